Context: an optimization exercise on an open-source flow, tuned for a short achievable clock period and few clock cycles. The choices shown serve that exercise and are no tape-out recipe.
At most, simulation tests tie the RTL to the original design; equivalence was not proved.
Runs are listed by start time; runs that overlapped did not see each other's results, and the first one shown may already differ from the original design.
Not every run is shown, and edits may drop behaviour that the tests do not exercise.
No functional check of the RTL was part of runs 2, 4, 6 to 8, 10, 14 and 17.

File: design.v
localparam integer FLAG_C = 0;
localparam integer FLAG_L = 1;
localparam integer FLAG_F = 2;
localparam integer FLAG_Z = 3;
localparam integer FLAG_N = 4;
localparam logic [3:0] ST_FETCH      = 4'd0;
localparam logic [3:0] ST_FETCH_WAIT = 4'd1;
localparam logic [3:0] ST_DECODE     = 4'd2;
localparam logic [3:0] ST_EXEC       = 4'd3;
localparam logic [3:0] ST_MEM        = 4'd4;
localparam logic [3:0] ST_MEM_WAIT   = 4'd5;
localparam logic [3:0] COND_EQ = 4'b0000;
localparam logic [3:0] COND_NE = 4'b0001;
localparam logic [3:0] COND_CS = 4'b0010;
localparam logic [3:0] COND_CC = 4'b0011;
localparam logic [3:0] COND_FS = 4'b0100;
localparam logic [3:0] COND_FC = 4'b0101;
localparam logic [3:0] COND_LT = 4'b0110;
localparam logic [3:0] COND_LO = 4'b1000;
localparam logic [3:0] COND_GE = 4'b1011;
localparam logic [3:0] COND_HS = 4'b1101;
localparam logic [3:0] COND_UC = 4'b1110;
localparam logic [2:0] ALU_ADD  = 3'd0;
localparam logic [2:0] ALU_SUB  = 3'd1;
localparam logic [2:0] ALU_AND  = 3'd2;
localparam logic [2:0] ALU_OR   = 3'd3;
localparam logic [2:0] ALU_XOR  = 3'd4;
localparam logic [2:0] ALU_PASS = 3'd5;
localparam logic [3:0] OP_EXT   = 4'b0000;
localparam logic [3:0] OP_ADDI  = 4'b0001;
localparam logic [3:0] OP_SUBI  = 4'b0100;
localparam logic [3:0] OP_CMPI  = 4'b0101;
localparam logic [3:0] OP_ANDI  = 4'b0111;
localparam logic [3:0] OP_ORI   = 4'b1000;
localparam logic [3:0] OP_XORI  = 4'b1001;
localparam logic [3:0] OP_MOVIL = 4'b1010;
localparam logic [3:0] OP_MOVIU = 4'b1011;
localparam logic [3:0] OP_BCOND = 4'b1100;
localparam logic [3:0] OP_MEM   = 4'b1111;
localparam logic [3:0] EXT_ADD   = 4'b0000;
localparam logic [3:0] EXT_SUB   = 4'b0011;
localparam logic [3:0] EXT_CMP   = 4'b0100;
localparam logic [3:0] EXT_AND   = 4'b0110;
localparam logic [3:0] EXT_OR    = 4'b0111;
localparam logic [3:0] EXT_XOR   = 4'b1000;
localparam logic [3:0] EXT_MOV   = 4'b0001;
localparam logic [3:0] EXT_LOAD  = 4'b1010;
localparam logic [3:0] EXT_STORE = 4'b1011;
module cr16_alu (
    input  logic [2:0]  op,
    input  logic [15:0] a,
    input  logic [15:0] b,
    output logic [15:0] result,
    output logic [4:0]  flags
);
localparam integer FLAG_C = 0;
localparam integer FLAG_L = 1;
localparam integer FLAG_F = 2;
localparam integer FLAG_Z = 3;
localparam integer FLAG_N = 4;
localparam logic [3:0] ST_FETCH      = 4'd0;
localparam logic [3:0] ST_FETCH_WAIT = 4'd1;
localparam logic [3:0] ST_DECODE     = 4'd2;
localparam logic [3:0] ST_EXEC       = 4'd3;
localparam logic [3:0] ST_MEM        = 4'd4;
localparam logic [3:0] ST_MEM_WAIT   = 4'd5;
localparam logic [3:0] COND_EQ = 4'b0000;
localparam logic [3:0] COND_NE = 4'b0001;
localparam logic [3:0] COND_CS = 4'b0010;
localparam logic [3:0] COND_CC = 4'b0011;
localparam logic [3:0] COND_FS = 4'b0100;
localparam logic [3:0] COND_FC = 4'b0101;
localparam logic [3:0] COND_LT = 4'b0110;
localparam logic [3:0] COND_LO = 4'b1000;
localparam logic [3:0] COND_GE = 4'b1011;
localparam logic [3:0] COND_HS = 4'b1101;
localparam logic [3:0] COND_UC = 4'b1110;
localparam logic [2:0] ALU_ADD  = 3'd0;
localparam logic [2:0] ALU_SUB  = 3'd1;
localparam logic [2:0] ALU_AND  = 3'd2;
localparam logic [2:0] ALU_OR   = 3'd3;
localparam logic [2:0] ALU_XOR  = 3'd4;
localparam logic [2:0] ALU_PASS = 3'd5;
localparam logic [3:0] OP_EXT   = 4'b0000;
localparam logic [3:0] OP_ADDI  = 4'b0001;
localparam logic [3:0] OP_SUBI  = 4'b0100;
localparam logic [3:0] OP_CMPI  = 4'b0101;
localparam logic [3:0] OP_ANDI  = 4'b0111;
localparam logic [3:0] OP_ORI   = 4'b1000;
localparam logic [3:0] OP_XORI  = 4'b1001;
localparam logic [3:0] OP_MOVIL = 4'b1010;
localparam logic [3:0] OP_MOVIU = 4'b1011;
localparam logic [3:0] OP_BCOND = 4'b1100;
localparam logic [3:0] OP_MEM   = 4'b1111;
localparam logic [3:0] EXT_ADD   = 4'b0000;
localparam logic [3:0] EXT_SUB   = 4'b0011;
localparam logic [3:0] EXT_CMP   = 4'b0100;
localparam logic [3:0] EXT_AND   = 4'b0110;
localparam logic [3:0] EXT_OR    = 4'b0111;
localparam logic [3:0] EXT_XOR   = 4'b1000;
localparam logic [3:0] EXT_MOV   = 4'b0001;
localparam logic [3:0] EXT_LOAD  = 4'b1010;
localparam logic [3:0] EXT_STORE = 4'b1011;
    logic [16:0] sum;
    always_comb begin
        sum    = '0;
        result = '0;
        flags  = '0;
        case (op)
            ALU_ADD: begin
                sum           = {1'b0, a} + {1'b0, b};
                result        = sum[15:0];
                flags[FLAG_C] = sum[16];
                flags[FLAG_F] = (a[15] == b[15]) && (result[15] != a[15]);
            end
            ALU_SUB: begin
                sum           = {1'b0, a} - {1'b0, b};
                result        = sum[15:0];
                flags[FLAG_C] = sum[16];
                flags[FLAG_F] = (a[15] != b[15]) && (result[15] != a[15]);
                flags[FLAG_L] = a < b;
                flags[FLAG_N] = $signed(a) < $signed(b);
            end
            ALU_AND: result = a & b;
            ALU_OR: result = a | b;
            ALU_XOR: result = a ^ b;
            default: result = b;
        endcase
        flags[FLAG_Z] = (result == '0);
    end
endmodule
module cr16_decoder (
    input  logic [15:0] instr,
    input  logic [4:0]  flags,
    output logic [3:0]  rdest,
    output logic [3:0]  rsrc,
    output logic [2:0]  alu_op,
    output logic [15:0] imm,
    output logic        uses_imm,
    output logic        is_alu,
    output logic        writes_flags,
    output logic        writes_reg,
    output logic        is_mov,
    output logic        is_load,
    output logic        is_store,
    output logic        is_branch,
    output logic        branch_taken,
    output logic [15:0] disp
);
localparam integer FLAG_C = 0;
localparam integer FLAG_L = 1;
localparam integer FLAG_F = 2;
localparam integer FLAG_Z = 3;
localparam integer FLAG_N = 4;
localparam logic [3:0] ST_FETCH      = 4'd0;
localparam logic [3:0] ST_FETCH_WAIT = 4'd1;
localparam logic [3:0] ST_DECODE     = 4'd2;
localparam logic [3:0] ST_EXEC       = 4'd3;
localparam logic [3:0] ST_MEM        = 4'd4;
localparam logic [3:0] ST_MEM_WAIT   = 4'd5;
localparam logic [3:0] COND_EQ = 4'b0000;
localparam logic [3:0] COND_NE = 4'b0001;
localparam logic [3:0] COND_CS = 4'b0010;
localparam logic [3:0] COND_CC = 4'b0011;
localparam logic [3:0] COND_FS = 4'b0100;
localparam logic [3:0] COND_FC = 4'b0101;
localparam logic [3:0] COND_LT = 4'b0110;
localparam logic [3:0] COND_LO = 4'b1000;
localparam logic [3:0] COND_GE = 4'b1011;
localparam logic [3:0] COND_HS = 4'b1101;
localparam logic [3:0] COND_UC = 4'b1110;
localparam logic [2:0] ALU_ADD  = 3'd0;
localparam logic [2:0] ALU_SUB  = 3'd1;
localparam logic [2:0] ALU_AND  = 3'd2;
localparam logic [2:0] ALU_OR   = 3'd3;
localparam logic [2:0] ALU_XOR  = 3'd4;
localparam logic [2:0] ALU_PASS = 3'd5;
localparam logic [3:0] OP_EXT   = 4'b0000;
localparam logic [3:0] OP_ADDI  = 4'b0001;
localparam logic [3:0] OP_SUBI  = 4'b0100;
localparam logic [3:0] OP_CMPI  = 4'b0101;
localparam logic [3:0] OP_ANDI  = 4'b0111;
localparam logic [3:0] OP_ORI   = 4'b1000;
localparam logic [3:0] OP_XORI  = 4'b1001;
localparam logic [3:0] OP_MOVIL = 4'b1010;
localparam logic [3:0] OP_MOVIU = 4'b1011;
localparam logic [3:0] OP_BCOND = 4'b1100;
localparam logic [3:0] OP_MEM   = 4'b1111;
localparam logic [3:0] EXT_ADD   = 4'b0000;
localparam logic [3:0] EXT_SUB   = 4'b0011;
localparam logic [3:0] EXT_CMP   = 4'b0100;
localparam logic [3:0] EXT_AND   = 4'b0110;
localparam logic [3:0] EXT_OR    = 4'b0111;
localparam logic [3:0] EXT_XOR   = 4'b1000;
localparam logic [3:0] EXT_MOV   = 4'b0001;
localparam logic [3:0] EXT_LOAD  = 4'b1010;
localparam logic [3:0] EXT_STORE = 4'b1011;
    logic [3:0] opcode;
    logic [3:0] ext;
    logic [7:0] imm8;
    logic       is_cmp;
    assign opcode = instr[15:12];
    assign ext    = instr[7:4];
    assign imm8   = instr[7:0];
    assign rdest  = instr[11:8];
    assign rsrc   = instr[3:0];
    assign disp   = {{8{imm8[7]}}, imm8};
    always_comb begin
        alu_op = ALU_PASS;
        is_alu = 1'b1;
        case (opcode)
            OP_EXT: begin
                case (ext)
                    EXT_ADD: alu_op = ALU_ADD;
                    EXT_SUB, EXT_CMP: alu_op = ALU_SUB;
                    EXT_AND: alu_op = ALU_AND;
                    EXT_OR: alu_op = ALU_OR;
                    EXT_XOR: alu_op = ALU_XOR;
                    default: is_alu = 1'b0;
                endcase
            end
            OP_ADDI: alu_op = ALU_ADD;
            OP_SUBI, OP_CMPI: alu_op = ALU_SUB;
            OP_ANDI: alu_op = ALU_AND;
            OP_ORI: alu_op = ALU_OR;
            OP_XORI: alu_op = ALU_XOR;
            default: is_alu = 1'b0;
        endcase
    end
    always_comb begin
        case (opcode)
            OP_ADDI, OP_SUBI, OP_CMPI: imm = {{8{imm8[7]}}, imm8};
            OP_MOVIU: imm = {imm8, 8'h00};
            default: imm = {8'h00, imm8};
        endcase
    end
    assign is_cmp    = (opcode == OP_CMPI) || (opcode == OP_EXT && ext == EXT_CMP);
    assign is_mov    = (opcode == OP_MEM && ext == EXT_MOV) || opcode == OP_MOVIL
                       || opcode == OP_MOVIU;
    assign is_load   = (opcode == OP_MEM) && (ext == EXT_LOAD);
    assign is_store  = (opcode == OP_MEM) && (ext == EXT_STORE);
    assign is_branch = (opcode == OP_BCOND);
    assign uses_imm  = (is_alu && opcode != OP_EXT) || opcode == OP_MOVIL
                       || opcode == OP_MOVIU;
    assign writes_flags = is_alu && (alu_op == ALU_ADD || alu_op == ALU_SUB);
    assign writes_reg   = (is_alu && !is_cmp) || is_mov || is_load;
    always_comb begin
        case (rdest)
            COND_EQ: branch_taken = flags[FLAG_Z];
            COND_NE: branch_taken = !flags[FLAG_Z];
            COND_CS: branch_taken = flags[FLAG_C];
            COND_CC: branch_taken = !flags[FLAG_C];
            COND_FS: branch_taken = flags[FLAG_F];
            COND_FC: branch_taken = !flags[FLAG_F];
            COND_LO: branch_taken = flags[FLAG_L];
            COND_HS: branch_taken = !flags[FLAG_L];
            COND_LT: branch_taken = flags[FLAG_N];
            COND_GE: branch_taken = !flags[FLAG_N];
            COND_UC: branch_taken = 1'b1;
            default: branch_taken = 1'b0;
        endcase
    end
endmodule
module cr16_regfile (
    input  logic        I_CLK,
    input  logic        I_NRESET,
    input  logic        we,
    input  logic [3:0]  waddr,
    input  logic [15:0] wdata,
    input  logic [3:0]  raddr_a,
    input  logic [3:0]  raddr_b,
    output logic [15:0] rdata_a,
    output logic [15:0] rdata_b
);
    logic [15:0] regs [16];
    always_ff @(posedge I_CLK or negedge I_NRESET) begin
        if (!I_NRESET) begin
            for (int i = 0; i < 16; i++) begin
                regs[i] <= '0;
            end
        end else if (we) begin
            regs[waddr] <= wdata;
        end
    end
    assign rdata_a = regs[raddr_a];
    assign rdata_b = regs[raddr_b];
endmodule
module cr16_pc #(
    parameter logic [15:0] P_RESET_VECTOR = 16'h0000
) (
    input  logic        I_CLK,
    input  logic        I_NRESET,
    input  logic        inc,
    input  logic        branch,
    input  logic [15:0] disp,
    output logic [15:0] pc
);
    always_ff @(posedge I_CLK or negedge I_NRESET) begin
        if (!I_NRESET) begin
            pc <= P_RESET_VECTOR;
        end else if (inc) begin
            pc <= pc + 16'd1;
        end else if (branch) begin
            pc <= pc + disp;
        end
    end
endmodule
module cr16_mem_port (
    input  logic        I_CLK,
    input  logic        I_NRESET,
    input  logic        start,
    input  logic        write,
    input  logic [15:0] target,
    input  logic [15:0] data,
    output logic        done,
    output logic [15:0] rdata,
    output logic        mem_req,
    output logic        mem_we,
    output logic [15:0] mem_addr,
    output logic [15:0] mem_wdata,
    input  logic        mem_ack,
    input  logic [15:0] mem_rdata
);
    logic pend;
    always_ff @(posedge I_CLK or negedge I_NRESET) begin
        if (!I_NRESET) begin
            pend    <= 1'b0;
            mem_req <= 1'b0;
            mem_we  <= 1'b0;
            done    <= 1'b0;
        end else begin
            done <= 1'b0;
            if (start) begin
                pend   <= 1'b1;
                mem_we <= write;
            end else if (pend && !mem_ack) begin
                pend    <= 1'b0;
                mem_req <= 1'b1;
            end else if (mem_req && mem_ack) begin
                mem_req <= 1'b0;
                mem_we  <= 1'b0;
                done    <= 1'b1;
            end
        end
    end
    always_ff @(posedge I_CLK) begin
        if (start) begin
            mem_addr  <= target;
            mem_wdata <= data;
        end
        if (mem_req && mem_ack) begin
            rdata <= mem_rdata;
        end
    end
endmodule
module cr16_control (
    input  logic        I_CLK,
    input  logic        I_NRESET,
    input  logic        is_alu,
    input  logic        uses_imm,
    input  logic        writes_flags,
    input  logic        writes_reg,
    input  logic        is_mov,
    input  logic        is_load,
    input  logic        is_store,
    input  logic        is_branch,
    input  logic        branch_taken,
    input  logic [15:0] alu_result,
    input  logic [4:0]  alu_flags,
    input  logic [15:0] imm,
    input  logic [15:0] reg_a,
    input  logic [15:0] reg_b,
    input  logic        mem_done,
    input  logic [15:0] mem_rdata,
    input  logic [15:0] pc,
    output logic [15:0] instr,
    output logic        mem_start,
    output logic        mem_write,
    output logic [15:0] mem_target,
    output logic [15:0] mem_data,
    output logic        reg_we,
    output logic [15:0] wr_data,
    output logic        pc_inc,
    output logic        pc_branch,
    output logic [4:0]  status_flags
);
localparam integer FLAG_C = 0;
localparam integer FLAG_L = 1;
localparam integer FLAG_F = 2;
localparam integer FLAG_Z = 3;
localparam integer FLAG_N = 4;
localparam logic [3:0] ST_FETCH      = 4'd0;
localparam logic [3:0] ST_FETCH_WAIT = 4'd1;
localparam logic [3:0] ST_DECODE     = 4'd2;
localparam logic [3:0] ST_EXEC       = 4'd3;
localparam logic [3:0] ST_MEM        = 4'd4;
localparam logic [3:0] ST_MEM_WAIT   = 4'd5;
localparam logic [3:0] COND_EQ = 4'b0000;
localparam logic [3:0] COND_NE = 4'b0001;
localparam logic [3:0] COND_CS = 4'b0010;
localparam logic [3:0] COND_CC = 4'b0011;
localparam logic [3:0] COND_FS = 4'b0100;
localparam logic [3:0] COND_FC = 4'b0101;
localparam logic [3:0] COND_LT = 4'b0110;
localparam logic [3:0] COND_LO = 4'b1000;
localparam logic [3:0] COND_GE = 4'b1011;
localparam logic [3:0] COND_HS = 4'b1101;
localparam logic [3:0] COND_UC = 4'b1110;
localparam logic [2:0] ALU_ADD  = 3'd0;
localparam logic [2:0] ALU_SUB  = 3'd1;
localparam logic [2:0] ALU_AND  = 3'd2;
localparam logic [2:0] ALU_OR   = 3'd3;
localparam logic [2:0] ALU_XOR  = 3'd4;
localparam logic [2:0] ALU_PASS = 3'd5;
localparam logic [3:0] OP_EXT   = 4'b0000;
localparam logic [3:0] OP_ADDI  = 4'b0001;
localparam logic [3:0] OP_SUBI  = 4'b0100;
localparam logic [3:0] OP_CMPI  = 4'b0101;
localparam logic [3:0] OP_ANDI  = 4'b0111;
localparam logic [3:0] OP_ORI   = 4'b1000;
localparam logic [3:0] OP_XORI  = 4'b1001;
localparam logic [3:0] OP_MOVIL = 4'b1010;
localparam logic [3:0] OP_MOVIU = 4'b1011;
localparam logic [3:0] OP_BCOND = 4'b1100;
localparam logic [3:0] OP_MEM   = 4'b1111;
localparam logic [3:0] EXT_ADD   = 4'b0000;
localparam logic [3:0] EXT_SUB   = 4'b0011;
localparam logic [3:0] EXT_CMP   = 4'b0100;
localparam logic [3:0] EXT_AND   = 4'b0110;
localparam logic [3:0] EXT_OR    = 4'b0111;
localparam logic [3:0] EXT_XOR   = 4'b1000;
localparam logic [3:0] EXT_MOV   = 4'b0001;
localparam logic [3:0] EXT_LOAD  = 4'b1010;
localparam logic [3:0] EXT_STORE = 4'b1011;
    logic [3:0] state;
    logic [3:0] state_next;
    logic       load_done;
    always_ff @(posedge I_CLK or negedge I_NRESET) begin
        if (!I_NRESET) begin
            state        <= ST_FETCH;
            instr        <= '0;
            status_flags <= '0;
        end else begin
            state <= state_next;
            if (state == ST_FETCH_WAIT && mem_done) begin
                instr <= mem_rdata;
            end
            if (state == ST_EXEC && is_alu && writes_flags) begin
                status_flags <= alu_flags;
            end
        end
    end
    always_comb begin
        state_next = state;
        case (state)
            ST_FETCH: state_next = ST_FETCH_WAIT;
            ST_FETCH_WAIT: begin
                if (mem_done) begin
                    state_next = ST_DECODE;
                end
            end
            ST_DECODE: state_next = ST_EXEC;
            ST_EXEC: state_next = (is_load || is_store) ? ST_MEM : ST_FETCH;
            ST_MEM: state_next = ST_MEM_WAIT;
            ST_MEM_WAIT: begin
                if (mem_done) begin
                    state_next = ST_FETCH;
                end
            end
            default: state_next = ST_FETCH;
        endcase
    end
    assign mem_start  = (state == ST_FETCH) || (state == ST_MEM);
    assign mem_write  = (state == ST_MEM) && is_store;
    assign mem_target = (state == ST_MEM) ? (is_store ? reg_b : reg_a) : pc;
    assign mem_data   = reg_a;
    assign pc_inc    = (state == ST_FETCH_WAIT) && mem_done;
    assign pc_branch = (state == ST_EXEC) && is_branch && branch_taken;
    assign load_done = (state == ST_MEM_WAIT) && mem_done;
    assign reg_we    = ((state == ST_EXEC) && writes_reg && !is_load) || (load_done && is_load);
    always_comb begin
        if (load_done && is_load) begin
            wr_data = mem_rdata;
        end else if (is_mov && uses_imm) begin
            wr_data = imm;
        end else begin
            wr_data = alu_result;
        end
    end
endmodule
module cr16_core #(
    parameter logic [15:0] P_RESET_VECTOR = 16'h0000
) (
    input  logic        I_CLK,
    input  logic        I_NRESET,
    input  logic        mem_ack,
    input  logic [15:0] mem_rdata,
    output logic        mem_req,
    output logic        mem_we,
    output logic [15:0] mem_addr,
    output logic [15:0] mem_wdata,
    output logic [4:0]  status_flags
);
    logic [15:0] instr;
    logic [3:0]  rdest;
    logic [3:0]  rsrc;
    logic [2:0]  alu_op;
    logic [15:0] imm;
    logic [15:0] disp;
    logic        uses_imm, is_alu, writes_flags, writes_reg;
    logic        is_mov, is_load, is_store, is_branch, branch_taken;
    logic [15:0] reg_a;
    logic [15:0] reg_b;
    logic [15:0] alu_b;
    logic [15:0] alu_result;
    logic [4:0]  alu_flags;
    logic [15:0] pc;
    logic        pc_inc, pc_branch;
    logic        mem_start, mem_write, mem_done;
    logic [15:0] mem_target;
    logic [15:0] mem_data;
    logic [15:0] port_rdata;
    logic        reg_we;
    logic [15:0] wr_data;
    assign alu_b = uses_imm ? imm : reg_a;
    cr16_control u_control (
        .I_CLK(I_CLK), .I_NRESET(I_NRESET),
        .is_alu(is_alu), .uses_imm(uses_imm), .writes_flags(writes_flags),
        .writes_reg(writes_reg), .is_mov(is_mov), .is_load(is_load), .is_store(is_store),
        .is_branch(is_branch), .branch_taken(branch_taken),
        .alu_result(alu_result), .alu_flags(alu_flags), .imm(imm),
        .reg_a(reg_a), .reg_b(reg_b), .mem_done(mem_done), .mem_rdata(port_rdata),
        .pc(pc), .instr(instr), .mem_start(mem_start), .mem_write(mem_write),
        .mem_target(mem_target), .mem_data(mem_data), .reg_we(reg_we), .wr_data(wr_data),
        .pc_inc(pc_inc), .pc_branch(pc_branch), .status_flags(status_flags)
    );
    cr16_decoder u_decoder (
        .instr(instr), .flags(status_flags), .rdest(rdest), .rsrc(rsrc), .alu_op(alu_op),
        .imm(imm), .uses_imm(uses_imm), .is_alu(is_alu), .writes_flags(writes_flags),
        .writes_reg(writes_reg), .is_mov(is_mov), .is_load(is_load), .is_store(is_store),
        .is_branch(is_branch), .branch_taken(branch_taken), .disp(disp)
    );
    cr16_alu u_alu (
        .op(alu_op), .a(reg_b), .b(alu_b),
        .result(alu_result), .flags(alu_flags)
    );
    cr16_regfile u_regfile (
        .I_CLK(I_CLK), .I_NRESET(I_NRESET),
        .we(reg_we), .waddr(rdest), .wdata(wr_data),
        .raddr_a(rsrc), .raddr_b(rdest),
        .rdata_a(reg_a), .rdata_b(reg_b)
    );
    cr16_pc #(.P_RESET_VECTOR(P_RESET_VECTOR)) u_pc (
        .I_CLK(I_CLK), .I_NRESET(I_NRESET),
        .inc(pc_inc), .branch(pc_branch), .disp(disp), .pc(pc)
    );
    cr16_mem_port u_mem_port (
        .I_CLK(I_CLK), .I_NRESET(I_NRESET),
        .start(mem_start), .write(mem_write), .target(mem_target), .data(mem_data),
        .done(mem_done), .rdata(port_rdata), .mem_req(mem_req), .mem_we(mem_we),
        .mem_addr(mem_addr), .mem_wdata(mem_wdata), .mem_ack(mem_ack), .mem_rdata(mem_rdata)
    );
endmodule
File: run.sh
#!/bin/bash
# synth_recipe.tcl (not shown) runs the flow's synth.tcl, then flattens the netlist and writes it again
# the make line also repeats each setting of config.mk as NAME=value (left out here)
make -C /OpenROAD-flow-scripts/flow DESIGN_CONFIG=/design/flow/config.mk WORK_HOME=/design/flow/orfs CLKGATE_MAP_FILE= SYNTH_SCRIPT=/design/flow/synth_recipe.tcl finish
File: config.mk
export PLATFORM = sky130hd
export DESIGN_NAME = cr16_core
export DESIGN_NICKNAME = cr16_core
export VERILOG_FILES = /design/flow/design.v
export SDC_FILE = /design/flow/constraint.sdc
export NUM_CORES = 4
export LEC_CHECK = 0
export CAP_MARGIN = 20
export CORE_MARGIN = 2
export CORE_UTILIZATION = 40
export SLEW_MARGIN = 20
File: constraint.sdc
create_clock -name core_clock -period 6.0 [get_ports {I_CLK}]
set_input_delay 1.2000 -clock core_clock [delete_from_list [all_inputs] [get_ports {I_CLK}]]
set_output_delay 1.2000 -clock core_clock [all_outputs]
set_load 0.01 [all_outputs]
==> results.cfg, run 1 <==
[die]
die_area_um2 = 54100
die_w_um = 233
initial_core_util = 0.406
core-area_um2 = 51500
die_h_um = 233
io_pins = 58
std_cell_rows = 83

[logic_synthesis]
avgSynthCellArea_um2 = 9.01
ys_warn_count = 7
netlist-cell-type-count = 105
synth-seq-cells = 348
netlist_area_um2 = 20900
synth-edff-count = 48
syn_inst = 2321
ys.flop_type = dfrtp_1
async_flop_share = 0.862
synth-seq-area-share = 0.428

[timing]
setup_viol = 0
period_needed_ns = 5.59
grt_setup_unrepaired = false
fmax_ghz = 0.179
setup_slack_ns = 0.412
finalClockSkew_ns = 0.0397
period_share = 0.931
fin_setup_tns_ns = 0
max_slew.worst_pin.slew_ns = 1.08
drv_slew = 0
max_slew_margin = 0.280
hold_viol_final = 0

[cts]
clock_latency_ns = 0.61
root_buffer = clkbuf_16
cts_resized = 0
cts.htree.levels = 2
cts_buffer_depth = 3
post-cts-setup-buffer-count = 0
cts_num_sinks = 348
ctsHoldBuffers = 0
cts_tree = done
cts.reportedPaths.clkPinSlew_ns = 0.06
numCtsBuffers = 40

[grt]
grt-ovfl-total = 0
antenna_found_initial = 0
grt_max_degree = 133
track_usage = 0.330
grt_pass1_wl_um = 131000
grt_pass1_vias = 19100

[drt]
viasPerCell = 6.44
drtAntennaViolNets = 0
drt-initial-drc-count = 2959
drt_first_pass_iters = 9
drt_drc_violations_left = 0
wl_per_cell_um = 28.8
drt-total-wl_um = 89100
via_count = 20000

[placed_design]
pre_cts_slack_ns = 0.516
place_congestion = 1.03
dp_cells = 3025
place_area_um2 = 22800
io_buffers = 57
post-dp-hpwl_um = 62600

[cells_and_area]
final_nets = 2472
area_growth_syn_to_layout_pct = 15.6
fin_cells = 3100
drive_gt1_frac = 0.144
finalInstanceArea_um2 = 24200

[setup_path]
crit_fanout = 27
arrival_ns = 6.02
cp-start-kind = register
worstPathRequired_ns = 6.43
cp-end-kind = register
criticalPathCategory = register to register
rrSetupSlack_ns = 0.41

[hold_path]
min_path_type = register to register

[flow_run]
cap_violations = 0

[run_status]
run_status = no timing/DRC/antenna violations
-- layer usage --
layer  track usage  vias up  share of wire
li1              -     8604              -
met1         0.461     9720           0.42
met2         0.472     1316           0.42
met3        0.0816      322           0.10
met4         0.168        0          0.059
met5       0.00184        -              0
-- logic make-up (layout without fill, tap and decap cells) --
group	Yosys count	in the layout	share of synthesized area
buf+inv	261	359	0.0569
other cells	0	1	0
fa+ha+maj	66	66	0.0406
compound gates	801	801	0.255
simple gates	729	729	0.160
mux	99	99	0.0531
xor+xnor	17	17	0.00712
flops	348	348	0.428
-- cells in the final DEF (no fill, tap or decap), drive strengths merged, types with 19 or more instances in the layout --
| cell | Yosys | final |
|---|---|---|
| a21o | 19 | 19 |
| a21oi | 124 | 124 |
| a221oi | 25 | 25 |
| a22o | 27 | 27 |
| a22oi | 108 | 108 |
| buf | 87 | 154 |
| clkbuf | 99 | 57 |
| clkdlybuf4s50 | 0 | 56 |
| dfrtp | 300 | 300 |
| edfxtp | 48 | 48 |
| ha | 63 | 63 |
| inv | 74 | 77 |
| mux2 | 59 | 59 |
| mux2i | 37 | 37 |
| nand2 | 363 | 363 |
| nand3 | 43 | 43 |
| nand4 | 28 | 28 |
| nor2 | 130 | 130 |
| nor2b | 20 | 20 |
| nor3 | 34 | 34 |
| o211ai | 19 | 19 |
| o21ai | 296 | 296 |
-- metrics by stage --
step | util | hold WS [ns]
floorplan | - | 0.432
global placement | 0.442 | 0.458
detailed placement | 0.443 | 0.461
CTS | 0.469 | 0.479
global route | 0.470 | 0.505
finish | 0.470 | 0.478
-- synth_stat cells, drive strengths merged, types with 27 or more instances --
cell | count | share of area
a21oi | 124 | 0.030
a22o | 27 | 0.011
a22oi | 108 | 0.039
buf | 87 | 0.025
clkbuf | 99 | 0.018
dfrtp | 300 | 0.36
edfxtp | 48 | 0.069
ha | 63 | 0.038
inv | 74 | 0.013
mux2 | 59 | 0.032
mux2i | 37 | 0.018
nand2 | 363 | 0.065
nand3 | 43 | 0.010
nand4 | 28 | 0.0084
nor2 | 130 | 0.023
nor3 | 34 | 0.0081
o21ai | 296 | 0.073
-- sequential cells by signal (all words and copies together) (netlist names), 3 cells and up --
signal / cells
u_mem_port.mem_wdata: 16
u_regfile.regs: 256
u_control.state: 3
u_mem_port.rdata: 16
u_control.status_flags: 5
u_control.instr: 16
u_mem_port.mem_addr: 16
u_pc.pc: 16
-- worst max-delay path, stage by stage (launching register included) --
cell,delay [ns]
dfrtp_2,0.74
buf_12,0.24
nor2b_1,0.35
a22oi_1,0.18
o32ai_1,0.17
a21oi_1,0.08
o211ai_1,0.09
o21a_1,0.37
a21o_1,0.24
ha_1,0.20
inv_1,0.07
fa_1,0.47
nand2b_1,0.15
a2111oi_0,0.14
or3b_1,0.46
a32oi_1,0.21
buf_4,0.17
a311o_1,0.23
a2bb2oi_1,0.18
o211ai_1,0.11
o21ai_1,0.12
o21a_1,0.18
buf_12,0.15
o21ai_0,0.09
-- cell type report --
| type | instances | area, um2 |
|---|---|---|
| inverter | 75 | 282 |
| clock inverter | 17 | 193 |
| sequential | 348 | 8950 |
| timing repair buffer | 210 | 1890 |
| antenna | 1 | 2.50 |
| clock buffer | 57 | 1180 |
| fill | 4969 | 27300 |
| multi-input combinational | 1712 | 10800 |
| tap | 680 | 851 |
-- path summary, 6_finish.rpt --
path / endpoint / start / cells after the start
worst min-delay path: u_mem_port.pend / u_mem_port.pend / 2
worst max-delay path: u_regfile.regs[15][14] / u_control.instr[0] / 23
min in group asynchronous: u_regfile.regs[15][14] / I_NRESET / 1
worst min register to register: u_mem_port.pend / u_mem_port.pend / 2
max in group asynchronous: u_control.state[2] / I_NRESET / 2
worst max register to register: u_regfile.regs[15][14] / u_control.instr[0] / 23
Testbench counts, summed over its fixed seeds: cycles 93,168.
Power of run 1 is not shown: the default activity estimate is doubtful for this run.
==> run 2, diff against run 1 <==
==> design.v (replaced) <==
localparam integer FLAG_C = 0;
localparam integer FLAG_L = 1;
localparam integer FLAG_F = 2;
localparam integer FLAG_Z = 3;
localparam integer FLAG_N = 4;
localparam logic [3:0] ST_FETCH      = 4'd0;
localparam logic [3:0] ST_FETCH_WAIT = 4'd1;
localparam logic [3:0] ST_DECODE     = 4'd2;
localparam logic [3:0] ST_EXEC       = 4'd3;
localparam logic [3:0] ST_MEM        = 4'd4;
localparam logic [3:0] ST_MEM_WAIT   = 4'd5;
localparam logic [3:0] COND_EQ = 4'b0000;
localparam logic [3:0] COND_NE = 4'b0001;
localparam logic [3:0] COND_CS = 4'b0010;
localparam logic [3:0] COND_CC = 4'b0011;
localparam logic [3:0] COND_FS = 4'b0100;
localparam logic [3:0] COND_FC = 4'b0101;
localparam logic [3:0] COND_LT = 4'b0110;
localparam logic [3:0] COND_LO = 4'b1000;
localparam logic [3:0] COND_GE = 4'b1011;
localparam logic [3:0] COND_HS = 4'b1101;
localparam logic [3:0] COND_UC = 4'b1110;
localparam logic [2:0] ALU_ADD  = 3'd0;
localparam logic [2:0] ALU_SUB  = 3'd1;
localparam logic [2:0] ALU_AND  = 3'd2;
localparam logic [2:0] ALU_OR   = 3'd3;
localparam logic [2:0] ALU_XOR  = 3'd4;
localparam logic [2:0] ALU_PASS = 3'd5;
localparam logic [3:0] OP_EXT   = 4'b0000;
localparam logic [3:0] OP_ADDI  = 4'b0001;
localparam logic [3:0] OP_SUBI  = 4'b0100;
localparam logic [3:0] OP_CMPI  = 4'b0101;
localparam logic [3:0] OP_ANDI  = 4'b0111;
localparam logic [3:0] OP_ORI   = 4'b1000;
localparam logic [3:0] OP_XORI  = 4'b1001;
localparam logic [3:0] OP_MOVIL = 4'b1010;
localparam logic [3:0] OP_MOVIU = 4'b1011;
localparam logic [3:0] OP_BCOND = 4'b1100;
localparam logic [3:0] OP_MEM   = 4'b1111;
localparam logic [3:0] EXT_ADD   = 4'b0000;
localparam logic [3:0] EXT_SUB   = 4'b0011;
localparam logic [3:0] EXT_CMP   = 4'b0100;
localparam logic [3:0] EXT_AND   = 4'b0110;
localparam logic [3:0] EXT_OR    = 4'b0111;
localparam logic [3:0] EXT_XOR   = 4'b1000;
localparam logic [3:0] EXT_MOV   = 4'b0001;
localparam logic [3:0] EXT_LOAD  = 4'b1010;
localparam logic [3:0] EXT_STORE = 4'b1011;
module cr16_alu (
    input  logic        cin,
    input  logic [3:0]  sel,       
    input  logic        pass,      
    input  logic [15:0] p,
    input  logic [15:0] g,
    input  logic [15:0] b,
    output logic [15:0] result,
    output logic [4:0]  flags
);
localparam integer FLAG_C = 0;
localparam integer FLAG_L = 1;
localparam integer FLAG_F = 2;
localparam integer FLAG_Z = 3;
localparam integer FLAG_N = 4;
localparam logic [3:0] ST_FETCH      = 4'd0;
localparam logic [3:0] ST_FETCH_WAIT = 4'd1;
localparam logic [3:0] ST_DECODE     = 4'd2;
localparam logic [3:0] ST_EXEC       = 4'd3;
localparam logic [3:0] ST_MEM        = 4'd4;
localparam logic [3:0] ST_MEM_WAIT   = 4'd5;
localparam logic [3:0] COND_EQ = 4'b0000;
localparam logic [3:0] COND_NE = 4'b0001;
localparam logic [3:0] COND_CS = 4'b0010;
localparam logic [3:0] COND_CC = 4'b0011;
localparam logic [3:0] COND_FS = 4'b0100;
localparam logic [3:0] COND_FC = 4'b0101;
localparam logic [3:0] COND_LT = 4'b0110;
localparam logic [3:0] COND_LO = 4'b1000;
localparam logic [3:0] COND_GE = 4'b1011;
localparam logic [3:0] COND_HS = 4'b1101;
localparam logic [3:0] COND_UC = 4'b1110;
localparam logic [2:0] ALU_ADD  = 3'd0;
localparam logic [2:0] ALU_SUB  = 3'd1;
localparam logic [2:0] ALU_AND  = 3'd2;
localparam logic [2:0] ALU_OR   = 3'd3;
localparam logic [2:0] ALU_XOR  = 3'd4;
localparam logic [2:0] ALU_PASS = 3'd5;
localparam logic [3:0] OP_EXT   = 4'b0000;
localparam logic [3:0] OP_ADDI  = 4'b0001;
localparam logic [3:0] OP_SUBI  = 4'b0100;
localparam logic [3:0] OP_CMPI  = 4'b0101;
localparam logic [3:0] OP_ANDI  = 4'b0111;
localparam logic [3:0] OP_ORI   = 4'b1000;
localparam logic [3:0] OP_XORI  = 4'b1001;
localparam logic [3:0] OP_MOVIL = 4'b1010;
localparam logic [3:0] OP_MOVIU = 4'b1011;
localparam logic [3:0] OP_BCOND = 4'b1100;
localparam logic [3:0] OP_MEM   = 4'b1111;
localparam logic [3:0] EXT_ADD   = 4'b0000;
localparam logic [3:0] EXT_SUB   = 4'b0011;
localparam logic [3:0] EXT_CMP   = 4'b0100;
localparam logic [3:0] EXT_AND   = 4'b0110;
localparam logic [3:0] EXT_OR    = 4'b0111;
localparam logic [3:0] EXT_XOR   = 4'b1000;
localparam logic [3:0] EXT_MOV   = 4'b0001;
localparam logic [3:0] EXT_LOAD  = 4'b1010;
localparam logic [3:0] EXT_STORE = 4'b1011;
    logic [15:0] t, sum;
    logic [16:0] carry;
    logic        cout, c15, zero;
    assign t = g | p;
    cr16_carry u_carry (.cin(cin), .p(p), .g(g), .c(carry));
    assign sum  = p ^ carry[15:0];
    assign cout = carry[16];
    assign c15  = carry[15];
    assign zero = (p == {t[14:0], cin});
    always_comb begin
        flags         = '0;
        flags[FLAG_Z] = zero;
        flags[FLAG_F] = cout ^ c15;
        if (cin) begin
            flags[FLAG_C] = ~cout;
            flags[FLAG_L] = ~cout;
            flags[FLAG_N] = p[15] ^ cout;
        end else begin
            flags[FLAG_C] = cout;
        end
    end
    assign result = ({16{sel[0]}} & sum) | ({16{sel[1]}} & g) | ({16{sel[2]}} & t)
                    | ({16{sel[3]}} & p) | ({16{pass}} & b);
endmodule
module cr16_carry (
    input  logic        cin,
    input  logic [15:0] p,
    input  logic [15:0] g,
    output logic [16:0] c
);
    logic [16:0] gg [6];
    logic [16:0] pp [6];
    assign gg[0] = {g, cin};
    assign pp[0] = {p, 1'b0};
    genvar l, k;
    generate
        for (l = 0; l < 5; l++) begin : lvl
            for (k = 0; k < 17; k++) begin : pos
                if (k >= (1 << l)) begin : comb
                    assign gg[l+1][k] = gg[l][k] | (pp[l][k] & gg[l][k - (1 << l)]);
                    assign pp[l+1][k] = pp[l][k] & pp[l][k - (1 << l)];
                end else begin : pass_through
                    assign gg[l+1][k] = gg[l][k];
                    assign pp[l+1][k] = pp[l][k];
                end
            end
        end
    endgenerate
    assign c = gg[5];
endmodule
module cr16_regfile (
    input  logic        I_CLK,
    input  logic        I_NRESET,
    input  logic [15:0] ld_we,
    input  logic [15:0] ld_data,
    input  logic [15:0] fwd_sel,
    input  logic [15:0] fwd_data,
    input  logic [15:0] rsel_a,
    input  logic [15:0] rsel_b,
    output logic [15:0] rdata_a,
    output logic [15:0] rdata_b
);
    logic [15:0] regs [16];
    logic [15:0] view [16];
    always_ff @(posedge I_CLK or negedge I_NRESET) begin
        if (!I_NRESET) begin
            for (int i = 0; i < 16; i++) begin
                regs[i] <= '0;
            end
        end else begin
            for (int i = 0; i < 16; i++) begin
                if (ld_we[i]) begin
                    regs[i] <= ld_data;
                end else if (fwd_sel[i]) begin
                    regs[i] <= fwd_data;
                end
            end
        end
    end
    always_comb begin
        rdata_a = '0;
        rdata_b = '0;
        for (int i = 0; i < 16; i++) begin
            view[i] = fwd_sel[i] ? fwd_data : regs[i];
            rdata_a = rdata_a | ({16{rsel_a[i]}} & view[i]);
            rdata_b = rdata_b | ({16{rsel_b[i]}} & view[i]);
        end
    end
endmodule
module cr16_core #(
    parameter logic [15:0] P_RESET_VECTOR = 16'h0000
) (
    input  logic        I_CLK,
    input  logic        I_NRESET,
    input  logic        mem_ack,
    input  logic [15:0] mem_rdata,
    output logic        mem_req,
    output logic        mem_we,
    output logic [15:0] mem_addr,
    output logic [15:0] mem_wdata,
    output logic [4:0]  status_flags
);
localparam integer FLAG_C = 0;
localparam integer FLAG_L = 1;
localparam integer FLAG_F = 2;
localparam integer FLAG_Z = 3;
localparam integer FLAG_N = 4;
localparam logic [3:0] ST_FETCH      = 4'd0;
localparam logic [3:0] ST_FETCH_WAIT = 4'd1;
localparam logic [3:0] ST_DECODE     = 4'd2;
localparam logic [3:0] ST_EXEC       = 4'd3;
localparam logic [3:0] ST_MEM        = 4'd4;
localparam logic [3:0] ST_MEM_WAIT   = 4'd5;
localparam logic [3:0] COND_EQ = 4'b0000;
localparam logic [3:0] COND_NE = 4'b0001;
localparam logic [3:0] COND_CS = 4'b0010;
localparam logic [3:0] COND_CC = 4'b0011;
localparam logic [3:0] COND_FS = 4'b0100;
localparam logic [3:0] COND_FC = 4'b0101;
localparam logic [3:0] COND_LT = 4'b0110;
localparam logic [3:0] COND_LO = 4'b1000;
localparam logic [3:0] COND_GE = 4'b1011;
localparam logic [3:0] COND_HS = 4'b1101;
localparam logic [3:0] COND_UC = 4'b1110;
localparam logic [2:0] ALU_ADD  = 3'd0;
localparam logic [2:0] ALU_SUB  = 3'd1;
localparam logic [2:0] ALU_AND  = 3'd2;
localparam logic [2:0] ALU_OR   = 3'd3;
localparam logic [2:0] ALU_XOR  = 3'd4;
localparam logic [2:0] ALU_PASS = 3'd5;
localparam logic [3:0] OP_EXT   = 4'b0000;
localparam logic [3:0] OP_ADDI  = 4'b0001;
localparam logic [3:0] OP_SUBI  = 4'b0100;
localparam logic [3:0] OP_CMPI  = 4'b0101;
localparam logic [3:0] OP_ANDI  = 4'b0111;
localparam logic [3:0] OP_ORI   = 4'b1000;
localparam logic [3:0] OP_XORI  = 4'b1001;
localparam logic [3:0] OP_MOVIL = 4'b1010;
localparam logic [3:0] OP_MOVIU = 4'b1011;
localparam logic [3:0] OP_BCOND = 4'b1100;
localparam logic [3:0] OP_MEM   = 4'b1111;
localparam logic [3:0] EXT_ADD   = 4'b0000;
localparam logic [3:0] EXT_SUB   = 4'b0011;
localparam logic [3:0] EXT_CMP   = 4'b0100;
localparam logic [3:0] EXT_AND   = 4'b0110;
localparam logic [3:0] EXT_OR    = 4'b0111;
localparam logic [3:0] EXT_XOR   = 4'b1000;
localparam logic [3:0] EXT_MOV   = 4'b0001;
localparam logic [3:0] EXT_LOAD  = 4'b1010;
localparam logic [3:0] EXT_STORE = 4'b1011;
    logic        pend;        
    logic        tx_fetch;    
    logic        tx_load;     
    logic        exec;        
    logic        ld_pend;     
    logic        done;
    logic [15:0] pc;          
    logic [15:0] iw;          
    logic [15:0] op_a;        
    logic [15:0] op_bx;       
    logic [15:0] op_p;        
    logic [15:0] op_g;        
    logic [15:0] tgt;         
    logic        x_cin, x_pass, x_wreg, x_wflags, x_load, x_store, x_branch;
    logic [3:0]  x_sel;
    logic [3:0]  d_op, d_ext;
    logic [15:0] d_imm, d_bx, d_a;
    logic        d_imm_sel, d_alu, d_sub, d_pass, d_wreg, d_wflags;
    logic [3:0]  d_sel;
    logic [15:0] rsel_a, rsel_b;
    logic [15:0] rf_a, rf_b;
    logic [15:0] d_disp, d_tp, d_tg;
    logic [16:0] d_tc;
    logic [15:0] alu_result;
    logic [4:0]  alu_flags;
    logic        taken;
    logic [15:0] next_pc;
    logic [15:0] pc_inc;
    logic [16:0] inc_c;
    logic [15:0] res;
    logic [15:0] res_sel;     
    logic [3:0]  ld_rd;
    logic [15:0] ld_we;
    assign done = mem_req && mem_ack;
    assign d_op  = mem_rdata[15:12];
    assign d_ext = mem_rdata[7:4];
    always_comb begin
        d_alu    = 1'b1;
        d_sub    = 1'b0;
        d_sel    = 4'b0001;
        d_wflags = 1'b0;
        case (d_op)
            OP_EXT: begin
                case (d_ext)
                    EXT_ADD: d_wflags = 1'b1;
                    EXT_SUB, EXT_CMP: begin
                        d_sub    = 1'b1;
                        d_wflags = 1'b1;
                    end
                    EXT_AND: d_sel = 4'b0010;
                    EXT_OR: d_sel = 4'b0100;
                    EXT_XOR: d_sel = 4'b1000;
                    default: d_alu = 1'b0;
                endcase
            end
            OP_ADDI: d_wflags = 1'b1;
            OP_SUBI, OP_CMPI: begin
                d_sub    = 1'b1;
                d_wflags = 1'b1;
            end
            OP_ANDI: d_sel = 4'b0010;
            OP_ORI: d_sel = 4'b0100;
            OP_XORI: d_sel = 4'b1000;
            default: d_alu = 1'b0;
        endcase
    end
    always_comb begin
        case (d_op)
            OP_ADDI, OP_SUBI, OP_CMPI: d_imm = {{8{mem_rdata[7]}}, mem_rdata[7:0]};
            OP_MOVIU: d_imm = {mem_rdata[7:0], 8'h00};
            default: d_imm = {8'h00, mem_rdata[7:0]};
        endcase
    end
    always_comb begin
        case (d_op)
            OP_ADDI, OP_SUBI, OP_CMPI, OP_ANDI, OP_ORI, OP_XORI, OP_MOVIL, OP_MOVIU:
                d_imm_sel = 1'b1;
            default: d_imm_sel = 1'b0;
        endcase
    end
    assign d_pass    = (d_op == OP_MEM && d_ext == EXT_MOV) || d_op == OP_MOVIL
                       || d_op == OP_MOVIU;
    assign d_wreg    = (d_alu && !(d_op == OP_CMPI || (d_op == OP_EXT && d_ext == EXT_CMP)))
                       || d_pass;
    always_comb begin
        for (int i = 0; i < 16; i++) begin
            rsel_a[i] = mem_rdata[11:8] == 4'(i);
            rsel_b[i] = mem_rdata[3:0] == 4'(i) && !d_imm_sel;
        end
    end
    cr16_regfile u_regfile (
        .I_CLK(I_CLK), .I_NRESET(I_NRESET),
        .ld_we(ld_we), .ld_data(iw),
        .fwd_sel(res_sel), .fwd_data(res),
        .rsel_a(rsel_a), .rsel_b(rsel_b),
        .rdata_a(rf_a), .rdata_b(rf_b)
    );
    assign d_a  = rf_a;
    assign d_bx = (rf_b | ({16{d_imm_sel}} & d_imm)) ^ {16{d_sub}};
    assign d_disp = {{8{mem_rdata[7]}}, mem_rdata[7:0]};
    assign d_tp   = pc ^ d_disp;
    assign d_tg   = pc & d_disp;
    cr16_carry u_tgt (.cin(1'b1), .p(d_tp), .g(d_tg), .c(d_tc));
    always_ff @(posedge I_CLK or negedge I_NRESET) begin
        if (!I_NRESET) begin
            iw       <= '0;
            op_a     <= '0;
            op_bx    <= '0;
            op_p     <= '0;
            op_g     <= '0;
            tgt      <= '0;
            x_cin    <= 1'b0;
            x_sel    <= '0;
            x_pass   <= 1'b0;
            x_wreg   <= 1'b0;
            x_wflags <= 1'b0;
            x_load   <= 1'b0;
            x_store  <= 1'b0;
            x_branch <= 1'b0;
        end else begin
            iw       <= mem_rdata;
            op_a     <= d_a;
            op_bx    <= d_bx;
            op_p     <= d_a ^ d_bx;
            op_g     <= d_a & d_bx;
            tgt      <= d_tp ^ d_tc[15:0];
            x_cin    <= d_sub;
            x_sel    <= d_alu ? d_sel : 4'b0000;
            x_pass   <= d_pass;
            x_wreg   <= d_wreg;
            x_wflags <= d_wflags;
            x_load   <= (d_op == OP_MEM) && (d_ext == EXT_LOAD);
            x_store  <= (d_op == OP_MEM) && (d_ext == EXT_STORE);
            x_branch <= d_op == OP_BCOND;
        end
    end
    cr16_alu u_alu (
        .cin(x_cin), .sel(x_sel), .pass(x_pass), .p(op_p), .g(op_g), .b(op_bx),
        .result(alu_result), .flags(alu_flags)
    );
    always_comb begin
        case (iw[11:8])
            COND_EQ: taken = status_flags[FLAG_Z];
            COND_NE: taken = !status_flags[FLAG_Z];
            COND_CS: taken = status_flags[FLAG_C];
            COND_CC: taken = !status_flags[FLAG_C];
            COND_FS: taken = status_flags[FLAG_F];
            COND_FC: taken = !status_flags[FLAG_F];
            COND_LO: taken = status_flags[FLAG_L];
            COND_HS: taken = !status_flags[FLAG_L];
            COND_LT: taken = status_flags[FLAG_N];
            COND_GE: taken = !status_flags[FLAG_N];
            COND_UC: taken = 1'b1;
            default: taken = 1'b0;
        endcase
    end
    assign next_pc = (x_branch && taken) ? tgt : pc;
    cr16_carry u_inc (.cin(1'b1), .p(pc), .g(16'd0), .c(inc_c));
    assign pc_inc = pc ^ inc_c[15:0];
    always_comb begin
        for (int i = 0; i < 16; i++) begin
            ld_we[i] = ld_pend && ld_rd == 4'(i);
        end
    end
    always_ff @(posedge I_CLK or negedge I_NRESET) begin
        if (!I_NRESET) begin
            pend         <= 1'b1;
            tx_fetch     <= 1'b1;
            tx_load      <= 1'b0;
            exec         <= 1'b0;
            ld_pend      <= 1'b0;
            mem_req      <= 1'b0;
            mem_we       <= 1'b0;
            mem_addr     <= P_RESET_VECTOR;
            mem_wdata    <= '0;
            pc           <= P_RESET_VECTOR;
            status_flags <= '0;
            ld_rd        <= '0;
            res          <= '0;
            res_sel      <= '0;
        end else begin
            exec    <= done && tx_fetch;
            ld_pend <= done && !tx_fetch && tx_load;
            if (done) begin
                mem_req <= 1'b0;
                pend    <= 1'b1;
            end else if (pend && !mem_ack) begin
                mem_req <= 1'b1;
                pend    <= 1'b0;
            end
            if (done && tx_fetch) begin
                pc <= pc_inc;
            end
            if (done && !tx_fetch) begin
                tx_fetch <= 1'b1;
            end
            if (exec) begin
                pc <= next_pc;
                if (x_wflags) begin
                    status_flags <= alu_flags;
                end
                res <= alu_result;
                for (int i = 0; i < 16; i++) begin
                    res_sel[i] <= x_wreg && iw[11:8] == 4'(i);
                end
                tx_fetch  <= !(x_load || x_store);
                tx_load   <= x_load;
                ld_rd     <= iw[11:8];
                mem_we    <= x_store;
                mem_addr  <= x_store ? op_a : (x_load ? op_bx : next_pc);
                mem_wdata <= op_bx;
            end else if (!mem_req && tx_fetch) begin
                mem_we   <= 1'b0;
                mem_addr <= pc;
            end
        end
    end
endmodule
--- a/config.mk
+++ b/config.mk
@@ -9,3 +9,4 @@
 export CORE_MARGIN = 2
-export CORE_UTILIZATION = 40
+export CORE_UTILIZATION = 50
+export SETUP_SLACK_MARGIN = 3.7
 export SLEW_MARGIN = 20
==> run 2 against run 1 <==
  * Critical path depth fell by 13
  * Highest routed layer is now met5
  * Wire length rose by 36%
  * Flip-flop and latch count rose by 111
  * Still clean on timing, DRC and antenna
  * Synthesized cell count rose by 20%
  * Via count rose by 26%
  * First-iteration DRC count rose by 25%
  * Register-to-register slack improved by 2.7 ns
  * Clock-buffer cell count rose by 15
==> results.cfg, run 2 <==
[cells_and_area]
largest_reg_flops = 256
layout_common_cells = 437 x dfrtp_1, 383 x nor2_1, 340 x a21oi_1
final_nets = 3006
final.fill_count = 3973
multiInputGateArea_um2 = 14800
area_growth_syn_to_layout_pct = 30.7
num_antenna_cells = 0
final_common_cell = dfrtp_1
drive_gt1_frac = 0.273
regArea_um2 = 11500
top_register = u_regfile.regs

[setup_path]
cp-end-kind = register
worstPathRequired_ns = 6.50
cp-start-kind = input pin
criticalPathCategory = input pin to register
crit_fanout = 6
arrival_ns = 3.45
rrSetupSlack_ns = 3.13

[cts]
cts.htree.levels = 2
root_buffer = clkbuf_16
clock_latency_ns = 0.63
cts_buffer_depth = 3
cts.reportedPaths.clkPinSlew_ns = 0.06
cts_tree = done
cts_num_sinks = 459
ctsHoldBuffers = 0
numCtsBuffers = 51

[timing]
period_share = 0.491
max_slew_margin = 0.305
hold_viol_final = 0
finalClockSkew_ns = 0.0268
fmax_ghz = 0.339
grt_setup_unrepaired = true
setup_viol = 0
drv_slew = 0
fin_setup_tns_ns = 0
period_needed_ns = 2.95
max_slew.worst_pin.slew_ns = 1.04

[logic_synthesis]
synth_most_common_cell = dfrtp_1
synth_top_area_cell = dfrtp_1
synth_top_area_share = 0.449
synth-seq-cells = 459
ys_warn_count = 8
synth-seq-area-share = 0.451
async_flop_share = 1.00
netlist-cell-type-count = 71
ys_top_cells_by_area = dfrtp_1 45%, mux2i_1 11%, a21oi_1 6.8%
synth_common_cells = 457 x dfrtp_1, 394 x nor2_1, 348 x a21oi_1
syn_inst = 2790
avgSynthCellArea_um2 = 9.12
ys.flop_type = dfrtp_1
synth-edff-count = 0
netlist_area_um2 = 25500

[drt]
drt_first_pass_iters = 12
drtAntennaViolNets = 0
drt-initial-drc-count = 3704
drt-total-wl_um = 121000
viasPerCell = 6.87
wl_per_cell_um = 33.1
drt_drc_violations_left = 0
via_count = 25200

[grt]
grt_pass1_vias = 23800
grt-ovfl-total = 0
grt_max_degree = 161
antenna_found_initial = 3
grt_pass1_wl_um = 168000
track_usage = 0.442

[die]
std_cell_rows = 82
initial_core_util = 0.507
die_w_um = 230
io_pins = 58
core-area_um2 = 50200
die_h_um = 230
die_area_um2 = 52700

[placed_design]
place_congestion = 0.995
post-dp-hpwl_um = 73200
io_buffers = 57

[flow_run]
cap_violations = 0

[run_status]
run_status = no timing/DRC/antenna violations

[hold_path]
min_path_type = input pin to asynchronous set/reset pin
## run 2: changes by cell type after synthesis, moves of 97 or more
| cell | previous run | this run |
|---|---|---|
| nand2_1 | 362 | 123 |
| dfrtp_1 | 300 | 457 |
| mux2i_1 | 35 | 284 |
| o22ai_1 | 18 | 222 |
| a22oi_1 | 108 | 7 |
| o21ai_0 | 271 | 79 |
| a21oi_1 | 120 | 348 |
| clkbuf_1 | 96 | 193 |
| nor2_1 | 129 | 394 |
## run 2: final cells by class
| type | instances | share of cell area |
|---|---|---|
| Sequential cell | 459 | 0.347 |
| Inverter | 69 | 0.00854 |
| Tap cell | 672 | 0.0253 |
| Multi-Input combinational cell | 2011 | 0.445 |
| Timing Repair Buffer | 360 | 0.123 |
| Clock inverter | 23 | 0.00805 |
| Clock buffer | 72 | 0.0441 |
## run 2: layer usage
metal	share of wire	vias up	track usage
met5	0.00044	-	0
met4	0.093	6	0.301
met3	0.12	627	0.105
met2	0.43	1881	0.671
met1	0.36	12200	0.561
li1	-	10500	-
## run 2: stage by stage
step / hold WS (ns) / instance area (um2) / worst slack, ns / utilization / cells
after global routing: 0.460 / 33300 / 3.11 / 0.663 / 3666
after detailed placement: 0.464 / 26600 / 1.21 / 0.529 / 3318
after CTS: 0.441 / 31300 / 3.17 / 0.624 / 3572
final: 0.451 / 33300 / 3.05 / 0.663 / 3666
after global placement: 0.450 / 26600 / 1.34 / 0.529 / 3318
after floorplan: 0.438 / 25800 / 3.04 / - / 2790
## run 2: worst paths after layout
path	start	endpoint	cells past startpoint
max in group asynchronous	I_NRESET	u_regfile.regs[4][3]	2
min in group core_clock	op_a[0]	mem_addr[0]	2
worst max-delay path	mem_rdata[3]	op_p[4]	10
worst min-delay path	I_NRESET	pc[8]	1
worst min register to register	op_a[0]	mem_addr[0]	2
worst max register to register	res_sel[13]	op_p[2]	8
## run 2: logic make-up (layout without fill, tap and decap cells)
| family | after synthesis | in the layout | synth area share |
|---|---|---|---|
| xor gates and xnor gates | 58 | 58 | 0.0200 |
| adders and majority gates | 35 | 35 | 0.0172 |
| muxes | 325 | 325 | 0.130 |
| AOI/OAI and AO/OA | 844 | 844 | 0.202 |
| buffers and inverters | 331 | 524 | 0.0515 |
| DFF | 459 | 459 | 0.451 |
| and+or+nand+nor | 738 | 749 | 0.128 |
## run 2: repair_timing
| item | CTS | global route |
|---|---|---|
| hold endpoints to repair | 0 | 0 |
| gates resized for setup | 625 | 196 |
| pin swaps | 117 | 95 |
| gates cloned | 18 | 5 |
| endpoints found under the setup margin | 184 | 179 |
| setup buffers | 141 | 89 |
## run 2: critical path, stage by stage
cell and delay, ns:
buf_16 0.12, buf_12 0.12, buf_12 0.11, mux2i_1 0.52, nor2_1 0.10, o32a_1 0.37, o22ai_1 0.18, nand3b_1 0.28
xnor2_2 0.17, ha_1 0.26
Power of run 2 is not shown: the default activity estimate is doubtful for this run.
==> run 3, diff against run 2 <==
--- a/design.v
+++ b/design.v
@@ -52,5 +52,4 @@
     input  logic        pass,      
-    input  logic [15:0] p,
-    input  logic [15:0] g,
-    input  logic [15:0] b,
+    input  logic [15:0] a,
+    input  logic [15:0] bx,
     output logic [15:0] result,
@@ -106,34 +105,9 @@
 localparam logic [3:0] EXT_STORE = 4'b1011;
-    logic [15:0] t, sum;
-    logic [16:0] carry;
-    logic        cout, c15, zero;
-    assign t = g | p;
-    cr16_carry u_carry (.cin(cin), .p(p), .g(g), .c(carry));
-    assign sum  = p ^ carry[15:0];
-    assign cout = carry[16];
-    assign c15  = carry[15];
-    assign zero = (p == {t[14:0], cin});
-    always_comb begin
-        flags         = '0;
-        flags[FLAG_Z] = zero;
-        flags[FLAG_F] = cout ^ c15;
-        if (cin) begin
-            flags[FLAG_C] = ~cout;
-            flags[FLAG_L] = ~cout;
-            flags[FLAG_N] = p[15] ^ cout;
-        end else begin
-            flags[FLAG_C] = cout;
-        end
-    end
-    assign result = ({16{sel[0]}} & sum) | ({16{sel[1]}} & g) | ({16{sel[2]}} & t)
-                    | ({16{sel[3]}} & p) | ({16{pass}} & b);
-endmodule
-module cr16_carry (
-    input  logic        cin,
-    input  logic [15:0] p,
-    input  logic [15:0] g,
-    output logic [16:0] c
-);
+    logic [15:0] g, p, t, sum;
     logic [16:0] gg [6];
     logic [16:0] pp [6];
+    logic        cout, c15, zero;
+    assign g = a & bx;
+    assign p = a ^ bx;
+    assign t = a | bx;
     assign gg[0] = {g, cin};
@@ -154,3 +128,20 @@
     endgenerate
-    assign c = gg[5];
+    assign sum  = p ^ gg[5][15:0];
+    assign cout = gg[5][16];
+    assign c15  = gg[5][15];
+    assign zero = (p == {t[14:0], cin});
+    always_comb begin
+        flags         = '0;
+        flags[FLAG_Z] = zero;
+        flags[FLAG_F] = cout ^ c15;
+        if (cin) begin
+            flags[FLAG_C] = ~cout;
+            flags[FLAG_L] = ~cout;
+            flags[FLAG_N] = p[15] ^ cout;
+        end else begin
+            flags[FLAG_C] = cout;
+        end
+    end
+    assign result = ({16{sel[0]}} & sum) | ({16{sel[1]}} & g) | ({16{sel[2]}} & t)
+                    | ({16{sel[3]}} & p) | ({16{pass}} & bx);
 endmodule
@@ -159,8 +150,10 @@
     input  logic        I_NRESET,
-    input  logic [15:0] ld_we,
-    input  logic [15:0] ld_data,
-    input  logic [15:0] fwd_sel,
+    input  logic        we,
+    input  logic [3:0]  waddr,
+    input  logic [15:0] wdata,
+    input  logic        fwd,
+    input  logic [3:0]  fwd_addr,
     input  logic [15:0] fwd_data,
-    input  logic [15:0] rsel_a,
-    input  logic [15:0] rsel_b,
+    input  logic [3:0]  raddr_a,
+    input  logic [3:0]  raddr_b,
     output logic [15:0] rdata_a,
@@ -175,10 +168,4 @@
             end
-        end else begin
-            for (int i = 0; i < 16; i++) begin
-                if (ld_we[i]) begin
-                    regs[i] <= ld_data;
-                end else if (fwd_sel[i]) begin
-                    regs[i] <= fwd_data;
-                end
-            end
+        end else if (we) begin
+            regs[waddr] <= wdata;
         end
@@ -186,10 +173,8 @@
     always_comb begin
-        rdata_a = '0;
-        rdata_b = '0;
         for (int i = 0; i < 16; i++) begin
-            view[i] = fwd_sel[i] ? fwd_data : regs[i];
-            rdata_a = rdata_a | ({16{rsel_a[i]}} & view[i]);
-            rdata_b = rdata_b | ({16{rsel_b[i]}} & view[i]);
+            view[i] = (fwd && fwd_addr == 4'(i)) ? fwd_data : regs[i];
         end
     end
+    assign rdata_a = view[raddr_a];
+    assign rdata_b = view[raddr_b];
 endmodule
@@ -266,5 +251,2 @@
     logic [15:0] op_bx;       
-    logic [15:0] op_p;        
-    logic [15:0] op_g;        
-    logic [15:0] tgt;         
     logic        x_cin, x_pass, x_wreg, x_wflags, x_load, x_store, x_branch;
@@ -272,9 +254,6 @@
     logic [3:0]  d_op, d_ext;
-    logic [15:0] d_imm, d_bx, d_a;
+    logic [15:0] d_imm, d_b;
     logic        d_imm_sel, d_alu, d_sub, d_pass, d_wreg, d_wflags;
     logic [3:0]  d_sel;
-    logic [15:0] rsel_a, rsel_b;
     logic [15:0] rf_a, rf_b;
-    logic [15:0] d_disp, d_tp, d_tg;
-    logic [16:0] d_tc;
     logic [15:0] alu_result;
@@ -283,8 +262,10 @@
     logic [15:0] next_pc;
-    logic [15:0] pc_inc;
-    logic [16:0] inc_c;
     logic [15:0] res;
-    logic [15:0] res_sel;     
+    logic [3:0]  res_rd;
+    logic        res_valid;   
+    logic        wb;          
     logic [3:0]  ld_rd;
-    logic [15:0] ld_we;
+    logic        rf_we;
+    logic [3:0]  rf_waddr;
+    logic [15:0] rf_wdata;
     assign done = mem_req && mem_ack;
@@ -329,9 +310,3 @@
     end
-    always_comb begin
-        case (d_op)
-            OP_ADDI, OP_SUBI, OP_CMPI, OP_ANDI, OP_ORI, OP_XORI, OP_MOVIL, OP_MOVIU:
-                d_imm_sel = 1'b1;
-            default: d_imm_sel = 1'b0;
-        endcase
-    end
+    assign d_imm_sel = (d_alu && d_op != OP_EXT) || d_op == OP_MOVIL || d_op == OP_MOVIU;
     assign d_pass    = (d_op == OP_MEM && d_ext == EXT_MOV) || d_op == OP_MOVIL
@@ -340,21 +315,10 @@
                        || d_pass;
-    always_comb begin
-        for (int i = 0; i < 16; i++) begin
-            rsel_a[i] = mem_rdata[11:8] == 4'(i);
-            rsel_b[i] = mem_rdata[3:0] == 4'(i) && !d_imm_sel;
-        end
-    end
     cr16_regfile u_regfile (
         .I_CLK(I_CLK), .I_NRESET(I_NRESET),
-        .ld_we(ld_we), .ld_data(iw),
-        .fwd_sel(res_sel), .fwd_data(res),
-        .rsel_a(rsel_a), .rsel_b(rsel_b),
+        .we(rf_we), .waddr(rf_waddr), .wdata(rf_wdata),
+        .fwd(res_valid), .fwd_addr(res_rd), .fwd_data(res),
+        .raddr_a(mem_rdata[11:8]), .raddr_b(mem_rdata[3:0]),
         .rdata_a(rf_a), .rdata_b(rf_b)
     );
-    assign d_a  = rf_a;
-    assign d_bx = (rf_b | ({16{d_imm_sel}} & d_imm)) ^ {16{d_sub}};
-    assign d_disp = {{8{mem_rdata[7]}}, mem_rdata[7:0]};
-    assign d_tp   = pc ^ d_disp;
-    assign d_tg   = pc & d_disp;
-    cr16_carry u_tgt (.cin(1'b1), .p(d_tp), .g(d_tg), .c(d_tc));
+    assign d_b = d_imm_sel ? d_imm : rf_b;
     always_ff @(posedge I_CLK or negedge I_NRESET) begin
@@ -364,5 +328,2 @@
             op_bx    <= '0;
-            op_p     <= '0;
-            op_g     <= '0;
-            tgt      <= '0;
             x_cin    <= 1'b0;
@@ -377,7 +338,4 @@
             iw       <= mem_rdata;
-            op_a     <= d_a;
-            op_bx    <= d_bx;
-            op_p     <= d_a ^ d_bx;
-            op_g     <= d_a & d_bx;
-            tgt      <= d_tp ^ d_tc[15:0];
+            op_a     <= rf_a;
+            op_bx    <= d_b ^ {16{d_sub}};
             x_cin    <= d_sub;
@@ -393,3 +351,3 @@
     cr16_alu u_alu (
-        .cin(x_cin), .sel(x_sel), .pass(x_pass), .p(op_p), .g(op_g), .b(op_bx),
+        .cin(x_cin), .sel(x_sel), .pass(x_pass), .a(op_a), .bx(op_bx),
         .result(alu_result), .flags(alu_flags)
@@ -412,10 +370,6 @@
     end
-    assign next_pc = (x_branch && taken) ? tgt : pc;
-    cr16_carry u_inc (.cin(1'b1), .p(pc), .g(16'd0), .c(inc_c));
-    assign pc_inc = pc ^ inc_c[15:0];
-    always_comb begin
-        for (int i = 0; i < 16; i++) begin
-            ld_we[i] = ld_pend && ld_rd == 4'(i);
-        end
-    end
+    assign next_pc = (x_branch && taken) ? pc + {{8{iw[7]}}, iw[7:0]} : pc;
+    assign rf_we    = wb || ld_pend;
+    assign rf_waddr = wb ? res_rd : ld_rd;
+    assign rf_wdata = wb ? res : iw;
     always_ff @(posedge I_CLK or negedge I_NRESET) begin
@@ -435,3 +389,5 @@
             res          <= '0;
-            res_sel      <= '0;
+            res_rd       <= '0;
+            res_valid    <= 1'b0;
+            wb           <= 1'b0;
         end else begin
@@ -439,2 +395,3 @@
             ld_pend <= done && !tx_fetch && tx_load;
+            wb      <= exec && x_wreg;
             if (done) begin
@@ -447,3 +404,3 @@
             if (done && tx_fetch) begin
-                pc <= pc_inc;
+                pc <= pc + 16'd1;
             end
@@ -457,6 +414,5 @@
                 end
-                res <= alu_result;
-                for (int i = 0; i < 16; i++) begin
-                    res_sel[i] <= x_wreg && iw[11:8] == 4'(i);
-                end
+                res       <= alu_result;
+                res_rd    <= iw[11:8];
+                res_valid <= x_wreg;
                 tx_fetch  <= !(x_load || x_store);
--- a/config.mk
+++ b/config.mk
@@ -9,4 +9,4 @@
 export CORE_MARGIN = 2
-export CORE_UTILIZATION = 50
-export SETUP_SLACK_MARGIN = 3.7
+export CORE_UTILIZATION = 40
+export SETUP_SLACK_MARGIN = 4.0
 export SLEW_MARGIN = 20
==> run 3 against run 2 <==
  * Critical path depth up 2
  * Synthesized cell count down 7.9%
  * Fmax up 6.1%
  * Die area is 14% higher
  * Global-route usage fell by 8.4 points
  * Flip-flop and latch count shrank 62
  * Final area down 0.71%
==> results.cfg, run 3 <==
[cells_and_area]
final.fill_count = 4703
layout_common_cells = 356 x dfrtp_1, 247 x nor2_1, 242 x a21oi_1
final_core_util = 0.573
final_common_cell = dfrtp_1
top_register = u_regfile.regs
largest_reg_flops = 256
multiInputGateArea_um2 = 15900
final_nets = 2860
area_growth_syn_to_layout_pct = 41.6
regArea_um2 = 9990
drive_gt1_frac = 0.361
fin_cells = 3591

[run_status]
run_status = no timing/DRC/antenna violations

[flow_run]
cap_violations = 0

[grt]
grt_pass1_wl_um = 157000
antenna_found_initial = 3
grt-ovfl-total = 0
grt_pass1_vias = 23200
grt_max_degree = 132
track_usage = 0.358

[placed_design]
pre_cts_slack_ns = 1.78
io_buffers = 57
post-dp-hpwl_um = 60000
place_congestion = 0.944
dp_cells = 3213

[hold_path]
min_path_type = register to register

[drt]
via_count = 24400
drt-total-wl_um = 114000
drt_drc_violations_left = 0
wl_per_cell_um = 31.8
drt-initial-drc-count = 3806
drtAntennaViolNets = 0
viasPerCell = 6.80
drt_first_pass_iters = 9

[logic_synthesis]
ys_warn_count = 7
synth-seq-area-share = 0.426
synth_common_cells = 395 x dfrtp_1, 289 x mux2i_1, 268 x nor2_1
synth_top_area_cell = dfrtp_1
syn_inst = 2569
netlist-cell-type-count = 74
ys_top_cells_by_area = dfrtp_1 42%, mux2i_1 12%, o22ai_1 6.1%
avgSynthCellArea_um2 = 9.08
synth_most_common_cell = dfrtp_1
async_flop_share = 1.00
synth_top_area_share = 0.424
synth-edff-count = 0
synth-seq-cells = 397
ys.flop_type = dfrtp_1
netlist_area_um2 = 23300

[die]
io_pins = 58
die_h_um = 246
die_area_um2 = 60300
core-area_um2 = 57700
initial_core_util = 0.404
die_w_um = 246
std_cell_rows = 88

[timing]
hold_viol_final = 0
finalClockSkew_ns = 0.0150
grt_setup_unrepaired = true
fmax_ghz = 0.360
max_slew_margin = 0.196
period_needed_ns = 2.78
drv_slew = 0
setup_slack_ns = 3.22
setup_viol = 0
period_share = 0.463
max_slew.worst_pin.slew_ns = 1.21
fin_setup_tns_ns = 0

[cts]
numCtsBuffers = 45
cts_num_sinks = 397
clock_latency_ns = 0.61
cts_buffer_depth = 3
ctsHoldBuffers = 0
root_buffer = clkbuf_16
cts.reportedPaths.clkPinSlew_ns = 0.07
cts.htree.levels = 2
cts_tree = done

[setup_path]
path_cells = inv_2 > ha_4 > a211oi_4 > o21bai_1 > a211o_1 > a2111oi_4 > o31ai_4 > nand2_2 > buf_4 > buf_4 > nand3b_1 > a31oi_1
cpPeakStageDelay_ns = 0.49
worstPathRequired_ns = 6.51
crit_top_cell = buf_4
criticalPathCategory = register to register
arrival_ns = 3.29
slowest_stage = a2111oi_4
cp-start-kind = register
cp-end-kind = register
crit_fanout = 4
[run 3: cells by family (layout without fill, tap and decap cells)]
logic type / after synthesis / count (layout) / synth area share
DFF: 397 / 397 / 0.426
buffers and inverters: 265 / 517 / 0.0468
AOI/OAI and AO/OA: 792 / 792 / 0.202
adders and majority gates: 52 / 52 / 0.0284
and+or+nand+nor: 673 / 675 / 0.131
other: 0 / 3 / 0
xor gates and xnor gates: 64 / 64 / 0.0240
muxes: 326 / 326 / 0.142
[run 3: worst paths after layout]
kind / slack (ns) / to / start / cells after the start
max: 3.22 / res[14] / op_bx[0] / 12
min: 0.49 / u_regfile.regs[5][6] / u_regfile.regs[5][6] / 2
max reg2reg: 3.22 / res[14] / op_bx[0] / 12
min reg2reg: 0.49 / u_regfile.regs[5][6] / u_regfile.regs[5][6] / 2
max in group asynchronous: 4.22 / u_regfile.regs[5][10] / I_NRESET / 2
min in group asynchronous: 0.56 / pc[14] / I_NRESET / 1
[run 3: critical path: cells and delay by family, from the launching register on]
| kind | cells | cell delay (ns) |
|---|---|---|
| adders and majority gates | 1 | 0.21 |
| and+or+nand+nor | 2 | 0.17 |
| AOI/OAI and AO/OA | 6 | 1.50 |
| DFF | 1 | 0.48 |
| buffers and inverters | 3 | 0.31 |
[run 3: final cells by class]
type | count | share of cell area
Antenna cell | 3 | 0.000227
Clock buffer | 66 | 0.0411
Clock inverter | 14 | 0.00708
Inverter | 50 | 0.00655
Multi-Input combinational cell | 1909 | 0.480
Sequential cell | 397 | 0.302
Tap cell | 765 | 0.0290
Timing Repair Buffer | 386 | 0.133
Timing Repair inverter | 1 | 0.000341
[run 3: layer usage]
layer,track usage,routed length (um),vias up
li1,-,-,9827
met1,0.438,39900,11900
met2,0.529,47900,1985
met3,0.123,15600,754
met4,0.249,10400,4
met5,0,175,-
[run 3: through the flow]
stage          hold slack [ns]  area, um2
3_3_place_gp             0.462      25000
4_1_cts                  0.483      30700
5_1_grt                  0.510      33000
3_5_place_dp             0.470      25100
2_1_floorplan            0.449      24500
6_report                 0.493      33000
[run 3: timing repair]
item                                   in CTS  in global routing
endpoints found under the hold margin       0                  0
setup buffers                             205                 75
cloned                                     12                  3
setup endpoints to repair                 343                509
resized for setup                         613                308
pin swaps                                 157                139
Testbench counts for the RTL of run 3, summed over its fixed seeds: cycles 53,159.
Power of run 3 is not shown: the default activity estimate is doubtful for this run.
==> run 4, diff against run 3 <==
--- a/design.v
+++ b/design.v
@@ -49,7 +49,9 @@
 module cr16_alu (
-    input  logic        cin,
+    input  logic        sub,
     input  logic [3:0]  sel,       
     input  logic        pass,      
-    input  logic [15:0] a,
-    input  logic [15:0] bx,
+    input  logic [15:0] pa,
+    input  logic [15:0] ga,
+    input  logic [15:0] gs,
+    input  logic [15:0] b,
     output logic [15:0] result,
@@ -105,9 +107,39 @@
 localparam logic [3:0] EXT_STORE = 4'b1011;
-    logic [15:0] g, p, t, sum;
+    logic [15:0] ps, ta, sum_a, sum_s;
+    logic [16:0] ca, cs;
+    logic        zero_a, zero_s;
+    assign ps = ~pa;
+    assign ta = ga | pa;
+    cr16_carry u_add (.cin(1'b0), .p(pa), .g(ga), .c(ca));
+    cr16_carry u_sub (.cin(1'b1), .p(ps), .g(gs), .c(cs));
+    assign sum_a = pa ^ ca[15:0];
+    assign sum_s = ps ^ cs[15:0];
+    assign zero_a = (pa == {ta[14:0], 1'b0});
+    assign zero_s = (pa == 16'd0);
+    always_comb begin
+        flags = '0;
+        if (sub) begin
+            flags[FLAG_Z] = zero_s;
+            flags[FLAG_F] = cs[16] ^ cs[15];
+            flags[FLAG_C] = ~cs[16];
+            flags[FLAG_L] = ~cs[16];
+            flags[FLAG_N] = ps[15] ^ cs[16];
+        end else begin
+            flags[FLAG_Z] = zero_a;
+            flags[FLAG_F] = ca[16] ^ ca[15];
+            flags[FLAG_C] = ca[16];
+        end
+    end
+    assign result = ({16{sel[0] & ~sub}} & sum_a) | ({16{sel[0] & sub}} & sum_s)
+                    | ({16{sel[1]}} & ga) | ({16{sel[2]}} & ta)
+                    | ({16{sel[3]}} & pa) | ({16{pass}} & b);
+endmodule
+module cr16_carry (
+    input  logic        cin,
+    input  logic [15:0] p,
+    input  logic [15:0] g,
+    output logic [16:0] c
+);
     logic [16:0] gg [6];
     logic [16:0] pp [6];
-    logic        cout, c15, zero;
-    assign g = a & bx;
-    assign p = a ^ bx;
-    assign t = a | bx;
     assign gg[0] = {g, cin};
@@ -128,20 +160,146 @@
     endgenerate
-    assign sum  = p ^ gg[5][15:0];
-    assign cout = gg[5][16];
-    assign c15  = gg[5][15];
-    assign zero = (p == {t[14:0], cin});
+    assign c = gg[5];
+endmodule
+module cr16_decoder (
+    input  logic [15:0] instr,
+    input  logic [4:0]  flags,
+    output logic [15:0] rsel_a,    
+    output logic [15:0] rsel_b,    
+    output logic        imm_sel,
+    output logic [15:0] imm,
+    output logic        sub,
+    output logic [3:0]  sel,       
+    output logic        pass,
+    output logic        wreg,
+    output logic        wflags,
+    output logic        load,
+    output logic        store,
+    output logic        taken
+);
+localparam integer FLAG_C = 0;
+localparam integer FLAG_L = 1;
+localparam integer FLAG_F = 2;
+localparam integer FLAG_Z = 3;
+localparam integer FLAG_N = 4;
+localparam logic [3:0] ST_FETCH      = 4'd0;
+localparam logic [3:0] ST_FETCH_WAIT = 4'd1;
+localparam logic [3:0] ST_DECODE     = 4'd2;
+localparam logic [3:0] ST_EXEC       = 4'd3;
+localparam logic [3:0] ST_MEM        = 4'd4;
+localparam logic [3:0] ST_MEM_WAIT   = 4'd5;
+localparam logic [3:0] COND_EQ = 4'b0000;
+localparam logic [3:0] COND_NE = 4'b0001;
+localparam logic [3:0] COND_CS = 4'b0010;
+localparam logic [3:0] COND_CC = 4'b0011;
+localparam logic [3:0] COND_FS = 4'b0100;
+localparam logic [3:0] COND_FC = 4'b0101;
+localparam logic [3:0] COND_LT = 4'b0110;
+localparam logic [3:0] COND_LO = 4'b1000;
+localparam logic [3:0] COND_GE = 4'b1011;
+localparam logic [3:0] COND_HS = 4'b1101;
+localparam logic [3:0] COND_UC = 4'b1110;
+localparam logic [2:0] ALU_ADD  = 3'd0;
+localparam logic [2:0] ALU_SUB  = 3'd1;
+localparam logic [2:0] ALU_AND  = 3'd2;
+localparam logic [2:0] ALU_OR   = 3'd3;
+localparam logic [2:0] ALU_XOR  = 3'd4;
+localparam logic [2:0] ALU_PASS = 3'd5;
+localparam logic [3:0] OP_EXT   = 4'b0000;
+localparam logic [3:0] OP_ADDI  = 4'b0001;
+localparam logic [3:0] OP_SUBI  = 4'b0100;
+localparam logic [3:0] OP_CMPI  = 4'b0101;
+localparam logic [3:0] OP_ANDI  = 4'b0111;
+localparam logic [3:0] OP_ORI   = 4'b1000;
+localparam logic [3:0] OP_XORI  = 4'b1001;
+localparam logic [3:0] OP_MOVIL = 4'b1010;
+localparam logic [3:0] OP_MOVIU = 4'b1011;
+localparam logic [3:0] OP_BCOND = 4'b1100;
+localparam logic [3:0] OP_MEM   = 4'b1111;
+localparam logic [3:0] EXT_ADD   = 4'b0000;
+localparam logic [3:0] EXT_SUB   = 4'b0011;
+localparam logic [3:0] EXT_CMP   = 4'b0100;
+localparam logic [3:0] EXT_AND   = 4'b0110;
+localparam logic [3:0] EXT_OR    = 4'b0111;
+localparam logic [3:0] EXT_XOR   = 4'b1000;
+localparam logic [3:0] EXT_MOV   = 4'b0001;
+localparam logic [3:0] EXT_LOAD  = 4'b1010;
+localparam logic [3:0] EXT_STORE = 4'b1011;
+    logic [3:0] op, ext;
+    logic       alu;
+    assign op  = instr[15:12];
+    assign ext = instr[7:4];
     always_comb begin
-        flags         = '0;
-        flags[FLAG_Z] = zero;
-        flags[FLAG_F] = cout ^ c15;
-        if (cin) begin
-            flags[FLAG_C] = ~cout;
-            flags[FLAG_L] = ~cout;
-            flags[FLAG_N] = p[15] ^ cout;
-        end else begin
-            flags[FLAG_C] = cout;
+        for (int i = 0; i < 16; i++) begin
+            rsel_a[i] = instr[11:8] == 4'(i);
+            rsel_b[i] = instr[3:0] == 4'(i);
+        end
+    end
+    always_comb begin
+        alu    = 1'b1;
+        sub    = 1'b0;
+        sel    = 4'b0001;
+        wflags = 1'b0;
+        case (op)
+            OP_EXT: begin
+                case (ext)
+                    EXT_ADD: wflags = 1'b1;
+                    EXT_SUB, EXT_CMP: begin
+                        sub    = 1'b1;
+                        wflags = 1'b1;
+                    end
+                    EXT_AND: sel = 4'b0010;
+                    EXT_OR: sel = 4'b0100;
+                    EXT_XOR: sel = 4'b1000;
+                    default: alu = 1'b0;
+                endcase
+            end
+            OP_ADDI: wflags = 1'b1;
+            OP_SUBI, OP_CMPI: begin
+                sub    = 1'b1;
+                wflags = 1'b1;
+            end
+            OP_ANDI: sel = 4'b0010;
+            OP_ORI: sel = 4'b0100;
+            OP_XORI: sel = 4'b1000;
+            default: alu = 1'b0;
+        endcase
+        if (!alu) begin
+            sel = 4'b0000;
         end
     end
-    assign result = ({16{sel[0]}} & sum) | ({16{sel[1]}} & g) | ({16{sel[2]}} & t)
-                    | ({16{sel[3]}} & p) | ({16{pass}} & bx);
+    always_comb begin
+        case (op)
+            OP_ADDI, OP_SUBI, OP_CMPI: imm = {{8{instr[7]}}, instr[7:0]};
+            OP_MOVIU: imm = {instr[7:0], 8'h00};
+            default: imm = {8'h00, instr[7:0]};
+        endcase
+    end
+    always_comb begin
+        case (op)
+            OP_ADDI, OP_SUBI, OP_CMPI, OP_ANDI, OP_ORI, OP_XORI, OP_MOVIL, OP_MOVIU:
+                imm_sel = 1'b1;
+            default: imm_sel = 1'b0;
+        endcase
+    end
+    assign pass  = (op == OP_MEM && ext == EXT_MOV) || op == OP_MOVIL || op == OP_MOVIU;
+    assign wreg  = (alu && !(op == OP_CMPI || (op == OP_EXT && ext == EXT_CMP))) || pass;
+    assign load  = (op == OP_MEM) && (ext == EXT_LOAD);
+    assign store = (op == OP_MEM) && (ext == EXT_STORE);
+    always_comb begin
+        case (instr[11:8])
+            COND_EQ: taken = flags[FLAG_Z];
+            COND_NE: taken = !flags[FLAG_Z];
+            COND_CS: taken = flags[FLAG_C];
+            COND_CC: taken = !flags[FLAG_C];
+            COND_FS: taken = flags[FLAG_F];
+            COND_FC: taken = !flags[FLAG_F];
+            COND_LO: taken = flags[FLAG_L];
+            COND_HS: taken = !flags[FLAG_L];
+            COND_LT: taken = flags[FLAG_N];
+            COND_GE: taken = !flags[FLAG_N];
+            COND_UC: taken = 1'b1;
+            default: taken = 1'b0;
+        endcase
+        taken = taken && op == OP_BCOND;
+    end
 endmodule
@@ -150,10 +308,8 @@
     input  logic        I_NRESET,
-    input  logic        we,
-    input  logic [3:0]  waddr,
-    input  logic [15:0] wdata,
-    input  logic        fwd,
-    input  logic [3:0]  fwd_addr,
+    input  logic [15:0] ld_we,
+    input  logic [15:0] ld_data,
+    input  logic [15:0] fwd_sel,
     input  logic [15:0] fwd_data,
-    input  logic [3:0]  raddr_a,
-    input  logic [3:0]  raddr_b,
+    input  logic [15:0] rsel_a,
+    input  logic [15:0] rsel_b,
     output logic [15:0] rdata_a,
@@ -168,4 +324,10 @@
             end
-        end else if (we) begin
-            regs[waddr] <= wdata;
+        end else begin
+            for (int i = 0; i < 16; i++) begin
+                if (ld_we[i]) begin
+                    regs[i] <= ld_data;
+                end else if (fwd_sel[i]) begin
+                    regs[i] <= fwd_data;
+                end
+            end
         end
@@ -173,8 +335,38 @@
     always_comb begin
+        rdata_a = '0;
+        rdata_b = '0;
         for (int i = 0; i < 16; i++) begin
-            view[i] = (fwd && fwd_addr == 4'(i)) ? fwd_data : regs[i];
+            view[i] = fwd_sel[i] ? fwd_data : regs[i];
+            rdata_a = rdata_a | ({16{rsel_a[i]}} & view[i]);
+            rdata_b = rdata_b | ({16{rsel_b[i]}} & view[i]);
         end
     end
-    assign rdata_a = view[raddr_a];
-    assign rdata_b = view[raddr_b];
+endmodule
+module cr16_branch_target (
+    input  logic [15:0] pc,
+    input  logic [7:0]  imm8,
+    output logic [15:0] tgt
+);
+    logic [15:0] disp, p, g;
+    logic [16:0] c;
+    assign disp = {{8{imm8[7]}}, imm8};
+    assign p    = pc ^ disp;
+    assign g    = pc & disp;
+    cr16_carry u_carry (.cin(1'b1), .p(p), .g(g), .c(c));
+    assign tgt = p ^ c[15:0];
+endmodule
+module cr16_operands (
+    input  logic [15:0] rf_a,
+    input  logic [15:0] rf_b,
+    input  logic        imm_sel,
+    input  logic [15:0] imm,
+    output logic [15:0] b,
+    output logic [15:0] pa,    
+    output logic [15:0] ga,    
+    output logic [15:0] gs     
+);
+    assign b  = imm_sel ? imm : rf_b;
+    assign pa = rf_a ^ b;
+    assign ga = rf_a & b;
+    assign gs = rf_a & ~b;
 endmodule
@@ -250,9 +442,14 @@
     logic [15:0] op_a;        
-    logic [15:0] op_bx;       
-    logic        x_cin, x_pass, x_wreg, x_wflags, x_load, x_store, x_branch;
+    logic [15:0] op_b;        
+    logic [15:0] op_pa;       
+    logic [15:0] op_ga;       
+    logic [15:0] op_gs;       
+    logic [15:0] tgt;         
+    logic        x_sub, x_pass, x_wreg, x_wflags;
+    logic        x_load, x_store, x_jump, x_next;   
     logic [3:0]  x_sel;
-    logic [3:0]  d_op, d_ext;
-    logic [15:0] d_imm, d_b;
-    logic        d_imm_sel, d_alu, d_sub, d_pass, d_wreg, d_wflags;
+    logic [15:0] d_imm, d_b, d_pa, d_ga, d_gs, d_tgt;
+    logic        d_imm_sel, d_sub, d_pass, d_wreg, d_wflags, d_load, d_store, d_taken;
     logic [3:0]  d_sel;
+    logic [15:0] rsel_a, rsel_b;
     logic [15:0] rf_a, rf_b;
@@ -260,65 +457,28 @@
     logic [4:0]  alu_flags;
-    logic        taken;
     logic [15:0] next_pc;
+    logic [15:0] pc_inc;
+    logic [16:0] inc_c;
     logic [15:0] res;
-    logic [3:0]  res_rd;
-    logic        res_valid;   
-    logic        wb;          
+    logic [15:0] res_sel;     
     logic [3:0]  ld_rd;
-    logic        rf_we;
-    logic [3:0]  rf_waddr;
-    logic [15:0] rf_wdata;
+    logic [15:0] ld_we;
     assign done = mem_req && mem_ack;
-    assign d_op  = mem_rdata[15:12];
-    assign d_ext = mem_rdata[7:4];
-    always_comb begin
-        d_alu    = 1'b1;
-        d_sub    = 1'b0;
-        d_sel    = 4'b0001;
-        d_wflags = 1'b0;
-        case (d_op)
-            OP_EXT: begin
-                case (d_ext)
-                    EXT_ADD: d_wflags = 1'b1;
-                    EXT_SUB, EXT_CMP: begin
-                        d_sub    = 1'b1;
-                        d_wflags = 1'b1;
-                    end
-                    EXT_AND: d_sel = 4'b0010;
-                    EXT_OR: d_sel = 4'b0100;
-                    EXT_XOR: d_sel = 4'b1000;
-                    default: d_alu = 1'b0;
-                endcase
-            end
-            OP_ADDI: d_wflags = 1'b1;
-            OP_SUBI, OP_CMPI: begin
-                d_sub    = 1'b1;
-                d_wflags = 1'b1;
-            end
-            OP_ANDI: d_sel = 4'b0010;
-            OP_ORI: d_sel = 4'b0100;
-            OP_XORI: d_sel = 4'b1000;
-            default: d_alu = 1'b0;
-        endcase
-    end
-    always_comb begin
-        case (d_op)
-            OP_ADDI, OP_SUBI, OP_CMPI: d_imm = {{8{mem_rdata[7]}}, mem_rdata[7:0]};
-            OP_MOVIU: d_imm = {mem_rdata[7:0], 8'h00};
-            default: d_imm = {8'h00, mem_rdata[7:0]};
-        endcase
-    end
-    assign d_imm_sel = (d_alu && d_op != OP_EXT) || d_op == OP_MOVIL || d_op == OP_MOVIU;
-    assign d_pass    = (d_op == OP_MEM && d_ext == EXT_MOV) || d_op == OP_MOVIL
-                       || d_op == OP_MOVIU;
-    assign d_wreg    = (d_alu && !(d_op == OP_CMPI || (d_op == OP_EXT && d_ext == EXT_CMP)))
-                       || d_pass;
+    cr16_decoder u_decoder (
+        .instr(mem_rdata), .flags(status_flags),
+        .rsel_a(rsel_a), .rsel_b(rsel_b), .imm_sel(d_imm_sel), .imm(d_imm),
+        .sub(d_sub), .sel(d_sel), .pass(d_pass), .wreg(d_wreg), .wflags(d_wflags),
+        .load(d_load), .store(d_store), .taken(d_taken)
+    );
     cr16_regfile u_regfile (
         .I_CLK(I_CLK), .I_NRESET(I_NRESET),
-        .we(rf_we), .waddr(rf_waddr), .wdata(rf_wdata),
-        .fwd(res_valid), .fwd_addr(res_rd), .fwd_data(res),
-        .raddr_a(mem_rdata[11:8]), .raddr_b(mem_rdata[3:0]),
+        .ld_we(ld_we), .ld_data(iw),
+        .fwd_sel(res_sel), .fwd_data(res),
+        .rsel_a(rsel_a), .rsel_b(rsel_b),
         .rdata_a(rf_a), .rdata_b(rf_b)
     );
-    assign d_b = d_imm_sel ? d_imm : rf_b;
+    cr16_operands u_operands (
+        .rf_a(rf_a), .rf_b(rf_b), .imm_sel(d_imm_sel), .imm(d_imm),
+        .b(d_b), .pa(d_pa), .ga(d_ga), .gs(d_gs)
+    );
+    cr16_branch_target u_target (.pc(pc), .imm8(mem_rdata[7:0]), .tgt(d_tgt));
     always_ff @(posedge I_CLK or negedge I_NRESET) begin
@@ -327,4 +487,8 @@
             op_a     <= '0;
-            op_bx    <= '0;
-            x_cin    <= 1'b0;
+            op_b     <= '0;
+            op_pa    <= '0;
+            op_ga    <= '0;
+            op_gs    <= '0;
+            tgt      <= '0;
+            x_sub    <= 1'b0;
             x_sel    <= '0;
@@ -335,3 +499,4 @@
             x_store  <= 1'b0;
-            x_branch <= 1'b0;
+            x_jump   <= 1'b0;
+            x_next   <= 1'b0;
         end else begin
@@ -339,5 +504,9 @@
             op_a     <= rf_a;
-            op_bx    <= d_b ^ {16{d_sub}};
-            x_cin    <= d_sub;
-            x_sel    <= d_alu ? d_sel : 4'b0000;
+            op_b     <= d_b;
+            op_pa    <= d_pa;
+            op_ga    <= d_ga;
+            op_gs    <= d_gs;
+            tgt      <= d_tgt;
+            x_sub    <= d_sub;
+            x_sel    <= d_sel;
             x_pass   <= d_pass;
@@ -345,5 +514,6 @@
             x_wflags <= d_wflags;
-            x_load   <= (d_op == OP_MEM) && (d_ext == EXT_LOAD);
-            x_store  <= (d_op == OP_MEM) && (d_ext == EXT_STORE);
-            x_branch <= d_op == OP_BCOND;
+            x_load   <= d_load;
+            x_store  <= d_store;
+            x_jump   <= d_taken;
+            x_next   <= !(d_load || d_store || d_taken);
         end
@@ -351,25 +521,14 @@
     cr16_alu u_alu (
-        .cin(x_cin), .sel(x_sel), .pass(x_pass), .a(op_a), .bx(op_bx),
+        .sub(x_sub), .sel(x_sel), .pass(x_pass), .pa(op_pa), .ga(op_ga), .gs(op_gs),
+        .b(op_b),
         .result(alu_result), .flags(alu_flags)
     );
+    assign next_pc = x_jump ? tgt : pc;
+    cr16_carry u_inc (.cin(1'b1), .p(pc), .g(16'd0), .c(inc_c));
+    assign pc_inc = pc ^ inc_c[15:0];
     always_comb begin
-        case (iw[11:8])
-            COND_EQ: taken = status_flags[FLAG_Z];
-            COND_NE: taken = !status_flags[FLAG_Z];
-            COND_CS: taken = status_flags[FLAG_C];
-            COND_CC: taken = !status_flags[FLAG_C];
-            COND_FS: taken = status_flags[FLAG_F];
-            COND_FC: taken = !status_flags[FLAG_F];
-            COND_LO: taken = status_flags[FLAG_L];
-            COND_HS: taken = !status_flags[FLAG_L];
-            COND_LT: taken = status_flags[FLAG_N];
-            COND_GE: taken = !status_flags[FLAG_N];
-            COND_UC: taken = 1'b1;
-            default: taken = 1'b0;
-        endcase
+        for (int i = 0; i < 16; i++) begin
+            ld_we[i] = ld_pend && ld_rd == 4'(i);
+        end
     end
-    assign next_pc = (x_branch && taken) ? pc + {{8{iw[7]}}, iw[7:0]} : pc;
-    assign rf_we    = wb || ld_pend;
-    assign rf_waddr = wb ? res_rd : ld_rd;
-    assign rf_wdata = wb ? res : iw;
     always_ff @(posedge I_CLK or negedge I_NRESET) begin
@@ -389,5 +548,3 @@
             res          <= '0;
-            res_rd       <= '0;
-            res_valid    <= 1'b0;
-            wb           <= 1'b0;
+            res_sel      <= '0;
         end else begin
@@ -395,3 +552,2 @@
             ld_pend <= done && !tx_fetch && tx_load;
-            wb      <= exec && x_wreg;
             if (done) begin
@@ -404,3 +560,3 @@
             if (done && tx_fetch) begin
-                pc <= pc + 16'd1;
+                pc <= pc_inc;
             end
@@ -414,5 +570,6 @@
                 end
-                res       <= alu_result;
-                res_rd    <= iw[11:8];
-                res_valid <= x_wreg;
+                res <= alu_result;
+                for (int i = 0; i < 16; i++) begin
+                    res_sel[i] <= x_wreg && iw[11:8] == 4'(i);
+                end
                 tx_fetch  <= !(x_load || x_store);
@@ -421,4 +578,5 @@
                 mem_we    <= x_store;
-                mem_addr  <= x_store ? op_a : (x_load ? op_bx : next_pc);
-                mem_wdata <= op_bx;
+                mem_addr  <= ({16{x_store}} & op_a) | ({16{x_load}} & op_b)
+                             | ({16{x_jump}} & tgt) | ({16{x_next}} & pc);
+                mem_wdata <= op_b;
             end else if (!mem_req && tx_fetch) begin
--- a/config.mk
+++ b/config.mk
@@ -9,4 +9,6 @@
 export CORE_MARGIN = 2
-export CORE_UTILIZATION = 40
-export SETUP_SLACK_MARGIN = 4.0
+export CORE_UTILIZATION = 50
+export SETUP_SLACK_MARGIN = 3.7
 export SLEW_MARGIN = 20
+export SYNTH_HIERARCHICAL = 1
+export SYNTH_MINIMUM_KEEP_SIZE = 0
==> run 4 against run 3 <==
  * Cell count fell by 5.7%
  * Wire length fell by 11%
  * Synthesized cell count fell by 6.3%
  * Critical path depth fell by 1
  * Sequential share of layout area rose by 3.7 points
  * Global-route usage fell by 0.80 points
  * Clock-buffer cell count rose by 11
==> results.cfg, run 4 <==
[run_status]
run_status = no timing/DRC/antenna violations

[placed_design]
place_congestion = 1.03
pre_cts_slack_ns = 1.70
place_area_um2 = 30000
post-dp-hpwl_um = 65800
io_buffers = 57

[logic_synthesis]
ys_warn_count = 15
netlist_area_um2 = 27900
avgSynthCellArea_um2 = 11.6
syn_inst = 2407

[cts]
cts_buffer_depth = 3
ctsHoldBuffers = 0
cts_tree = done
cts_num_sinks = 476
cts.reportedPaths.clkPinSlew_ns = 0.06
root_buffer = clkbuf_16
numCtsBuffers = 54
cts.htree.levels = 2
clock_latency_ns = 0.63

[timing]
max_slew_margin = 0.258
period_needed_ns = 2.68
setup_viol = 0
grt_setup_unrepaired = true
fmax_ghz = 0.373
drv_slew = 0
finalClockSkew_ns = 0.0248
setup_slack_ns = 3.32
fin_setup_tns_ns = 0
max_slew.worst_pin.slew_ns = 1.11
period_share = 0.447
hold_viol_final = 0

[setup_path]
criticalPathCategory = input pin to register
cp-end-kind = register
crit_fanout = 8
cp-start-kind = input pin
startpoint = mem_rdata[9]
r2r_start = res[6]
arrival_ns = 3.20
worstPathRequired_ns = 6.51

[drt]
drt-total-wl_um = 101000
via_count = 22000
wl_per_cell_um = 30.0
drt-initial-drc-count = 1912
viasPerCell = 6.50
drt_first_pass_iters = 6
drt_drc_violations_left = 0
drtAntennaViolNets = 0

[hold_path]
min_path_type = register to register
min_from = tx_load

[die]
io_pins = 58
initial_core_util = 0.506
die_w_um = 240
core-area_um2 = 55100
die_h_um = 240
die_area_um2 = 57600
std_cell_rows = 86

[flow_run]
cap_violations = 0

[cells_and_area]
largest_reg_flops = 256
num_antenna_cells = 0
top_register = u_regfile.regs
final_common_cell = mux2_2
drive_gt1_frac = 0.514
area_growth_syn_to_layout_pct = 26.6
final.fill_count = 4206
final_nets = 2665
finalInstanceArea_um2 = 35300
layout_common_cells = 529 x mux2_2, 435 x dfrtp_1, 174 x buf_4

[grt]
grt-ovfl-total = 0
grt_pass1_wl_um = 148000
grt_max_degree = 129
track_usage = 0.350
grt_pass1_vias = 21700
antenna_found_initial = 1
-- run 4: worst paths after layout --
path,depth (start not counted),slack (ns),endpoint
max reg2reg,7,3.41,op_pa[6]
min,1,0.50,tx_load
min in group asynchronous,1,0.57,exec
max in group asynchronous,2,4.06,u_regfile.regs[14][9]
min reg2reg,1,0.50,tx_load
max,11,3.32,op_pa[12]
-- run 4: routing by layer --
layer / vias up / wire, um / global-route usage
met3: 251 / 7630 / 0.0727
met2: 961 / 47000 / 0.556
met5: - / 0 / 0.00173
li1: 9437 / - / -
met1: 11400 / 42500 / 0.470
met4: 0 / 4280 / 0.135
-- run 4: critical path: stages --
cell and delay [ns]:
buf_12 0.11, buf_8 0.13, or2b_4 0.27, nor2_4 0.05, buf_8 0.14, buf_12 0.15
a22o_1 0.22, a221oi_2 0.19, nand4_1 0.28, ha_2 0.41, inv_1 0.03
-- run 4: area by class of cell --
type / instances / area [um2] / share of cell area
clock buffer: 77 / 1590 / 0.0451
clock inverter: 19 / 255 / 0.00724
inverter: 51 / 194 / 0.00550
multi-input combinational: 1685 / 17000 / 0.482
sequential: 476 / 12000 / 0.340
tap: 748 / 936 / 0.0265
timing repair buffer: 330 / 3300 / 0.0935
-- run 4: stage by stage --
step,hold slack (ns),utilization,instances
global placement,0.483,0.545,3081
global route,0.521,0.640,3386
CTS,0.510,0.621,3331
finish,0.504,0.640,3386
floorplan,0.473,-,2441
detailed placement,0.495,0.545,3081
-- run 4: what timing repair did --
item | in CTS | in global routing
pin swaps | 108 | 93
setup buffers | 143 | 55
hold endpoints to repair | 0 | 0
endpoints found under the setup margin | 178 | 144
gates resized for setup | 523 | 110
cloned | 11 | 0
Power of run 4 is not shown: the default activity estimate is doubtful for this run.
==> run 5, diff against run 4 <==
--- a/design.v
+++ b/design.v
@@ -162,145 +162,2 @@
 endmodule
-module cr16_decoder (
-    input  logic [15:0] instr,
-    input  logic [4:0]  flags,
-    output logic [15:0] rsel_a,    
-    output logic [15:0] rsel_b,    
-    output logic        imm_sel,
-    output logic [15:0] imm,
-    output logic        sub,
-    output logic [3:0]  sel,       
-    output logic        pass,
-    output logic        wreg,
-    output logic        wflags,
-    output logic        load,
-    output logic        store,
-    output logic        taken
-);
-localparam integer FLAG_C = 0;
-localparam integer FLAG_L = 1;
-localparam integer FLAG_F = 2;
-localparam integer FLAG_Z = 3;
-localparam integer FLAG_N = 4;
-localparam logic [3:0] ST_FETCH      = 4'd0;
-localparam logic [3:0] ST_FETCH_WAIT = 4'd1;
-localparam logic [3:0] ST_DECODE     = 4'd2;
-localparam logic [3:0] ST_EXEC       = 4'd3;
-localparam logic [3:0] ST_MEM        = 4'd4;
-localparam logic [3:0] ST_MEM_WAIT   = 4'd5;
-localparam logic [3:0] COND_EQ = 4'b0000;
-localparam logic [3:0] COND_NE = 4'b0001;
-localparam logic [3:0] COND_CS = 4'b0010;
-localparam logic [3:0] COND_CC = 4'b0011;
-localparam logic [3:0] COND_FS = 4'b0100;
-localparam logic [3:0] COND_FC = 4'b0101;
-localparam logic [3:0] COND_LT = 4'b0110;
-localparam logic [3:0] COND_LO = 4'b1000;
-localparam logic [3:0] COND_GE = 4'b1011;
-localparam logic [3:0] COND_HS = 4'b1101;
-localparam logic [3:0] COND_UC = 4'b1110;
-localparam logic [2:0] ALU_ADD  = 3'd0;
-localparam logic [2:0] ALU_SUB  = 3'd1;
-localparam logic [2:0] ALU_AND  = 3'd2;
-localparam logic [2:0] ALU_OR   = 3'd3;
-localparam logic [2:0] ALU_XOR  = 3'd4;
-localparam logic [2:0] ALU_PASS = 3'd5;
-localparam logic [3:0] OP_EXT   = 4'b0000;
-localparam logic [3:0] OP_ADDI  = 4'b0001;
-localparam logic [3:0] OP_SUBI  = 4'b0100;
-localparam logic [3:0] OP_CMPI  = 4'b0101;
-localparam logic [3:0] OP_ANDI  = 4'b0111;
-localparam logic [3:0] OP_ORI   = 4'b1000;
-localparam logic [3:0] OP_XORI  = 4'b1001;
-localparam logic [3:0] OP_MOVIL = 4'b1010;
-localparam logic [3:0] OP_MOVIU = 4'b1011;
-localparam logic [3:0] OP_BCOND = 4'b1100;
-localparam logic [3:0] OP_MEM   = 4'b1111;
-localparam logic [3:0] EXT_ADD   = 4'b0000;
-localparam logic [3:0] EXT_SUB   = 4'b0011;
-localparam logic [3:0] EXT_CMP   = 4'b0100;
-localparam logic [3:0] EXT_AND   = 4'b0110;
-localparam logic [3:0] EXT_OR    = 4'b0111;
-localparam logic [3:0] EXT_XOR   = 4'b1000;
-localparam logic [3:0] EXT_MOV   = 4'b0001;
-localparam logic [3:0] EXT_LOAD  = 4'b1010;
-localparam logic [3:0] EXT_STORE = 4'b1011;
-    logic [3:0] op, ext;
-    logic       alu;
-    assign op  = instr[15:12];
-    assign ext = instr[7:4];
-    always_comb begin
-        for (int i = 0; i < 16; i++) begin
-            rsel_a[i] = instr[11:8] == 4'(i);
-            rsel_b[i] = instr[3:0] == 4'(i);
-        end
-    end
-    always_comb begin
-        alu    = 1'b1;
-        sub    = 1'b0;
-        sel    = 4'b0001;
-        wflags = 1'b0;
-        case (op)
-            OP_EXT: begin
-                case (ext)
-                    EXT_ADD: wflags = 1'b1;
-                    EXT_SUB, EXT_CMP: begin
-                        sub    = 1'b1;
-                        wflags = 1'b1;
-                    end
-                    EXT_AND: sel = 4'b0010;
-                    EXT_OR: sel = 4'b0100;
-                    EXT_XOR: sel = 4'b1000;
-                    default: alu = 1'b0;
-                endcase
-            end
-            OP_ADDI: wflags = 1'b1;
-            OP_SUBI, OP_CMPI: begin
-                sub    = 1'b1;
-                wflags = 1'b1;
-            end
-            OP_ANDI: sel = 4'b0010;
-            OP_ORI: sel = 4'b0100;
-            OP_XORI: sel = 4'b1000;
-            default: alu = 1'b0;
-        endcase
-        if (!alu) begin
-            sel = 4'b0000;
-        end
-    end
-    always_comb begin
-        case (op)
-            OP_ADDI, OP_SUBI, OP_CMPI: imm = {{8{instr[7]}}, instr[7:0]};
-            OP_MOVIU: imm = {instr[7:0], 8'h00};
-            default: imm = {8'h00, instr[7:0]};
-        endcase
-    end
-    always_comb begin
-        case (op)
-            OP_ADDI, OP_SUBI, OP_CMPI, OP_ANDI, OP_ORI, OP_XORI, OP_MOVIL, OP_MOVIU:
-                imm_sel = 1'b1;
-            default: imm_sel = 1'b0;
-        endcase
-    end
-    assign pass  = (op == OP_MEM && ext == EXT_MOV) || op == OP_MOVIL || op == OP_MOVIU;
-    assign wreg  = (alu && !(op == OP_CMPI || (op == OP_EXT && ext == EXT_CMP))) || pass;
-    assign load  = (op == OP_MEM) && (ext == EXT_LOAD);
-    assign store = (op == OP_MEM) && (ext == EXT_STORE);
-    always_comb begin
-        case (instr[11:8])
-            COND_EQ: taken = flags[FLAG_Z];
-            COND_NE: taken = !flags[FLAG_Z];
-            COND_CS: taken = flags[FLAG_C];
-            COND_CC: taken = !flags[FLAG_C];
-            COND_FS: taken = flags[FLAG_F];
-            COND_FC: taken = !flags[FLAG_F];
-            COND_LO: taken = flags[FLAG_L];
-            COND_HS: taken = !flags[FLAG_L];
-            COND_LT: taken = flags[FLAG_N];
-            COND_GE: taken = !flags[FLAG_N];
-            COND_UC: taken = 1'b1;
-            default: taken = 1'b0;
-        endcase
-        taken = taken && op == OP_BCOND;
-    end
-endmodule
 module cr16_regfile (
@@ -344,30 +201,2 @@
 endmodule
-module cr16_branch_target (
-    input  logic [15:0] pc,
-    input  logic [7:0]  imm8,
-    output logic [15:0] tgt
-);
-    logic [15:0] disp, p, g;
-    logic [16:0] c;
-    assign disp = {{8{imm8[7]}}, imm8};
-    assign p    = pc ^ disp;
-    assign g    = pc & disp;
-    cr16_carry u_carry (.cin(1'b1), .p(p), .g(g), .c(c));
-    assign tgt = p ^ c[15:0];
-endmodule
-module cr16_operands (
-    input  logic [15:0] rf_a,
-    input  logic [15:0] rf_b,
-    input  logic        imm_sel,
-    input  logic [15:0] imm,
-    output logic [15:0] b,
-    output logic [15:0] pa,    
-    output logic [15:0] ga,    
-    output logic [15:0] gs     
-);
-    assign b  = imm_sel ? imm : rf_b;
-    assign pa = rf_a ^ b;
-    assign ga = rf_a & b;
-    assign gs = rf_a & ~b;
-endmodule
 module cr16_core #(
@@ -450,4 +279,6 @@
     logic [3:0]  x_sel;
-    logic [15:0] d_imm, d_b, d_pa, d_ga, d_gs, d_tgt;
-    logic        d_imm_sel, d_sub, d_pass, d_wreg, d_wflags, d_load, d_store, d_taken;
+    logic [3:0]  d_op, d_ext;
+    logic [15:0] d_imm, d_b, d_a;
+    logic        d_load, d_store, d_taken;
+    logic        d_imm_sel, d_alu, d_sub, d_pass, d_wreg, d_wflags;
     logic [3:0]  d_sel;
@@ -465,8 +296,58 @@
     assign done = mem_req && mem_ack;
-    cr16_decoder u_decoder (
-        .instr(mem_rdata), .flags(status_flags),
-        .rsel_a(rsel_a), .rsel_b(rsel_b), .imm_sel(d_imm_sel), .imm(d_imm),
-        .sub(d_sub), .sel(d_sel), .pass(d_pass), .wreg(d_wreg), .wflags(d_wflags),
-        .load(d_load), .store(d_store), .taken(d_taken)
-    );
+    assign d_op  = mem_rdata[15:12];
+    assign d_ext = mem_rdata[7:4];
+    always_comb begin
+        d_alu    = 1'b1;
+        d_sub    = 1'b0;
+        d_sel    = 4'b0001;
+        d_wflags = 1'b0;
+        case (d_op)
+            OP_EXT: begin
+                case (d_ext)
+                    EXT_ADD: d_wflags = 1'b1;
+                    EXT_SUB, EXT_CMP: begin
+                        d_sub    = 1'b1;
+                        d_wflags = 1'b1;
+                    end
+                    EXT_AND: d_sel = 4'b0010;
+                    EXT_OR: d_sel = 4'b0100;
+                    EXT_XOR: d_sel = 4'b1000;
+                    default: d_alu = 1'b0;
+                endcase
+            end
+            OP_ADDI: d_wflags = 1'b1;
+            OP_SUBI, OP_CMPI: begin
+                d_sub    = 1'b1;
+                d_wflags = 1'b1;
+            end
+            OP_ANDI: d_sel = 4'b0010;
+            OP_ORI: d_sel = 4'b0100;
+            OP_XORI: d_sel = 4'b1000;
+            default: d_alu = 1'b0;
+        endcase
+    end
+    always_comb begin
+        case (d_op)
+            OP_ADDI, OP_SUBI, OP_CMPI: d_imm = {{8{mem_rdata[7]}}, mem_rdata[7:0]};
+            OP_MOVIU: d_imm = {mem_rdata[7:0], 8'h00};
+            default: d_imm = {8'h00, mem_rdata[7:0]};
+        endcase
+    end
+    always_comb begin
+        case (d_op)
+            OP_ADDI, OP_SUBI, OP_CMPI, OP_ANDI, OP_ORI, OP_XORI, OP_MOVIL, OP_MOVIU:
+                d_imm_sel = 1'b1;
+            default: d_imm_sel = 1'b0;
+        endcase
+    end
+    assign d_pass    = (d_op == OP_MEM && d_ext == EXT_MOV) || d_op == OP_MOVIL
+                       || d_op == OP_MOVIU;
+    assign d_wreg    = (d_alu && !(d_op == OP_CMPI || (d_op == OP_EXT && d_ext == EXT_CMP)))
+                       || d_pass;
+    always_comb begin
+        for (int i = 0; i < 16; i++) begin
+            rsel_a[i] = mem_rdata[11:8] == 4'(i);
+            rsel_b[i] = mem_rdata[3:0] == 4'(i);
+        end
+    end
     cr16_regfile u_regfile (
@@ -478,7 +359,29 @@
     );
-    cr16_operands u_operands (
-        .rf_a(rf_a), .rf_b(rf_b), .imm_sel(d_imm_sel), .imm(d_imm),
-        .b(d_b), .pa(d_pa), .ga(d_ga), .gs(d_gs)
-    );
-    cr16_branch_target u_target (.pc(pc), .imm8(mem_rdata[7:0]), .tgt(d_tgt));
+    assign d_a = rf_a;
+    assign d_b = d_imm_sel ? d_imm : rf_b;
+    assign d_load  = (d_op == OP_MEM) && (d_ext == EXT_LOAD);
+    assign d_store = (d_op == OP_MEM) && (d_ext == EXT_STORE);
+    always_comb begin
+        case (mem_rdata[11:8])
+            COND_EQ: d_taken = status_flags[FLAG_Z];
+            COND_NE: d_taken = !status_flags[FLAG_Z];
+            COND_CS: d_taken = status_flags[FLAG_C];
+            COND_CC: d_taken = !status_flags[FLAG_C];
+            COND_FS: d_taken = status_flags[FLAG_F];
+            COND_FC: d_taken = !status_flags[FLAG_F];
+            COND_LO: d_taken = status_flags[FLAG_L];
+            COND_HS: d_taken = !status_flags[FLAG_L];
+            COND_LT: d_taken = status_flags[FLAG_N];
+            COND_GE: d_taken = !status_flags[FLAG_N];
+            COND_UC: d_taken = 1'b1;
+            default: d_taken = 1'b0;
+        endcase
+        d_taken = d_taken && d_op == OP_BCOND;
+    end
+    logic [15:0] d_disp, d_tp, d_tg;
+    logic [16:0] d_tc;
+    assign d_disp = {{8{mem_rdata[7]}}, mem_rdata[7:0]};
+    assign d_tp   = pc ^ d_disp;
+    assign d_tg   = pc & d_disp;
+    cr16_carry u_tgt (.cin(1'b1), .p(d_tp), .g(d_tg), .c(d_tc));
     always_ff @(posedge I_CLK or negedge I_NRESET) begin
@@ -503,10 +406,10 @@
             iw       <= mem_rdata;
-            op_a     <= rf_a;
+            op_a     <= d_a;
             op_b     <= d_b;
-            op_pa    <= d_pa;
-            op_ga    <= d_ga;
-            op_gs    <= d_gs;
-            tgt      <= d_tgt;
+            op_pa    <= d_a ^ d_b;
+            op_ga    <= d_a & d_b;
+            op_gs    <= d_a & ~d_b;
+            tgt      <= d_tp ^ d_tc[15:0];
             x_sub    <= d_sub;
-            x_sel    <= d_sel;
+            x_sel    <= d_alu ? d_sel : 4'b0000;
             x_pass   <= d_pass;
--- a/config.mk
+++ b/config.mk
@@ -12,3 +12 @@
 export SLEW_MARGIN = 20
-export SYNTH_HIERARCHICAL = 1
-export SYNTH_MINIMUM_KEEP_SIZE = 0
==> run 5 against run 4 <==
  * Highest routed layer is now met5
  * First-iteration DRC count is 81% higher
  * Via count is 12% higher
  * Cell count is 6.6% higher
  * Synthesized area is 8.8% lower
  * Wire length is 9.8% higher
  * Still clean
  * Clock skew is 0.0076 ns higher
==> results.cfg, run 5 <==
[die]
initial_core_util = 0.506
std_cell_rows = 82
io_pins = 58
die_h_um = 229
die_area_um2 = 52600
die_w_um = 229
core-area_um2 = 50200

[logic_synthesis]
synth_top_area_share = 0.467
netlist-cell-type-count = 74
synth-seq-cells = 476
ys.flop_type = dfrtp_1
ys_warn_count = 8
netlist_area_um2 = 25400
avgSynthCellArea_um2 = 9.31
syn_inst = 2730
synth-edff-count = 0
synth_top_area_cell = dfrtp_1
async_flop_share = 1.00
synth-seq-area-share = 0.469
synth_common_cells = 474 x dfrtp_1, 439 x nor2_1, 307 x a21oi_1
synth_most_common_cell = dfrtp_1
ys_top_cells_by_area = dfrtp_1 47%, mux2i_1 11%, o22ai_1 6.6%

[timing]
fin_setup_tns_ns = 0
period_share = 0.450
period_needed_ns = 2.70
whs_ns = 0.501
fmax_ghz = 0.370
setup_viol = 0
max_slew_margin = 0.276
finalClockSkew_ns = 0.0324
setup_slack_ns = 3.30
grt_setup_unrepaired = true
hold_viol_final = 0
drv_slew = 0
max_slew.worst_pin.slew_ns = 1.09

[cells_and_area]
final.fill_count = 3826
final_common_cell = dfrtp_1
top_register = u_regfile.regs
final_core_util = 0.663
num_antenna_cells = 0
drive_gt1_frac = 0.287
area_growth_syn_to_layout_pct = 30.9
layout_common_cells = 446 x dfrtp_1, 417 x nor2_1, 301 x a21oi_1
final_nets = 2962
largest_reg_flops = 256

[cts]
ctsHoldBuffers = 0
cts.htree.levels = 2
numCtsBuffers = 53
cts_tree = done
cts.reportedPaths.clkPinSlew_ns = 0.06
cts_num_sinks = 476
root_buffer = clkbuf_16
cts_buffer_depth = 3
clock_latency_ns = 0.64

[hold_path]
min_path_type = register to register
min_to = mem_wdata[10]
whs_path_depth = 1
min_from = mem_wdata[10]

[drt]
drt_drc_violations_left = 0
drt-total-wl_um = 111000
viasPerCell = 6.80
drt_first_pass_iters = 10
via_count = 24600
drt-initial-drc-count = 3459
drtAntennaViolNets = 0
wl_per_cell_um = 30.9

[setup_path]
criticalPathCategory = input pin to register
arrival_ns = 3.22
crit_top_cell = buf_12
cpPeakStageDelay_ns = 0.57
cp-start-kind = input pin
slowest_stage = or4_4
r2r_start = res_sel[0]
worstPathRequired_ns = 6.52
path_cells = buf_12 > buf_8 > nor2b_4 > buf_12 > buf_12 > nand2_8 > o22ai_2 > or4_4 > nor3_4 > a21o_1 > inv_2 > ha_4
r2r_end = op_ga[2]
cp-end-kind = register
rrSetupSlack_ns = 3.35
cp_top_family = simple AND/OR/NAND/NOR gates
cp_num_buf_inv = 5
crit_fanout = 7
reg2reg_depth = 8

[grt]
grt_pass1_wl_um = 160000
grt_max_degree = 92
grt-ovfl-total = 0
antenna_found_initial = 3
grt_pass1_vias = 23500
track_usage = 0.413

[placed_design]
io_buffers = 57
pre_cts_slack_ns = 1.42
post-dp-hpwl_um = 65000
place_congestion = 1.00

[flow_run]
cap_violations = 0

[run_status]
run_status = no timing/DRC/antenna violations
## run 5: worst max-delay path by stage
stage | end | cells past startpoint | startpoint | slack, ns
2_1_floorplan | tgt[14] | 11 | mem_rdata[0] | 2.80
3_3_place_gp | op_pa[4] | 10 | mem_rdata[3] | 1.43
3_5_place_dp | op_ga[0] | 9 | mem_rdata[3] | 1.42
4_1_cts | tgt[14] | 11 | mem_rdata[0] | 3.37
5_1_grt | tgt[14] | 11 | mem_rdata[0] | 3.30
6_report | op_ga[2] | 12 | mem_rdata[0] | 3.30
## run 5: cell type report
cell class	count	area, um2	area share
clock buffers	79	1590	0.0477
clock inverters	20	221	0.00666
inverters	65	265	0.00797
multi-input cells	1946	14700	0.440
flip-flops and latches	476	12000	0.360
well taps	672	841	0.0253
repair buffers	351	3730	0.112
## run 5: kinds of logic after synthesis
logic type               synth area share
AO/OA/AOI/OAI                       0.192
XOR/XNOR                           0.0138
adder cells (fa/ha/maj)            0.0246
buffers and inverters              0.0475
flip-flops                          0.469
multiplexers                        0.126
AND/OR/NAND/NOR                     0.127
## run 5: metal layers
layer / share of wire / track usage / vias up / wire length (um)
met5: 0.00064 / 0 / - / 71
met4: 0.081 / 0.278 / 2 / 9020
met3: 0.11 / 0.120 / 601 / 12600
met2: 0.44 / 0.622 / 1802 / 48700
met1: 0.37 / 0.515 / 11900 / 41100
li1: - / - / 10200 / -
## run 5: worst reg2reg max path, stage by stage (launching register included)
cell and delay, ns:
dfrtp_2 0.35, buf_6 0.32, mux2i_1 0.45, o22ai_1 0.15, or4_4 0.52, nor3_4 0.28
a21o_1 0.22, inv_2 0.08, ha_4 0.16
## run 5: repair_timing
item,in CTS,in global routing
pin swaps,150,101
resized for setup,660,183
setup endpoints to repair,184,176
setup buffers,181,64
gates cloned,5,0
## run 5: metrics by stage
stage / instance area, um2 / cells
2_1_floorplan: 25800 / 2730
3_3_place_gp: 26500 / 3259
3_5_place_dp: 26500 / 3260
4_1_cts: 31700 / 3545
5_1_grt: 33300 / 3609
6_report: 33300 / 3609
Testbench counts for the RTL of run 5, summed over its fixed seeds: cycles 53,159.
Power of run 5 is not shown: the default activity estimate is doubtful for this run.
==> run 6, diff against run 5 <==
--- a/design.v
+++ b/design.v
@@ -162,2 +162,145 @@
 endmodule
+module cr16_decoder (
+    input  logic [15:0] instr,
+    input  logic [4:0]  flags,
+    output logic [15:0] rsel_a,    
+    output logic [15:0] rsel_b,    
+    output logic        imm_sel,
+    output logic [15:0] imm,
+    output logic        sub,
+    output logic [3:0]  sel,       
+    output logic        pass,
+    output logic        wreg,
+    output logic        wflags,
+    output logic        load,
+    output logic        store,
+    output logic        taken
+);
+localparam integer FLAG_C = 0;
+localparam integer FLAG_L = 1;
+localparam integer FLAG_F = 2;
+localparam integer FLAG_Z = 3;
+localparam integer FLAG_N = 4;
+localparam logic [3:0] ST_FETCH      = 4'd0;
+localparam logic [3:0] ST_FETCH_WAIT = 4'd1;
+localparam logic [3:0] ST_DECODE     = 4'd2;
+localparam logic [3:0] ST_EXEC       = 4'd3;
+localparam logic [3:0] ST_MEM        = 4'd4;
+localparam logic [3:0] ST_MEM_WAIT   = 4'd5;
+localparam logic [3:0] COND_EQ = 4'b0000;
+localparam logic [3:0] COND_NE = 4'b0001;
+localparam logic [3:0] COND_CS = 4'b0010;
+localparam logic [3:0] COND_CC = 4'b0011;
+localparam logic [3:0] COND_FS = 4'b0100;
+localparam logic [3:0] COND_FC = 4'b0101;
+localparam logic [3:0] COND_LT = 4'b0110;
+localparam logic [3:0] COND_LO = 4'b1000;
+localparam logic [3:0] COND_GE = 4'b1011;
+localparam logic [3:0] COND_HS = 4'b1101;
+localparam logic [3:0] COND_UC = 4'b1110;
+localparam logic [2:0] ALU_ADD  = 3'd0;
+localparam logic [2:0] ALU_SUB  = 3'd1;
+localparam logic [2:0] ALU_AND  = 3'd2;
+localparam logic [2:0] ALU_OR   = 3'd3;
+localparam logic [2:0] ALU_XOR  = 3'd4;
+localparam logic [2:0] ALU_PASS = 3'd5;
+localparam logic [3:0] OP_EXT   = 4'b0000;
+localparam logic [3:0] OP_ADDI  = 4'b0001;
+localparam logic [3:0] OP_SUBI  = 4'b0100;
+localparam logic [3:0] OP_CMPI  = 4'b0101;
+localparam logic [3:0] OP_ANDI  = 4'b0111;
+localparam logic [3:0] OP_ORI   = 4'b1000;
+localparam logic [3:0] OP_XORI  = 4'b1001;
+localparam logic [3:0] OP_MOVIL = 4'b1010;
+localparam logic [3:0] OP_MOVIU = 4'b1011;
+localparam logic [3:0] OP_BCOND = 4'b1100;
+localparam logic [3:0] OP_MEM   = 4'b1111;
+localparam logic [3:0] EXT_ADD   = 4'b0000;
+localparam logic [3:0] EXT_SUB   = 4'b0011;
+localparam logic [3:0] EXT_CMP   = 4'b0100;
+localparam logic [3:0] EXT_AND   = 4'b0110;
+localparam logic [3:0] EXT_OR    = 4'b0111;
+localparam logic [3:0] EXT_XOR   = 4'b1000;
+localparam logic [3:0] EXT_MOV   = 4'b0001;
+localparam logic [3:0] EXT_LOAD  = 4'b1010;
+localparam logic [3:0] EXT_STORE = 4'b1011;
+    logic [3:0] op, ext;
+    logic       alu;
+    assign op  = instr[15:12];
+    assign ext = instr[7:4];
+    always_comb begin
+        for (int i = 0; i < 16; i++) begin
+            rsel_a[i] = instr[11:8] == 4'(i);
+            rsel_b[i] = instr[3:0] == 4'(i);
+        end
+    end
+    always_comb begin
+        alu    = 1'b1;
+        sub    = 1'b0;
+        sel    = 4'b0001;
+        wflags = 1'b0;
+        case (op)
+            OP_EXT: begin
+                case (ext)
+                    EXT_ADD: wflags = 1'b1;
+                    EXT_SUB, EXT_CMP: begin
+                        sub    = 1'b1;
+                        wflags = 1'b1;
+                    end
+                    EXT_AND: sel = 4'b0010;
+                    EXT_OR: sel = 4'b0100;
+                    EXT_XOR: sel = 4'b1000;
+                    default: alu = 1'b0;
+                endcase
+            end
+            OP_ADDI: wflags = 1'b1;
+            OP_SUBI, OP_CMPI: begin
+                sub    = 1'b1;
+                wflags = 1'b1;
+            end
+            OP_ANDI: sel = 4'b0010;
+            OP_ORI: sel = 4'b0100;
+            OP_XORI: sel = 4'b1000;
+            default: alu = 1'b0;
+        endcase
+        if (!alu) begin
+            sel = 4'b0000;
+        end
+    end
+    always_comb begin
+        case (op)
+            OP_ADDI, OP_SUBI, OP_CMPI: imm = {{8{instr[7]}}, instr[7:0]};
+            OP_MOVIU: imm = {instr[7:0], 8'h00};
+            default: imm = {8'h00, instr[7:0]};
+        endcase
+    end
+    always_comb begin
+        case (op)
+            OP_ADDI, OP_SUBI, OP_CMPI, OP_ANDI, OP_ORI, OP_XORI, OP_MOVIL, OP_MOVIU:
+                imm_sel = 1'b1;
+            default: imm_sel = 1'b0;
+        endcase
+    end
+    assign pass  = (op == OP_MEM && ext == EXT_MOV) || op == OP_MOVIL || op == OP_MOVIU;
+    assign wreg  = (alu && !(op == OP_CMPI || (op == OP_EXT && ext == EXT_CMP))) || pass;
+    assign load  = (op == OP_MEM) && (ext == EXT_LOAD);
+    assign store = (op == OP_MEM) && (ext == EXT_STORE);
+    always_comb begin
+        case (instr[11:8])
+            COND_EQ: taken = flags[FLAG_Z];
+            COND_NE: taken = !flags[FLAG_Z];
+            COND_CS: taken = flags[FLAG_C];
+            COND_CC: taken = !flags[FLAG_C];
+            COND_FS: taken = flags[FLAG_F];
+            COND_FC: taken = !flags[FLAG_F];
+            COND_LO: taken = flags[FLAG_L];
+            COND_HS: taken = !flags[FLAG_L];
+            COND_LT: taken = flags[FLAG_N];
+            COND_GE: taken = !flags[FLAG_N];
+            COND_UC: taken = 1'b1;
+            default: taken = 1'b0;
+        endcase
+        taken = taken && op == OP_BCOND;
+    end
+endmodule
 module cr16_regfile (
@@ -201,2 +344,30 @@
 endmodule
+module cr16_branch_target (
+    input  logic [15:0] pc,
+    input  logic [7:0]  imm8,
+    output logic [15:0] tgt
+);
+    logic [15:0] disp, p, g;
+    logic [16:0] c;
+    assign disp = {{8{imm8[7]}}, imm8};
+    assign p    = pc ^ disp;
+    assign g    = pc & disp;
+    cr16_carry u_carry (.cin(1'b1), .p(p), .g(g), .c(c));
+    assign tgt = p ^ c[15:0];
+endmodule
+module cr16_operands (
+    input  logic [15:0] rf_a,
+    input  logic [15:0] rf_b,
+    input  logic        imm_sel,
+    input  logic [15:0] imm,
+    output logic [15:0] b,
+    output logic [15:0] pa,    
+    output logic [15:0] ga,    
+    output logic [15:0] gs     
+);
+    assign b  = imm_sel ? imm : rf_b;
+    assign pa = rf_a ^ b;
+    assign ga = rf_a & b;
+    assign gs = rf_a & ~b;
+endmodule
 module cr16_core #(
@@ -279,6 +450,4 @@
     logic [3:0]  x_sel;
-    logic [3:0]  d_op, d_ext;
-    logic [15:0] d_imm, d_b, d_a;
-    logic        d_load, d_store, d_taken;
-    logic        d_imm_sel, d_alu, d_sub, d_pass, d_wreg, d_wflags;
+    logic [15:0] d_imm, d_b, d_pa, d_ga, d_gs, d_tgt;
+    logic        d_imm_sel, d_sub, d_pass, d_wreg, d_wflags, d_load, d_store, d_taken;
     logic [3:0]  d_sel;
@@ -291,3 +460,3 @@
     logic [16:0] inc_c;
-    logic [15:0] res;
+    logic [15:0] res;         
     logic [15:0] res_sel;     
@@ -296,58 +465,8 @@
     assign done = mem_req && mem_ack;
-    assign d_op  = mem_rdata[15:12];
-    assign d_ext = mem_rdata[7:4];
-    always_comb begin
-        d_alu    = 1'b1;
-        d_sub    = 1'b0;
-        d_sel    = 4'b0001;
-        d_wflags = 1'b0;
-        case (d_op)
-            OP_EXT: begin
-                case (d_ext)
-                    EXT_ADD: d_wflags = 1'b1;
-                    EXT_SUB, EXT_CMP: begin
-                        d_sub    = 1'b1;
-                        d_wflags = 1'b1;
-                    end
-                    EXT_AND: d_sel = 4'b0010;
-                    EXT_OR: d_sel = 4'b0100;
-                    EXT_XOR: d_sel = 4'b1000;
-                    default: d_alu = 1'b0;
-                endcase
-            end
-            OP_ADDI: d_wflags = 1'b1;
-            OP_SUBI, OP_CMPI: begin
-                d_sub    = 1'b1;
-                d_wflags = 1'b1;
-            end
-            OP_ANDI: d_sel = 4'b0010;
-            OP_ORI: d_sel = 4'b0100;
-            OP_XORI: d_sel = 4'b1000;
-            default: d_alu = 1'b0;
-        endcase
-    end
-    always_comb begin
-        case (d_op)
-            OP_ADDI, OP_SUBI, OP_CMPI: d_imm = {{8{mem_rdata[7]}}, mem_rdata[7:0]};
-            OP_MOVIU: d_imm = {mem_rdata[7:0], 8'h00};
-            default: d_imm = {8'h00, mem_rdata[7:0]};
-        endcase
-    end
-    always_comb begin
-        case (d_op)
-            OP_ADDI, OP_SUBI, OP_CMPI, OP_ANDI, OP_ORI, OP_XORI, OP_MOVIL, OP_MOVIU:
-                d_imm_sel = 1'b1;
-            default: d_imm_sel = 1'b0;
-        endcase
-    end
-    assign d_pass    = (d_op == OP_MEM && d_ext == EXT_MOV) || d_op == OP_MOVIL
-                       || d_op == OP_MOVIU;
-    assign d_wreg    = (d_alu && !(d_op == OP_CMPI || (d_op == OP_EXT && d_ext == EXT_CMP)))
-                       || d_pass;
-    always_comb begin
-        for (int i = 0; i < 16; i++) begin
-            rsel_a[i] = mem_rdata[11:8] == 4'(i);
-            rsel_b[i] = mem_rdata[3:0] == 4'(i);
-        end
-    end
+    cr16_decoder u_decoder (
+        .instr(mem_rdata), .flags(status_flags),
+        .rsel_a(rsel_a), .rsel_b(rsel_b), .imm_sel(d_imm_sel), .imm(d_imm),
+        .sub(d_sub), .sel(d_sel), .pass(d_pass), .wreg(d_wreg), .wflags(d_wflags),
+        .load(d_load), .store(d_store), .taken(d_taken)
+    );
     cr16_regfile u_regfile (
@@ -359,29 +478,7 @@
     );
-    assign d_a = rf_a;
-    assign d_b = d_imm_sel ? d_imm : rf_b;
-    assign d_load  = (d_op == OP_MEM) && (d_ext == EXT_LOAD);
-    assign d_store = (d_op == OP_MEM) && (d_ext == EXT_STORE);
-    always_comb begin
-        case (mem_rdata[11:8])
-            COND_EQ: d_taken = status_flags[FLAG_Z];
-            COND_NE: d_taken = !status_flags[FLAG_Z];
-            COND_CS: d_taken = status_flags[FLAG_C];
-            COND_CC: d_taken = !status_flags[FLAG_C];
-            COND_FS: d_taken = status_flags[FLAG_F];
-            COND_FC: d_taken = !status_flags[FLAG_F];
-            COND_LO: d_taken = status_flags[FLAG_L];
-            COND_HS: d_taken = !status_flags[FLAG_L];
-            COND_LT: d_taken = status_flags[FLAG_N];
-            COND_GE: d_taken = !status_flags[FLAG_N];
-            COND_UC: d_taken = 1'b1;
-            default: d_taken = 1'b0;
-        endcase
-        d_taken = d_taken && d_op == OP_BCOND;
-    end
-    logic [15:0] d_disp, d_tp, d_tg;
-    logic [16:0] d_tc;
-    assign d_disp = {{8{mem_rdata[7]}}, mem_rdata[7:0]};
-    assign d_tp   = pc ^ d_disp;
-    assign d_tg   = pc & d_disp;
-    cr16_carry u_tgt (.cin(1'b1), .p(d_tp), .g(d_tg), .c(d_tc));
+    cr16_operands u_operands (
+        .rf_a(rf_a), .rf_b(rf_b), .imm_sel(d_imm_sel), .imm(d_imm),
+        .b(d_b), .pa(d_pa), .ga(d_ga), .gs(d_gs)
+    );
+    cr16_branch_target u_target (.pc(pc), .imm8(mem_rdata[7:0]), .tgt(d_tgt));
     always_ff @(posedge I_CLK or negedge I_NRESET) begin
@@ -406,10 +503,10 @@
             iw       <= mem_rdata;
-            op_a     <= d_a;
+            op_a     <= rf_a;
             op_b     <= d_b;
-            op_pa    <= d_a ^ d_b;
-            op_ga    <= d_a & d_b;
-            op_gs    <= d_a & ~d_b;
-            tgt      <= d_tp ^ d_tc[15:0];
+            op_pa    <= d_pa;
+            op_ga    <= d_ga;
+            op_gs    <= d_gs;
+            tgt      <= d_tgt;
             x_sub    <= d_sub;
-            x_sel    <= d_alu ? d_sel : 4'b0000;
+            x_sel    <= d_sel;
             x_pass   <= d_pass;
@@ -455,2 +552,6 @@
             ld_pend <= done && !tx_fetch && tx_load;
+            res     <= alu_result;
+            for (int i = 0; i < 16; i++) begin
+                res_sel[i] <= exec && x_wreg && iw[11:8] == 4'(i);
+            end
             if (done) begin
@@ -473,6 +574,2 @@
                 end
-                res <= alu_result;
-                for (int i = 0; i < 16; i++) begin
-                    res_sel[i] <= x_wreg && iw[11:8] == 4'(i);
-                end
                 tx_fetch  <= !(x_load || x_store);
--- a/config.mk
+++ b/config.mk
@@ -12 +12,3 @@
 export SLEW_MARGIN = 20
+export SYNTH_HIERARCHICAL = 1
+export SYNTH_MINIMUM_KEEP_SIZE = 0
==> run 6 against run 5 <==
  * Utilization fell by 3.8 points
  * Wire length fell by 12%
  * Clock skew fell by 0.010 ns
  * Global-route usage down 6.9 points
  * First-iteration DRC count shrank 45%
  * Hold slack got worse by 0.063 ns
  * Non-clock buffer count shrank 75
  * Worst setup slack better by 0.079 ns
  * Via count shrank 13%
  * Register-to-register slack better by 0.07 ns
  * Critical path type unchanged
==> results.cfg, run 6 <==
[logic_synthesis]
syn_inst = 2371
ys_warn_count = 15
netlist_area_um2 = 27600
avgSynthCellArea_um2 = 11.6

[drt]
via_count = 21300
drtAntennaViolNets = 0
drt_first_pass_iters = 8
drt-initial-drc-count = 1901
viasPerCell = 6.53
drt-total-wl_um = 97900
wl_per_cell_um = 30.0
drt_drc_violations_left = 0

[die]
io_pins = 58
die_area_um2 = 57000
std_cell_rows = 86
core-area_um2 = 54800
die_w_um = 239
die_h_um = 239
initial_core_util = 0.503

[grt]
grt_max_degree = 159
grt_pass1_vias = 21200
grt_pass1_wl_um = 144000
grt-ovfl-total = 0
track_usage = 0.344
antenna_found_initial = 3

[setup_path]
cp-start-kind = input pin
rrSetupSlack_ns = 3.42
arrival_ns = 3.14
reg2reg_depth = 6
worstPathRequired_ns = 6.51
cp-end-kind = register
r2r_start = res[6]
r2r_end = op_ga[6]
crit_fanout = 8
criticalPathCategory = input pin to register

[cells_and_area]
layout_common_cells = 475 x mux2_2, 436 x dfrtp_1, 148 x a22o_1
final_common_cell = mux2_2
area_growth_syn_to_layout_pct = 24.1
largest_reg_flops = 256
final.fill_count = 4245
final_nets = 2581
drive_gt1_frac = 0.485
final_core_util = 0.625
top_register = u_regfile.regs

[timing]
grt_setup_unrepaired = true
period_needed_ns = 2.62
fin_setup_tns_ns = 0
max_slew_margin = 0.262
hold_viol_final = 0
finalClockSkew_ns = 0.0224
drv_slew = 0
period_share = 0.437
max_slew.worst_pin.slew_ns = 1.11
fmax_ghz = 0.381
setup_viol = 0

[cts]
clock_latency_ns = 0.63
ctsHoldBuffers = 0
cts_tree = done
numCtsBuffers = 54
cts.htree.levels = 2
cts_buffer_depth = 3
cts.reportedPaths.clkPinSlew_ns = 0.06
cts_num_sinks = 476
root_buffer = clkbuf_16

[hold_path]
min_path_type = input pin to asynchronous set/reset pin

[flow_run]
cap_violations = 0

[run_status]
run_status = no timing/DRC/antenna violations

[placed_design]
place_congestion = 0.902
post-dp-hpwl_um = 63500
io_buffers = 57
[run 6: worst max path at each step]
stage,to,depth (start not counted),start,slack (ns)
6_report,op_ga[9],9,mem_rdata[0],3.38
2_1_floorplan,op_ga[11],10,mem_rdata[1],3.15
3_5_place_dp,op_pa[10],9,mem_rdata[2],1.49
5_1_grt,op_pa[14],11,mem_rdata[0],3.38
4_1_cts,op_ga[6],9,mem_rdata[0],3.48
3_3_place_gp,op_pa[10],9,mem_rdata[2],1.52
[run 6: layout make-up]
cell class | instances | area [um2] | share of cell area
tap | 704 | 881 | 0.0257
multi-input combinational | 1671 | 16600 | 0.486
inverter | 35 | 131 | 0.00384
clock inverter | 23 | 299 | 0.00874
antenna | 2 | 5.00 | 0.000146
timing repair buffer | 276 | 2700 | 0.0789
clock buffer | 76 | 1600 | 0.0466
sequential | 476 | 12000 | 0.350
[run 6: layer usage]
layer  track usage  up-vias  part of all wire
met5             0        -                 0
met4         0.146        0             0.042
met3        0.0515      237             0.065
met2         0.544      841              0.46
met1         0.472    11000              0.43
li1              -     9222                 -
[run 6: metrics by stage]
stage / worst slack (ns) / cell area [um2] / instances / hold slack (ns)
floorplan: 3.15 / 29200 / 2405 / 0.450
global placement: 1.52 / 29600 / 2998 / 0.467
detailed placement: 1.49 / 29600 / 2998 / 0.474
CTS: 3.48 / 33500 / 3230 / 0.427
global route: 3.38 / 34200 / 3262 / 0.448
finish: 3.38 / 34200 / 3263 / 0.438
[run 6: what timing repair did]
| action | CTS | global route |
|---|---|---|
| resized for setup | 481 | 85 |
| setup endpoints to repair | 176 | 134 |
| pin swaps | 84 | 56 |
| gates cloned | 13 | 0 |
| setup buffers | 120 | 31 |
[run 6: worst max-delay path, stage by stage]
cell and delay [ns]:
buf_16 0.11, nand2b_4 0.19, nor2_4 0.08, buf_8 0.15, a22o_1 0.21, a221oi_2 0.29, nand4_1 0.33, mux2_4 0.39
ha_4 0.15
Power of run 6 is not shown: the default activity estimate is doubtful for this run.
==> run 7, diff against run 6 <==
--- a/design.v
+++ b/design.v
@@ -165,4 +165,2 @@
     input  logic [4:0]  flags,
-    output logic [15:0] rsel_a,    
-    output logic [15:0] rsel_b,    
     output logic        imm_sel,
@@ -231,8 +229,2 @@
     always_comb begin
-        for (int i = 0; i < 16; i++) begin
-            rsel_a[i] = instr[11:8] == 4'(i);
-            rsel_b[i] = instr[3:0] == 4'(i);
-        end
-    end
-    always_comb begin
         alu    = 1'b1;
@@ -312,4 +304,4 @@
     input  logic [15:0] fwd_data,
-    input  logic [15:0] rsel_a,
-    input  logic [15:0] rsel_b,
+    input  logic [3:0]  raddr_a,
+    input  logic [3:0]  raddr_b,
     output logic [15:0] rdata_a,
@@ -318,3 +310,3 @@
     logic [15:0] regs [16];
-    logic [15:0] view [16];
+    logic [255:0] view;
     always_ff @(posedge I_CLK or negedge I_NRESET) begin
@@ -335,9 +327,30 @@
     always_comb begin
-        rdata_a = '0;
-        rdata_b = '0;
         for (int i = 0; i < 16; i++) begin
-            view[i] = fwd_sel[i] ? fwd_data : regs[i];
-            rdata_a = rdata_a | ({16{rsel_a[i]}} & view[i]);
-            rdata_b = rdata_b | ({16{rsel_b[i]}} & view[i]);
+            view[16*i +: 16] = fwd_sel[i] ? fwd_data : regs[i];
+        end
+    end
+    cr16_read_port u_read_a (.addr(raddr_a), .view(view), .data(rdata_a));
+    cr16_read_port u_read_b (.addr(raddr_b), .view(view), .data(rdata_b));
+endmodule
+module cr16_read_port (
+    input  logic [3:0]   addr,
+    input  logic [255:0] view,
+    output logic [15:0]  data
+);
+    logic [15:0] lvl1 [4];
+    always_comb begin
+        for (int k = 0; k < 4; k++) begin
+            case (addr[1:0])
+                2'd0: lvl1[k] = view[16*(4*k+0) +: 16];
+                2'd1: lvl1[k] = view[16*(4*k+1) +: 16];
+                2'd2: lvl1[k] = view[16*(4*k+2) +: 16];
+                default: lvl1[k] = view[16*(4*k+3) +: 16];
+            endcase
         end
+        case (addr[3:2])
+            2'd0: data = lvl1[0];
+            2'd1: data = lvl1[1];
+            2'd2: data = lvl1[2];
+            default: data = lvl1[3];
+        endcase
     end
@@ -349,7 +362,7 @@
 );
-    logic [15:0] disp, p, g;
+    logic [15:0] disp, p, g, unused;
     logic [16:0] c;
     assign disp = {{8{imm8[7]}}, imm8};
-    assign p    = pc ^ disp;
-    assign g    = pc & disp;
+    cr16_bit_xor u_xor (.a(pc), .b(disp), .y(p));
+    cr16_bit_and u_and (.a(pc), .b(disp), .y(g), .yn(unused));
     cr16_carry u_carry (.cin(1'b1), .p(p), .g(g), .c(c));
@@ -367,6 +380,21 @@
 );
-    assign b  = imm_sel ? imm : rf_b;
-    assign pa = rf_a ^ b;
-    assign ga = rf_a & b;
-    assign gs = rf_a & ~b;
+    assign b = imm_sel ? imm : rf_b;
+    cr16_bit_xor u_xor (.a(rf_a), .b(b), .y(pa));
+    cr16_bit_and u_and (.a(rf_a), .b(b), .y(ga), .yn(gs));
+endmodule
+module cr16_bit_xor (
+    input  logic [15:0] a,
+    input  logic [15:0] b,
+    output logic [15:0] y
+);
+    assign y = a ^ b;
+endmodule
+module cr16_bit_and (
+    input  logic [15:0] a,
+    input  logic [15:0] b,
+    output logic [15:0] y,     
+    output logic [15:0] yn     
+);
+    assign y  = a & b;
+    assign yn = a & ~b;
 endmodule
@@ -453,3 +481,2 @@
     logic [3:0]  d_sel;
-    logic [15:0] rsel_a, rsel_b;
     logic [15:0] rf_a, rf_b;
@@ -467,3 +494,3 @@
         .instr(mem_rdata), .flags(status_flags),
-        .rsel_a(rsel_a), .rsel_b(rsel_b), .imm_sel(d_imm_sel), .imm(d_imm),
+        .imm_sel(d_imm_sel), .imm(d_imm),
         .sub(d_sub), .sel(d_sel), .pass(d_pass), .wreg(d_wreg), .wflags(d_wflags),
@@ -475,3 +502,3 @@
         .fwd_sel(res_sel), .fwd_data(res),
-        .rsel_a(rsel_a), .rsel_b(rsel_b),
+        .raddr_a(mem_rdata[11:8]), .raddr_b(mem_rdata[3:0]),
         .rdata_a(rf_a), .rdata_b(rf_b)
==> run 7 against run 6 <==
  * Still clean
  * Cell count shrank 2.0%
  * First-iteration DRC count down 0.58%
  * Fmax grew 3.3%
  * Via count fell by 4.2%
  * Critical endpoint is now op_pa[8]
==> results.cfg, run 7 <==
[placed_design]
io_buffers = 57
post-dp-hpwl_um = 55300
place_congestion = 0.923
place_area_um2 = 29600

[setup_path]
worstPathRequired_ns = 6.49
cp-end-kind = register
reg2reg_depth = 7
startpoint = res_sel[11]
r2r_end = op_pa[8]
arrival_ns = 3.03
criticalPathCategory = register to register
cp-start-kind = register
crit_fanout = 5
rrSetupSlack_ns = 3.46
crit_end = op_pa[8]
r2r_start = res_sel[11]

[grt]
antenna_found_initial = 1
grt_max_degree = 145
grt-ovfl-total = 0
grt_pass1_vias = 20200
track_usage = 0.310
grt_pass1_wl_um = 137000

[cts]
cts.htree.levels = 2
ctsHoldBuffers = 0
root_buffer = clkbuf_16
numCtsBuffers = 53
cts_buffer_depth = 3
clock_latency_ns = 0.63
cts.reportedPaths.clkPinSlew_ns = 0.06
cts_tree = done
cts_num_sinks = 476

[timing]
max_slew.worst_pin.slew_ns = 1.09
fin_setup_tns_ns = 0
finalClockSkew_ns = 0.0350
setup_viol = 0
hold_viol_final = 0
drv_slew = 0
grt_setup_unrepaired = true
fmax_ghz = 0.394
period_needed_ns = 2.54
period_share = 0.423
max_slew_margin = 0.271

[drt]
viasPerCell = 6.38
met3_length_um = 7140
wl_per_cell_um = 29.4
via_count = 20400
drt-initial-drc-count = 1890
wl_met2_um = 44100
routedLengthMet1_um = 38300
drt-total-wl_um = 94100
drtAntennaViolNets = 0
drt_first_pass_iters = 6
drt_drc_violations_left = 0
top_layer_used = met4

[die]
initial_core_util = 0.503
die_h_um = 244
std_cell_rows = 88
die_w_um = 244
die_area_um2 = 59600
io_pins = 58
core-area_um2 = 57400

[cells_and_area]
finalInstanceArea_um2 = 34200
final_common_cell = dfrtp_1
drive_gt1_frac = 0.501
largest_reg_flops = 256
final_core_util = 0.596
area_growth_syn_to_layout_pct = 18.6
final_nets = 2408
layout_common_cells = 437 x dfrtp_1, 332 x mux2_2, 198 x mux2_4
top_register = u_regfile.regs

[hold_path]
min_path_type = register to register
whs_path_depth = 1

[logic_synthesis]
syn_inst = 2235
netlist_area_um2 = 28800
ys_warn_count = 16
avgSynthCellArea_um2 = 12.9

[run_status]
run_status = no timing/DRC/antenna violations

[flow_run]
cap_violations = 0
run 7: layout make-up:
class                   count  area [um2]
repair buffers            262        3050
diodes                      2        5.00
flip-flops and latches    476       12000
clock buffers              77        1550
fillers                  4552       23200
inverters                  20        77.6
multi-input cells        1576       16400
clock inverters            20         151
well taps                 765         957
run 7: worst min path at each step:
stage	from	end	slack [ns]
global placement	tx_load	tx_load	0.46
finish	mem_wdata[13]	mem_wdata[13]	0.48
global route	mem_wdata[10]	mem_wdata[10]	0.50
CTS	mem_wdata[0]	mem_wdata[0]	0.48
floorplan	tx_load	tx_load	0.45
detailed placement	mem_wdata[0]	mem_wdata[0]	0.47
run 7: what timing repair did:
action                     4_1_cts  5_1_grt
setup buffers                   85       56
gates resized for setup        433      133
pin swaps                       49       48
setup endpoints to repair      236      251
cloned                          13        4
run 7: metal layers:
metal	GRT usage	up-vias
met5	0	-
met3	0.0482	250
li1	-	8584
met1	0.423	10600
met2	0.493	934
met4	0.137	0
run 7: stage by stage:
| step | setup WS (ns) | hold slack, ns | std cells |
|---|---|---|---|
| 2_1_floorplan | 3.22 | 0.450 | 2269 |
| 3_3_place_gp | 1.93 | 0.460 | 2940 |
| 3_5_place_dp | 1.98 | 0.474 | 2941 |
| 4_1_cts | 3.50 | 0.484 | 3136 |
| 5_1_grt | 3.46 | 0.500 | 3196 |
| 6_report | 3.46 | 0.480 | 3198 |
run 7: critical path: stages, from the launching register on:
cell       delay, ns
dfrtp_4         0.55
clkbuf_16       0.21
mux2_4          0.31
mux4_2          0.53
a22oi_2         0.20
nand2_2         0.14
mux2_4          0.31
xor2_1          0.14
Power of run 7 is not shown: the default activity estimate is doubtful for this run.
==> run 8, diff against run 7 <==
--- a/design.v
+++ b/design.v
@@ -136,10 +136,13 @@
 endmodule
-module cr16_carry (
-    input  logic        cin,
-    input  logic [15:0] p,
-    input  logic [15:0] g,
-    output logic [16:0] c
+module cr16_carry #(
+    parameter int W = 16
+) (
+    input  logic         cin,
+    input  logic [W-1:0] p,
+    input  logic [W-1:0] g,
+    output logic [W:0]   c
 );
-    logic [16:0] gg [6];
-    logic [16:0] pp [6];
+    localparam int L = $clog2(W + 1);
+    logic [W:0] gg [L+1];
+    logic [W:0] pp [L+1];
     assign gg[0] = {g, cin};
@@ -148,4 +151,4 @@
     generate
-        for (l = 0; l < 5; l++) begin : lvl
-            for (k = 0; k < 17; k++) begin : pos
+        for (l = 0; l < L; l++) begin : lvl
+            for (k = 0; k <= W; k++) begin : pos
                 if (k >= (1 << l)) begin : comb
@@ -160,3 +163,3 @@
     endgenerate
-    assign c = gg[5];
+    assign c = gg[L];
 endmodule
@@ -362,9 +365,27 @@
 );
-    logic [15:0] disp, p, g, unused;
-    logic [16:0] c;
-    assign disp = {{8{imm8[7]}}, imm8};
-    cr16_bit_xor u_xor (.a(pc), .b(disp), .y(p));
-    cr16_bit_and u_and (.a(pc), .b(disp), .y(g), .yn(unused));
-    cr16_carry u_carry (.cin(1'b1), .p(p), .g(g), .c(c));
-    assign tgt = p ^ c[15:0];
+    logic [15:0] p16, g16, unused;
+    logic [8:0]  c, c_up, c_dn;
+    logic [7:0]  p, g, hi, hi_up, hi_dn, thi, hi_c1, hi_c0;
+    cr16_bit_xor u_xor (.a({8'd0, pc[7:0]}), .b({8'd0, imm8}), .y(p16));
+    cr16_bit_and u_and (.a({8'd0, pc[7:0]}), .b({8'd0, imm8}), .y(g16), .yn(unused));
+    assign p = p16[7:0];
+    assign g = g16[7:0];
+    cr16_carry #(.W(8)) u_lo (.cin(1'b1), .p(p), .g(g), .c(c));
+    assign hi = pc[15:8];
+    cr16_carry #(.W(8)) u_up (.cin(1'b1), .p(hi), .g(8'd0), .c(c_up));
+    cr16_carry #(.W(8)) u_dn (.cin(1'b0), .p(~hi), .g(hi), .c(c_dn));
+    assign hi_up = hi ^ c_up[7:0];
+    assign hi_dn = ~hi ^ c_dn[7:0];
+    assign hi_c1 = imm8[7] ? hi : hi_up;
+    assign hi_c0 = imm8[7] ? hi_dn : hi;
+    cr16_mux8 u_hi (.s(c[8]), .a(hi_c1), .b(hi_c0), .y(thi));
+    assign tgt = {thi, p ^ c[7:0]};
+endmodule
+module cr16_mux8 (
+    input  logic       s,
+    input  logic [7:0] a,
+    input  logic [7:0] b,
+    output logic [7:0] y
+);
+    assign y = s ? a : b;
 endmodule
==> run 8 against run 7 <==
  * Synthesized cell count increased by 1.7%
  * First-iteration DRC count grew 11%
  * Flip-flop and latch count is the same
  * Synthesized area grew 1.2%
  * Clock skew fell by 0.015 ns
  * Global-route usage grew 0.66 points
  * Fmax grew 3.5%
  * Clock-buffer cell count decreased by 2
  * Register-to-register slack gained 0.09 ns
  * Sequential share of layout area is 0.19 points higher
  * Cell count increased by 0.84%
  * Via count grew 0.87%
  * Highest routed layer unchanged
==> results.cfg, run 8 <==
[cells_and_area]
area_growth_syn_to_layout_pct = 16.6
fin_cells = 3225
final_nets = 2436
final.fill_count = 4642
top_register = u_regfile.regs
largest_reg_flops = 256
layout_common_cells = 438 x dfrtp_1, 346 x mux2_2, 193 x mux2_4
drive_gt1_frac = 0.477
final_common_cell = dfrtp_1

[drt]
drt_drc_violations_left = 0
via_count = 20600
wl_per_cell_um = 29.5
drt-total-wl_um = 95200
drt_first_pass_iters = 6
drt-initial-drc-count = 2107
drtAntennaViolNets = 0
viasPerCell = 6.38

[grt]
antenna_found_initial = 1
grt-ovfl-total = 0
grt_max_degree = 129
track_usage = 0.317
grt_pass1_vias = 20400
grt_pass1_wl_um = 140000

[setup_path]
arrival_ns = 2.95
slowest_stage = mux4_2
criticalPathCategory = register to register
cp-end-kind = register
path_cells = buf_12 > buf_16 > mux2_4 > mux4_2 > a22oi_2 > nand2_2 > mux2_4 > xor2_1
cpPeakStageDelay_ns = 0.47
cp-start-kind = register
r2r_start = res_sel[2]
crit_fanout = 7
rrSetupSlack_ns = 3.55
r2r_end = op_pa[11]
crit_top_cell = mux2_4
reg2reg_depth = 8
worstPathRequired_ns = 6.49

[die]
std_cell_rows = 88
die_h_um = 246
initial_core_util = 0.506
die_area_um2 = 60300
io_pins = 58
core-area_um2 = 57700
die_w_um = 246

[timing]
hold_viol_final = 0
drv_slew = 0
setup_viol = 0
whs_ns = 0.479
max_slew_margin = 0.295
grt_setup_unrepaired = true
period_needed_ns = 2.45
fmax_ghz = 0.408
fin_setup_tns_ns = 0
finalClockSkew_ns = 0.0198
max_slew.worst_pin.slew_ns = 1.06
period_share = 0.409

[cts]
cts.reportedPaths.clkPinSlew_ns = 0.06
numCtsBuffers = 53
cts_tree = done
cts.htree.levels = 2
cts_num_sinks = 476
cts_buffer_depth = 3
clock_latency_ns = 0.63
root_buffer = clkbuf_16
ctsHoldBuffers = 0

[placed_design]
dp_cells = 2994
place_congestion = 0.903
io_buffers = 57
post-dp-hpwl_um = 57000

[logic_synthesis]
syn_inst = 2274
avgSynthCellArea_um2 = 12.8
ys_warn_count = 19
netlist_area_um2 = 29200

[flow_run]
cap_violations = 0

[hold_path]
min_from = mem_wdata[10]
whs_path_depth = 1
min_path_type = register to register
min_to = mem_wdata[10]

[run_status]
run_status = no timing/DRC/antenna violations
run 8: changes by cell type in the layout (fill, tap and decap cells not counted), moves of 13 or more:
cell	change
a22oi_1	+14
a22oi_2	-15
and2b_1	+14
conb_1	+25
mux2_2	+14
nand2_1	+16
nand2_2	-14
xnor2_1	+16
xor2_1	-13
run 8: how the worst max path moves through the flow:
| stage | cells after the start | from | end |
|---|---|---|---|
| CTS | 1 | mem_req | mem_req |
| global placement | 7 | mem_rdata[2] | tgt[9] |
| floorplan | 7 | mem_rdata[0] | op_pa[14] |
| finish | 8 | res_sel[2] | op_pa[11] |
| global route | 8 | res_sel[2] | op_pa[10] |
| detailed placement | 7 | mem_rdata[2] | tgt[10] |
run 8: area by class of cell:
class / instances / area (um2) / share of cell area
antenna: 1 / 2.50 / 0.0000735
clock inverter: 22 / 289 / 0.00849
multi-input combinational: 1626 / 16500 / 0.486
clock buffer: 75 / 1540 / 0.0452
timing repair buffer: 232 / 2640 / 0.0775
sequential: 476 / 12000 / 0.352
tap: 765 / 957 / 0.0281
inverter: 28 / 105 / 0.00309
run 8: critical path: cells and delay by family (launching register included):
| kind | cells | cell delay, ns |
|---|---|---|
| muxes | 3 | 1.11 |
| and+or+nand+nor | 1 | 0.12 |
| buffers and inverters | 2 | 0.31 |
| xor gates and xnor gates | 1 | 0.15 |
| AOI/OAI and AO/OA | 1 | 0.18 |
| DFF | 1 | 0.44 |
run 8: layer usage:
metal  vias to the layer above  track usage  part of all wire
met5                         -            0                 0
met4                         0        0.122             0.041
met3                       205       0.0476             0.080
met2                       973        0.491              0.46
met1                     10800        0.450              0.42
li1                       8644            -                 -
run 8: through the flow:
stage | cell area, um2 | util | setup WS [ns]
after global routing | 34000 | 0.590 | 3.51
after CTS | 33400 | 0.578 | 3.38
after global placement | 30000 | 0.519 | 1.96
after detailed placement | 30000 | 0.520 | 1.92
after floorplan | 29500 | - | 3.26
final | 34000 | 0.590 | 3.55
run 8: repair_timing:
| item | in CTS | in global routing |
|---|---|---|
| endpoints found under the hold margin | 0 | 0 |
| gates resized for setup | 385 | 74 |
| cloned | 11 | 1 |
| setup endpoints to repair | 254 | 242 |
| setup buffers | 77 | 44 |
| pin swaps | 32 | 39 |
Power of run 8 is not shown: the default activity estimate is doubtful for this run.
==> run 9, diff against run 8 <==
--- a/design.v
+++ b/design.v
@@ -144,3 +144,3 @@
 );
-    localparam int L = $clog2(W + 1);
+    localparam int L = (W + 1 <= 8) ? 3 : ((W + 1 <= 16) ? 4 : 5);
     logic [W:0] gg [L+1];
==> run 9 against run 8 <==
  * Still clean
  * Register-to-register slack barely moved
  * Sequential share of layout area unchanged
  * Final area is the same
  * Flip-flop and latch count unchanged
  * Cell count unchanged
  * Utilization unchanged
  * Synthesized cell count unchanged
  * Worst setup slack stayed put
  * Critical path type unchanged
  * Largest cell class unchanged
==> results.cfg, run 9 <==
[run_status]
run_status = no timing/DRC/antenna violations

[drt]
wl_per_cell_um = 29.5
drt_drc_violations_left = 0
drt-total-wl_um = 95200
via_count = 20600
viasPerCell = 6.38
drt-initial-drc-count = 2107
drt_first_pass_iters = 6
drtAntennaViolNets = 0

[logic_synthesis]
ys_warn_count = 19
syn_inst = 2274
avgSynthCellArea_um2 = 12.8
netlist_area_um2 = 29200

[placed_design]
place_congestion = 0.903
place_area_um2 = 30000
post-dp-hpwl_um = 57000
io_buffers = 57

[cells_and_area]
drive_gt1_frac = 0.477
largest_reg_flops = 256
finalInstanceArea_um2 = 34000
final.fill_count = 4642
layout_common_cells = 438 x dfrtp_1, 346 x mux2_2, 193 x mux2_4
final_nets = 2436
top_register = u_regfile.regs
area_growth_syn_to_layout_pct = 16.6
final_common_cell = dfrtp_1

[timing]
fmax_ghz = 0.408
max_slew_margin = 0.295
drv_slew = 0
grt_setup_unrepaired = true
period_share = 0.409
hold_viol_final = 0
setup_viol = 0
period_needed_ns = 2.45
finalClockSkew_ns = 0.0198
max_slew.worst_pin.slew_ns = 1.06
fin_setup_tns_ns = 0

[die]
die_area_um2 = 60300
io_pins = 58
die_h_um = 246
die_w_um = 246
std_cell_rows = 88
initial_core_util = 0.506
core-area_um2 = 57700

[grt]
grt_pass1_vias = 20400
grt_max_degree = 129
grt_pass1_wl_um = 140000
grt-ovfl-total = 0
antenna_found_initial = 1
track_usage = 0.317

[setup_path]
crit_end = op_pa[11]
r2r_end = op_pa[11]
cp_top_family = multiplexers
cp-end-kind = register
cp_num_buf_inv = 2
cpPeakStageDelay_ns = 0.47
arrival_ns = 2.95
rrSetupSlack_ns = 3.55
r2r_start = res_sel[2]
crit_cells = 8
reg2reg_depth = 8
cp-start-kind = register
worstPathRequired_ns = 6.49
startpoint = res_sel[2]
slowest_stage = mux4_2
criticalPathCategory = register to register
crit_fanout = 7
path_cells = buf_12 > buf_16 > mux2_4 > mux4_2 > a22oi_2 > nand2_2 > mux2_4 > xor2_1
crit_top_cell = mux2_4

[cts]
cts_num_sinks = 476
ctsHoldBuffers = 0
cts_tree = done
cts_buffer_depth = 3
numCtsBuffers = 53
cts.htree.levels = 2
cts.reportedPaths.clkPinSlew_ns = 0.06
clock_latency_ns = 0.63
root_buffer = clkbuf_16

[flow_run]
cap_violations = 0

[hold_path]
min_path_type = register to register
-- run 9: through the flow --
step | hold slack, ns | util | setup WS, ns | cells
CTS | 0.482 | 0.578 | 3.38 | 3179
global placement | 0.465 | 0.519 | 1.96 | 2993
floorplan | 0.450 | - | 3.26 | 2332
finish | 0.479 | 0.590 | 3.55 | 3225
detailed placement | 0.470 | 0.520 | 1.92 | 2994
global route | 0.506 | 0.590 | 3.51 | 3224
-- run 9: final cells by class --
class / count / area, um2 / area share
flip-flops and latches: 476 / 12000 / 0.352
clock inverters: 22 / 289 / 0.00849
well taps: 765 / 957 / 0.0281
clock buffers: 75 / 1540 / 0.0452
inverters: 28 / 105 / 0.00309
repair buffers: 232 / 2640 / 0.0775
diodes: 1 / 2.50 / 0.0000735
multi-input cells: 1626 / 16500 / 0.486
-- run 9: worst min-delay path by stage --
| stage | from | end | slack [ns] | cells past startpoint |
|---|---|---|---|---|
| 3_5_place_dp | tx_load | tx_load | 0.47 | 1 |
| 6_report | mem_wdata[10] | mem_wdata[10] | 0.48 | 1 |
| 2_1_floorplan | tx_load | tx_load | 0.45 | 1 |
| 4_1_cts | mem_wdata[10] | mem_wdata[10] | 0.48 | 1 |
| 3_3_place_gp | tx_load | tx_load | 0.46 | 1 |
| 5_1_grt | mem_wdata[10] | mem_wdata[10] | 0.51 | 1 |
-- run 9: repair_timing --
item	CTS	global route
pin swaps	32	39
endpoints found under the hold margin	0	0
cloned	11	1
endpoints found under the setup margin	254	242
gates resized for setup	385	74
setup buffers	77	44
-- run 9: layer usage --
metal | wire, um | vias to the layer above | part of all wire | global-route usage
met4 | 3870 | 0 | 0.041 | 0.122
met5 | 0 | - | 0 | 0
met1 | 40300 | 10800 | 0.42 | 0.450
li1 | - | 8644 | - | -
met2 | 43400 | 973 | 0.46 | 0.491
met3 | 7630 | 205 | 0.080 | 0.0476
Testbench counts for the RTL of run 9, summed over its fixed seeds: cycles 53,159.
Power of run 9 is not shown: the default activity estimate is doubtful for this run.
==> run 10, diff against run 9 <==
--- a/design.v
+++ b/design.v
@@ -300,2 +300,71 @@
 endmodule
+module cr16_dest_decode (
+    input  logic [15:0] instr,
+    output logic [15:0] dest
+);
+localparam integer FLAG_C = 0;
+localparam integer FLAG_L = 1;
+localparam integer FLAG_F = 2;
+localparam integer FLAG_Z = 3;
+localparam integer FLAG_N = 4;
+localparam logic [3:0] ST_FETCH      = 4'd0;
+localparam logic [3:0] ST_FETCH_WAIT = 4'd1;
+localparam logic [3:0] ST_DECODE     = 4'd2;
+localparam logic [3:0] ST_EXEC       = 4'd3;
+localparam logic [3:0] ST_MEM        = 4'd4;
+localparam logic [3:0] ST_MEM_WAIT   = 4'd5;
+localparam logic [3:0] COND_EQ = 4'b0000;
+localparam logic [3:0] COND_NE = 4'b0001;
+localparam logic [3:0] COND_CS = 4'b0010;
+localparam logic [3:0] COND_CC = 4'b0011;
+localparam logic [3:0] COND_FS = 4'b0100;
+localparam logic [3:0] COND_FC = 4'b0101;
+localparam logic [3:0] COND_LT = 4'b0110;
+localparam logic [3:0] COND_LO = 4'b1000;
+localparam logic [3:0] COND_GE = 4'b1011;
+localparam logic [3:0] COND_HS = 4'b1101;
+localparam logic [3:0] COND_UC = 4'b1110;
+localparam logic [2:0] ALU_ADD  = 3'd0;
+localparam logic [2:0] ALU_SUB  = 3'd1;
+localparam logic [2:0] ALU_AND  = 3'd2;
+localparam logic [2:0] ALU_OR   = 3'd3;
+localparam logic [2:0] ALU_XOR  = 3'd4;
+localparam logic [2:0] ALU_PASS = 3'd5;
+localparam logic [3:0] OP_EXT   = 4'b0000;
+localparam logic [3:0] OP_ADDI  = 4'b0001;
+localparam logic [3:0] OP_SUBI  = 4'b0100;
+localparam logic [3:0] OP_CMPI  = 4'b0101;
+localparam logic [3:0] OP_ANDI  = 4'b0111;
+localparam logic [3:0] OP_ORI   = 4'b1000;
+localparam logic [3:0] OP_XORI  = 4'b1001;
+localparam logic [3:0] OP_MOVIL = 4'b1010;
+localparam logic [3:0] OP_MOVIU = 4'b1011;
+localparam logic [3:0] OP_BCOND = 4'b1100;
+localparam logic [3:0] OP_MEM   = 4'b1111;
+localparam logic [3:0] EXT_ADD   = 4'b0000;
+localparam logic [3:0] EXT_SUB   = 4'b0011;
+localparam logic [3:0] EXT_CMP   = 4'b0100;
+localparam logic [3:0] EXT_AND   = 4'b0110;
+localparam logic [3:0] EXT_OR    = 4'b0111;
+localparam logic [3:0] EXT_XOR   = 4'b1000;
+localparam logic [3:0] EXT_MOV   = 4'b0001;
+localparam logic [3:0] EXT_LOAD  = 4'b1010;
+localparam logic [3:0] EXT_STORE = 4'b1011;
+    logic [3:0] op, ext;
+    logic       wreg;
+    assign op  = instr[15:12];
+    assign ext = instr[7:4];
+    always_comb begin
+        case (op)
+            OP_EXT: wreg = ext == EXT_ADD || ext == EXT_SUB || ext == EXT_AND
+                           || ext == EXT_OR || ext == EXT_XOR;
+            OP_ADDI, OP_SUBI, OP_ANDI, OP_ORI, OP_XORI, OP_MOVIL, OP_MOVIU: wreg = 1'b1;
+            OP_MEM: wreg = ext == EXT_MOV;
+            default: wreg = 1'b0;
+        endcase
+        for (int i = 0; i < 16; i++) begin
+            dest[i] = wreg && instr[11:8] == 4'(i);
+        end
+    end
+endmodule
 module cr16_regfile (
@@ -306,2 +375,3 @@
     input  logic [15:0] fwd_sel,
+    input  logic [15:0] view_sel,
     input  logic [15:0] fwd_data,
@@ -331,3 +401,3 @@
         for (int i = 0; i < 16; i++) begin
-            view[16*i +: 16] = fwd_sel[i] ? fwd_data : regs[i];
+            view[16*i +: 16] = view_sel[i] ? fwd_data : regs[i];
         end
@@ -510,2 +580,3 @@
     logic [15:0] res_sel;     
+    logic [15:0] view_sel;    
     logic [3:0]  ld_rd;
@@ -522,3 +593,3 @@
         .ld_we(ld_we), .ld_data(iw),
-        .fwd_sel(res_sel), .fwd_data(res),
+        .fwd_sel(res_sel), .view_sel(view_sel), .fwd_data(res),
         .raddr_a(mem_rdata[11:8]), .raddr_b(mem_rdata[3:0]),
@@ -530,2 +601,4 @@
     );
+    logic [15:0] d_dest;
+    cr16_dest_decode u_dest (.instr(mem_rdata), .dest(d_dest));
     cr16_branch_target u_target (.pc(pc), .imm8(mem_rdata[7:0]), .tgt(d_tgt));
@@ -597,2 +670,3 @@
             res_sel      <= '0;
+            view_sel     <= '0;
         end else begin
@@ -604,2 +678,7 @@
             end
+            if (done && tx_fetch) begin
+                view_sel <= d_dest;
+            end else if (!exec) begin
+                view_sel <= '0;
+            end
             if (done) begin
==> run 10 against run 9 <==
  * Synthesized cell count increased by 31%
  * Utilization is 0.38 points lower
  * Highest routed layer is now met5
  * First-iteration DRC count up 20%
  * Critical endpoint is now op_pa[3]
  * Global-route usage is 1.3 points higher
==> results.cfg, run 10 <==
[run_status]
run_status = no timing/DRC/antenna violations

[drt]
drt_first_pass_iters = 6
drt_drc_violations_left = 0
viasPerCell = 6.26
via_count = 24900
wl_per_cell_um = 27.9
drt-initial-drc-count = 2536
drt-total-wl_um = 111000
drtAntennaViolNets = 0

[timing]
finalClockSkew_ns = 0.0420
grt_setup_unrepaired = true
period_share = 0.429
hold_viol_final = 0
max_slew.worst_pin.slew_ns = 1.25
fin_setup_tns_ns = 0
fmax_ghz = 0.389
setup_viol = 0
max_slew_margin = 0.168
period_needed_ns = 2.57
drv_slew = 0

[cells_and_area]
final_nets = 3106
layout_common_cells = 451 x dfrtp_1, 391 x nand2_1, 276 x mux2_2
area_growth_syn_to_layout_pct = 15.5
top_register = u_regfile.regs
final.fill_count = 5213
largest_reg_flops = 256
drive_gt1_frac = 0.332
final_common_cell = dfrtp_1

[flow_run]
cap_violations = 0

[die]
die_h_um = 257
die_w_um = 257
initial_core_util = 0.507
io_pins = 58
core-area_um2 = 63200
std_cell_rows = 92
die_area_um2 = 66200

[setup_path]
arrival_ns = 3.06
r2r_end = op_pa[3]
startpoint = res[3]
reg2reg_depth = 6
crit_fanout = 17
path_cells = mux2_2 > mux4_2 > a22oi_2 > nand2_2 > mux2_4 > xor2_1
criticalPathCategory = register to register
slowest_stage = dfrtp_4
cp-end-kind = register
cp-start-kind = register
rrSetupSlack_ns = 3.43
worstPathRequired_ns = 6.49
crit_end = op_pa[3]
r2r_start = res[3]
cpPeakStageDelay_ns = 0.64

[cts]
numCtsBuffers = 57
ctsHoldBuffers = 0
cts_tree = done
cts.htree.levels = 2
clock_latency_ns = 0.65
cts.reportedPaths.clkPinSlew_ns = 0.06
cts_buffer_depth = 3
cts_num_sinks = 492
root_buffer = clkbuf_16

[grt]
grt_max_degree = 123
grt_pass1_wl_um = 163000
antenna_found_initial = 1
grt-ovfl-total = 0
track_usage = 0.330
grt_pass1_vias = 24500

[logic_synthesis]
syn_inst = 2989
ys_warn_count = 20
avgSynthCellArea_um2 = 10.7
netlist_area_um2 = 32100

[placed_design]
post-dp-hpwl_um = 69600
place_congestion = 0.993
io_buffers = 57

[hold_path]
min_path_type = register to register
## run 10: timing repair
action	4_1_cts	5_1_grt
endpoints found under the setup margin	172	153
setup buffers	110	48
resized for setup	381	107
pin swaps	32	36
cloned	8	5
## run 10: through the flow
step,cell area (um2),setup slack (ns),cells,hold WS (ns),util
2_1_floorplan,32400,3.26,3047,0.473,-
3_3_place_gp,32300,1.79,3702,0.468,0.512
3_5_place_dp,32400,1.77,3703,0.475,0.512
4_1_cts,36100,3.48,3927,0.484,0.572
5_1_grt,37000,3.40,3980,0.493,0.586
6_report,37000,3.43,3981,0.477,0.586
## run 10: area by class of cell
type | count | area, um2 | area share
sequential | 492 | 12400 | 0.335
multi-input combinational | 2222 | 18400 | 0.497
antenna | 1 | 2.50 | 0.0000676
clock buffer | 77 | 1650 | 0.0447
clock inverter | 29 | 304 | 0.00821
inverter | 28 | 105 | 0.00284
timing repair buffer | 286 | 3100 | 0.0837
tap | 846 | 1060 | 0.0286
## run 10: metal layers
layer	up-vias	GRT usage	routed length, um
li1	10900	-	-
met1	12500	0.441	44700
met2	1200	0.510	50300
met3	302	0.0644	9640
met4	2	0.173	6620
met5	-	0	13
## run 10: how the worst min path moves through the flow
stage	startpoint	endpoint	slack, ns	depth (start not counted)
final	mem_wdata[6]	mem_wdata[6]	0.48	1
after global routing	mem_wdata[6]	mem_wdata[6]	0.49	1
after CTS	mem_wdata[6]	mem_wdata[6]	0.48	1
after detailed placement	mem_wdata[6]	mem_wdata[6]	0.48	1
after global placement	mem_wdata[6]	mem_wdata[6]	0.47	1
after floorplan	tx_load	tx_load	0.47	1
## run 10: critical path, delay by kind of cell, from the launching register on
| kind | cells | cell delay [ns] |
|---|---|---|
| mux | 3 | 1.16 |
| flops | 1 | 0.64 |
| compound gates | 1 | 0.34 |
| simple gates | 1 | 0.15 |
| xor+xnor | 1 | 0.15 |
Power of run 10 is not shown: the default activity estimate is doubtful for this run.
==> run 11, diff against run 10 <==
==> design.v: back to that of run 9 <==
--- a/config.mk
+++ b/config.mk
@@ -9,3 +9,3 @@
 export CORE_MARGIN = 2
-export CORE_UTILIZATION = 50
+export CORE_UTILIZATION = 45
 export SETUP_SLACK_MARGIN = 3.7
@@ -14 +14,2 @@
 export SYNTH_MINIMUM_KEEP_SIZE = 0
+export TNS_END_PERCENT = 20
==> run 11 against run 10 <==
  * Non-clock buffer count fell by 87
  * Fmax rose by 4.8%
  * Critical path type unchanged
  * Synthesized area fell by 9.0%
  * Largest cell class unchanged
  * Highest routed layer unchanged
  * Sequential share of layout area rose by 2.0 points
  * Hold slack improved by 0.0052 ns
  * Utilization fell by 6.2 points
  * Die area rose by 1.1%
  * Critical endpoint is now op_pa[12]
  * Global-route usage fell by 5.7 points
  * Flip-flop and latch count fell by 16
  * Critical path depth rose by 2
==> results.cfg, run 11 <==
[grt]
antenna_found_initial = 2
grt-ovfl-total = 0
grt_max_degree = 156
grt_pass1_wl_um = 135000
grt_pass1_vias = 20500
track_usage = 0.273

[timing]
hold_viol_final = 0
setup_viol = 0
fmax_ghz = 0.407
drv_slew = 0
period_needed_ns = 2.46
period_share = 0.409
finalClockSkew_ns = 0.0339
fin_setup_tns_ns = 0
max_slew_margin = 0.321
max_slew.worst_pin.slew_ns = 1.02
grt_setup_unrepaired = true

[drt]
drt_first_pass_iters = 6
via_count = 20200
viasPerCell = 6.15
drt-initial-drc-count = 1945
wl_per_cell_um = 28.0
drtAntennaViolNets = 0
drt_drc_violations_left = 0
drt-total-wl_um = 92000

[setup_path]
criticalPathCategory = register to register
slowest_stage = mux4_2
cpPeakStageDelay_ns = 0.47
cp-end-kind = register
worstPathRequired_ns = 6.49
crit_fanout = 14
cp-start-kind = register
path_cells = buf_12 > buf_12 > mux2_4 > mux4_2 > a22oi_2 > nand2_1 > mux2_4 > xor2_1
arrival_ns = 2.94

[placed_design]
place_congestion = 0.949
post-dp-hpwl_um = 56600
io_buffers = 57

[die]
core-area_um2 = 64300
die_h_um = 259
initial_core_util = 0.454
io_pins = 58
std_cell_rows = 93
die_w_um = 259
die_area_um2 = 66900

[logic_synthesis]
ys_warn_count = 19
avgSynthCellArea_um2 = 12.8
netlist_area_um2 = 29200
syn_inst = 2274

[cells_and_area]
num_antenna_cells = 0
largest_reg_flops = 256
drive_gt1_frac = 0.449
final.fill_count = 5417
top_register = u_regfile.regs
layout_common_cells = 441 x dfrtp_1, 353 x mux2_2, 185 x mux2_4
final_nets = 2404
final_common_cell = dfrtp_1
area_growth_syn_to_layout_pct = 15.5

[flow_run]
cap_violations = 0

[hold_path]
min_path_type = register to register

[cts]
cts.htree.levels = 2
numCtsBuffers = 54
cts_buffer_depth = 3
clock_latency_ns = 0.64
cts_tree = done
cts_num_sinks = 476
cts.reportedPaths.clkPinSlew_ns = 0.06
ctsHoldBuffers = 0
root_buffer = clkbuf_16

[run_status]
run_status = no timing/DRC/antenna violations
[run 11: critical path: cells and delay by family (launching register included)]
kind | cells | cell delay (ns)
AOI/OAI and AO/OA | 1 | 0.26
xor gates and xnor gates | 1 | 0.15
buffers and inverters | 2 | 0.32
DFF | 1 | 0.39
muxes | 3 | 1.09
and+or+nand+nor | 1 | 0.09
[run 11: area by class of cell]
cell class | count | area (um2) | share of cell area
clock buffers | 76 | 1520 | 0.0449
repair buffers | 199 | 2230 | 0.0661
clock inverters | 22 | 399 | 0.0118
inverters | 28 | 105 | 0.00312
well taps | 855 | 1070 | 0.0317
flip-flops and latches | 476 | 12000 | 0.355
multi-input cells | 1626 | 16400 | 0.488
[run 11: what timing repair did]
item,CTS,global route
endpoints found under the setup margin,224,251
pin swaps,14,32
gates cloned,9,1
setup buffers,44,36
resized for setup,324,66
[run 11: path summary, 6_finish.rpt]
| check | start | to | slack (ns) | cells after the start |
|---|---|---|---|---|
| worst max-delay path | res_sel[2] | op_pa[12] | 3.54 | 8 |
| worst max register to register | res_sel[2] | op_pa[12] | 3.54 | 8 |
| max in group asynchronous | I_NRESET | res_sel[6] | 3.96 | 2 |
| worst min-delay path | mem_wdata[14] | mem_wdata[14] | 0.48 | 1 |
| worst min register to register | mem_wdata[14] | mem_wdata[14] | 0.48 | 1 |
| min in group asynchronous | I_NRESET | pc[13] | 0.52 | 1 |
[run 11: metal layers]
layer / global-route usage / routed length [um] / up-vias
li1: - / - / 8607
met1: 0.360 / 38100 / 10500
met2: 0.443 / 43700 / 814
met3: 0.0468 / 6150 / 215
met4: 0.119 / 4060 / 2
met5: 0 / 13 / -
[run 11: per-stage QoR]
| step | cell area [um2] | hold WS [ns] | worst slack [ns] | utilization | instances |
|---|---|---|---|---|---|
| 5_1_grt | 33700 | 0.502 | 3.50 | 0.524 | 3282 |
| 2_1_floorplan | 29500 | 0.450 | 3.26 | - | 2332 |
| 4_1_cts | 33300 | 0.490 | 3.53 | 0.518 | 3245 |
| 3_5_place_dp | 30100 | 0.477 | 1.93 | 0.468 | 3094 |
| 6_report | 33700 | 0.483 | 3.54 | 0.524 | 3282 |
| 3_3_place_gp | 30100 | 0.463 | 1.97 | 0.468 | 3094 |
Testbench counts for the RTL of run 11, summed over its fixed seeds: cycles 53,159.
Power of run 11 is not shown: the default activity estimate is doubtful for this run.
==> run 12, diff against run 11 <==
--- a/config.mk
+++ b/config.mk
@@ -9,4 +9,4 @@
 export CORE_MARGIN = 2
-export CORE_UTILIZATION = 45
-export SETUP_SLACK_MARGIN = 3.7
+export CORE_UTILIZATION = 50
+export SETUP_SLACK_MARGIN = 3.9
 export SLEW_MARGIN = 20
@@ -14,2 +14 @@
 export SYNTH_MINIMUM_KEEP_SIZE = 0
-export TNS_END_PERCENT = 20
==> run 12 against run 11 <==
  * Worst setup slack worse by 0.0053 ns
  * Synthesized cell count stayed put
  * Register-to-register slack hardly changed
  * Clock-buffer cell count is 6 lower
  * Via count is 1.5% higher
  * Non-clock buffer count is 59 higher
  * Die area is 9.8% lower
  * Utilization is 7.8 points higher
  * Sequential share of layout area is 0.97 points lower
  * Final area is 2.9% higher
  * Synthesized area stayed put
  * Critical endpoint is now mem_req
==> results.cfg, run 12 <==
[run_status]
run_status = no timing/DRC/antenna violations

[setup_path]
arrival_ns = 1.26
worstPathRequired_ns = 4.80
cp-end-kind = output pin
r2r_start = res_sel[7]
criticalPathCategory = register to output pin
rrSetupSlack_ns = 3.54
cpPeakStageDelay_ns = 0.41
slowest_stage = dfrtp_1
crit_fanout = 2
reg2reg_depth = 7
r2r_end = op_pa[9]
path_cells = buf_12 > buf_6
cp-start-kind = register

[logic_synthesis]
syn_inst = 2274
ys_warn_count = 19
netlist_area_um2 = 29200
avgSynthCellArea_um2 = 12.8

[cts]
clock_latency_ns = 0.62
ctsHoldBuffers = 0
cts_buffer_depth = 3
cts_tree = done
root_buffer = clkbuf_16
numCtsBuffers = 54
cts_num_sinks = 476
cts.reportedPaths.clkPinSlew_ns = 0.06
cts.htree.levels = 2

[cells_and_area]
drive_gt1_frac = 0.502
largest_reg_flops = 256
finalInstanceArea_um2 = 34700
num_antenna_cells = 0
final_common_cell = dfrtp_1
area_growth_syn_to_layout_pct = 18.9
final_nets = 2463
top_register = u_regfile.regs
layout_common_cells = 434 x dfrtp_1, 348 x mux2_2, 192 x mux2_4
final_core_util = 0.602
final.fill_count = 4537

[die]
core-area_um2 = 57700
die_w_um = 246
die_area_um2 = 60300
initial_core_util = 0.506
std_cell_rows = 88
die_h_um = 246
io_pins = 58

[timing]
finalClockSkew_ns = 0.0216
drv_slew = 0
fin_setup_tns_ns = 0
period_share = 0.410
fmax_ghz = 0.406
max_slew_margin = 0.330
period_needed_ns = 2.46
hold_viol_final = 0
max_slew.worst_pin.slew_ns = 1.00
setup_viol = 0
grt_setup_unrepaired = true

[hold_path]
min_path_type = register to register
whs_path_depth = 1
min_to = mem_wdata[0]
min_from = mem_wdata[0]

[drt]
drt_first_pass_iters = 5
via_count = 20500
drt-total-wl_um = 92600
drtAntennaViolNets = 0
viasPerCell = 6.29
wl_per_cell_um = 28.5
drt_drc_violations_left = 0
drt-initial-drc-count = 1852

[grt]
grt-ovfl-total = 0
grt_pass1_vias = 20500
grt_max_degree = 167
grt_pass1_wl_um = 136000
track_usage = 0.306
antenna_found_initial = 2

[placed_design]
place_area_um2 = 30000
io_buffers = 57
place_congestion = 0.857
post-dp-hpwl_um = 55800

[flow_run]
cap_violations = 0
[run 12: changes by cell type in the layout (fill, tap and decap cells not counted), moves of 11 or more]
cell and change:
clkbuf_2 -13, a22oi_2 +15, nand2_1 -17, buf_12 +11, buf_6 +13, nand2_2 +15, a22oi_1 -15, buf_2 +22
buf_4 +37, clkdlybuf4s15_1 -12
[run 12: how the worst max path moves through the flow]
| stage | from | to | slack, ns | cells after the start |
|---|---|---|---|---|
| 4_1_cts | mem_req | mem_req | 3.51 | 2 |
| 2_1_floorplan | mem_rdata[0] | op_pa[14] | 3.26 | 7 |
| 5_1_grt | res_sel[7] | op_pa[9] | 3.50 | 7 |
| 6_report | mem_req | mem_req | 3.54 | 2 |
| 3_3_place_gp | mem_rdata[2] | tgt[15] | 1.99 | 7 |
| 3_5_place_dp | mem_rdata[2] | tgt[10] | 1.93 | 7 |
[run 12: final cells by class]
class	count	area (um2)	share of cell area
clock buffers	70	1520	0.0439
clock inverters	30	542	0.0156
inverters	28	108	0.00310
multi-input cells	1626	16700	0.481
flip-flops and latches	476	12000	0.345
well taps	765	957	0.0276
repair buffers	258	2900	0.0836
[run 12: timing repair]
action | CTS | global route
gates cloned | 9 | 4
pin swaps | 51 | 44
gates resized for setup | 446 | 85
endpoints found under the setup margin | 324 | 582
setup buffers | 98 | 39
[run 12: layer usage]
metal,vias to the layer above,share of wire,global-route usage
met5,-,0.00011,0
met4,2,0.045,0.117
met3,216,0.082,0.0503
met2,919,0.46,0.477
met1,10600,0.42,0.430
li1,8729,-,-
[run 12: critical path, delay by kind of cell, from the launching register on]
kind                   cells  cell delay (ns)
buffers and inverters      2             0.25
DFF                        1             0.41
[run 12: through the flow]
step | worst slack (ns) | cells | hold slack, ns
2_1_floorplan | 3.26 | 2332 | 0.450
3_3_place_gp | 1.99 | 3002 | 0.467
3_5_place_dp | 1.93 | 3003 | 0.474
4_1_cts | 3.51 | 3210 | 0.483
5_1_grt | 3.50 | 3253 | 0.506
6_report | 3.54 | 3253 | 0.480
Power of run 12 is not shown: the default activity estimate is doubtful for this run.
==> run 13, diff against run 12 <==
--- a/design.v
+++ b/design.v
@@ -300,2 +300,62 @@
 endmodule
+module cr16_imm_select (
+    input  logic [3:0] op,
+    output logic       imm_sel
+);
+localparam integer FLAG_C = 0;
+localparam integer FLAG_L = 1;
+localparam integer FLAG_F = 2;
+localparam integer FLAG_Z = 3;
+localparam integer FLAG_N = 4;
+localparam logic [3:0] ST_FETCH      = 4'd0;
+localparam logic [3:0] ST_FETCH_WAIT = 4'd1;
+localparam logic [3:0] ST_DECODE     = 4'd2;
+localparam logic [3:0] ST_EXEC       = 4'd3;
+localparam logic [3:0] ST_MEM        = 4'd4;
+localparam logic [3:0] ST_MEM_WAIT   = 4'd5;
+localparam logic [3:0] COND_EQ = 4'b0000;
+localparam logic [3:0] COND_NE = 4'b0001;
+localparam logic [3:0] COND_CS = 4'b0010;
+localparam logic [3:0] COND_CC = 4'b0011;
+localparam logic [3:0] COND_FS = 4'b0100;
+localparam logic [3:0] COND_FC = 4'b0101;
+localparam logic [3:0] COND_LT = 4'b0110;
+localparam logic [3:0] COND_LO = 4'b1000;
+localparam logic [3:0] COND_GE = 4'b1011;
+localparam logic [3:0] COND_HS = 4'b1101;
+localparam logic [3:0] COND_UC = 4'b1110;
+localparam logic [2:0] ALU_ADD  = 3'd0;
+localparam logic [2:0] ALU_SUB  = 3'd1;
+localparam logic [2:0] ALU_AND  = 3'd2;
+localparam logic [2:0] ALU_OR   = 3'd3;
+localparam logic [2:0] ALU_XOR  = 3'd4;
+localparam logic [2:0] ALU_PASS = 3'd5;
+localparam logic [3:0] OP_EXT   = 4'b0000;
+localparam logic [3:0] OP_ADDI  = 4'b0001;
+localparam logic [3:0] OP_SUBI  = 4'b0100;
+localparam logic [3:0] OP_CMPI  = 4'b0101;
+localparam logic [3:0] OP_ANDI  = 4'b0111;
+localparam logic [3:0] OP_ORI   = 4'b1000;
+localparam logic [3:0] OP_XORI  = 4'b1001;
+localparam logic [3:0] OP_MOVIL = 4'b1010;
+localparam logic [3:0] OP_MOVIU = 4'b1011;
+localparam logic [3:0] OP_BCOND = 4'b1100;
+localparam logic [3:0] OP_MEM   = 4'b1111;
+localparam logic [3:0] EXT_ADD   = 4'b0000;
+localparam logic [3:0] EXT_SUB   = 4'b0011;
+localparam logic [3:0] EXT_CMP   = 4'b0100;
+localparam logic [3:0] EXT_AND   = 4'b0110;
+localparam logic [3:0] EXT_OR    = 4'b0111;
+localparam logic [3:0] EXT_XOR   = 4'b1000;
+localparam logic [3:0] EXT_MOV   = 4'b0001;
+localparam logic [3:0] EXT_LOAD  = 4'b1010;
+localparam logic [3:0] EXT_STORE = 4'b1011;
+    always_comb begin
+        case (op)
+            OP_ADDI, OP_SUBI, OP_CMPI, OP_ANDI, OP_ORI, OP_XORI, OP_MOVIL, OP_MOVIU:
+                imm_sel = 1'b1;
+            default: imm_sel = 1'b0;
+        endcase
+    end
+endmodule
 module cr16_regfile (
@@ -309,2 +369,4 @@
     input  logic [3:0]  raddr_b,
+    input  logic        imm_sel,
+    input  logic [15:0] imm,
     output logic [15:0] rdata_a,
@@ -335,3 +397,5 @@
     cr16_read_port u_read_a (.addr(raddr_a), .view(view), .data(rdata_a));
-    cr16_read_port u_read_b (.addr(raddr_b), .view(view), .data(rdata_b));
+    cr16_read_port_imm u_read_b (
+        .addr(raddr_b), .imm_sel(imm_sel), .imm(imm), .view(view), .data(rdata_b)
+    );
 endmodule
@@ -360,2 +424,27 @@
 endmodule
+module cr16_read_port_imm (
+    input  logic [3:0]   addr,
+    input  logic         imm_sel,
+    input  logic [15:0]  imm,
+    input  logic [255:0] view,
+    output logic [15:0]  data
+);
+    logic [15:0] lvl1 [4];
+    logic [3:0]  hsel;
+    always_comb begin
+        for (int k = 0; k < 4; k++) begin
+            case (addr[1:0])
+                2'd0: lvl1[k] = view[16*(4*k+0) +: 16];
+                2'd1: lvl1[k] = view[16*(4*k+1) +: 16];
+                2'd2: lvl1[k] = view[16*(4*k+2) +: 16];
+                default: lvl1[k] = view[16*(4*k+3) +: 16];
+            endcase
+            hsel[k] = addr[3:2] == 2'(k) && !imm_sel;
+        end
+        data = {16{imm_sel}} & imm;
+        for (int k = 0; k < 4; k++) begin
+            data = data | ({16{hsel[k]}} & lvl1[k]);
+        end
+    end
+endmodule
 module cr16_branch_target (
@@ -393,6 +482,3 @@
     input  logic [15:0] rf_a,
-    input  logic [15:0] rf_b,
-    input  logic        imm_sel,
-    input  logic [15:0] imm,
-    output logic [15:0] b,
+    input  logic [15:0] b,
     output logic [15:0] pa,    
@@ -401,3 +487,2 @@
 );
-    assign b = imm_sel ? imm : rf_b;
     cr16_bit_xor u_xor (.a(rf_a), .b(b), .y(pa));
@@ -502,3 +587,4 @@
     logic [3:0]  d_sel;
-    logic [15:0] rf_a, rf_b;
+    logic [15:0] rf_a;
+    logic        r_imm_sel;   
     logic [15:0] alu_result;
@@ -519,2 +605,3 @@
     );
+    cr16_imm_select u_imm_select (.op(mem_rdata[15:12]), .imm_sel(r_imm_sel));
     cr16_regfile u_regfile (
@@ -524,7 +611,7 @@
         .raddr_a(mem_rdata[11:8]), .raddr_b(mem_rdata[3:0]),
-        .rdata_a(rf_a), .rdata_b(rf_b)
+        .imm_sel(r_imm_sel), .imm(d_imm),
+        .rdata_a(rf_a), .rdata_b(d_b)
     );
     cr16_operands u_operands (
-        .rf_a(rf_a), .rf_b(rf_b), .imm_sel(d_imm_sel), .imm(d_imm),
-        .b(d_b), .pa(d_pa), .ga(d_ga), .gs(d_gs)
+        .rf_a(rf_a), .b(d_b), .pa(d_pa), .ga(d_ga), .gs(d_gs)
     );
--- a/config.mk
+++ b/config.mk
@@ -10,3 +10,3 @@
 export CORE_UTILIZATION = 50
-export SETUP_SLACK_MARGIN = 3.9
+export SETUP_SLACK_MARGIN = 3.7
 export SLEW_MARGIN = 20
==> run 13 against run 12 <==
  * Via count is 0.12% higher
  * Final area is 2.4% lower
  * Clock-buffer cell count is 4 higher
  * Synthesized area is 0.66% lower
  * Flip-flop and latch count stayed put
  * Clock skew is 0.0026 ns higher
  * Critical path type unchanged
  * Critical endpoint is now mem_addr[0]
  * Largest cell class unchanged
  * Highest routed layer unchanged
==> results.cfg, run 13 <==
[run_status]
run_status = no timing/DRC/antenna violations

[cells_and_area]
fin_cells = 3231
top_register = u_regfile.regs
final_common_cell = dfrtp_1
drive_gt1_frac = 0.478
area_growth_syn_to_layout_pct = 16.9
largest_reg_flops = 256
final.fill_count = 4667
final_core_util = 0.590
final_nets = 2441
layout_common_cells = 441 x dfrtp_1, 352 x mux2_2, 168 x mux2_4

[die]
die_h_um = 245
io_pins = 58
die_area_um2 = 59900
die_w_um = 245
core-area_um2 = 57500
initial_core_util = 0.504
std_cell_rows = 88

[logic_synthesis]
avgSynthCellArea_um2 = 12.8
netlist_area_um2 = 29000
ys_warn_count = 22
syn_inst = 2269

[cts]
root_buffer = clkbuf_16
clock_latency_ns = 0.62
numCtsBuffers = 54
cts_num_sinks = 476
cts.reportedPaths.clkPinSlew_ns = 0.06
cts_tree = done
cts.htree.levels = 2
cts_buffer_depth = 3
ctsHoldBuffers = 0

[grt]
grt_pass1_vias = 20400
antenna_found_initial = 3
grt_pass1_wl_um = 139000
grt-ovfl-total = 0
track_usage = 0.316
grt_max_degree = 129

[timing]
setup_slack_ns = 3.63
setup_viol = 0
max_slew_margin = 0.358
fmax_ghz = 0.423
period_needed_ns = 2.37
grt_setup_unrepaired = true
max_slew.worst_pin.slew_ns = 0.960
finalClockSkew_ns = 0.0242
drv_slew = 0
hold_viol_final = 0
period_share = 0.394
fin_setup_tns_ns = 0

[setup_path]
cp-end-kind = output pin
cp_num_buf_inv = 1
r2r_start = op_pa[2]
crit_fanout = 2
r2r_end = res[11]
cpPeakStageDelay_ns = 0.41
rrSetupSlack_ns = 3.67
path_cells = buf_2
arrival_ns = 1.17
cp_top_family = flip-flops
reg2reg_depth = 9
cp-start-kind = register
criticalPathCategory = register to output pin
slowest_stage = dfrtp_1
worstPathRequired_ns = 4.80

[drt]
via_count = 20500
drt_first_pass_iters = 5
drt_drc_violations_left = 0
drt-initial-drc-count = 2016
drt-total-wl_um = 95000
viasPerCell = 6.34
drtAntennaViolNets = 0
wl_per_cell_um = 29.4

[placed_design]
pre_cts_slack_ns = 1.85
place_congestion = 0.971
dp_cells = 2999
io_buffers = 57
post-dp-hpwl_um = 60500

[hold_path]
min_to = mem_wdata[0]
whs_path_depth = 1
min_path_type = register to register
min_from = mem_wdata[0]

[flow_run]
cap_violations = 0
run 13: area by class of cell:
| type | instances | area, um2 | area share |
|---|---|---|---|
| sequential | 476 | 12000 | 0.353 |
| tap | 765 | 957 | 0.0282 |
| multi-input combinational | 1625 | 16500 | 0.488 |
| clock buffer | 74 | 1560 | 0.0460 |
| timing repair buffer | 236 | 2540 | 0.0749 |
| inverter | 29 | 109 | 0.00321 |
| antenna | 1 | 2.50 | 0.0000738 |
| clock inverter | 25 | 236 | 0.00698 |
run 13: timing repair:
action,4_1_cts,5_1_grt
pin swaps,25,34
resized for setup,373,91
setup buffers,65,57
cloned,9,1
endpoints found under the setup margin,183,171
run 13: how the worst max path moves through the flow:
stage / start / end / slack (ns) / depth (start not counted)
final: mem_addr[0] / mem_addr[0] / 3.63 / 1
after global routing: op_pa[3] / status_flags[3] / 3.58 / 7
after floorplan: mem_rdata[2] / tgt[10] / 3.40 / 7
after global placement: mem_rdata[12] / op_pa[5] / 1.94 / 8
after detailed placement: mem_rdata[12] / op_pa[5] / 1.85 / 8
after CTS: mem_wdata[14] / mem_wdata[14] / 3.57 / 1
run 13: per-layer routing:
metal | GRT usage | vias up | wire (um)
met5 | 0 | - | 13
met4 | 0.126 | 2 | 4000
met3 | 0.0571 | 220 | 7290
met2 | 0.494 | 842 | 44000
met1 | 0.439 | 10800 | 39700
li1 | - | 8638 | -
run 13: metrics by stage:
step,hold WS [ns],area [um2]
finish,0.477,33900
global route,0.500,33900
CTS,0.483,33000
detailed placement,0.473,30000
global placement,0.467,30000
floorplan,0.450,29500
Testbench counts for the RTL of run 13, summed over its fixed seeds: cycles 53,159.
Power of run 13 is not shown: the default activity estimate is doubtful for this run.
==> run 14, diff against run 13 <==
--- a/design.v
+++ b/design.v
@@ -571,3 +571,2 @@
     logic        exec;        
-    logic        ld_pend;     
     logic        done;
@@ -597,3 +596,3 @@
     logic [3:0]  ld_rd;
-    logic [15:0] ld_we;
+    logic [15:0] ld_we;       
     assign done = mem_req && mem_ack;
@@ -663,7 +662,2 @@
     assign pc_inc = pc ^ inc_c[15:0];
-    always_comb begin
-        for (int i = 0; i < 16; i++) begin
-            ld_we[i] = ld_pend && ld_rd == 4'(i);
-        end
-    end
     always_ff @(posedge I_CLK or negedge I_NRESET) begin
@@ -674,3 +668,2 @@
             exec         <= 1'b0;
-            ld_pend      <= 1'b0;
             mem_req      <= 1'b0;
@@ -682,2 +675,3 @@
             ld_rd        <= '0;
+            ld_we        <= '0;
             res          <= '0;
@@ -686,3 +680,5 @@
             exec    <= done && tx_fetch;
-            ld_pend <= done && !tx_fetch && tx_load;
+            for (int i = 0; i < 16; i++) begin
+                ld_we[i] <= done && !tx_fetch && tx_load && ld_rd == 4'(i);
+            end
             res     <= alu_result;
==> run 14 against run 13 <==
  * Still clean
  * Fmax down 2.0%
  * Sequential share of layout area up 0.69 points
  * Critical path depth unchanged
  * Clock skew down 0.0063 ns
  * Cell count up 0.74%
  * Die area up 1.4%
  * Non-clock buffer count down 6
  * Clock-buffer cell count down 1
  * Final area up 1.3%
  * Hold slack better by 0.028 ns
==> results.cfg, run 14 <==
[run_status]
run_status = no timing/DRC/antenna violations

[setup_path]
cp_num_buf_inv = 1
rrSetupSlack_ns = 3.70
arrival_ns = 1.21
slowest_stage = dfrtp_4
r2r_start = op_pa[8]
worstPathRequired_ns = 4.80
cp_top_family = flip-flops
r2r_end = res[14]
criticalPathCategory = register to output pin
cp-end-kind = output pin
cp-start-kind = register
cpPeakStageDelay_ns = 0.48
reg2reg_depth = 11
crit_fanout = 2
path_cells = buf_6

[die]
core-area_um2 = 57900
die_area_um2 = 60800
die_h_um = 247
io_pins = 58
initial_core_util = 0.508
die_w_um = 247
std_cell_rows = 88

[grt]
grt_pass1_vias = 20300
grt_max_degree = 126
grt_pass1_wl_um = 140000
grt-ovfl-total = 0
track_usage = 0.316
antenna_found_initial = 2

[flow_run]
cap_violations = 0

[logic_synthesis]
avgSynthCellArea_um2 = 12.8
netlist_area_um2 = 29400
ys_warn_count = 22
syn_inst = 2296

[cts]
numCtsBuffers = 56
cts.reportedPaths.clkPinSlew_ns = 0.06
cts.htree.levels = 2
root_buffer = clkbuf_16
ctsHoldBuffers = 0
cts_num_sinks = 491
cts_buffer_depth = 3
cts_tree = done
clock_latency_ns = 0.62

[drt]
routedLengthMet1_um = 40600
met3_length_um = 8370
viasPerCell = 6.35
wl_per_cell_um = 29.6
drt_first_pass_iters = 6
drtAntennaViolNets = 0
via_count = 20700
top_layer_used = met4
drt-initial-drc-count = 2227
drt-total-wl_um = 96300
wl_met2_um = 43700
drt_drc_violations_left = 0

[timing]
grt_setup_unrepaired = true
drv_slew = 0
fin_setup_tns_ns = 0
setup_viol = 0
hold_viol_final = 0
fmax_ghz = 0.414
period_needed_ns = 2.41
max_slew.worst_pin.slew_ns = 1.16
finalClockSkew_ns = 0.0178
period_share = 0.402
whs_ns = 0.505
max_slew_margin = 0.227

[placed_design]
post-dp-hpwl_um = 57800
io_buffers = 57
place_congestion = 0.899
dp_cells = 3027

[cells_and_area]
drive_gt1_frac = 0.475
final_common_cell = dfrtp_1
fin_cells = 3255
area_growth_syn_to_layout_pct = 16.7
largest_reg_flops = 256
top_register = u_regfile.regs
layout_common_cells = 453 x dfrtp_1, 391 x mux2_2, 170 x mux2_4
final_nets = 2462

[hold_path]
whs_path_depth = 1
min_from = mem_wdata[13]
min_path_type = register to register
min_to = mem_wdata[13]
run 14: area by class of cell:
class                   count  area [um2]
multi-input cells        1635       16400
clock inverters            31         372
inverters                  29         109
well taps                 765         957
diodes                      1        2.50
clock buffers              73        1570
fillers                  4610       23600
repair buffers            230        2590
flip-flops and latches    491       12400
run 14: worst max-delay path by stage:
stage	end	startpoint	cells past startpoint	slack, ns
final	mem_req	mem_req	1	3.59
after global routing	mem_req	mem_req	1	3.55
after CTS	mem_req	mem_req	1	3.55
after detailed placement	op_pa[12]	mem_rdata[12]	8	1.82
after global placement	op_pa[9]	mem_rdata[12]	8	1.95
after floorplan	tgt[10]	mem_rdata[2]	7	3.40
run 14: per-stage QoR:
stage / cell area (um2) / worst slack, ns / utilization
after floorplan: 29900 / 3.40 / -
after global placement: 30300 / 1.95 / 0.524
after detailed placement: 30400 / 1.82 / 0.525
after CTS: 33500 / 3.55 / 0.578
after global routing: 34300 / 3.55 / 0.593
final: 34300 / 3.59 / 0.593
run 14: timing repair:
item | 4_1_cts | 5_1_grt
resized for setup | 355 | 94
endpoints found under the setup margin | 170 | 112
cloned | 11 | 6
pin swaps | 22 | 34
setup buffers | 64 | 42
run 14: layer usage:
layer,global-route usage,up-vias
li1,-,8733
met4,0.108,0
met3,0.0556,205
met5,0,-
met1,0.451,10800
met2,0.485,977
Power of run 14 is not shown: the default activity estimate is doubtful for this run.
==> run 15, diff against run 14 <==
--- a/design.v
+++ b/design.v
@@ -571,2 +571,3 @@
     logic        exec;        
+    logic        ld_pend;     
     logic        done;
@@ -596,3 +597,3 @@
     logic [3:0]  ld_rd;
-    logic [15:0] ld_we;       
+    logic [15:0] ld_we;
     assign done = mem_req && mem_ack;
@@ -662,2 +663,7 @@
     assign pc_inc = pc ^ inc_c[15:0];
+    always_comb begin
+        for (int i = 0; i < 16; i++) begin
+            ld_we[i] = ld_pend && ld_rd == 4'(i);
+        end
+    end
     always_ff @(posedge I_CLK or negedge I_NRESET) begin
@@ -668,2 +674,3 @@
             exec         <= 1'b0;
+            ld_pend      <= 1'b0;
             mem_req      <= 1'b0;
@@ -675,3 +682,2 @@
             ld_rd        <= '0;
-            ld_we        <= '0;
             res          <= '0;
@@ -680,5 +686,3 @@
             exec    <= done && tx_fetch;
-            for (int i = 0; i < 16; i++) begin
-                ld_we[i] <= done && !tx_fetch && tx_load && ld_rd == 4'(i);
-            end
+            ld_pend <= done && !tx_fetch && tx_load;
             res     <= alu_result;
--- a/config.mk
+++ b/config.mk
@@ -10,3 +10,3 @@
 export CORE_UTILIZATION = 50
-export SETUP_SLACK_MARGIN = 3.7
+export SETUP_SLACK_MARGIN = 3.9
 export SLEW_MARGIN = 20
==> run 15 against run 14 <==
  * Sequential share of layout area fell by 2.6 points
  * Flip-flop and latch count fell by 15
  * Worst setup slack improved by 0.032 ns
  * Die area fell by 1.4%
  * Global-route usage rose by 1.2 points
  * Largest cell class unchanged
  * Highest routed layer is now met5
==> results.cfg, run 15 <==
[setup_path]
criticalPathCategory = register to output pin
cp-start-kind = register
startpoint = mem_req
cpPeakStageDelay_ns = 0.41
worstPathRequired_ns = 4.80
r2r_start = op_pa[8]
rrSetupSlack_ns = 3.64
crit_fanout = 2
cp_num_buf_inv = 1
cp_top_family = flip-flops
slowest_stage = dfrtp_1
cp-end-kind = output pin
path_cells = buf_2
arrival_ns = 1.18

[drt]
wl_per_cell_um = 29.5
drt_first_pass_iters = 6
drt-total-wl_um = 98400
via_count = 21100
drt-initial-drc-count = 2095
drt_drc_violations_left = 0
drtAntennaViolNets = 0
viasPerCell = 6.34

[cells_and_area]
final.fill_count = 4404
layout_common_cells = 430 x dfrtp_1, 330 x mux2_2, 193 x mux2_4
final_common_cell = dfrtp_1
top_register = u_regfile.regs
final_core_util = 0.625
largest_reg_flops = 256
multiInputGateArea_um2 = 17100
regArea_um2 = 12000
drive_gt1_frac = 0.529
area_growth_syn_to_layout_pct = 23.9
num_antenna_cells = 0
finalInstanceArea_um2 = 35900
final_nets = 2552

[cts]
cts_num_sinks = 476
numCtsBuffers = 53
cts.htree.levels = 2
cts_tree = done
cts.reportedPaths.clkPinSlew_ns = 0.06
root_buffer = clkbuf_16
clock_latency_ns = 0.63
ctsHoldBuffers = 0
cts_buffer_depth = 3

[logic_synthesis]
ys_warn_count = 22
avgSynthCellArea_um2 = 12.8
netlist_area_um2 = 29000
syn_inst = 2269

[timing]
fin_setup_tns_ns = 0
fmax_ghz = 0.420
drv_slew = 0
grt_setup_unrepaired = true
max_slew.worst_pin.slew_ns = 0.982
max_slew_margin = 0.345
finalClockSkew_ns = 0.0346
hold_viol_final = 0
setup_viol = 0
period_share = 0.397
period_needed_ns = 2.38
whs_ns = 0.477

[die]
die_area_um2 = 59900
std_cell_rows = 88
io_pins = 58
die_w_um = 245
die_h_um = 245
initial_core_util = 0.504
core-area_um2 = 57500

[flow_run]
cap_violations = 0

[placed_design]
place_area_um2 = 30000
post-dp-hpwl_um = 59500
place_congestion = 0.990
io_buffers = 57

[grt]
grt_max_degree = 153
antenna_found_initial = 2
track_usage = 0.327
grt-ovfl-total = 0
grt_pass1_wl_um = 143000
grt_pass1_vias = 20900

[run_status]
run_status = no timing/DRC/antenna violations

[hold_path]
min_from = mem_wdata[5]
min_path_type = register to register
## run 15: through the flow
step / setup WS, ns / instances
final: 3.62 / 3333
after global routing: 3.51 / 3333
after floorplan: 3.40 / 2327
after detailed placement: 1.85 / 3000
after global placement: 2.00 / 3000
after CTS: 3.59 / 3275
## run 15: timing repair
action                     CTS  global route
setup endpoints to repair  318           214
gates resized for setup    556           110
pin swaps                  116            67
setup buffers              167            57
cloned                      18             1
## run 15: final timing paths
path,to,depth (start not counted)
min in group asynchronous,tgt[14],1
max in group asynchronous,res_sel[15],2
worst max-delay path,mem_req,1
worst min-delay path,mem_wdata[5],1
worst max register to register,res[13],11
worst min register to register,mem_wdata[5],1
## run 15: cell type report
class	count	share of cell area
clock inverter	14	0.00414
timing repair buffer	348	0.114
clock buffer	76	0.0427
tap	765	0.0266
inverter	29	0.00331
multi-input combinational	1625	0.476
sequential	476	0.333
## run 15: routing by layer
| layer | vias to the layer above | track usage | share of wire |
|---|---|---|---|
| met5 | - | 0 | 0.00012 |
| met4 | 2 | 0.130 | 0.043 |
| met1 | 11100 | 0.449 | 0.42 |
| met3 | 216 | 0.0670 | 0.081 |
| met2 | 945 | 0.510 | 0.46 |
| li1 | 8884 | - | - |
Testbench counts for the RTL of run 15, summed over its fixed seeds: cycles 53,159.
Power of run 15 is not shown: the default activity estimate is doubtful for this run.
==> run 16, diff against run 15 <==
--- a/config.mk
+++ b/config.mk
@@ -9,4 +9,4 @@
 export CORE_MARGIN = 2
-export CORE_UTILIZATION = 50
-export SETUP_SLACK_MARGIN = 3.9
+export CORE_UTILIZATION = 45
+export SETUP_SLACK_MARGIN = 3.7
 export SLEW_MARGIN = 20
==> run 16 against run 15 <==
  * Critical endpoint is now mem_addr[15]
  * Still clean on timing, DRC and antenna
  * Sequential share of layout area rose by 2.0 points
  * Flip-flop and latch count did not move
  * Die area rose by 11%
  * Critical path depth stayed put
  * Non-clock buffer count fell by 131
  * Largest cell class unchanged
  * Final area fell by 5.9%
==> results.cfg, run 16 <==
[run_status]
run_status = no timing/DRC/antenna violations

[setup_path]
r2r_end = u_regfile.regs[7][15]
cp-end-kind = output pin
cp_num_buf_inv = 1
cp_top_family = flip-flops
crit_fanout = 2
worstPathRequired_ns = 4.80
cpPeakStageDelay_ns = 0.41
r2r_start = ld_rd[0]
reg2reg_depth = 3
rrSetupSlack_ns = 3.65
cp-start-kind = register
path_cells = buf_2
arrival_ns = 1.20
criticalPathCategory = register to output pin
slowest_stage = dfrtp_1

[cells_and_area]
top_register = u_regfile.regs
final_core_util = 0.527
final_common_cell = dfrtp_1
num_antenna_cells = 0
multiInputGateArea_um2 = 16500
layout_common_cells = 444 x dfrtp_1, 352 x mux2_2, 169 x mux2_4
final_nets = 2420
drive_gt1_frac = 0.458
final.fill_count = 5361
area_growth_syn_to_layout_pct = 16.6
regArea_um2 = 12000
largest_reg_flops = 256
finalInstanceArea_um2 = 33800

[drt]
drt-initial-drc-count = 2145
viasPerCell = 6.15
drtAntennaViolNets = 0
drt_first_pass_iters = 6
drt_drc_violations_left = 0
via_count = 20300
wl_per_cell_um = 28.2
drt-total-wl_um = 92800

[die]
die_w_um = 258
core-area_um2 = 64100
std_cell_rows = 93
initial_core_util = 0.452
io_pins = 58
die_area_um2 = 66500
die_h_um = 258

[hold_path]
min_to = mem_wdata[0]
min_from = mem_wdata[0]
min_path_type = register to register
whs_path_depth = 1

[grt]
grt-ovfl-total = 0
antenna_found_initial = 5
grt_max_degree = 124
grt_pass1_vias = 20300
grt_pass1_wl_um = 136000
track_usage = 0.274

[placed_design]
io_buffers = 57
place_area_um2 = 30100
post-dp-hpwl_um = 57800
pre_cts_slack_ns = 1.84
place_congestion = 0.914

[timing]
max_slew.worst_pin.slew_ns = 1.00
fin_setup_tns_ns = 0
fmax_ghz = 0.417
setup_viol = 0
drv_slew = 0
hold_viol_final = 0
grt_setup_unrepaired = true
period_needed_ns = 2.40
setup_slack_ns = 3.60
max_slew_margin = 0.330
period_share = 0.400
finalClockSkew_ns = 0.0350

[cts]
ctsHoldBuffers = 0
cts_buffer_depth = 3
numCtsBuffers = 53
cts_num_sinks = 476
clock_latency_ns = 0.65
cts.htree.levels = 2
root_buffer = clkbuf_16
cts.reportedPaths.clkPinSlew_ns = 0.06
cts_tree = done

[logic_synthesis]
syn_inst = 2269
ys_warn_count = 22
netlist_area_um2 = 29000
avgSynthCellArea_um2 = 12.8

[flow_run]
cap_violations = 0
==> run 16: changes by cell type in the layout (fill, tap and decap cells not counted), moves of 15 or more <==
cell | previous run | this run
buf_4 | 168 | 98
buf_6 | 47 | 18
a22oi_2 | 56 | 20
dfrtp_2 | 41 | 26
mux2_2 | 330 | 352
buf_12 | 63 | 36
a22oi_1 | 10 | 46
mux2_4 | 193 | 169
==> run 16: area by class of cell <==
| class | count | share of cell area |
|---|---|---|
| multi-input combinational | 1624 | 0.487 |
| sequential | 476 | 0.354 |
| timing repair buffer | 217 | 0.0735 |
| clock buffer | 75 | 0.0440 |
| tap | 855 | 0.0316 |
| clock inverter | 18 | 0.00673 |
| inverter | 29 | 0.00322 |
==> run 16: repair_timing <==
item	4_1_cts	5_1_grt
pin swaps	21	33
setup buffers	59	39
gates resized for setup	351	80
gates cloned	8	5
endpoints found under the setup margin	228	189
==> run 16: per-layer routing <==
layer | GRT usage | wire, um
met2 | 0.424 | 42800
met1 | 0.373 | 38600
met3 | 0.0661 | 8030
met5 | 0 | 43
met4 | 0.107 | 3280
==> run 16: worst max path at each step <==
| stage | cells past startpoint | start | slack, ns | endpoint |
|---|---|---|---|---|
| after global routing | 10 | op_pa[3] | 3.56 | res[9] |
| after CTS | 1 | mem_addr[15] | 3.56 | mem_addr[15] |
| after floorplan | 7 | mem_rdata[2] | 3.40 | tgt[10] |
| after global placement | 7 | mem_rdata[12] | 1.91 | op_pa[13] |
| after detailed placement | 7 | mem_rdata[12] | 1.84 | op_pa[12] |
| final | 1 | mem_addr[15] | 3.60 | mem_addr[15] |
==> run 16: stage by stage <==
step | hold WS [ns] | cells
after detailed placement | 0.474 | 3090
after global routing | 0.505 | 3294
final | 0.479 | 3294
after global placement | 0.460 | 3089
after floorplan | 0.450 | 2327
after CTS | 0.485 | 3250
Power of run 16 is not shown: the default activity estimate is doubtful for this run.
==> run 17, diff against run 16 <==
--- a/design.v
+++ b/design.v
@@ -116,4 +116,3 @@
     assign sum_s = ps ^ cs[15:0];
-    assign zero_a = (pa == {ta[14:0], 1'b0});
-    assign zero_s = (pa == 16'd0);
+    cr16_zero u_zero (.pa(pa), .ta(ta), .zero_a(zero_a), .zero_s(zero_s));
     always_comb begin
@@ -136,2 +135,11 @@
 endmodule
+module cr16_zero (
+    input  logic [15:0] pa,
+    input  logic [15:0] ta,
+    output logic        zero_a,
+    output logic        zero_s
+);
+    assign zero_a = (pa == {ta[14:0], 1'b0});
+    assign zero_s = (pa == 16'd0);
+endmodule
 module cr16_carry #(
@@ -571,3 +579,2 @@
     logic        exec;        
-    logic        ld_pend;     
     logic        done;
@@ -597,3 +604,3 @@
     logic [3:0]  ld_rd;
-    logic [15:0] ld_we;
+    logic [15:0] ld_we;       
     assign done = mem_req && mem_ack;
@@ -663,7 +670,2 @@
     assign pc_inc = pc ^ inc_c[15:0];
-    always_comb begin
-        for (int i = 0; i < 16; i++) begin
-            ld_we[i] = ld_pend && ld_rd == 4'(i);
-        end
-    end
     always_ff @(posedge I_CLK or negedge I_NRESET) begin
@@ -674,3 +676,2 @@
             exec         <= 1'b0;
-            ld_pend      <= 1'b0;
             mem_req      <= 1'b0;
@@ -682,2 +683,3 @@
             ld_rd        <= '0;
+            ld_we        <= '0;
             res          <= '0;
@@ -686,3 +688,5 @@
             exec    <= done && tx_fetch;
-            ld_pend <= done && !tx_fetch && tx_load;
+            for (int i = 0; i < 16; i++) begin
+                ld_we[i] <= done && !tx_fetch && tx_load && ld_rd == 4'(i);
+            end
             res     <= alu_result;
--- a/config.mk
+++ b/config.mk
@@ -9,3 +9,3 @@
 export CORE_MARGIN = 2
-export CORE_UTILIZATION = 45
+export CORE_UTILIZATION = 50
 export SETUP_SLACK_MARGIN = 3.7
==> run 17 against run 16 <==
  * Cell count increased by 0.58%
  * Wire length up 2.8%
  * Still clean on timing, DRC and antenna
  * Register-to-register slack lost 0.09 ns
  * Critical path type unchanged
  * Synthesized area increased by 2.2%
  * Sequential share of layout area about the same
  * Hold slack gained 0.028 ns
  * Largest cell class unchanged
  * Final area is 3.1% higher
  * First-iteration DRC count down 11%
  * Die area fell by 7.9%
  * Non-clock buffer count grew 46
  * Via count increased by 2.9%
==> results.cfg, run 17 <==
[run_status]
run_status = no timing/DRC/antenna violations

[cells_and_area]
area_growth_syn_to_layout_pct = 17.6
final.fill_count = 4626
finalInstanceArea_um2 = 34900
layout_common_cells = 460 x dfrtp_1, 392 x mux2_2, 169 x mux2_4
largest_reg_flops = 256
final_nets = 2513
top_register = u_regfile.regs
num_antenna_cells = 0
final_common_cell = dfrtp_1
drive_gt1_frac = 0.492

[timing]
setup_slack_ns = 3.52
whs_ns = 0.507
fmax_ghz = 0.403
setup_viol = 0
max_slew_margin = 0.246
finalClockSkew_ns = 0.0220
max_slew.worst_pin.slew_ns = 1.13
drv_slew = 0
period_needed_ns = 2.48
fin_setup_tns_ns = 0
grt_setup_unrepaired = true
period_share = 0.413
hold_viol_final = 0

[grt]
grt_pass1_wl_um = 139000
grt_pass1_vias = 20800
track_usage = 0.310
grt_max_degree = 129
antenna_found_initial = 6
grt-ovfl-total = 0

[die]
die_w_um = 247
io_pins = 58
die_h_um = 247
core-area_um2 = 58800
die_area_um2 = 61200
initial_core_util = 0.504
std_cell_rows = 89

[drt]
via_count = 20800
drt_drc_violations_left = 0
drt-initial-drc-count = 1900
wl_per_cell_um = 28.8
drtAntennaViolNets = 0
drt_first_pass_iters = 9
drt-total-wl_um = 95400
viasPerCell = 6.29

[cts]
cts_tree = done
clock_latency_ns = 0.64
root_buffer = clkbuf_16
cts.reportedPaths.clkPinSlew_ns = 0.06
numCtsBuffers = 56
cts_num_sinks = 491
cts_buffer_depth = 3
cts.htree.levels = 2

[setup_path]
worstPathRequired_ns = 4.80
crit_fanout = 2
cp-end-kind = output pin
arrival_ns = 1.28
cp-start-kind = register
criticalPathCategory = register to output pin

[placed_design]
pre_cts_slack_ns = 1.67
io_buffers = 57
place_area_um2 = 30600
place_congestion = 0.903
post-dp-hpwl_um = 58700

[logic_synthesis]
ys_warn_count = 22
netlist_area_um2 = 29600
avgSynthCellArea_um2 = 12.8
syn_inst = 2309

[flow_run]
cap_violations = 0

[hold_path]
min_path_type = register to register
==> run 17: cell count changes in the layout (fill, tap and decap cells not counted), moves of 29 or more <==
cell / change
a22oi_2: +29
buf_4: +43
o21ai_1: -41
a22oi_1: -29
mux2_2: +40
mux2_1: -39
==> run 17: metrics by stage <==
step | util | cells
2_1_floorplan | - | 2367
3_3_place_gp | 0.521 | 3058
6_report | 0.593 | 3313
5_1_grt | 0.593 | 3313
4_1_cts | 0.576 | 3251
3_5_place_dp | 0.521 | 3058
==> run 17: cell type report <==
class                           count  area, um2  share of cell area
Clock buffer                       81       1630              0.0466
Sequential cell                   491      12300               0.354
Inverter                           29        111             0.00320
Multi-Input combinational cell   1653      16800               0.482
Tap cell                          773        967              0.0278
Timing Repair Buffer              263       2780              0.0797
Clock inverter                     23        254             0.00729
==> run 17: path summary, 6_finish.rpt <==
path,start,end,slack (ns),cells past startpoint
min reg2reg,mem_wdata[10],mem_wdata[10],0.51,1
max reg2reg,op_ga[7],res[14],3.56,8
min in group asynchronous,I_NRESET,pc[13],0.52,1
min,mem_wdata[10],mem_wdata[10],0.51,1
max,mem_req,mem_req,3.52,2
max in group asynchronous,I_NRESET,res_sel[15],4.18,2
==> run 17: worst max-delay path, stage by stage (launching register included) <==
cell	delay, ns
dfrtp_1	0.41
buf_12	0.14
buf_6	0.11
==> run 17: layer usage <==
metal | share of wire | global-route usage | up-vias
li1 | - | - | 8868
met1 | 0.42 | 0.425 | 10800
met2 | 0.47 | 0.494 | 911
met3 | 0.074 | 0.0506 | 229
met4 | 0.045 | 0.125 | 2
met5 | 0.00014 | 0 | -
==> run 17: repair_timing <==
action / 4_1_cts / 5_1_grt
setup buffers: 81 / 59
gates cloned: 8 / 3
endpoints found under the setup margin: 151 / 117
pin swaps: 39 / 62
hold buffers: 0 / 0
resized for setup: 349 / 113
Power of run 17 is not shown: the default activity estimate is doubtful for this run.

## afterwards: timing with drivers on the ports
The results above use ideal ports. As a check the final layouts listed here were re-extracted and re-timed, cells and wires unchanged. Step 1 (the two cells are an assumption about what drives the block):
set clk [get_ports {I_CLK}]
set_driving_cell -lib_cell sky130_fd_sc_hd__clkbuf_16 $clk
set_driving_cell -lib_cell sky130_fd_sc_hd__buf_2 [delete_from_list [all_inputs] $clk]
Step 2 moves the port delays by t, midway between the first and last clock arrival at a register: inputs arrive t later, outputs are due t later. That takes back most of the time a late clock gives input paths. Three values: no drivers, after step 1, after step 2; two values: the first two.
| run | t (ns) | setup WS [ns] | cell pins on the clock port's net |
|---|---|---|---|
| run 1 | 0.651 | 0.412 / 0.412 / 0.412 | 1 |
| run 2 | 0.684 | 3.053 / 3.034 / 2.350 | 1 |
| run 3 | 0.661 | 3.222 / 3.222 / 2.804 | 1 |
| run 4 | 0.673 | 3.317 / 3.313 / 2.640 | 1 |
| run 5 | 0.686 | 3.299 / 3.244 / 2.558 | 1 |
| run 6 | 0.682 | 3.378 / 3.352 / 2.670 | 1 |
| run 7 | 0.681 | 3.462 / 3.350 / 2.669 | 1 |
| run 8 | 0.681 | 3.548 / 3.421 / 2.740 | 1 |
| run 9 | 0.681 | 3.548 / 3.421 / 2.740 | 1 |
| run 10 | 0.688 | 3.428 / 3.116 / 2.428 | 1 |
| run 11 | 0.689 | 3.545 / 3.265 / 2.576 | 1 |
| run 12 | 0.668 | 3.540 / 3.253 / 2.585 | 1 |
| run 13 | 0.667 | 3.634 / 3.544 / 2.877 | 1 |
| run 14 | 0.677 | 3.586 / 3.522 / 2.886 | 1 |
| run 15 | 0.679 | 3.619 / 3.550 / 2.871 | 1 |
| run 16 | 0.697 | 3.600 / 3.535 / 2.858 | 1 |
| run 17 | 0.695 | 3.521 / 3.456 / 2.877 | 1 |
After both steps every run listed still meets setup and hold. The setup slack of run 10, which loses most, moves by -0.312 ns with the drivers and by -1.000 ns with both steps.
